This is an optimization exercise on Yosys and OpenROAD, whose aim is a short achievable clock period and few clock cycles per item, not a production implementation. The RTL was checked by simulation tests, not by an equivalence proof against the original design. Runs are listed by start time; runs that overlapped did not see each other's results, and the first one shown may already differ from the original design. Some runs may be left out. An edit can pass the tests and still lose a function that they never use. The clock cells of runs 4 to 10 come from the design's own scripts or RTL, not from TritonCTS. The flow treats the clock pin as an ideal source. Dropping or thinning the clock tree relies on that and would not hold on a real chip.

**design.v**
```verilog
`timescale 1ns/1ps
package primTypesPkg;
   typedef logic [64-1:0] primWord_t;
   typedef logic [2:0] laneIdx_t;
   typedef logic [5-1:0] fillLevel_t;   
   typedef logic [5-1:0] laneMask_t;     
endpackage
`timescale 1ns/1ps
package ctrlTypesPkg;
   typedef enum logic [1:0] {
      Idle  = 2'd0,
      Hold  = 2'd1,
      Clear = 2'd2,    
      Armed = 2'd3
   } rstPhase_t;
   typedef enum logic [1:0] {
      None = 2'b00,
      Eob  = 2'b10,    
      Sob  = 2'b11     
   } burstMark_t;
endpackage
`timescale 1ns/1ps
module replayController (
   input  logic                    OSC_50_BANK6,
   input  logic                    rstN,
   input  logic                    hostReq,
   input  primTypesPkg::laneIdx_t  hostLane,
   input  primTypesPkg::primWord_t hostData,
   input  logic                    ctrlStart,
   input  logic                    startButtonN,
   input  logic [3:0]              detectorUnderInit,
   input  logic                    clearActive,
   output logic                    hostAck,
   output logic                    burst,
   output primTypesPkg::laneMask_t refillIrq,
   output primTypesPkg::laneMask_t polling,
   output logic                    bankWrEn,
   output primTypesPkg::laneIdx_t  bankWrLane,
   output primTypesPkg::primWord_t bankWrData,
   output logic                    bankClear,    
   input  logic [5-1:0][5-1:0] bankFill,
   input  primTypesPkg::laneMask_t bankFull
);
   logic      laneOk;
   logic      laneRoom;
   logic      accept;
   primTypesPkg::laneMask_t lowMask;
   assign laneOk   = (hostLane < 5);
   assign laneRoom = !laneOk || !bankFull[hostLane];    
   assign accept = hostReq && !hostAck && !clearActive && laneRoom;
   always_ff @(posedge OSC_50_BANK6 or negedge rstN) begin
      if (!rstN) begin
         hostAck <= 1'b0;
      end else if (accept) begin
         hostAck <= 1'b1;
      end else if (!hostReq) begin
         hostAck <= 1'b0;    
      end
   end
   assign bankWrEn   = accept && laneOk;
   assign bankWrLane = hostLane;
   assign bankWrData = hostData;
   assign bankClear  = clearActive;
   assign burst = ctrlStart | ~startButtonN;    
   always_comb begin
      for (int i = 0; i < 5; i++) begin
         lowMask[i] = (bankFill[i] < 8);
      end
   end
   always_ff @(posedge OSC_50_BANK6 or negedge rstN) begin
      if (!rstN) begin
         refillIrq <= '0;
         polling   <= '0;
      end else if (burst) begin
         refillIrq <= lowMask;
         polling   <= lowMask;
      end else begin
         refillIrq <= primTypesPkg::laneMask_t'(detectorUnderInit);
         polling   <= '0;
      end
   end
endmodule
`timescale 1ns/1ps
module primLaneBank (
   input logic      OSC_50_BANK6,
   input logic      rstN,
   input  logic                    wrEn,
   input  primTypesPkg::laneIdx_t  wrLane,
   input  primTypesPkg::primWord_t wrData,
   input  logic                    clear,
   output logic [5-1:0][5-1:0] fill,
   output primTypesPkg::laneMask_t full,
   input  primTypesPkg::laneMask_t rdEn,    
   output logic [5-1:0][64-1:0] rdData,    
   output primTypesPkg::laneMask_t empty
);
   localparam int PtrW = $clog2(16);
   for (genvar i = 0; i < 5; i++) begin : gLane
      primTypesPkg::primWord_t       mem [16];
      primTypesPkg::primWord_t       headWord;
      logic [PtrW-1:0] wrPtr;
      logic [PtrW-1:0] rdPtr;
      primTypesPkg::fillLevel_t      fillCnt;
      logic            wrHit;
      logic            rdHit;
      assign wrHit = wrEn && (wrLane == primTypesPkg::laneIdx_t'(i)) && !full[i];
      assign rdHit = rdEn[i] && (fillCnt != '0);
      always_ff @(posedge OSC_50_BANK6 or negedge rstN) begin
         if (!rstN) begin
            wrPtr   <= '0;
            rdPtr   <= '0;
            fillCnt <= '0;
         end else if (clear) begin    
            wrPtr   <= '0;
            rdPtr   <= '0;
            fillCnt <= '0;
         end else begin
            if (wrHit) begin
               wrPtr <= wrPtr + 1'b1;      
            end
            if (rdHit) begin
               rdPtr <= rdPtr + 1'b1;
            end
            case ({wrHit, rdHit})
               2'b10:   fillCnt <= fillCnt + 1'b1;
               2'b01:   fillCnt <= fillCnt - 1'b1;
               default: fillCnt <= fillCnt;
            endcase
         end
      end
      always_ff @(posedge OSC_50_BANK6) begin
         if (wrHit) begin
            mem[wrPtr] <= wrData;
         end
         if (rdHit) begin
            headWord <= mem[rdPtr];
         end
      end
      assign fill[i]    = fillCnt;
      assign full[i]    = (fillCnt == primTypesPkg::fillLevel_t'(16));
      assign empty[i]        = (fillCnt == '0) || clear;    
      assign rdData[i] = headWord;
   end
endmodule
`timescale 1ns/1ps
module laneDrainArbiter (
   input  logic                    OSC_50_BANK6,
   input  logic                    rstN,
   input  logic                    txReady,
   output logic                    txValid,
   output primTypesPkg::primWord_t txData,
   output primTypesPkg::laneIdx_t  txLane,
   output primTypesPkg::laneMask_t rdEn,
   input  logic [5-1:0][64-1:0] rdData,
   input  primTypesPkg::laneMask_t empty
);
   primTypesPkg::laneMask_t rdEnReg;
   primTypesPkg::laneIdx_t  lastLane;    
   primTypesPkg::laneIdx_t  nextLane;
   logic      found;
   logic      capture;     
   logic      inFlight;
   always_comb begin
      int cand;
      found    = 1'b0;
      nextLane = lastLane;
      for (int k = 1; k <= 5; k++) begin
         cand = int'(lastLane) + k;
         if (cand >= 5) begin
            cand = cand - 5;
         end
         if (!found && !empty[cand]) begin
            found    = 1'b1;
            nextLane = primTypesPkg::laneIdx_t'(cand);
         end
      end
   end
   assign inFlight = (|rdEnReg) || capture || txValid;    
   always_ff @(posedge OSC_50_BANK6 or negedge rstN) begin
      if (!rstN) begin
         rdEnReg  <= '0;
         lastLane <= primTypesPkg::laneIdx_t'(5 - 1);    
         capture  <= 1'b0;
         txValid  <= 1'b0;
      end else begin
         rdEnReg <= '0;
         capture <= |rdEnReg;
         if (!inFlight && txReady && found) begin
            rdEnReg  <= primTypesPkg::laneMask_t'(1) << nextLane;
            lastLane <= nextLane;
         end
         if (capture) begin
            txValid <= 1'b1;
         end else if (txReady) begin
            txValid <= 1'b0;    
         end
      end
   end
   always_ff @(posedge OSC_50_BANK6) begin
      if (capture) begin
         txData <= rdData[lastLane];
         txLane <= lastLane;
      end
   end
   assign rdEn = rdEnReg;
endmodule
`timescale 1ns/1ps
module burstMarkerGen (
   input  logic OSC_50_BANK6,
   input  logic rstN,
   input  logic burst,
   output logic ECRST,
   output logic BCRST,
   output logic syncOut
);
   localparam int CntW = $clog2(4 + 1);
   logic            burstQ;
   logic            burstPrev;
   logic [CntW-1:0] markCnt;      
   ctrlTypesPkg::burstMark_t      mark;
   always_ff @(posedge OSC_50_BANK6 or negedge rstN) begin
      if (!rstN) begin
         burstQ    <= 1'b0;
         burstPrev <= 1'b0;
         markCnt   <= '0;
         mark      <= ctrlTypesPkg::None;
      end else begin
         burstQ    <= burst;
         burstPrev <= burstQ;
         if (burstQ != burstPrev) begin    
            mark    <= burstQ ? ctrlTypesPkg::Sob : ctrlTypesPkg::Eob;
            markCnt <= CntW'(4 - 1);
         end else if (markCnt != '0) begin
            markCnt <= markCnt - 1'b1;
         end else begin
            mark <= ctrlTypesPkg::None;
         end
      end
   end
   assign {ECRST, BCRST} = mark;
   assign syncOut        = burstQ;    
endmodule
`timescale 1ns/1ps
module resetSequencer (
   input  logic OSC_50_BANK6,
   input  logic rstN,
   input  logic rearmCmd,
   output logic clearActive,
   output logic sysReady
);
   localparam int CntW = $clog2(650 + 1);
   ctrlTypesPkg::rstPhase_t       phase;
   logic [CntW-1:0] cycleCnt;    
   always_ff @(posedge OSC_50_BANK6 or negedge rstN) begin
      if (!rstN) begin
         phase    <= ctrlTypesPkg::Idle;
         cycleCnt <= '0;
      end else begin
         case (phase)
            ctrlTypesPkg::Idle: begin
               cycleCnt <= '0;
               phase    <= ctrlTypesPkg::Hold;
            end
            ctrlTypesPkg::Hold: begin
               if (cycleCnt < CntW'(200)) begin
                  cycleCnt <= cycleCnt + 1'b1;
               end else begin
                  phase <= ctrlTypesPkg::Clear;
               end
            end
            ctrlTypesPkg::Clear: begin
               if (cycleCnt < CntW'(650)) begin
                  cycleCnt <= cycleCnt + 1'b1;
               end else begin
                  phase <= ctrlTypesPkg::Armed;
               end
            end
            default: begin    
               if (rearmCmd) begin
                  phase <= ctrlTypesPkg::Idle;
               end
            end
         endcase
      end
   end
   assign clearActive = (phase == ctrlTypesPkg::Clear);
   assign sysReady    = (phase == ctrlTypesPkg::Armed);
endmodule
`timescale 1ns/1ps
module primReplayTop (
   input  logic                    OSC_50_BANK6,
   input  logic                    rstN,
   input  logic                    hostReq,
   input  primTypesPkg::laneIdx_t  hostLane,
   input  primTypesPkg::primWord_t hostData,
   input  logic                    ctrlStart,
   input  logic                    startButtonN,
   input  logic                    rearmCmd,
   input  logic [3:0]              detectorUnderInit,
   input  logic                    txReady,
   output logic                    hostAck,
   output logic                    txValid,
   output primTypesPkg::primWord_t txData,
   output primTypesPkg::laneIdx_t  txLane,
   output primTypesPkg::laneMask_t refillIrq,
   output primTypesPkg::laneMask_t polling,
   output logic                    ECRST,
   output logic                    BCRST,
   output logic                    syncOut,
   output logic                    sysReady
);
   logic burst;
   logic clearActive;    
   logic                                  wrEn;
   primTypesPkg::laneIdx_t                wrLane;
   primTypesPkg::primWord_t               wrData;
   logic                                  bankClear;
   logic [5-1:0][5-1:0] fill;
   primTypesPkg::laneMask_t               full;
   primTypesPkg::laneMask_t               rdEn;
   logic [5-1:0][64-1:0] rdData;
   primTypesPkg::laneMask_t               empty;
   resetSequencer resetSeq0 (
      .OSC_50_BANK6 (OSC_50_BANK6),
      .rstN         (rstN),
      .rearmCmd     (rearmCmd),
      .clearActive  (clearActive),
      .sysReady     (sysReady)
   );
   replayController controller0 (
      .OSC_50_BANK6      (OSC_50_BANK6),
      .rstN              (rstN),
      .hostReq           (hostReq),
      .hostLane          (hostLane),
      .hostData          (hostData),
      .ctrlStart         (ctrlStart),
      .startButtonN      (startButtonN),
      .detectorUnderInit (detectorUnderInit),
      .clearActive       (clearActive),
      .hostAck           (hostAck),
      .burst             (burst),
      .refillIrq         (refillIrq),
      .polling           (polling),
      .bankWrEn          (wrEn),
      .bankWrLane        (wrLane),
      .bankWrData        (wrData),
      .bankClear         (bankClear),
      .bankFill          (fill),
      .bankFull          (full)
   );
   primLaneBank laneBank0 (
      .OSC_50_BANK6 (OSC_50_BANK6),
      .rstN         (rstN),
      .wrEn         (wrEn),
      .wrLane       (wrLane),
      .wrData       (wrData),
      .clear        (bankClear),
      .fill         (fill),
      .full         (full),
      .rdEn         (rdEn),
      .rdData       (rdData),
      .empty        (empty)
   );
   laneDrainArbiter drainArb0 (
      .OSC_50_BANK6 (OSC_50_BANK6),
      .rstN         (rstN),
      .txReady      (txReady),
      .txValid      (txValid),
      .txData       (txData),
      .txLane       (txLane),
      .rdEn         (rdEn),
      .rdData       (rdData),
      .empty        (empty)
   );
   burstMarkerGen markerGen0 (
      .OSC_50_BANK6 (OSC_50_BANK6),
      .rstN         (rstN),
      .burst        (burst),
      .ECRST        (ECRST),
      .BCRST        (BCRST),
      .syncOut      (syncOut)
   );
endmodule
```
**config.mk**
```make
export PLATFORM = sky130hd
export DESIGN_NAME = primReplayTop
export DESIGN_NICKNAME = primReplayTop
export VERILOG_FILES = /design/flow/design.v
export SDC_FILE = /design/flow/constraint.sdc
export NUM_CORES = 4
export LEC_CHECK = 0
export CAP_MARGIN = 20
export CORE_MARGIN = 2
export CORE_UTILIZATION = 40
export SLEW_MARGIN = 20
```
**run.sh**
```bash
#!/bin/bash
# synth_recipe.tcl (not shown) runs the flow's synth.tcl, then flattens the netlist and writes it again
# the make line also repeats each setting of config.mk as NAME=value (left out here)
make -C /OpenROAD-flow-scripts/flow DESIGN_CONFIG=/design/flow/config.mk WORK_HOME=/design/flow/orfs CLKGATE_MAP_FILE= SYNTH_SCRIPT=/design/flow/synth_recipe.tcl finish
```
**constraint.sdc**
```tcl
create_clock -name core_clock -period 5.0 [get_ports {OSC_50_BANK6}]
set_input_delay 1.0000 -clock core_clock [delete_from_list [all_inputs] [get_ports {OSC_50_BANK6}]]
set_output_delay 1.0000 -clock core_clock [all_outputs]
set_load 0.01 [all_outputs]
```
==> results of run 1 <==
synthesized netlist by cell type, types with 9 or more instances:
cell | n | area share [%]
dfrtp_1 | 103 | 1.2
o21ai_0 | 27 | 0.064
a21oi_1 | 109 | 0.26
nand2b_1 | 16 | 0.047
and2_1 | 46 | 0.14
nor3_1 | 33 | 0.078
edfxtp_1 | 5507 | 78
xor2_1 | 20 | 0.082
buf_1 | 143 | 0.25
clkbuf_1 | 280 | 0.49
nand4_1 | 11 | 0.032
nor4_1 | 9 | 0.026
nand3_1 | 20 | 0.047
a21o_1 | 21 | 0.074
mux4_2 | 1602 | 17
nor2_1 | 158 | 0.28
inv_1 | 58 | 0.10
ha_1 | 64 | 0.38
nand2_1 | 82 | 0.14
xnor2_1 | 35 | 0.14
o22ai_1 | 63 | 0.19
mux2i_1 | 142 | 0.67
nor3b_1 | 12 | 0.042
sequential cells by signal, summed over array words and instances, names as in the netlist, 3 cells and up:
register	count
laneBank0.gLane.mem	5120
laneBank0.gLane.headWord	320
drainArb0.txData	64
laneBank0.gLane.fillCnt	25
laneBank0.gLane.rdPtr	20
laneBank0.gLane.wrPtr	20
resetSeq0.cycleCnt	10
controller0.refillIrq	5
drainArb0.rdEnReg	5
controller0.polling	4
drainArb0.lastLane	3
drainArb0.txLane	3
markerGen0.markCnt	3
logic make-up after synthesis:
logic type | after synthesis
flops | 5611
mux | 1750
buf+inv | 492
simple gates | 424
compound gates | 279
fa+ha+maj | 70
xor+xnor | 55
stage by stage:
step / std cells / hold slack, ns / setup TNS [ns]
final: 16900 / 0.277 / 0
after global routing: 16800 / 0.238 / 0
after CTS: 16800 / 0.211 / 0
after detailed placement: 15800 / 0.454 / 0
after global placement: 15800 / 0.456 / 0
after floorplan: 8681 / 0.440 / -194.03
repair_timing:
action | 4_1_cts | 5_1_grt
hold buffers | 1 | 0
hold endpoints to repair | 6 | 0
setup buffers | 0 | 0
layer usage:
layer | GRT usage [%] | up-vias | wire length, um | part of all wire [%]
met3 | 3.57 | 717 | 51100 | 9.0
met2 | 33.6 | 5066 | 274000 | 48
met4 | 4.96 | 2 | 14300 | 2.5
met1 | 29.8 | 54100 | 229000 | 40
met5 | 0 | - | 14 | 0.0025
li1 | - | 38900 | - | -
worst max-delay path by stage:
stage                                           endpoint  slack [ns]  cells past startpoint
6_report                  drainArb0.rdEnReg[4]$_DFF_PN0_        0.94                     11
5_1_grt                   drainArb0.rdEnReg[4]$_DFF_PN0_        0.68                     11
4_1_cts                   drainArb0.rdEnReg[1]$_DFF_PN0_        0.95                     12
3_5_place_dp   laneBank0.gLane[2].fillCnt[4]$_DFFE_PN0P_        0.38                     13
3_3_place_gp   laneBank0.gLane[2].fillCnt[4]$_DFFE_PN0P_        0.35                     13
2_1_floorplan     laneBank0.gLane[4].mem[0][0]$_DFFE_PP_       -0.76                      3
area by class of cell:
| cell class | instances | area, um^2 |
|---|---|---|
| Sequential cell | 5611 | 168000 |
| Multi-Input combinational cell | 2578 | 43300 |
| Clock inverter | 274 | 2320 |
| Clock buffer | 736 | 15400 |
| Inverter | 61 | 241 |
| Antenna cell | 14 | 35.0 |
| Tap cell | 6994 | 8750 |
| Timing Repair Buffer | 590 | 6470 |
| Fill cell | 42800 | 285000 |
worst max-delay path, delay by kind of cell, from the launching register on:
| family | cells | cell delay (ns) |
|---|---|---|
| DFF | 1 | 0.61 |
| AOI/OAI and AO/OA | 5 | 1.61 |
| and+or+nand+nor | 1 | 0.30 |
| muxes | 1 | 0.38 |
| adders and majority gates | 2 | 0.68 |
| buffers and inverters | 2 | 0.35 |
==> summary.md, run 1 <==
| Metric | Value |
|---|---|
| Max Fclk | `246 MHz` |
| Synthesized net count | `roughly 8800` |
| MaxCap Viol Count | `0` |
| Main combinational cell family by area after synthesis | `multiplexers` |
| EDFF count, synth | `5507` |
| Compound-cell area share of the yosys netlist | `less than 1%` |
| Core area | `between 0.5 and 0.6 mm^2` |
| Leading cell types in the layout, fill and taps excluded | `edfxtp_1, mux4_2, clkbuf_16` |
| Worst hold path type | `in -> reg` |
| FF-to-FF setup slack | `0.94 ns` |
| Final core occ | `46.2%` |
| FF-to-FF End | `drainArb0.rdEnReg[4]$_DFF_PN0_` |
| Clk buf depth | `4` |
| Antenna violations before repair | `46` |
| Mux cell area share after synthesis | `17.7%` |
| Design area | `0.245 mm^2` |
| Pre-CTS WS | `approximately 0.38 ns` |
| Ys Warns | `5` |
| Tmin final | `~4.1 ns` |
| Area growth, synth to finish | `15.0%` |
| Adder-cell share of the synthesized area | `less than 1%` |
| Mapped Cells | `about 8700` |
| Crit path required time | `5.91 ns` |
| FP Rows | `267` |
| Maximum fanout along the worst path | `20` |
| Detail Placement HPWL | `approximately 350000 um` |
| Worst-Skew Late Latency | `~1.1 ns` |
| CTS Root Cell | `clkbuf_16` |
| Worst r2r path cells | `11` |
| Leading cell type in the layout, fill and taps excluded | `edfxtp_1` |
| Hold EP | `laneBank0.gLane[2].mem[2][45]$_DFFE_PP_` |
| Share of layout cells above drive strength 1 | `~30%` |
| RSZ-0062 raised after global routing | `no` |
| Hold Vio Cnt, Final | `0` |
| Netlist cell types | `73` |
| CTS tree | `done` |
| DR pass1 iterations | `8` |
| Slew @ Worst Pin | `approximately 1.2 ns` |
| Nets | `roughly 9600` |
| Reg2reg start | `drainArb0.lastLane[1]$_DFFE_PN0P_` |
| Via count | `between 90000 and 100k` |
| Vias/cell | `just under 6` |
| Die area | `0.537 mm^2` |
| Yosys reg bits | `about 5600` |
| CTS sink count | `around 5600` |
| Largest net degree at the start of global routing | `roughly 80` |
| Final Max Slew Viols | `0` |
| Worst Hold Depth | `1` |
| Layout Skew | `between 0.04 and 0.05 ns` |
| DRC viols | `0` |
| Crit path largest cell delay | `roughly 0.68 ns` |
| PostCTS Resize Cnt | `0` |
| Post-synthesis xor/xnor area fraction | `less than 1%` |
| Crit path from | `drainArb0.lastLane[1]$_DFFE_PN0P_` |
| I/O Buffers | `160` |
| Relative slew slack | `about 23%` |
| Post-synth top flop | `edfxtp_1` |
| Syn avg cell area | `~24 um^2` |
| Setup slack after layout | `0.937 ns` |
| Antenna Nets Post-Route | `0` |
| Effective utilization at floorplan | `about two fifths` |
| Placed Area | `0.227 mm^2` |
| Die X | `roughly 730 um` |
| Period utilization | `81.3%` |
| Worst hold start | `hostData[45]` |
| Simple-gate share of the synthesized area | `less than 1%` |
| Seq/Total Area, Yosys | `between 70% and 80%` |
| GP Congestion | `roughly 0.87` |
| # setup viols final | `0` |
| Syn Std Cell Area | `about 0.21 mm^2` |
| Total track usage | `around a fifth` |
| CP cell instances | `inv_1 > ha_1 > ha_1 > a21oi_1 > mux2i_1 > a311oi_1 > o31ai_1 > nand2b_2 > o31a_2 > inv_1 > a2111oi_2` |
| Outcome | `finished clean` |
| Critical path class | `reg -> reg` |
| Critical path's slowest cell | `o31ai_1` |
| First-pass GRT wire length | `~790000 um` |
| Startpoint types | `flop` |
| Post-DR wirelength/cell | `around 34 um` |
| CP endpoint kind | `flop` |
| DR iter-0 viols | `~14000` |
| H-tree levels | `6` |
| Clk pin slew, worst setup/hold paths | `approximately 0.060 ns` |
| Overflow after GRT | `0` |
| Worst path arrival time | `~5 ns` |
| WL final | `568000 um` |
| Boundary Pins | `roughly 160` |
| Chip Height | `about 730 um` |
| Cts bufs inserted | `around 570` |
| FFs w/ async S/R, synth | `1.85%` |
| Number of global-route vias before repair | `just under 100k` |
Testbench counts, summed over its fixed seeds: cycles 47,606, items 9,584.
Power of run 1 is not shown: the default activity estimate is doubtful for this run.
==> run 2: changes to the inputs <==
==> design.v (replaced) <==
`timescale 1ns/1ps
package primTypesPkg;
   typedef logic [64-1:0] primWord_t;
   typedef logic [2:0] laneIdx_t;
   typedef logic [5-1:0] fillLevel_t;   
   typedef logic [5-1:0] laneMask_t;     
endpackage
`timescale 1ns/1ps
package ctrlTypesPkg;
   typedef enum logic [1:0] {
      Idle  = 2'd0,
      Hold  = 2'd1,
      Clear = 2'd2,    
      Armed = 2'd3
   } rstPhase_t;
   typedef enum logic [1:0] {
      None = 2'b00,
      Eob  = 2'b10,    
      Sob  = 2'b11     
   } burstMark_t;
endpackage
`timescale 1ns/1ps
module replayController (
   input  logic                    OSC_50_BANK6,
   input  logic                    rstN,
   input  logic                    hostReq,
   input  primTypesPkg::laneIdx_t  hostLane,
   input  primTypesPkg::primWord_t hostData,
   input  logic                    ctrlStart,
   input  logic                    startButtonN,
   input  logic [3:0]              detectorUnderInit,
   input  logic                    clearActive,
   input  primTypesPkg::laneMask_t txDone,      
   output logic                    hostAck,
   output logic                    burst,
   output primTypesPkg::laneMask_t refillIrq,
   output primTypesPkg::laneMask_t polling,
   output logic                    acceptOk,    
   output logic                    stgAcc,      
   output primTypesPkg::laneIdx_t  stgLane,
   output primTypesPkg::primWord_t stgData
);
   logic                    laneOk;
   logic                    room;
   logic                    accept;
   primTypesPkg::laneMask_t full;
   primTypesPkg::laneMask_t low;
   primTypesPkg::laneMask_t inc;
   primTypesPkg::fillLevel_t fill [5];
   assign laneOk = (hostLane < 5);
   assign room   = !laneOk || !full[hostLane];    
   assign accept   = hostReq && !hostAck && !clearActive && room;
   assign acceptOk = accept && laneOk;
   always_ff @(posedge OSC_50_BANK6 or negedge rstN) begin
      if (!rstN) begin
         hostAck <= 1'b0;
      end else if (accept) begin
         hostAck <= 1'b1;
      end else if (!hostReq) begin
         hostAck <= 1'b0;    
      end
   end
   always_ff @(posedge OSC_50_BANK6 or negedge rstN) begin
      if (!rstN) begin
         stgAcc <= 1'b0;
      end else begin
         stgAcc <= acceptOk;
      end
   end
   always_ff @(posedge OSC_50_BANK6) begin
      stgLane <= hostLane;
      stgData <= hostData;
   end
   for (genvar i = 0; i < 5; i++) begin : gFill
      assign inc[i]  = stgAcc && (stgLane == primTypesPkg::laneIdx_t'(i));
      assign full[i] = fill[i][5-1];    
      assign low[i]  = !fill[i][4] && !fill[i][3] && !(inc[i] && (&fill[i][2:0]));
      always_ff @(posedge OSC_50_BANK6 or negedge rstN) begin
         if (!rstN) begin
            fill[i] <= '0;
         end else if (clearActive) begin
            fill[i] <= '0;
         end else begin
            case ({inc[i], txDone[i]})
               2'b10:   fill[i] <= fill[i] + 1'b1;
               2'b01:   fill[i] <= fill[i] - 1'b1;
               default: fill[i] <= fill[i];
            endcase
         end
      end
   end
   assign burst = ctrlStart | ~startButtonN;    
   always_ff @(posedge OSC_50_BANK6 or negedge rstN) begin
      if (!rstN) begin
         refillIrq <= '0;
         polling   <= '0;
      end else if (burst) begin
         refillIrq <= low;
         polling   <= low;
      end else begin
         refillIrq <= primTypesPkg::laneMask_t'(detectorUnderInit);
         polling   <= '0;
      end
   end
endmodule
`timescale 1ns/1ps
module primLaneBank (
   input  logic                    OSC_50_BANK6,
   input  logic                    rstN,
   input  logic                    clear,      
   input  primTypesPkg::laneMask_t wrEn,       
   input  primTypesPkg::primWord_t wrData,
   input  primTypesPkg::laneMask_t rdEn,       
   output logic [5-1:0][64-1:0] head,
   output primTypesPkg::laneMask_t nonEmptyNext    
);
   for (genvar i = 0; i < 5; i++) begin : gLane
      primTypesPkg::primWord_t  ent [16];
      primTypesPkg::fillLevel_t occ;
      logic [16-1:0]   atTail;     
      logic [16-1:0]   atTail1;    
      for (genvar j = 0; j < 16; j++) begin : gDec
         assign atTail[j]  = wrEn[i] && (occ == primTypesPkg::fillLevel_t'(j));
         assign atTail1[j] = wrEn[i] && (occ == primTypesPkg::fillLevel_t'(j + 1));
      end
      assign nonEmptyNext[i] = !clear && (wrEn[i] || (occ > primTypesPkg::fillLevel_t'(1))
                                          || ((occ == primTypesPkg::fillLevel_t'(1)) && !rdEn[i]));
      always_ff @(posedge OSC_50_BANK6 or negedge rstN) begin
         if (!rstN) begin
            occ <= '0;
         end else if (clear) begin
            occ <= '0;
         end else begin
            case ({wrEn[i], rdEn[i]})
               2'b10:   occ <= occ + 1'b1;
               2'b01:   occ <= occ - 1'b1;
               default: occ <= occ;
            endcase
         end
      end
      for (genvar j = 0; j < 16; j++) begin : gEnt
         always_ff @(posedge OSC_50_BANK6) begin
            if (rdEn[i]) begin
               if (atTail1[j]) begin
                  ent[j] <= wrData;
               end else if (j < 16 - 1) begin
                  ent[j] <= ent[(j < 16 - 1) ? j + 1 : j];
               end
            end else if (atTail[j]) begin
               ent[j] <= wrData;
            end
         end
      end
      assign head[i] = ent[0];
   end
endmodule
`timescale 1ns/1ps
module laneDrainArbiter (
   input  logic                    OSC_50_BANK6,
   input  logic                    rstN,
   input  logic                    txReady,
   input  logic                    clearActive,
   output logic                    txValid,
   output primTypesPkg::primWord_t txData,
   output primTypesPkg::laneIdx_t  txLane,
   output primTypesPkg::laneMask_t txDone,     
   input  logic                    acceptOk,
   input  primTypesPkg::laneIdx_t  hostLane,
   input  primTypesPkg::primWord_t hostData,
   input  primTypesPkg::laneIdx_t  stgLane,
   input  primTypesPkg::primWord_t stgData,
   output primTypesPkg::laneMask_t wrEn,
   output primTypesPkg::laneMask_t rdEn,
   input  logic [5-1:0][64-1:0] head,
   input  primTypesPkg::laneMask_t nonEmptyNext
);
   primTypesPkg::laneMask_t selLane;    
   logic      selStg;                   
   logic      selHost;                  
   logic      stgPend;                  
   logic      tCounted;                 
   logic      tFree;
   logic      tLoad;
   logic      stgPendNext;
   logic      anyNext;
   primTypesPkg::laneMask_t selLaneNext;
   primTypesPkg::primWord_t srcData;
   primTypesPkg::laneIdx_t  srcLane;
   logic      srcValid;
   assign tFree = !txValid || txReady;
   assign tLoad = tFree && !clearActive;
   assign rdEn = tLoad ? selLane : '0;
   for (genvar i = 0; i < 5; i++) begin : gWr
      assign wrEn[i] = stgPend && !(tLoad && selStg) && (stgLane == primTypesPkg::laneIdx_t'(i));
      assign txDone[i] = txValid && txReady && tCounted && (txLane == primTypesPkg::laneIdx_t'(i));
   end
   assign stgPendNext = acceptOk && !(tLoad && selHost);
   always_comb begin
      selLaneNext = '0;
      for (int i = 5 - 1; i >= 0; i--) begin
         if (nonEmptyNext[i]) begin
            selLaneNext = primTypesPkg::laneMask_t'(1) << i;
         end
      end
   end
   assign anyNext = |nonEmptyNext;
   always_ff @(posedge OSC_50_BANK6 or negedge rstN) begin
      if (!rstN) begin
         selLane <= '0;
         selStg  <= 1'b0;
         selHost <= 1'b1;
         stgPend <= 1'b0;
      end else begin
         selLane <= selLaneNext;
         selStg  <= !anyNext && stgPendNext;
         selHost <= !anyNext && !stgPendNext;
         stgPend <= stgPendNext;
      end
   end
   always_comb begin
      srcData = selHost ? hostData : '0;
      srcLane = selHost ? hostLane : '0;
      if (selStg) begin
         srcData = srcData | stgData;
         srcLane = srcLane | stgLane;
      end
      for (int i = 0; i < 5; i++) begin
         if (selLane[i]) begin
            srcData = srcData | head[i];
            srcLane = srcLane | primTypesPkg::laneIdx_t'(i);
         end
      end
   end
   assign srcValid = selHost ? acceptOk : 1'b1;
   always_ff @(posedge OSC_50_BANK6 or negedge rstN) begin
      if (!rstN) begin
         txValid  <= 1'b0;
         tCounted <= 1'b0;
         txData   <= '0;
         txLane   <= '0;
      end else begin
         if (tFree) begin
            txValid  <= srcValid && !clearActive;
            tCounted <= 1'b1;
            txData   <= srcData;
            txLane   <= srcLane;
         end
         if (clearActive) begin
            tCounted <= 1'b0;    
         end
      end
   end
endmodule
`timescale 1ns/1ps
module burstMarkerGen (
   input  logic OSC_50_BANK6,
   input  logic rstN,
   input  logic burst,
   output logic ECRST,
   output logic BCRST,
   output logic syncOut
);
   localparam int CntW = $clog2(4 + 1);
   logic            burstQ;
   logic            burstPrev;
   logic [CntW-1:0] markCnt;      
   ctrlTypesPkg::burstMark_t      mark;
   always_ff @(posedge OSC_50_BANK6 or negedge rstN) begin
      if (!rstN) begin
         burstQ    <= 1'b0;
         burstPrev <= 1'b0;
         markCnt   <= '0;
         mark      <= ctrlTypesPkg::None;
      end else begin
         burstQ    <= burst;
         burstPrev <= burstQ;
         if (burstQ != burstPrev) begin    
            mark    <= burstQ ? ctrlTypesPkg::Sob : ctrlTypesPkg::Eob;
            markCnt <= CntW'(4 - 1);
         end else if (markCnt != '0) begin
            markCnt <= markCnt - 1'b1;
         end else begin
            mark <= ctrlTypesPkg::None;
         end
      end
   end
   assign {ECRST, BCRST} = mark;
   assign syncOut        = burstQ;    
endmodule
`timescale 1ns/1ps
module resetSequencer (
   input  logic OSC_50_BANK6,
   input  logic rstN,
   input  logic rearmCmd,
   output logic clearActive,
   output logic sysReady
);
   localparam int CntW = $clog2(650 + 1);
   ctrlTypesPkg::rstPhase_t phase;
   ctrlTypesPkg::rstPhase_t phaseNext;
   logic [CntW-1:0] cycleCnt;    
   logic [CntW-1:0] cycleCntNext;
   always_comb begin
      phaseNext    = phase;
      cycleCntNext = cycleCnt;
      case (phase)
         ctrlTypesPkg::Idle: begin
            cycleCntNext = '0;
            phaseNext    = ctrlTypesPkg::Hold;
         end
         ctrlTypesPkg::Hold: begin
            if (cycleCnt < CntW'(200)) begin
               cycleCntNext = cycleCnt + 1'b1;
            end else begin
               phaseNext = ctrlTypesPkg::Clear;
            end
         end
         ctrlTypesPkg::Clear: begin
            if (cycleCnt < CntW'(650)) begin
               cycleCntNext = cycleCnt + 1'b1;
            end else begin
               phaseNext = ctrlTypesPkg::Armed;
            end
         end
         default: begin    
            if (rearmCmd) begin
               phaseNext = ctrlTypesPkg::Idle;
            end
         end
      endcase
   end
   always_ff @(posedge OSC_50_BANK6 or negedge rstN) begin
      if (!rstN) begin
         phase       <= ctrlTypesPkg::Idle;
         cycleCnt    <= '0;
         clearActive <= 1'b0;
         sysReady    <= 1'b0;
      end else begin
         phase       <= phaseNext;
         cycleCnt    <= cycleCntNext;
         clearActive <= (phaseNext == ctrlTypesPkg::Clear);
         sysReady    <= (phaseNext == ctrlTypesPkg::Armed);
      end
   end
endmodule
`timescale 1ns/1ps
module primReplayTop (
   input  logic                    OSC_50_BANK6,
   input  logic                    rstN,
   input  logic                    hostReq,
   input  primTypesPkg::laneIdx_t  hostLane,
   input  primTypesPkg::primWord_t hostData,
   input  logic                    ctrlStart,
   input  logic                    startButtonN,
   input  logic                    rearmCmd,
   input  logic [3:0]              detectorUnderInit,
   input  logic                    txReady,
   output logic                    hostAck,
   output logic                    txValid,
   output primTypesPkg::primWord_t txData,
   output primTypesPkg::laneIdx_t  txLane,
   output primTypesPkg::laneMask_t refillIrq,
   output primTypesPkg::laneMask_t polling,
   output logic                    ECRST,
   output logic                    BCRST,
   output logic                    syncOut,
   output logic                    sysReady
);
   logic burst;
   logic clearActive;    
   logic                                   acceptOk;
   logic                                   stgAcc;
   primTypesPkg::laneIdx_t                 stgLane;
   primTypesPkg::primWord_t                stgData;
   primTypesPkg::laneMask_t                txDone;
   primTypesPkg::laneMask_t                wrEn;
   primTypesPkg::laneMask_t                rdEn;
   logic [5-1:0][64-1:0] head;
   primTypesPkg::laneMask_t                nonEmptyNext;
   resetSequencer resetSeq0 (
      .OSC_50_BANK6 (OSC_50_BANK6),
      .rstN         (rstN),
      .rearmCmd     (rearmCmd),
      .clearActive  (clearActive),
      .sysReady     (sysReady)
   );
   replayController controller0 (
      .OSC_50_BANK6      (OSC_50_BANK6),
      .rstN              (rstN),
      .hostReq           (hostReq),
      .hostLane          (hostLane),
      .hostData          (hostData),
      .ctrlStart         (ctrlStart),
      .startButtonN      (startButtonN),
      .detectorUnderInit (detectorUnderInit),
      .clearActive       (clearActive),
      .txDone            (txDone),
      .hostAck           (hostAck),
      .burst             (burst),
      .refillIrq         (refillIrq),
      .polling           (polling),
      .acceptOk          (acceptOk),
      .stgAcc            (stgAcc),
      .stgLane           (stgLane),
      .stgData           (stgData)
   );
   primLaneBank laneBank0 (
      .OSC_50_BANK6 (OSC_50_BANK6),
      .rstN         (rstN),
      .clear        (clearActive),
      .wrEn         (wrEn),
      .wrData       (stgData),
      .rdEn         (rdEn),
      .head         (head),
      .nonEmptyNext (nonEmptyNext)
   );
   laneDrainArbiter drainArb0 (
      .OSC_50_BANK6 (OSC_50_BANK6),
      .rstN         (rstN),
      .txReady      (txReady),
      .clearActive  (clearActive),
      .txValid      (txValid),
      .txData       (txData),
      .txLane       (txLane),
      .txDone       (txDone),
      .acceptOk     (acceptOk),
      .hostLane     (hostLane),
      .hostData     (hostData),
      .stgLane      (stgLane),
      .stgData      (stgData),
      .wrEn         (wrEn),
      .rdEn         (rdEn),
      .head         (head),
      .nonEmptyNext (nonEmptyNext)
   );
   burstMarkerGen markerGen0 (
      .OSC_50_BANK6 (OSC_50_BANK6),
      .rstN         (rstN),
      .burst        (burst),
      .ECRST        (ECRST),
      .BCRST        (BCRST),
      .syncOut      (syncOut)
   );
endmodule
==> summary.md, run 2 <==
| Metric | Value |
|---|---|
| Reg2reg start | `resetSeq0.clearActive$_DFF_PN0_` |
| Outcome | `finished clean` |
| CP most frequent cell | `buf_4` |
| DR iter-0 viols | `21100 (+47%)` |
| Clk pin slew, worst setup/hold paths | `0.06 ns (about the same)` |
| Critical path's slowest cell | `o211ai_1` |
| EDFF count, synth | `640 (-88%)` |
| Most common cell in the synthesized netlist | `dfxtp_1` |
| Crit path largest cell delay | `1.09 ns (+0.41 ns)` |
| Cts bufs inserted | `574 (+1.4%)` |
| Worst-Skew Late Latency | `1.11 ns (+0.05 ns)` |
| Syn Std Cell Area | `0.212 mm^2 (-0.36%)` |
| Post-synth top flop | `dfxtp_1` |
| Yosys top cell area share | `43.0% (-35 points)` |
| CTS sink count | `5346 (-4.7%)` |
| Nets | `19000 (+99%)` |
| CTS tree | `done` |
| Netlist cell types | `96 (+32%)` |
| Fillers | `48400 (+13%)` |
| Worst r2r path cells | `8 (-3)` |
| Antenna Nets Post-Route | `0 (unchanged)` |
| # setup viols final | `0 (unchanged)` |
| Max Fclk | `239 MHz (-2.8%)` |
| FFs w/ async S/R, synth | `2.97% (+1.1 points)` |
| Max reg flops | `5120 (unchanged)` |
| Dominant cells by area after synthesis | `dfxtp_1, o221a_2, edfxtp_1` |
| GP Congestion | `0.906 (+4.6%)` |
| Layout Skew | `0.0811 ns (+0.0336 ns)` |
| Tmin final | `4.18 ns (+0.117 ns)` |
| Period utilization | `83.6% (+2.3 points)` |
| Sequential cell area | `0.114 mm^2 (-32%)` |
| Largest net degree at the start of global routing | `141 (+74%)` |
| Startpoint types | `flop` |
| Vias/cell | `6.42 (+9.7%)` |
| FP Rows | `267 (unchanged)` |
| Post-CTS Setup Bufs | `0 (unchanged)` |
| H-tree levels | `6 (unchanged)` |
| CP top delay family | `compound AO/OA/AOI/OAI gates` |
| Detail Placement HPWL | `488000 um (+40%)` |
| CTS Root Cell | `clkbuf_16` |
| Worst hold start | `hostData[3]` |
| Final Max Slew Viols | `0 (unchanged)` |
| DRC viols | `0 (unchanged)` |
| Overflow after GRT | `0 (unchanged)` |
| Effective utilization at floorplan | `40.1% (-0.067 points)` |
| Maximum fanout along the worst path | `64 (+220%)` |
| Largest registers | `laneBank0.gLane.ent x5120, controller0.stgData x64, drainArb0.txData x64` |
| Worst path arrival time | `5.05 ns (+0.07 ns)` |
| Clk buf depth | `4 (unchanged)` |
| Die area | `0.535 mm^2 (-0.35%)` |
| Worst Hold Depth | `1 (unchanged)` |
| Crit path required time | `5.87 ns (-0.04 ns)` |
| Mapped Cells | `20000 (+130%)` |
| Critical path class | `reg -> reg` |
| Leading cell types in the layout, fill and taps excluded | `dfxtp_1, o221a_2, or3_1` |
| Boundary Pins | `161 (unchanged)` |
| Core area | `0.528 mm^2 (-0.19%)` |
| Relative slew slack | `12.6% (-10 points)` |
| Die X | `732 um (-0.18%)` |
| Slew @ Worst Pin | `1.31 ns (+0.152 ns)` |
| I/O Buffers | `160 (unchanged)` |
| Crit path from | `resetSeq0.clearActive$_DFF_PN0_` |
| FF-to-FF End | `laneBank0.gLane[4].ent[4][44]$_DFF_P_` |
| PostCTS Resize Cnt | `0 (unchanged)` |
| Area growth, synth to finish | `13.4%` |
| Antenna violations before repair | `60 (+30%)` |
| First-pass GRT wire length | `1160000 um (+47%)` |
| Hold EP | `controller0.stgData[3]$_DFF_P_` |
| Via count | `169000 (+72%)` |
| Hold Vio Cnt, Final | `0 (unchanged)` |
| Ys Warns | `11 (+6)` |
| Post-DR wirelength/cell | `30.4 um (-9.6%)` |
| Share of layout cells above drive strength 1 | `23.2% (-7.2 points)` |
| CP cell instances | `nand2b_1 > o211ai_1 > buf_4 > buf_4 > o21ai_4 > buf_12 > o22ai_1 > a21oi_1` |
| FF-to-FF setup slack | `0.82 ns (-0.12 ns)` |
| Placed Area | `0.221 mm^2 (-2.6%)` |
| Design area | `0.240 mm^2 (-1.8%)` |
| Total track usage | `28.6% (+7.7 points)` |
| Number of global-route vias before repair | `161000 (+62%)` |
| Seq/Total Area, Yosys | `53.9% (-25 points)` |
| Synth area leader | `dfxtp_1` |
| CP endpoint kind | `flop` |
| MaxCap Viol Count | `0 (unchanged)` |
| RSZ-0062 raised after global routing | `no` |
| Largest Register | `laneBank0.gLane.ent` |
| Syn avg cell area | `10.6 um^2 (-57%)` |
| Buf/Inv on CP | `3 (+1)` |
| DR pass1 iterations | `12 (+4)` |
| Worst hold path type | `in -> reg` |
| WL final | `803000 um (+41%)` |
| Chip Height | `732 um (-0.18%)` |
| Multi-input logic area | `0.0887 mm^2 (+100%)` |
| Most frequent cells after synthesis | `dfxtp_1, o221a_2, clkbuf_1` |
| Yosys reg bits | `5346 (-4.7%)` |
| Synthesized net count | `20200 (+130%)` |
| Leading cell type in the layout, fill and taps excluded | `dfxtp_1` |
run 2: changes by cell type after synthesis, moves of 810 or more:
| cell | delta |
|---|---|
| o22ai_1 | +1093 |
| nand2_1 | +810 |
| edfxtp_1 | -4867 |
| mux4_2 | -1602 |
| nor2_1 | +1142 |
| o221a_2 | +2214 |
| clkbuf_1 | +1840 |
| or3_1 | +1732 |
| dfxtp_1 | +4547 |
run 2: per-stage QoR:
step	setup WS, ns	hold WS [ns]	setup TNS (ns)	std cells	util (%)
floorplan	-0.568	0.407	-72.08	20000	-
global placement	0.492	0.396	0	25300	41.8
detailed placement	0.489	0.403	0	25300	41.8
CTS	1.04	0.355	0	26300	45.5
global route	0.842	0.399	0	26400	45.5
finish	0.821	0.407	0	26400	45.5
run 2: layout make-up:
cell class	count	share of cell area, %
Inverter	185	0.290
Clock buffer	865	7.10
Clock inverter	191	0.957
Antenna cell	16	0.0167
Tap cell	6994	3.64
Multi-Input combinational cell	12000	36.9
Sequential cell	5346	47.7
Timing Repair Buffer	723	3.42
run 2: how the worst max path moves through the flow:
stage                                         endpoint  slack, ns  cells after the start
2_1_floorplan  laneBank0.gLane[4].ent[15][0]$_DFFE_PP_      -0.57                      7
4_1_cts          laneBank0.gLane[4].ent[9][47]$_DFF_P_       1.04                      8
3_5_place_dp    laneBank0.gLane[1].ent[13][31]$_DFF_P_       0.49                      9
5_1_grt          laneBank0.gLane[2].ent[2][23]$_DFF_P_       0.84                      5
6_report         laneBank0.gLane[4].ent[4][44]$_DFF_P_       0.82                      8
3_3_place_gp    laneBank0.gLane[1].ent[13][31]$_DFF_P_       0.49                      9
run 2: cell families (layout without fill, tap and decap cells):
logic type	count (synthesis)	after routing	share of synthesized area, %
simple gates	5581	5581	13.7
compound gates	5815	5815	24.1
xor+xnor	37	37	0.153
mux	553	553	2.92
flops	5346	5346	53.9
fa+ha+maj	59	59	0.365
other cells	0	16	0
buf+inv	2643	1964	4.86
run 2: worst reg2reg max path: cells and delay by family, from the launching register on:
kind	cells	cell delay (ns)
AOI/OAI and AO/OA	4	1.59
buffers and inverters	3	0.92
and+or+nand+nor	1	0.85
DFF	1	0.60
run 2: metal layers:
metal / global-route usage [%] / routed length [um] / vias to the layer above
met4: 17.9 / 57400 / 16
met2: 42.0 / 337000 / 8609
met5: 0 / 89 / -
li1: - / - / 74400
met3: 6.26 / 79100 / 1816
met1: 38.1 / 329000 / 84500
run 2: repair_timing:
action                                  4_1_cts  5_1_grt
hold buffers                                  1        0
hold endpoints to repair                     52        0
endpoints found under the setup margin        0        0
Testbench counts for the RTL of run 2, summed over its fixed seeds: cycles 23,760, items 9,584.
Power of run 2 is not shown: the default activity estimate is doubtful for this run.
==> run 3: changes to the inputs <==
--- a/design.v
+++ b/design.v
@@ -116,24 +116,23 @@
 );
    for (genvar i = 0; i < 5; i++) begin : gLane
       primTypesPkg::primWord_t  ent [16];
-      primTypesPkg::fillLevel_t occ;
+      logic [16:0]     occ;        
       logic [16-1:0]   atTail;     
       logic [16-1:0]   atTail1;    
       for (genvar j = 0; j < 16; j++) begin : gDec
-         assign atTail[j]  = wrEn[i] && (occ == primTypesPkg::fillLevel_t'(j));
-         assign atTail1[j] = wrEn[i] && (occ == primTypesPkg::fillLevel_t'(j + 1));
+         assign atTail[j]  = wrEn[i] && occ[j];
+         assign atTail1[j] = wrEn[i] && occ[j + 1];
       end
-      assign nonEmptyNext[i] = !clear && (wrEn[i] || (occ > primTypesPkg::fillLevel_t'(1))
-                                          || ((occ == primTypesPkg::fillLevel_t'(1)) && !rdEn[i]));
+      assign nonEmptyNext[i] = !clear && (wrEn[i] || !(occ[0] || occ[1]) || (occ[1] && !rdEn[i]));
       always_ff @(posedge OSC_50_BANK6 or negedge rstN) begin
          if (!rstN) begin
-            occ <= '0;
+            occ <= (16+1)'(1);
          end else if (clear) begin
-            occ <= '0;
+            occ <= (16+1)'(1);
          end else begin
             case ({wrEn[i], rdEn[i]})
-               2'b10:   occ <= occ + 1'b1;
-               2'b01:   occ <= occ - 1'b1;
+               2'b10:   occ <= occ << 1;
+               2'b01:   occ <= occ >> 1;
                default: occ <= occ;
             endcase
          end
@@ -160,6 +159,7 @@
    input  logic                    rstN,
    input  logic                    txReady,
    input  logic                    clearActive,
+   input  logic                    clearNext,
    output logic                    txValid,
    output primTypesPkg::primWord_t txData,
    output primTypesPkg::laneIdx_t  txLane,
@@ -178,23 +178,36 @@
    logic      selStg;                   
    logic      selHost;                  
    logic      stgPend;                  
+   logic      take;                     
+   primTypesPkg::laneMask_t popLane;    
    logic      tCounted;                 
+   logic      skValid;                  
+   primTypesPkg::primWord_t skData;
+   primTypesPkg::laneIdx_t  skLane;
    logic      tFree;
-   logic      tLoad;
+   logic      hold;
    logic      stgPendNext;
    logic      anyNext;
+   logic      skValidNext;
+   logic      takeNext;
    primTypesPkg::laneMask_t selLaneNext;
    primTypesPkg::primWord_t srcData;
    primTypesPkg::laneIdx_t  srcLane;
    logic      srcValid;
+   primTypesPkg::laneMask_t wrEnNext;
+   primTypesPkg::primWord_t tIn;
+   primTypesPkg::laneIdx_t  tInLane;
+   primTypesPkg::primWord_t tShData;
+   primTypesPkg::laneIdx_t  tShLane;
    assign tFree = !txValid || txReady;
-   assign tLoad = tFree && !clearActive;
-   assign rdEn = tLoad ? selLane : '0;
+   assign hold  = txValid && !txReady;
+   assign rdEn = popLane;
    for (genvar i = 0; i < 5; i++) begin : gWr
-      assign wrEn[i] = stgPend && !(tLoad && selStg) && (stgLane == primTypesPkg::laneIdx_t'(i));
-      assign txDone[i] = txValid && txReady && tCounted && (txLane == primTypesPkg::laneIdx_t'(i));
+      assign wrEnNext[i] = stgPendNext && !(takeNext && !anyNext)
+                           && (hostLane == primTypesPkg::laneIdx_t'(i));
+      assign txDone[i] = txValid && txReady && tCounted && (tShLane == primTypesPkg::laneIdx_t'(i));
    end
-   assign stgPendNext = acceptOk && !(tLoad && selHost);
+   assign stgPendNext = acceptOk && !(take && selHost);
    always_comb begin
       selLaneNext = '0;
       for (int i = 5 - 1; i >= 0; i--) begin
@@ -204,19 +217,6 @@
       end
    end
    assign anyNext = |nonEmptyNext;
-   always_ff @(posedge OSC_50_BANK6 or negedge rstN) begin
-      if (!rstN) begin
-         selLane <= '0;
-         selStg  <= 1'b0;
-         selHost <= 1'b1;
-         stgPend <= 1'b0;
-      end else begin
-         selLane <= selLaneNext;
-         selStg  <= !anyNext && stgPendNext;
-         selHost <= !anyNext && !stgPendNext;
-         stgPend <= stgPendNext;
-      end
-   end
    always_comb begin
       srcData = selHost ? hostData : '0;
       srcLane = selHost ? hostLane : '0;
@@ -232,24 +232,66 @@
       end
    end
    assign srcValid = selHost ? acceptOk : 1'b1;
+   assign skValidNext = !clearActive && !tFree && (skValid || (take && srcValid));
+   assign takeNext    = !skValidNext && !clearNext;
+   always_ff @(posedge OSC_50_BANK6 or negedge rstN) begin
+      if (!rstN) begin
+         selLane <= '0;
+         selStg  <= 1'b0;
+         selHost <= 1'b1;
+         stgPend <= 1'b0;
+         take    <= 1'b0;
+         popLane <= '0;
+         wrEn    <= '0;
+         skValid <= 1'b0;
+      end else begin
+         selLane <= selLaneNext;
+         selStg  <= !anyNext && stgPendNext;
+         selHost <= !anyNext && !stgPendNext;
+         stgPend <= stgPendNext;
+         take    <= takeNext;
+         popLane <= takeNext ? selLaneNext : '0;
+         wrEn    <= wrEnNext;
+         skValid <= skValidNext;
+      end
+   end
+   always_ff @(posedge OSC_50_BANK6) begin
+      if (!skValid) begin
+         skData <= srcData;
+         skLane <= srcLane;
+      end
+   end
    always_ff @(posedge OSC_50_BANK6 or negedge rstN) begin
       if (!rstN) begin
          txValid  <= 1'b0;
          tCounted <= 1'b0;
-         txData   <= '0;
-         txLane   <= '0;
       end else begin
-         if (tFree) begin
-            txValid  <= srcValid && !clearActive;
-            tCounted <= 1'b1;
-            txData   <= srcData;
-            txLane   <= srcLane;
-         end
          if (clearActive) begin
+            txValid  <= hold;
             tCounted <= 1'b0;    
+         end else begin
+            txValid  <= hold || skValid || (take && srcValid);
+            if (tFree) begin
+               tCounted <= 1'b1;
+            end
          end
       end
    end
+   assign tIn     = skValid ? skData : srcData;
+   assign tInLane = skValid ? skLane : srcLane;
+   always_ff @(posedge OSC_50_BANK6) begin
+      txData <= hold ? tShData : tIn;
+      txLane <= hold ? tShLane : tInLane;
+   end
+   always_ff @(posedge OSC_50_BANK6 or negedge rstN) begin
+      if (!rstN) begin
+         tShData <= '0;
+         tShLane <= '0;
+      end else if (!hold) begin
+         tShData <= tIn;
+         tShLane <= tInLane;
+      end
+   end
 endmodule
 `timescale 1ns/1ps
 module burstMarkerGen (
@@ -293,6 +335,7 @@
    input  logic rstN,
    input  logic rearmCmd,
    output logic clearActive,
+   output logic clearNext,      
    output logic sysReady
 );
    localparam int CntW = $clog2(650 + 1);
@@ -329,6 +372,7 @@
          end
       endcase
    end
+   assign clearNext = (phaseNext == ctrlTypesPkg::Clear);
    always_ff @(posedge OSC_50_BANK6 or negedge rstN) begin
       if (!rstN) begin
          phase       <= ctrlTypesPkg::Idle;
@@ -338,7 +382,7 @@
       end else begin
          phase       <= phaseNext;
          cycleCnt    <= cycleCntNext;
-         clearActive <= (phaseNext == ctrlTypesPkg::Clear);
+         clearActive <= clearNext;
          sysReady    <= (phaseNext == ctrlTypesPkg::Armed);
       end
    end
@@ -368,6 +412,7 @@
 );
    logic burst;
    logic clearActive;    
+   logic clearNext;
    logic                                   acceptOk;
    logic                                   stgAcc;
    primTypesPkg::laneIdx_t                 stgLane;
@@ -382,6 +427,7 @@
       .rstN         (rstN),
       .rearmCmd     (rearmCmd),
       .clearActive  (clearActive),
+      .clearNext    (clearNext),
       .sysReady     (sysReady)
    );
    replayController controller0 (
@@ -419,6 +465,7 @@
       .rstN         (rstN),
       .txReady      (txReady),
       .clearActive  (clearActive),
+      .clearNext    (clearNext),
       .txValid      (txValid),
       .txData       (txData),
       .txLane       (txLane),
--- a/config.mk
+++ b/config.mk
@@ -5,7 +5,11 @@
 export SDC_FILE = /design/flow/constraint.sdc
 export NUM_CORES = 4
 export LEC_CHECK = 0
+export ABC_CLOCK_PERIOD_IN_PS = 1500
 export CAP_MARGIN = 20
 export CORE_MARGIN = 2
-export CORE_UTILIZATION = 40
+export CORE_UTILIZATION = 45
+export CTS_CLUSTER_DIAMETER = 200
+export CTS_CLUSTER_SIZE = 30
+export SETUP_SLACK_MARGIN = 2.5
 export SLEW_MARGIN = 20
==> summary.md, run 3 <==
| Metric | Value |
|---|---|
| Relative slew slack | `19.9% (+7.2 points)` |
| Syn Std Cell Area | `0.232 mm^2 (+9.5%)` |
| # setup viols final | `0 (unchanged)` |
| Leading cell types in the layout, fill and taps excluded | `nor3_1, dfxtp_1, mux2i_1` |
| Slew @ Worst Pin | `1.20 ns (-0.109 ns)` |
| Total track usage | `25.2% (-3.4 points)` |
| EDFF count, synth | `640 (unchanged)` |
| Leading cell type in the layout, fill and taps excluded | `nor3_1` |
| CTS tree | `done` |
| Area growth, synth to finish | `6.12%` |
| Worst hold path type | `in -> reg` |
| Most frequent cells after synthesis | `nor3_1, dfxtp_1, mux2i_1` |
| Mapped Cells | `24300 (+21%)` |
| Clk pin slew, worst setup/hold paths | `0.12 ns (+0.06 ns)` |
| Outcome | `finished clean` |
| Boundary Pins | `161 (unchanged)` |
| Most common cell in the synthesized netlist | `nor3_1` |
| DRC viols | `0 (unchanged)` |
| Worst path arrival time | `1.64 ns (-3.41 ns)` |
| Nets | `22700 (+20%)` |
| Antenna Nets Post-Route | `0 (unchanged)` |
| Via count | `173000 (+2.2%)` |
| FFs w/ async S/R, synth | `4.14% (+1.2 points)` |
| Effective utilization at floorplan | `45.2% (+5.1 points)` |
| Seq/Total Area, Yosys | `51.2% (-2.8 points)` |
| Vias/cell | `5.86 (-8.7%)` |
| CP endpoint kind | `output port` |
| Number of global-route vias before repair | `160000 (-0.24%)` |
| DR pass1 iterations | `9 (-3)` |
| CTS Root Cell | `clkbuf_16` |
| H-tree levels | `4 (-2)` |
| Startpoint types | `flop` |
| Period utilization | `52.8% (-31 points)` |
| Yosys top cell area share | `40.4% (-2.6 points)` |
| Crit path required time | `4.00 ns (-1.87 ns)` |
| Chip Height | `722 um (-1.3%)` |
| Die X | `722 um (-1.3%)` |
| DR iter-0 viols | `18100 (-14%)` |
| Worst-Skew Late Latency | `1.03 ns (-0.08 ns)` |
| Largest registers | `laneBank0.gLane.ent x5120, laneBank0.gLane.occ x85` |
| Post-Layout Cell Count | `29500 (+12%)` |
| Crit path largest cell delay | `0.45 ns (-0.64 ns)` |
| Core area | `0.513 mm^2 (-2.8%)` |
| Tmin final | `2.64 ns (-1.54 ns)` |
| Share of layout cells above drive strength 1 | `8.75% (-14 points)` |
| Antenna violations before repair | `17 (-72%)` |
| Max reg flops | `5120 (unchanged)` |
| Final Max Slew Viols | `0 (unchanged)` |
| CTS sink count | `5551 (+3.8%)` |
| Clk buf depth | `4 (unchanged)` |
| Setup TNS Final | `0 ns (unchanged)` |
| Synth area leader | `dfxtp_1` |
| Maximum fanout along the worst path | `2 (-97%)` |
| DP Cell Count | `29000 (+14%)` |
| RSZ-0062 raised after global routing | `yes` |
| I/O Buffers | `160 (unchanged)` |
| Syn avg cell area | `9.54 um^2 (-9.8%)` |
| Layout Skew | `0.0749 ns (-0.00615 ns)` |
| Fillers | `47800 (-1.3%)` |
| Post-DR wirelength/cell | `23.5 um (-23%)` |
| Critical path class | `reg -> out` |
| Post-synth top flop | `dfxtp_1` |
| CP top delay family | `flip-flops` |
| Largest net degree at the start of global routing | `204 (+45%)` |
| Hold Vio Cnt, Final | `0 (unchanged)` |
| Final core occ | `48.0% (+2.5 points)` |
| Die area | `0.521 mm^2 (-2.6%)` |
| CP cell instances | `buf_2` |
| Detail Placement HPWL | `405000 um (-17%)` |
| Buf/Inv on CP | `1 (-2)` |
| Synthesized net count | `24400 (+21%)` |
| GP Congestion | `0.838 (-7.5%)` |
| Dominant cells by area after synthesis | `dfxtp_1, mux2i_1, nor3_1` |
| Netlist cell types | `77 (-20%)` |
| Ys Warns | `11 (unchanged)` |
| Critical path's slowest cell | `dfrtp_1` |
| WL final | `695000 um (-13%)` |
| MaxCap Viol Count | `0 (unchanged)` |
| Yosys reg bits | `5551 (+3.8%)` |
| Cts bufs inserted | `207 (-64%)` |
| Max Fclk | `379 MHz (+58%)` |
| Largest Register | `laneBank0.gLane.ent` |
| First-pass GRT wire length | `1050000 um (-10%)` |
| FP Rows | `263 (-1.5%)` |
| Overflow after GRT | `0 (unchanged)` |
run 3: cells by family (layout without fill, tap and decap cells):
family          count (synthesis)  count (layout)  share of synthesized area, %
flops                        5551            5551                          51.2
other cells                     0               3                             0
compound gates               1065            1065                          3.33
buf+inv                      2665            1050                          4.57
mux                          4343            4343                          19.1
xor+xnor                       25              25                        0.0944
simple gates                10600           10700                          21.6
fa+ha+maj                      28              28                         0.167
run 3: final timing paths:
path	startpoint	end	slack, ns	cells past startpoint
max	controller0.refillIrq[4]$_DFF_PN0_	polling[4]	2.36	1
min	hostData[52]	controller0.stgData[52]$_DFF_P_	0.44	1
max reg2reg	drainArb0.selStg$_DFF_PN0_	drainArb0.tShData[40]$_DFF_PN0_	2.39	5
min reg2reg	drainArb0.skData[13]$_DFF_P_	drainArb0.skData[13]$_DFF_P_	0.46	1
max in group asynchronous	rstN	drainArb0.tShLane[0]$_DFF_PN0_	3.33	3
min in group asynchronous	rstN	resetSeq0.cycleCnt[6]$_DFFE_PN0P_	0.57	2
run 3: metal layers:
metal | wire [um] | share of wire [%] | GRT usage [%] | vias up
met4 | 27300 | 3.9 | 8.52 | 0
met5 | 0 | 0 | 0 | -
met1 | 322000 | 46 | 36.9 | 84100
li1 | - | - | - | 82800
met3 | 41700 | 6.0 | 2.55 | 936
met2 | 303000 | 44 | 38.7 | 5343
run 3: metrics by stage:
step / setup WS (ns) / cell area (um^2) / hold slack [ns]
after floorplan: 2.19 / 232000 / 0.422
after global placement: 1.17 / 236000 / 0.395
after CTS: 2.21 / 245000 / 0.357
after global routing: 2.33 / 246000 / 0.421
final: 2.36 / 246000 / 0.438
after detailed placement: 1.28 / 236000 / 0.401
run 3: area by class of cell:
cell class	instances	area [um^2]	area share [%]
Antenna cell	3	7.51	0.00305
Sequential cell	5551	119000	48.4
Clock inverter	5	65.1	0.0264
Timing Repair Buffer	669	7920	3.22
Inverter	19	113	0.0457
Clock buffer	357	5890	2.39
Multi-Input combinational cell	16200	105000	42.5
Tap cell	6757	8450	3.43
run 3: repair_timing:
action	CTS	global route
hold buffers	1	0
pin swaps	28	30
resized for setup	637	118
endpoints found under the setup margin	4612	1694
setup buffers	81	44
hold endpoints to repair	64	0
gates cloned	65	25
Testbench counts for the RTL of run 3, summed over its fixed seeds: cycles 23,760, items 9,584.
Power of run 3 is not shown: the default activity estimate is doubtful for this run.
==> run 4: changes to the inputs <==
==> flow/run.sh (new file) <==
#!/bin/bash
# The standard layout, with the clock tree built by pre_cts.tcl instead of TritonCTS.
# make's output goes to make_finish.log here; each ORFS step keeps its own log
# under orfs/logs.
set -euo pipefail
work=$(pwd)
bash standard.sh PRE_CTS_TCL="$work/flow/pre_cts.tcl" finish > "$work/make_finish.log" 2>&1
==> flow/clock_plan.py (new file) <==
#!/usr/bin/env python3
"""Plan a clock tree bottom-up for pre_cts.tcl.

Usage: clock_plan.py sinks.txt plan.txt SPEC
sinks.txt holds 'index x y' lines (um). SPEC is a comma list of cell:fanout from the
leaf level up; the last level is the single root driver. Each level splits the loads
below it (sinks, or the drivers of the level below) into groups of near equal size by
recursive cuts across the longer side of their bounding box, and places a driver at
each group's centroid."""
import math
import sys


def bisect(pts, ids, k):
    if k <= 1:
        return [ids]
    xs = [pts[i][0] for i in ids]
    ys = [pts[i][1] for i in ids]
    axis = 0 if (max(xs) - min(xs)) >= (max(ys) - min(ys)) else 1
    order = sorted(ids, key=lambda i: pts[i][axis])
    k1 = k // 2
    n1 = int(round(len(ids) * k1 / k))
    return bisect(pts, order[:n1], k1) + bisect(pts, order[n1:], k - k1)


def main():
    ids, pts = [], []
    for line in open(sys.argv[1]):
        i, x, y = line.split()
        ids.append(i)
        pts.append((float(x), float(y)))
    spec = [(c, int(f)) for c, f in (s.split(":") for s in sys.argv[3].split(","))]
    weight = [1.0] * len(pts)
    below = [("sink", i) for i in ids]
    out = []
    for lvl, (cell, cap) in enumerate(spec):
        n = len(pts)
        k = 1 if lvl == len(spec) - 1 else max(1, math.ceil(n / cap))
        groups = bisect(pts, list(range(n)), k)
        cen, wts = [], []
        for gi, g in enumerate(groups):
            w = sum(weight[m] for m in g)
            cx = sum(pts[m][0] * weight[m] for m in g) / w
            cy = sum(pts[m][1] * weight[m] for m in g) / w
            cen.append((cx, cy))
            wts.append(w)
            out.append(f"drv {lvl} {gi} {cell} {cx:.2f} {cy:.2f}")
            for m in g:
                out.append(f"load {lvl} {gi} {below[m][0]} {below[m][1]}")
        sizes = [len(g) for g in groups]
        print(f"level {lvl} {cell}: {len(groups)} drivers, fanout {min(sizes)}-{max(sizes)}")
        pts, weight = cen, wts
        below = [(f"L{lvl}", gi) for gi in range(len(groups))]
    with open(sys.argv[2], "w") as f:
        f.write("\n".join(out) + "\n")


main()
==> flow/pre_cts.tcl (new file) <==
# Sourced by ORFS's cts.tcl before clock tree synthesis (PRE_CTS_TCL). Replaces
# TritonCTS's tree with a shallower one: clkbuf_16 leaf drivers over groups of
# flip-flops, fed by four levels of clkinv_16 (an even count, so the flip-flops
# see the clock's own polarity). Every flip-flop is the same number of cells from
# the clock port, and the groups at each level are of near equal size and placed
# at their loads' centroid, so the tree stays balanced.
set ::mycts_dir [file dirname [file normalize [info script]]]
set ::mycts_spec "clkbuf_16:26,clkinv_8:4,clkinv_16:4,clkinv_16:4,clkinv_16:0"

proc my_clock_tree { args } {
  set db [ord::get_db]
  set block [ord::get_db_block]
  set clk_src [lindex [get_property [lindex [all_clocks] 0] sources] 0]
  set clk_net [$block findNet [get_full_name $clk_src]]
  set dbu [$block getDbUnitsPerMicron]
  set tmp [file join $::env(RESULTS_DIR) clock_sinks.txt]
  set plan [file join $::env(RESULTS_DIR) clock_plan.txt]
  set f [open $tmp w]
  set sinks {}
  foreach it [$clk_net getITerms] {
    set inst [$it getInst]
    set box [$inst getBBox]
    set x [expr {([$box xMin] + [$box xMax]) / 2.0 / $dbu}]
    set y [expr {([$box yMin] + [$box yMax]) / 2.0 / $dbu}]
    puts $f "[llength $sinks] $x $y"
    lappend sinks $it
  }
  close $f
  puts [exec python3 [file join $::mycts_dir clock_plan.py] $tmp $plan $::mycts_spec]
  foreach it $sinks { $it disconnect }
  set pf [open $plan r]
  set lines [split [read $pf] "\n"]
  close $pf
  set nlev 0
  foreach line $lines {
    if { [lindex $line 0] ne "drv" } { continue }
    lassign $line kind lvl gi cell x y
    set master [$db findMaster sky130_fd_sc_hd__$cell]
    set name "clktree_l${lvl}_${gi}"
    set inst [odb::dbInst_create $block $master $name]
    $inst setLocation [expr {int($x * $dbu)}] [expr {int($y * $dbu)}]
    $inst setPlacementStatus PLACED
    set out [odb::dbNet_create $block "${name}_net"]
    $out setSigType CLOCK
    set opin [expr {[string match *inv* $cell] ? "Y" : "X"}]
    [$inst findITerm $opin] connect $out
    set drv_net($lvl,$gi) $out
    set drv_in($lvl,$gi) [$inst findITerm A]
    if { $lvl + 1 > $nlev } { set nlev [expr {$lvl + 1}] }
  }
  foreach line $lines {
    if { [lindex $line 0] ne "load" } { continue }
    lassign $line kind lvl gi what id
    if { $what eq "sink" } {
      [lindex $sinks $id] connect $drv_net($lvl,$gi)
    } else {
      $drv_in([string range $what 1 end],$id) connect $drv_net($lvl,$gi)
    }
  }
  $drv_in([expr {$nlev - 1}],0) connect $clk_net
  $clk_net setSigType CLOCK
  global_connect
  set_propagated_clock [all_clocks]
  puts "clock tree: $nlev levels, [llength $sinks] sinks"
}

rename clock_tree_synthesis tritoncts_clock_tree_synthesis
proc clock_tree_synthesis { args } { my_clock_tree }
==> standard.sh (new file) <==
#!/bin/bash
# synth_recipe.tcl (not shown) runs the flow's synth.tcl, then flattens the netlist and writes it again
# the make line also repeats each setting of config.mk as NAME=value (left out here)
make -C /OpenROAD-flow-scripts/flow DESIGN_CONFIG=/design/flow/config.mk WORK_HOME=/design/flow/orfs CLKGATE_MAP_FILE= SYNTH_SCRIPT=/design/flow/synth_recipe.tcl "${@:-finish}"
removed: run.sh
==> summary.md, run 4 <==
| Metric | Value |
|---|---|
| Outcome | `finished clean` |
| Crit path largest cell delay | `0.71 ns (+0.26 ns)` |
| Relative slew slack | `19.5% (-0.33 points)` |
| Largest net degree at the start of global routing | `205 (+0.49%)` |
| Setup slack after layout | `2.40 ns (+0.0370 ns)` |
| Total track usage | `24.9% (-0.32 points)` |
| Detail Placement HPWL | `405000 um (unchanged)` |
| Clk pin slew, worst setup/hold paths | `0.10 ns (-0.02 ns)` |
| Most frequent cells after synthesis | `nor3_1, dfxtp_1, mux2i_1` |
| Seq/Total Area, Yosys | `51.2% (unchanged)` |
| Effective utilization at floorplan | `45.2% (unchanged)` |
| Chip Height | `722 um (unchanged)` |
| DR pass1 iterations | `10 (+1)` |
| Sequential cell area | `0.119 mm^2 (about the same)` |
| CTS hold repair buffers | `0 (-1)` |
| Nets | `22800 (+0.26%)` |
| Share of layout cells above drive strength 1 | `8.52% (-0.23 points)` |
| I/O Buffers | `160 (unchanged)` |
| Yosys top cell area share | `40.4% (unchanged)` |
| Post-DR wirelength/cell | `23.6 um (+0.20%)` |
| GP Congestion | `0.838 (unchanged)` |
| Syn Std Cell Area | `0.232 mm^2 (unchanged)` |
| Pre-CTS WS | `1.28 ns (unchanged)` |
| FP Rows | `263 (unchanged)` |
| Mapped Cells | `24300 (unchanged)` |
| Period utilization | `52.1% (-0.74 points)` |
| Tmin final | `2.60 ns (-0.0370 ns)` |
| Die area | `0.521 mm^2 (unchanged)` |
| Core area | `0.513 mm^2 (unchanged)` |
| Worst path arrival time | `3.30 ns (+1.66 ns)` |
| Synthesized net count | `24400 (unchanged)` |
| CP endpoint kind | `flop` |
| Vias/cell | `5.88 (+0.28%)` |
| Area growth, synth to finish | `6.27%` |
| Worst hold path type | `in -> async` |
| Netlist cell types | `77 (unchanged)` |
| Startpoint types | `flop` |
| Leading cell type in the layout, fill and taps excluded | `nor3_1` |
| Most common cell in the synthesized netlist | `nor3_1` |
| Max Fclk | `384 MHz (+1.4%)` |
| Antenna Nets Post-Route | `0 (unchanged)` |
| Post-synth top flop | `dfxtp_1` |
| MaxCap Viol Count | `0 (unchanged)` |
| Ys Warns | `11 (unchanged)` |
| Synth area leader | `dfxtp_1` |
| Buf/Inv on CP | `1 (unchanged)` |
| RSZ-0062 raised after global routing | `yes` |
| Worst-Skew Late Latency | `0.84 ns (-0.19 ns)` |
| Critical path class | `reg -> reg` |
| Largest Register | `laneBank0.gLane.ent` |
| DRC viols | `0 (unchanged)` |
| Yosys reg bits | `5551 (unchanged)` |
| Critical path's slowest cell | `a222oi_1` |
| Via count | `173000 (-0.039%)` |
| First-pass GRT wire length | `1040000 um (-0.60%)` |
| Fillers | `47700 (-0.18%)` |
| # setup viols final | `0 (unchanged)` |
| CP top delay family | `compound AO/OA/AOI/OAI gates` |
| Crit path required time | `5.70 ns (+1.70 ns)` |
| WL final | `694000 um (-0.12%)` |
| Max reg flops | `5120 (unchanged)` |
| DR iter-0 viols | `17900 (-1.3%)` |
| CP cell instances | `buf_12 > a222oi_1 > nand4_1 > o21a_1 > mux2_2` |
| Syn avg cell area | `9.54 um^2 (unchanged)` |
| Setup TNS Final | `0 ns (unchanged)` |
| Layout Skew | `0.0839 ns (+0.00902 ns)` |
| Leading cell types in the layout, fill and taps excluded | `nor3_1, dfxtp_1, mux2i_1` |
| Dominant cells by area after synthesis | `dfxtp_1, mux2i_1, nor3_1` |
| EDFF count, synth | `640 (unchanged)` |
| FFs w/ async S/R, synth | `4.14% (unchanged)` |
| Die X | `722 um (unchanged)` |
| Multi-input logic area | `0.105 mm^2 (about the same)` |
| Final Max Slew Viols | `0 (unchanged)` |
| Slew @ Worst Pin | `1.21 ns (+0.00495 ns)` |
| Antenna violations before repair | `16 (-1)` |
| Largest registers | `laneBank0.gLane.ent x5120, laneBank0.gLane.occ x85` |
| Maximum fanout along the worst path | `25 (+23)` |
| Hold Vio Cnt, Final | `0 (unchanged)` |
| Overflow after GRT | `0 (unchanged)` |
| Number of global-route vias before repair | `160000 (-0.11%)` |
| Boundary Pins | `161 (unchanged)` |
## run 4: cell counts after synthesis
No cell type changed its count.
## run 4: logic make-up (layout without fill, tap and decap cells)
logic type                 count (synthesis)  after routing  share of synthesized area (%)
adders and majority gates                 28             28                          0.167
AOI/OAI and AO/OA                       1065           1065                           3.33
xor gates and xnor gates                  25             25                         0.0944
muxes                                   4343           4343                           19.1
and+or+nand+nor                        10600          10700                           21.6
DFF                                     5551           5551                           51.2
other                                      0              7                              0
buffers and inverters                   2665            953                           4.57
## run 4: cell type report
class,count,area share [%]
buffer,214,2.17
sequential,5551,48.3
tap,6757,3.43
antenna,7,0.00710
inverter,92,0.635
timing repair buffer,647,3.03
multi-input combinational,16200,42.4
## run 4: path summary, 6_finish.rpt
kind / from / to / slack (ns) / cells past startpoint
max: drainArb0.selLane[4]$_DFF_PN0_ / drainArb0.tShData[50]$_DFF_PN0_ / 2.40 / 5
min: rstN / laneBank0.gLane[1].occ[11]$_DFFE_PN0P_ / 0.24 / 1
max reg2reg: drainArb0.selLane[4]$_DFF_PN0_ / drainArb0.tShData[50]$_DFF_PN0_ / 2.40 / 5
min reg2reg: drainArb0.skData[13]$_DFF_P_ / drainArb0.skData[13]$_DFF_P_ / 0.46 / 1
max in group asynchronous: rstN / drainArb0.tShLane[1]$_DFF_PN0_ / 3.68 / 2
min in group core_clock: drainArb0.skData[13]$_DFF_P_ / drainArb0.skData[13]$_DFF_P_ / 0.46 / 1
## run 4: per-layer routing
layer,share of wire (%),GRT usage (%)
met1,46,36.7
met2,44,38.1
met3,6.1,2.47
met4,4.0,8.02
met5,0,0
## run 4: what timing repair did
item | 4_1_cts | 5_1_grt
setup endpoints to repair | 4664 | 2094
pin swaps | 29 | 22
hold endpoints to repair | 0 | 0
gates cloned | 50 | 37
setup buffers | 59 | 48
resized for setup | 346 | 130
## run 4: per-stage QoR
stage / hold slack, ns / util (%) / area, um^2 / cells
floorplan: 0.422 / - / 232000 / 24300
global route: 0.217 / 48.0 / 247000 / 29400
detailed placement: 0.401 / 46.0 / 236000 / 29000
finish: 0.235 / 48.0 / 247000 / 29400
global placement: 0.395 / 46.0 / 236000 / 29000
CTS: 0.189 / 47.8 / 245000 / 29400
Power of run 4 is not shown: the default activity estimate is doubtful for this run.
==> run 5: changes to the inputs <==
--- a/design.v
+++ b/design.v
@@ -43,13 +43,14 @@
    logic                    laneOk;
    logic                    room;
    logic                    accept;
+   logic                    ackN;        
    primTypesPkg::laneMask_t full;
    primTypesPkg::laneMask_t low;
    primTypesPkg::laneMask_t inc;
    primTypesPkg::fillLevel_t fill [5];
    assign laneOk = (hostLane < 5);
    assign room   = !laneOk || !full[hostLane];    
-   assign accept   = hostReq && !hostAck && !clearActive && room;
+   assign accept   = hostReq && ackN && !clearActive && room;
    assign acceptOk = accept && laneOk;
    always_ff @(posedge OSC_50_BANK6 or negedge rstN) begin
       if (!rstN) begin
@@ -62,6 +63,15 @@
    end
    always_ff @(posedge OSC_50_BANK6 or negedge rstN) begin
       if (!rstN) begin
+         ackN <= 1'b1;
+      end else if (accept) begin
+         ackN <= 1'b0;
+      end else if (!hostReq) begin
+         ackN <= 1'b1;
+      end
+   end
+   always_ff @(posedge OSC_50_BANK6 or negedge rstN) begin
+      if (!rstN) begin
          stgAcc <= 1'b0;
       end else begin
          stgAcc <= acceptOk;
@@ -185,6 +195,8 @@
    primTypesPkg::primWord_t skData;
    primTypesPkg::laneIdx_t  skLane;
    logic      tFree;
+   logic      vldN;                     
+   logic      tValidNext;
    logic      hold;
    logic      stgPendNext;
    logic      anyNext;
@@ -199,13 +211,13 @@
    primTypesPkg::laneIdx_t  tInLane;
    primTypesPkg::primWord_t tShData;
    primTypesPkg::laneIdx_t  tShLane;
-   assign tFree = !txValid || txReady;
-   assign hold  = txValid && !txReady;
+   assign tFree = vldN || txReady;
+   assign hold  = !vldN && !txReady;
    assign rdEn = popLane;
    for (genvar i = 0; i < 5; i++) begin : gWr
       assign wrEnNext[i] = stgPendNext && !(takeNext && !anyNext)
                            && (hostLane == primTypesPkg::laneIdx_t'(i));
-      assign txDone[i] = txValid && txReady && tCounted && (tShLane == primTypesPkg::laneIdx_t'(i));
+      assign txDone[i] = !vldN && txReady && tCounted && (tShLane == primTypesPkg::laneIdx_t'(i));
    end
    assign stgPendNext = acceptOk && !(take && selHost);
    always_comb begin
@@ -261,19 +273,19 @@
          skLane <= srcLane;
       end
    end
+   assign tValidNext = hold || (!clearActive && (skValid || (take && srcValid)));
    always_ff @(posedge OSC_50_BANK6 or negedge rstN) begin
       if (!rstN) begin
          txValid  <= 1'b0;
+         vldN     <= 1'b1;
          tCounted <= 1'b0;
       end else begin
+         txValid <= tValidNext;
+         vldN    <= !tValidNext;
          if (clearActive) begin
-            txValid  <= hold;
             tCounted <= 1'b0;    
-         end else begin
-            txValid  <= hold || skValid || (take && srcValid);
-            if (tFree) begin
-               tCounted <= 1'b1;
-            end
+         end else if (tFree) begin
+            tCounted <= 1'b1;
          end
       end
    end
@@ -304,20 +316,23 @@
 );
    localparam int CntW = $clog2(4 + 1);
    logic            burstQ;
+   logic            burstQN;      
    logic            burstPrev;
    logic [CntW-1:0] markCnt;      
    ctrlTypesPkg::burstMark_t      mark;
    always_ff @(posedge OSC_50_BANK6 or negedge rstN) begin
       if (!rstN) begin
          burstQ    <= 1'b0;
+         burstQN   <= 1'b1;
          burstPrev <= 1'b0;
          markCnt   <= '0;
          mark      <= ctrlTypesPkg::None;
       end else begin
          burstQ    <= burst;
-         burstPrev <= burstQ;
-         if (burstQ != burstPrev) begin    
-            mark    <= burstQ ? ctrlTypesPkg::Sob : ctrlTypesPkg::Eob;
+         burstQN   <= !burst;
+         burstPrev <= !burstQN;
+         if (!burstQN != burstPrev) begin    
+            mark    <= !burstQN ? ctrlTypesPkg::Sob : ctrlTypesPkg::Eob;
             markCnt <= CntW'(4 - 1);
          end else if (markCnt != '0) begin
             markCnt <= markCnt - 1'b1;
--- a/flow/pre_cts.tcl
+++ b/flow/pre_cts.tcl
@@ -5,9 +5,47 @@
 # the clock port, and the groups at each level are of near equal size and placed
 # at their loads' centroid, so the tree stays balanced.
 set ::mycts_dir [file dirname [file normalize [info script]]]
-set ::mycts_spec "clkbuf_16:26,clkinv_8:4,clkinv_16:4,clkinv_16:4,clkinv_16:0"
+set ::mycts_spec "clkbuf_16:26,clkinv_8:5,clkinv_16:5,clkinv_16:3,clkinv_16:0"
+
+# Put each flip-flop that drives an output port (through its port buffer) next
+# to that buffer, so the register-to-port paths are short. The detailed
+# placement that follows in cts.tcl legalizes the moved cells.
+proc pull_port_registers { } {
+  set block [ord::get_db_block]
+  set moved 0
+  foreach bt [$block getBTerms] {
+    if { [$bt getIoType] ne "OUTPUT" } { continue }
+    set net [$bt getNet]
+    if { $net eq "NULL" } { continue }
+    set buf ""
+    foreach it [$net getITerms] {
+      if { [$it isOutputSignal] } { set buf [$it getInst] }
+    }
+    if { $buf eq "" } { continue }
+    set in_net ""
+    foreach it [$buf getITerms] {
+      if { [$it isInputSignal] } { set in_net [$it getNet] }
+    }
+    if { $in_net eq "" || $in_net eq "NULL" } { continue }
+    set reg ""
+    foreach it [$in_net getITerms] {
+      if { [$it isOutputSignal] } { set reg [$it getInst] }
+    }
+    if { $reg eq "" || ![[$reg getMaster] isSequential] } { continue }
+    set bb [$buf getBBox]
+    set w [[$reg getMaster] getWidth]
+    set bx [$bb xMin]
+    set by [$bb yMin]
+    set core [$block getCoreArea]
+    if { $bx - $w >= [$core xMin] } { set x [expr {$bx - $w}] } else { set x [$bb xMax] }
+    $reg setLocation $x $by
+    incr moved
+  }
+  puts "moved $moved port registers next to their port buffers"
+}
 
 proc my_clock_tree { args } {
+  pull_port_registers
   set db [ord::get_db]
   set block [ord::get_db_block]
   set clk_src [lindex [get_property [lindex [all_clocks] 0] sources] 0]
--- a/config.mk
+++ b/config.mk
@@ -9,7 +9,5 @@
 export CAP_MARGIN = 20
 export CORE_MARGIN = 2
 export CORE_UTILIZATION = 45
-export CTS_CLUSTER_DIAMETER = 200
-export CTS_CLUSTER_SIZE = 30
-export SETUP_SLACK_MARGIN = 2.5
+export SETUP_SLACK_MARGIN = 2.8
 export SLEW_MARGIN = 20
==> summary.md, run 5 <==
| Metric | Value |
|---|---|
| Outcome | `finished clean` |
| Boundary Pins | `161 (unchanged)` |
| Worst-Skew Late Latency | `0.82 ns (-0.02 ns)` |
| First-pass GRT wire length | `1060000 um (+1.6%)` |
| Syn avg cell area | `10.3 um^2 (+8.1%)` |
| Yosys reg bits | `5554 (+0.054%)` |
| DRC viols | `0 (unchanged)` |
| Crit path largest cell delay | `1.16 ns (+0.45 ns)` |
| Maximum fanout along the worst path | `5 (-80%)` |
| Ys Warns | `11 (unchanged)` |
| Max Fclk | `359 MHz (-6.6%)` |
| CP endpoint kind | `flop` |
| DR iter-0 viols | `17200 (-4.0%)` |
| Leading cell types in the layout, fill and taps excluded | `mux2i_1, nor3_1, dfxtp_1` |
| MaxCap Viol Count | `0 (unchanged)` |
| Via count | `167000 (-3.4%)` |
| Startpoint types | `flop` |
| Core area | `0.516 mm^2 (+0.51%)` |
| Antenna violations before repair | `22 (+6)` |
| Setup TNS Final | `0 ns (unchanged)` |
| Detail Placement HPWL | `372000 um (-8.1%)` |
| Critical path's slowest cell | `a222oi_1` |
| Design area | `0.258 mm^2 (+4.6%)` |
| Fillers | `46500 (-2.4%)` |
| Final Max Slew Viols | `0 (unchanged)` |
| # setup viols final | `0 (unchanged)` |
| Synth area leader | `dfxtp_1` |
| WL final | `733000 um (+5.6%)` |
| Largest net degree at the start of global routing | `129 (-37%)` |
| Synthesized net count | `22700 (-7.2%)` |
| Relative slew slack | `11.4% (-8.1 points)` |
| DR pass1 iterations | `8 (-2)` |
| Crit path required time | `5.67 ns (-0.03 ns)` |
| Leading cell type in the layout, fill and taps excluded | `mux2i_1` |
| Yosys top cell area share | `40.3% (-0.11 points)` |
| Largest Register | `laneBank0.gLane.ent` |
| Syn Std Cell Area | `0.233 mm^2 (+0.28%)` |
| Clk pin slew, worst setup/hold paths | `0.10 ns (about the same)` |
| CP cell instances | `a222oi_1 > nand3_1 > mux2_2 > mux2_4` |
| Area growth, synth to finish | `10.9%` |
| Seq/Total Area, Yosys | `51.0% (-0.11 points)` |
| Die area | `0.523 mm^2 (+0.28%)` |
| Worst hold path type | `in -> async` |
| Effective utilization at floorplan | `45.1% (-0.10 points)` |
| Overflow after GRT | `0 (unchanged)` |
| Netlist cell types | `66 (-14%)` |
| I/O Buffers | `160 (unchanged)` |
| Number of global-route vias before repair | `155000 (-3.0%)` |
| Post-synth top flop | `dfxtp_1` |
| Total track usage | `25.9% (+1.0 points)` |
| Max reg flops | `5120 (unchanged)` |
| Hold Vio Cnt, Final | `0 (unchanged)` |
| Worst path arrival time | `3.46 ns (+0.16 ns)` |
| Antenna Nets Post-Route | `0 (unchanged)` |
| Slew @ Worst Pin | `1.33 ns (+0.122 ns)` |
| Dominant cells by area after synthesis | `dfxtp_1, mux2i_1, nor3_1` |
| GP Congestion | `0.810 (-3.3%)` |
| FP Rows | `264 (+0.38%)` |
| Largest registers | `laneBank0.gLane.ent x5120, laneBank0.gLane.occ x85` |
| Critical path class | `reg -> reg` |
| Mapped Cells | `22600 (-7.3%)` |
| FFs w/ async S/R, synth | `4.20% (+0.052 points)` |
| Vias/cell | `5.86 (-0.25%)` |
| Share of layout cells above drive strength 1 | `12.1% (+3.6 points)` |
| Chip Height | `723 um (+0.14%)` |
| Most common cell in the synthesized netlist | `mux2i_1` |
| Most frequent cells after synthesis | `mux2i_1, nor3_1, dfxtp_1` |
| EDFF count, synth | `640 (unchanged)` |
| Nets | `21700 (-4.7%)` |
| Placed Area | `0.238 mm^2 (+0.88%)` |
| Layout Skew | `0.0683 ns (-0.0157 ns)` |
| Die X | `723 um (+0.14%)` |
| Period utilization | `55.7% (+3.7 points)` |
| Tmin final | `2.79 ns (+0.183 ns)` |
| RSZ-0062 raised after global routing | `yes` |
| Post-DR wirelength/cell | `25.7 um (+9.0%)` |
run 5: changes by cell type after synthesis, sizes merged, moves of 57 or more:
cell | before | now
mux2i | 3629 | 5184
clkbuf | 1871 | 1702
nor2 | 2907 | 1973
a21oi | 193 | 326
nand3 | 21 | 78
mux2 | 714 | 777
and3 | 156 | 287
o21a | 71 | 5
nand4 | 65 | 0
nor3 | 7178 | 4787
buf | 773 | 695
run 5: timing repair:
item,CTS,global route
hold buffers,0,0
pin swaps,172,118
endpoints found under the setup margin,6010,2706
resized for setup,1058,387
setup buffers,247,165
gates cloned,174,78
run 5: path summary, 6_finish.rpt:
| check | startpoint | cells past startpoint | endpoint | slack [ns] |
|---|---|---|---|---|
| max | drainArb0.selLane[0]$_DFF_PN0_ | 4 | drainArb0.txData[36]$_DFF_P_ | 2.21 |
| min | rstN | 1 | resetSeq0.cycleCnt[1]$_DFFE_PN0P_ | 0.14 |
| max reg2reg | drainArb0.selLane[0]$_DFF_PN0_ | 4 | drainArb0.txData[36]$_DFF_P_ | 2.21 |
| min reg2reg | drainArb0.skLane[0]$_DFF_P_ | 2 | drainArb0.skLane[0]$_DFF_P_ | 0.46 |
| max in group asynchronous | rstN | 2 | drainArb0.tShData[45]$_DFF_PN0_ | 3.79 |
| min in group core_clock | drainArb0.skLane[0]$_DFF_P_ | 2 | drainArb0.skLane[0]$_DFF_P_ | 0.46 |
run 5: critical path: cells and delay by family (launching register included):
| family | cells | cell delay, ns |
|---|---|---|
| mux | 2 | 0.68 |
| flops | 1 | 0.60 |
| simple gates | 1 | 0.17 |
| compound gates | 1 | 1.16 |
run 5: logic make-up (layout without fill, tap and decap cells):
kind of cell	Yosys count	count (layout)	synth area share, %
AO/OA/AOI/OAI	1150	1151	3.43
XOR/XNOR	25	25	0.0941
adder cells (fa/ha/maj)	28	28	0.167
buffers and inverters	2428	1354	4.14
flip-flops	5554	5554	51.0
multiplexers	5961	5961	26.1
other	0	11	0
AND/OR/NAND/NOR	7410	7528	15.1
run 5: final cells by class:
cell class                      count  area [um^2]  area share (%)
Inverter                           87         1280           0.496
Tap cell                         6916         8650            3.35
Antenna cell                       11         27.5          0.0107
Multi-Input combinational cell  14700       108000            42.0
Timing Repair inverter              4         35.0          0.0136
Buffer                            214         5360            2.08
Timing Repair Buffer             1049        15100            5.85
Sequential cell                  5554       119000            46.2
run 5: per-layer routing:
layer  vias to the layer above  track usage (%)  share of wire, %
met5                         -                0            0.0072
met1                     82000             36.3                44
met2                      5478             41.1                45
li1                      78700                -                 -
met4                         8             9.76               4.9
met3                      1120             2.78               6.2
run 5: through the flow:
step	std cells	hold slack, ns	utilization (%)	setup WS, ns
floorplan	22600	0.427	-	2.16
global placement	27600	0.437	46.2	1.19
detailed placement	27600	0.447	46.2	1.26
CTS	28300	0.150	49.1	2.35
global route	28500	0.181	50.0	2.27
finish	28500	0.142	50.0	2.21
Testbench counts for the RTL of run 5, summed over its fixed seeds: cycles 23,760, items 9,584.
Power of run 5 is not shown: the default activity estimate is doubtful for this run.
==> run 6: changes to the inputs <==
--- a/design.v
+++ b/design.v
@@ -48,6 +48,8 @@
    primTypesPkg::laneMask_t low;
    primTypesPkg::laneMask_t inc;
    primTypesPkg::fillLevel_t fill [5];
+   primTypesPkg::fillLevel_t fillUp [5];
+   primTypesPkg::fillLevel_t fillDown [5];
    assign laneOk = (hostLane < 5);
    assign room   = !laneOk || !full[hostLane];    
    assign accept   = hostReq && ackN && !clearActive && room;
@@ -85,17 +87,15 @@
       assign inc[i]  = stgAcc && (stgLane == primTypesPkg::laneIdx_t'(i));
       assign full[i] = fill[i][5-1];    
       assign low[i]  = !fill[i][4] && !fill[i][3] && !(inc[i] && (&fill[i][2:0]));
+      assign fillUp[i]   = fill[i] + primTypesPkg::fillLevel_t'(inc[i]);
+      assign fillDown[i] = fillUp[i] - 1'b1;
       always_ff @(posedge OSC_50_BANK6 or negedge rstN) begin
          if (!rstN) begin
             fill[i] <= '0;
          end else if (clearActive) begin
             fill[i] <= '0;
          end else begin
-            case ({inc[i], txDone[i]})
-               2'b10:   fill[i] <= fill[i] + 1'b1;
-               2'b01:   fill[i] <= fill[i] - 1'b1;
-               default: fill[i] <= fill[i];
-            endcase
+            fill[i] <= txDone[i] ? fillDown[i] : fillUp[i];
          end
       end
    end
@@ -177,49 +177,64 @@
    input  logic                    acceptOk,
    input  primTypesPkg::laneIdx_t  hostLane,
    input  primTypesPkg::primWord_t hostData,
-   input  primTypesPkg::laneIdx_t  stgLane,
-   input  primTypesPkg::primWord_t stgData,
    output primTypesPkg::laneMask_t wrEn,
    output primTypesPkg::laneMask_t rdEn,
    input  logic [5-1:0][64-1:0] head,
    input  primTypesPkg::laneMask_t nonEmptyNext
 );
    primTypesPkg::laneMask_t selLane;    
-   logic      selStg;                   
    logic      selHost;                  
-   logic      stgPend;                  
-   logic      take;                     
-   primTypesPkg::laneMask_t popLane;    
+   logic      nxValid;                  
+   primTypesPkg::primWord_t nxData;
+   primTypesPkg::laneIdx_t  nxLane;
+   logic      vldN;                     
    logic      tCounted;                 
-   logic      skValid;                  
-   primTypesPkg::primWord_t skData;
-   primTypesPkg::laneIdx_t  skLane;
+   primTypesPkg::primWord_t tShData;
+   primTypesPkg::laneIdx_t  tShLane;
    logic      tFree;
-   logic      vldN;                     
-   logic      tValidNext;
    logic      hold;
+   logic      nxLoad;
+   logic      ldIfAny;                  
+   primTypesPkg::laneMask_t popIfAny;   
+   primTypesPkg::laneMask_t popIfReady;    
+   logic      ldIfAnyNext;
+   primTypesPkg::laneMask_t popIfAnyNext;
+   primTypesPkg::laneMask_t popIfReadyNext;
+   logic      hostOk;
+   logic      tValidNext;
+   logic      nxValidNext;
    logic      stgPendNext;
    logic      anyNext;
-   logic      skValidNext;
-   logic      takeNext;
    primTypesPkg::laneMask_t selLaneNext;
+   primTypesPkg::laneMask_t wrEnNext;
    primTypesPkg::primWord_t srcData;
    primTypesPkg::laneIdx_t  srcLane;
-   logic      srcValid;
-   primTypesPkg::laneMask_t wrEnNext;
    primTypesPkg::primWord_t tIn;
    primTypesPkg::laneIdx_t  tInLane;
-   primTypesPkg::primWord_t tShData;
-   primTypesPkg::laneIdx_t  tShLane;
-   assign tFree = vldN || txReady;
-   assign hold  = !vldN && !txReady;
-   assign rdEn = popLane;
-   for (genvar i = 0; i < 5; i++) begin : gWr
-      assign wrEnNext[i] = stgPendNext && !(takeNext && !anyNext)
-                           && (hostLane == primTypesPkg::laneIdx_t'(i));
-      assign txDone[i] = !vldN && txReady && tCounted && (tShLane == primTypesPkg::laneIdx_t'(i));
+   assign tFree  = vldN || txReady;
+   assign hold   = !vldN && !txReady;
+   assign hostOk = selHost && acceptOk;
+   assign nxLoad = ldIfAny || (!clearActive && txReady);
+   assign rdEn   = popIfAny | (popIfReady & {5{txReady}});
+   assign ldIfAnyNext    = !clearNext && (!nxValidNext || !tValidNext);
+   assign popIfAnyNext   = ldIfAnyNext ? selLaneNext : '0;
+   assign popIfReadyNext = clearNext ? '0 : selLaneNext;
+   always_ff @(posedge OSC_50_BANK6 or negedge rstN) begin
+      if (!rstN) begin
+         ldIfAny    <= 1'b1;    
+         popIfAny   <= '0;
+         popIfReady <= '0;
+      end else begin
+         ldIfAny    <= ldIfAnyNext;
+         popIfAny   <= popIfAnyNext;
+         popIfReady <= popIfReadyNext;
+      end
+   end
+   assign stgPendNext = acceptOk && !(selHost && nxLoad);
+   for (genvar i = 0; i < 5; i++) begin : gLane
+      assign wrEnNext[i] = stgPendNext && (hostLane == primTypesPkg::laneIdx_t'(i));
+      assign txDone[i]   = !vldN && txReady && tCounted && (tShLane == primTypesPkg::laneIdx_t'(i));
    end
-   assign stgPendNext = acceptOk && !(take && selHost);
    always_comb begin
       selLaneNext = '0;
       for (int i = 5 - 1; i >= 0; i--) begin
@@ -229,13 +244,20 @@
       end
    end
    assign anyNext = |nonEmptyNext;
+   always_ff @(posedge OSC_50_BANK6 or negedge rstN) begin
+      if (!rstN) begin
+         selLane <= '0;
+         selHost <= 1'b1;
+         wrEn    <= '0;
+      end else begin
+         selLane <= selLaneNext;
+         selHost <= !anyNext;
+         wrEn    <= wrEnNext;
+      end
+   end
    always_comb begin
       srcData = selHost ? hostData : '0;
       srcLane = selHost ? hostLane : '0;
-      if (selStg) begin
-         srcData = srcData | stgData;
-         srcLane = srcLane | stgLane;
-      end
       for (int i = 0; i < 5; i++) begin
          if (selLane[i]) begin
             srcData = srcData | head[i];
@@ -243,37 +265,22 @@
          end
       end
    end
-   assign srcValid = selHost ? acceptOk : 1'b1;
-   assign skValidNext = !clearActive && !tFree && (skValid || (take && srcValid));
-   assign takeNext    = !skValidNext && !clearNext;
+   assign nxValidNext = !clearActive
+                        && (nxLoad ? ((|selLane) || (hostOk && !(tFree && !nxValid))) : nxValid);
    always_ff @(posedge OSC_50_BANK6 or negedge rstN) begin
       if (!rstN) begin
-         selLane <= '0;
-         selStg  <= 1'b0;
-         selHost <= 1'b1;
-         stgPend <= 1'b0;
-         take    <= 1'b0;
-         popLane <= '0;
-         wrEn    <= '0;
-         skValid <= 1'b0;
+         nxValid <= 1'b0;
       end else begin
-         selLane <= selLaneNext;
-         selStg  <= !anyNext && stgPendNext;
-         selHost <= !anyNext && !stgPendNext;
-         stgPend <= stgPendNext;
-         take    <= takeNext;
-         popLane <= takeNext ? selLaneNext : '0;
-         wrEn    <= wrEnNext;
-         skValid <= skValidNext;
+         nxValid <= nxValidNext;
       end
    end
    always_ff @(posedge OSC_50_BANK6) begin
-      if (!skValid) begin
-         skData <= srcData;
-         skLane <= srcLane;
+      if (nxLoad) begin
+         nxData <= srcData;
+         nxLane <= srcLane;
       end
    end
-   assign tValidNext = hold || (!clearActive && (skValid || (take && srcValid)));
+   assign tValidNext = hold || (!clearActive && (nxValid || hostOk));
    always_ff @(posedge OSC_50_BANK6 or negedge rstN) begin
       if (!rstN) begin
          txValid  <= 1'b0;
@@ -289,8 +296,8 @@
          end
       end
    end
-   assign tIn     = skValid ? skData : srcData;
-   assign tInLane = skValid ? skLane : srcLane;
+   assign tIn     = nxValid ? nxData : hostData;
+   assign tInLane = nxValid ? nxLane : hostLane;
    always_ff @(posedge OSC_50_BANK6) begin
       txData <= hold ? tShData : tIn;
       txLane <= hold ? tShLane : tInLane;
@@ -488,8 +495,6 @@
       .acceptOk     (acceptOk),
       .hostLane     (hostLane),
       .hostData     (hostData),
-      .stgLane      (stgLane),
-      .stgData      (stgData),
       .wrEn         (wrEn),
       .rdEn         (rdEn),
       .head         (head),
==> flow/run.sh (replaced) <==
#!/bin/bash
# The standard layout, with the clock tree built by pre_cts.tcl instead of
# TritonCTS, and the port buffers made buf_8 cells from the start (instead of
# the smallest buffer, which repair then has to grow). make's output goes to
# make_finish.log here; each ORFS step keeps its own log under orfs/logs.
set -euo pipefail
work=$(pwd)
bash standard.sh PRE_CTS_TCL="$work/flow/pre_cts.tcl" \
  BUFFER_PORTS_ARGS="-buffer_cell sky130_fd_sc_hd__buf_8" finish > "$work/make_finish.log" 2>&1
--- a/flow/clock_plan.py
+++ b/flow/clock_plan.py
@@ -23,6 +23,21 @@
     return bisect(pts, order[:n1], k1) + bisect(pts, order[n1:], k - k1)
 
 
+LEAF_SPAN = 140.0  # um: leaf groups wider than this (width plus height) are cut again
+
+
+def narrow(pts, groups):
+    out = []
+    for g in groups:
+        xs = [pts[i][0] for i in g]
+        ys = [pts[i][1] for i in g]
+        if len(g) > 1 and (max(xs) - min(xs)) + (max(ys) - min(ys)) > LEAF_SPAN:
+            out += narrow(pts, bisect(pts, g, 2))
+        else:
+            out.append(g)
+    return out
+
+
 def main():
     ids, pts = [], []
     for line in open(sys.argv[1]):
@@ -37,6 +52,8 @@
         n = len(pts)
         k = 1 if lvl == len(spec) - 1 else max(1, math.ceil(n / cap))
         groups = bisect(pts, list(range(n)), k)
+        if lvl == 0:
+            groups = narrow(pts, groups)
         cen, wts = [], []
         for gi, g in enumerate(groups):
             w = sum(weight[m] for m in g)
--- a/flow/pre_cts.tcl
+++ b/flow/pre_cts.tcl
@@ -5,10 +5,10 @@
 # the clock port, and the groups at each level are of near equal size and placed
 # at their loads' centroid, so the tree stays balanced.
 set ::mycts_dir [file dirname [file normalize [info script]]]
-set ::mycts_spec "clkbuf_16:26,clkinv_8:5,clkinv_16:5,clkinv_16:3,clkinv_16:0"
+set ::mycts_spec "clkbuf_16:20,clkinv_8:5,clkinv_16:5,clkinv_16:4,clkinv_16:0"
 
-# Put each flip-flop that drives an output port (through its port buffer) next
-# to that buffer, so the register-to-port paths are short. The detailed
+# Put each reset flip-flop that drives an output port (through its port buffer)
+# next to that buffer, so the register-to-port paths are short. The detailed
 # placement that follows in cts.tcl legalizes the moved cells.
 proc pull_port_registers { } {
   set block [ord::get_db_block]
@@ -32,6 +32,9 @@
       if { [$it isOutputSignal] } { set reg [$it getInst] }
     }
     if { $reg eq "" || ![[$reg getMaster] isSequential] } { continue }
+    # Only the small control registers: the data registers' inputs come
+    # from wide multiplexers that are better left where placement put them
+    if { ![string match *dfrtp* [[$reg getMaster] getName]] } { continue }
     set bb [$buf getBBox]
     set w [[$reg getMaster] getWidth]
     set bx [$bb xMin]
--- a/config.mk
+++ b/config.mk
@@ -9,5 +9,5 @@
 export CAP_MARGIN = 20
 export CORE_MARGIN = 2
 export CORE_UTILIZATION = 45
-export SETUP_SLACK_MARGIN = 2.8
+export SETUP_SLACK_MARGIN = 2.6
 export SLEW_MARGIN = 20
==> summary.md, run 6 <==
| Metric | Value |
|---|---|
| Outcome | `finished clean` |
| WL final | `752000 um (+2.7%)` |
| Die area | `0.457 mm^2 (-13%)` |
| Mapped Cells | `21000 (-6.8%)` |
| Antenna violations before repair | `42 (+91%)` |
| DR pass1 iterations | `8 (unchanged)` |
| Boundary Pins | `161 (unchanged)` |
| Area growth, synth to finish | `7.66%` |
| Worst-Skew Late Latency | `0.82 ns (about the same)` |
| Crit path largest cell delay | `0.65 ns (-0.51 ns)` |
| Die X | `676 um (-6.5%)` |
| Period utilization | `53.3% (-2.4 points)` |
| Largest net degree at the start of global routing | `250 (+94%)` |
| Startpoint types | `flop` |
| Yosys top cell area share | `45.4% (+5.2 points)` |
| CP cell instances | `buf_4 > a22oi_2 > nand3_1` |
| Max Fclk | `375 MHz (+4.5%)` |
| EDFF count, synth | `707 (+10%)` |
| Effective utilization at floorplan | `45.2% (+0.15 points)` |
| Layout Skew | `0.0759 ns (+0.00768 ns)` |
| Relative slew slack | `12.6% (+1.2 points)` |
| Worst path arrival time | `2.99 ns (-0.47 ns)` |
| Largest registers | `laneBank0.gLane.ent x5120, laneBank0.gLane.occ x85` |
| Nets | `19900 (-8.5%)` |
| Clk pin slew, worst setup/hold paths | `0.08 ns (-0.02 ns)` |
| Syn Std Cell Area | `0.203 mm^2 (-13%)` |
| Dominant cells by area after synthesis | `dfxtp_1, o22ai_1, edfxtp_1` |
| FP Rows | `246 (-6.8%)` |
| Leading cell type in the layout, fill and taps excluded | `dfxtp_1` |
| Yosys reg bits | `5558 (+0.072%)` |
| Max reg flops | `5120 (unchanged)` |
| Tmin final | `2.66 ns (-0.121 ns)` |
| Worst r2r path cells | `3 (-1)` |
| First-pass GRT wire length | `1080000 um (+2.5%)` |
| Detail Placement HPWL | `444000 um (+19%)` |
| FFs w/ async S/R, synth | `4.26% (+0.069 points)` |
| Netlist cell types | `68 (+3.0%)` |
| Final Max Slew Viols | `0 (unchanged)` |
| CP endpoint kind | `flop` |
| Synthesized net count | `21100 (-6.8%)` |
| Syn avg cell area | `9.67 um^2 (-6.3%)` |
| Maximum fanout along the worst path | `28 (+23)` |
| Leading cell types in the layout, fill and taps excluded | `dfxtp_1, o22ai_1, nor2_1` |
| Share of layout cells above drive strength 1 | `9.50% (-2.6 points)` |
| Reg2reg start | `drainArb0.selHost$_DFF_PN1_` |
| Hold Vio Cnt, Final | `0 (unchanged)` |
| Critical path class | `reg -> reg` |
| DR iter-0 viols | `25500 (+49%)` |
| DRC viols | `0 (unchanged)` |
| Critical path's slowest cell | `nand3_1` |
| Chip Height | `676 um (-6.5%)` |
| MaxCap Viol Count | `0 (unchanged)` |
| Post-synth top flop | `dfxtp_1` |
| Post-DR wirelength/cell | `29.2 um (+14%)` |
| Vias/cell | `6.68 (+14%)` |
| Total track usage | `30.8% (+4.9 points)` |
| Seq/Total Area, Yosys | `58.8% (+7.7 points)` |
| Core area | `0.449 mm^2 (-13%)` |
| Antenna Nets Post-Route | `0 (unchanged)` |
| Ys Warns | `13 (+2)` |
| Worst hold path type | `in -> async` |
| Crit path required time | `5.33 ns (-0.34 ns)` |
| CTS hold repair buffers | `0 (unchanged)` |
| Most frequent cells after synthesis | `dfxtp_1, o22ai_1, nor2_1` |
| Crit path from | `drainArb0.selHost$_DFF_PN1_` |
| # setup viols final | `0 (unchanged)` |
| Number of global-route vias before repair | `150000 (-3.4%)` |
| GP Congestion | `0.917 (+13%)` |
| RSZ-0062 raised after global routing | `yes` |
| Synth area leader | `dfxtp_1` |
| I/O Buffers | `160 (unchanged)` |
| Via count | `172000 (+2.8%)` |
| Slew @ Worst Pin | `1.31 ns (-0.0177 ns)` |
| Largest Register | `laneBank0.gLane.ent` |
| Setup TNS Final | `0 ns (unchanged)` |
| Most common cell in the synthesized netlist | `dfxtp_1` |
| Overflow after GRT | `0 (unchanged)` |
==> run 6: cell types whose count changed after synthesis, sizes merged, moves of 235 or more <==
cell    change
mux2      -456
nor2     +1484
a211oi    -511
buf       +264
and3      -235
mux2i    -5082
nand2     +606
clkbuf    -303
nor3     -4769
a31oi    +2757
o21ai     +319
o22ai    +4479
==> run 6: repair_timing <==
item | CTS | global route
setup buffers | 32 | 54
resized for setup | 141 | 117
setup endpoints to repair | 4803 | 2732
gates cloned | 15 | 16
pin swaps | 13 | 5
==> run 6: cell type report <==
type	count	area (um^2)
Fill cell	40900	230000
Sequential cell	5558	120000
Multi-Input combinational cell	13000	74900
Timing Repair Buffer	705	7940
Tap cell	5952	7450
Buffer	278	6960
Inverter	171	1900
Antenna cell	29	72.6
==> run 6: kinds of logic after synthesis <==
logic type      synth area share (%)
compound gates                  24.8
flops                           58.8
simple gates                    8.60
buf+inv                         5.27
mux                             2.28
xor+xnor                       0.151
fa+ha+maj                      0.142
==> run 6: metal layers <==
metal | share of wire (%) | GRT usage (%) | vias to the layer above
met2 | 41 | 42.2 | 9725
met3 | 10 | 5.86 | 1667
li1 | - | - | 76500
met1 | 43 | 45.9 | 84000
met5 | 0.022 | 0 | -
met4 | 5.8 | 15.2 | 26
==> run 6: path summary, 6_finish.rpt <==
path | to | slack [ns]
setup / recovery | drainArb0.nxData[31]$_DFFE_PN_ | 2.34
hold / removal | laneBank0.gLane[2].occ[15]$_DFFE_PN0P_ | 0.15
setup reg to reg | drainArb0.nxData[31]$_DFFE_PN_ | 2.34
hold reg to reg | laneBank0.gLane[1].ent[8][30]$_DFF_P_ | 0.47
max in group asynchronous | drainArb0.tShData[33]$_DFF_PN0_ | 3.68
min in group core_clock | controller0.stgData[53]$_DFF_P_ | 0.30
==> run 6: metrics by stage <==
step | cell area, um^2 | setup slack (ns) | utilization [%] | hold slack (ns) | instances
after floorplan | 204000 | 2.53 | - | 0.427 | 21000
after global placement | 208000 | 1.11 | 46.3 | 0.469 | 25200
after detailed placement | 208000 | 1.05 | 46.3 | 0.479 | 25200
after CTS | 218000 | 2.34 | 48.4 | 0.141 | 25600
after global routing | 219000 | 2.47 | 48.7 | 0.186 | 25700
final | 219000 | 2.34 | 48.7 | 0.145 | 25700
==> run 6: worst max-delay path: cells and delay by family (launching register included) <==
family,cells,cell delay [ns]
buf+inv,1,0.36
simple gates,1,0.65
compound gates,1,0.56
flops,1,0.57
Testbench counts for the RTL of run 6, summed over its fixed seeds: cycles 23,760, items 9,584.
Power of run 6 is not shown: the default activity estimate is doubtful for this run.
==> run 7: changes to the inputs <==
--- a/design.v
+++ b/design.v
@@ -184,25 +184,29 @@
 );
    primTypesPkg::laneMask_t selLane;    
    logic      selHost;                  
-   logic      nxValid;                  
-   primTypesPkg::primWord_t nxData;
-   primTypesPkg::laneIdx_t  nxLane;
+   logic      take;                     
+   primTypesPkg::laneMask_t popLane;    
+   logic      b0Valid;                  
+   primTypesPkg::primWord_t b0Data;
+   primTypesPkg::laneIdx_t  b0Lane;
+   logic      b1Valid;
+   primTypesPkg::primWord_t b1Data;
+   primTypesPkg::laneIdx_t  b1Lane;
    logic      vldN;                     
    logic      tCounted;                 
    primTypesPkg::primWord_t tShData;
    primTypesPkg::laneIdx_t  tShLane;
    logic      tFree;
    logic      hold;
-   logic      nxLoad;
-   logic      ldIfAny;                  
-   primTypesPkg::laneMask_t popIfAny;   
-   primTypesPkg::laneMask_t popIfReady;    
-   logic      ldIfAnyNext;
-   primTypesPkg::laneMask_t popIfAnyNext;
-   primTypesPkg::laneMask_t popIfReadyNext;
    logic      hostOk;
+   logic      tFromB0;                  
+   logic      bypass;                   
+   logic      incoming;                 
+   logic      srcValid;
    logic      tValidNext;
-   logic      nxValidNext;
+   logic      b0ValidNext;
+   logic      b1ValidNext;
+   logic      takeNext;
    logic      stgPendNext;
    logic      anyNext;
    primTypesPkg::laneMask_t selLaneNext;
@@ -211,26 +215,15 @@
    primTypesPkg::laneIdx_t  srcLane;
    primTypesPkg::primWord_t tIn;
    primTypesPkg::laneIdx_t  tInLane;
-   assign tFree  = vldN || txReady;
-   assign hold   = !vldN && !txReady;
-   assign hostOk = selHost && acceptOk;
-   assign nxLoad = ldIfAny || (!clearActive && txReady);
-   assign rdEn   = popIfAny | (popIfReady & {5{txReady}});
-   assign ldIfAnyNext    = !clearNext && (!nxValidNext || !tValidNext);
-   assign popIfAnyNext   = ldIfAnyNext ? selLaneNext : '0;
-   assign popIfReadyNext = clearNext ? '0 : selLaneNext;
-   always_ff @(posedge OSC_50_BANK6 or negedge rstN) begin
-      if (!rstN) begin
-         ldIfAny    <= 1'b1;    
-         popIfAny   <= '0;
-         popIfReady <= '0;
-      end else begin
-         ldIfAny    <= ldIfAnyNext;
-         popIfAny   <= popIfAnyNext;
-         popIfReady <= popIfReadyNext;
-      end
-   end
-   assign stgPendNext = acceptOk && !(selHost && nxLoad);
+   assign tFree    = vldN || txReady;
+   assign hold     = !vldN && !txReady;
+   assign hostOk   = selHost && acceptOk;
+   assign srcValid = (|selLane) || hostOk;
+   assign tFromB0  = !clearActive && tFree && b0Valid;
+   assign bypass   = take && hostOk && !b0Valid && tFree;
+   assign incoming = take && srcValid && !bypass;
+   assign rdEn = popLane;
+   assign stgPendNext = acceptOk && !(selHost && take);
    for (genvar i = 0; i < 5; i++) begin : gLane
       assign wrEnNext[i] = stgPendNext && (hostLane == primTypesPkg::laneIdx_t'(i));
       assign txDone[i]   = !vldN && txReady && tCounted && (tShLane == primTypesPkg::laneIdx_t'(i));
@@ -244,15 +237,26 @@
       end
    end
    assign anyNext = |nonEmptyNext;
+   assign b0ValidNext = !clearActive && (tFromB0 ? (b1Valid || incoming) : (b0Valid || incoming));
+   assign b1ValidNext = !clearActive && (tFromB0 ? (b1Valid && incoming) : (b1Valid || (b0Valid && incoming)));
+   assign takeNext    = !b1ValidNext && !clearNext;
    always_ff @(posedge OSC_50_BANK6 or negedge rstN) begin
       if (!rstN) begin
          selLane <= '0;
          selHost <= 1'b1;
          wrEn    <= '0;
+         take    <= 1'b1;
+         popLane <= '0;
+         b0Valid <= 1'b0;
+         b1Valid <= 1'b0;
       end else begin
          selLane <= selLaneNext;
          selHost <= !anyNext;
          wrEn    <= wrEnNext;
+         take    <= takeNext;
+         popLane <= takeNext ? selLaneNext : '0;
+         b0Valid <= b0ValidNext;
+         b1Valid <= b1ValidNext;
       end
    end
    always_comb begin
@@ -265,22 +269,20 @@
          end
       end
    end
-   assign nxValidNext = !clearActive
-                        && (nxLoad ? ((|selLane) || (hostOk && !(tFree && !nxValid))) : nxValid);
-   always_ff @(posedge OSC_50_BANK6 or negedge rstN) begin
-      if (!rstN) begin
-         nxValid <= 1'b0;
-      end else begin
-         nxValid <= nxValidNext;
-      end
-   end
    always_ff @(posedge OSC_50_BANK6) begin
-      if (nxLoad) begin
-         nxData <= srcData;
-         nxLane <= srcLane;
+      if (tFromB0) begin
+         b0Data <= b1Valid ? b1Data : srcData;
+         b0Lane <= b1Valid ? b1Lane : srcLane;
+      end else if (!b0Valid) begin
+         b0Data <= srcData;
+         b0Lane <= srcLane;
+      end
+      if (tFromB0 ? !b1Valid : (b0Valid && !b1Valid)) begin
+         b1Data <= srcData;
+         b1Lane <= srcLane;
       end
    end
-   assign tValidNext = hold || (!clearActive && (nxValid || hostOk));
+   assign tValidNext = hold || (!clearActive && (b0Valid || bypass));
    always_ff @(posedge OSC_50_BANK6 or negedge rstN) begin
       if (!rstN) begin
          txValid  <= 1'b0;
@@ -296,8 +298,8 @@
          end
       end
    end
-   assign tIn     = nxValid ? nxData : hostData;
-   assign tInLane = nxValid ? nxLane : hostLane;
+   assign tIn     = b0Valid ? b0Data : hostData;
+   assign tInLane = b0Valid ? b0Lane : hostLane;
    always_ff @(posedge OSC_50_BANK6) begin
       txData <= hold ? tShData : tIn;
       txLane <= hold ? tShLane : tInLane;
==> summary.md, run 7 <==
| Metric | Value |
|---|---|
| Detail Placement HPWL | `435000 um (-1.8%)` |
| DP Cell Count | `29400 (+17%)` |
| Maximum fanout along the worst path | `50 (+79%)` |
| Post-DR wirelength/cell | `26.2 um (-10%)` |
| # setup viols final | `0 (unchanged)` |
| Via count | `182000 (+5.9%)` |
| CP endpoint kind | `flop` |
| Tmin final | `2.52 ns (-0.146 ns)` |
| Crit path required time | `5.64 ns (+0.31 ns)` |
| Netlist cell types | `69 (+1.5%)` |
| Relative slew slack | `16.8% (+4.2 points)` |
| Number of global-route vias before repair | `165000 (+10%)` |
| Crit path largest cell delay | `0.67 ns (+0.02 ns)` |
| WL met2 | `339000 um (+11%)` |
| Worst hold path type | `in -> async` |
| Mapped Cells | `24700 (+17%)` |
| Uppermost routed layer | `met5` |
| FF-to-FF End | `laneBank0.gLane[0].ent[3][37]$_DFF_P_` |
| Setup slack after layout | `2.48 ns (+0.146 ns)` |
| Boundary Pins | `161 (unchanged)` |
| Syn Std Cell Area | `0.236 mm^2 (+16%)` |
| CP cell instances | `buf_4 > and2_4 > buf_12 > nor3_1 > nor3_1` |
| Pre-CTS WS | `1.42 ns (+0.370 ns)` |
| Seq/Total Area, Yosys | `51.6% (-7.2 points)` |
| Syn avg cell area | `9.54 um^2 (-1.3%)` |
| Most common cell in the synthesized netlist | `nor3_1` |
| Core area | `0.521 mm^2 (+16%)` |
| Chip Height | `727 um (+7.6%)` |
| EDFF count, synth | `774 (+9.5%)` |
| Final Max Slew Viols | `0 (unchanged)` |
| Fillers | `48000 (+17%)` |
| Startpoint types | `flop` |
| I/O Buffers | `160 (unchanged)` |
| Met3 WL post-DR | `67500 um (-14%)` |
| DRC viols | `0 (unchanged)` |
| Synthesized net count | `24800 (+17%)` |
| Final core occ | `48.8% (+0.052 points)` |
| Yosys reg bits | `5621 (+1.1%)` |
| Outcome | `finished clean` |
| Crit path from | `drainArb0.wrEn[0]$_DFF_PN0_` |
| Overflow after GRT | `0 (unchanged)` |
| WL final | `790000 um (+5.0%)` |
| Clk pin slew, worst setup/hold paths | `0.09 ns (about the same)` |
| DR pass1 iterations | `6 (-2)` |
| Layout Skew | `0.0526 ns (-0.0233 ns)` |
| Largest Register | `laneBank0.gLane.ent` |
| Antenna Nets Post-Route | `0 (unchanged)` |
| Worst r2r path cells | `5 (+2)` |
| Antenna violations before repair | `22 (-48%)` |
| Yosys top cell area share | `39.2% (-6.2 points)` |
| Worst path arrival time | `3.15 ns (+0.16 ns)` |
| Critical path class | `reg -> reg` |
| M1 wire length | `345000 um (+6.2%)` |
| FFs w/ async S/R, synth | `4.15% (-0.12 points)` |
| Vias/cell | `6.04 (-9.5%)` |
| RSZ-0062 raised after global routing | `yes` |
| Critical path's slowest cell | `nor3_1` |
| FF-to-FF setup slack | `2.48 ns (+0.15 ns)` |
| DR iter-0 viols | `22400 (-12%)` |
| Post-Layout Cell Count | `30100 (+17%)` |
| Max reg flops | `5120 (unchanged)` |
| Die X | `727 um (+7.6%)` |
| Hold Vio Cnt, Final | `0 (unchanged)` |
| Setup TNS Final | `0 ns (unchanged)` |
| GP Congestion | `0.873 (-4.8%)` |
| Reg2reg start | `drainArb0.wrEn[0]$_DFF_PN0_` |
| FP Rows | `265 (+7.7%)` |
| Most frequent cells after synthesis | `nor3_1, dfxtp_1, mux2i_1` |
| Largest registers | `laneBank0.gLane.ent x5120, laneBank0.gLane.occ x85` |
| Share of layout cells above drive strength 1 | `9.70% (+0.20 points)` |
| Post-synth top flop | `dfxtp_1` |
| Synth area leader | `dfxtp_1` |
| Max Fclk | `397 MHz (+5.8%)` |
| Effective utilization at floorplan | `45.2% (-0.066 points)` |
| Nets | `23300 (+17%)` |
| Dominant cells by area after synthesis | `dfxtp_1, nor3_1, mux2i_1` |
| Die area | `0.529 mm^2 (+16%)` |
| Largest net degree at the start of global routing | `237 (-5.2%)` |
| Worst-Skew Late Latency | `0.81 ns (about the same)` |
| CP most frequent cell | `nor3_1` |
| Slew @ Worst Pin | `1.25 ns (-0.0631 ns)` |
| Leading cell types in the layout, fill and taps excluded | `nor3_1, dfxtp_1, mux2i_1` |
| MaxCap Viol Count | `0 (unchanged)` |
| Area growth, synth to finish | `7.93%` |
| CTS hold repair buffers | `0 (unchanged)` |
| First-pass GRT wire length | `1140000 um (+5.2%)` |
| Total track usage | `27.8% (-3.0 points)` |
| Leading cell type in the layout, fill and taps excluded | `nor3_1` |
| Period utilization | `50.4% (-2.9 points)` |
| Ys Warns | `13 (unchanged)` |
## run 7: cell types whose count changed after synthesis, sizes merged, moves of 125 or more
cell    delta
a31oi   -2747
nor3    +7158
o22ai   -4476
buf      +125
and3     +144
o21ai    -223
mux2i   +3395
nand2    -553
a211oi   +565
mux2     +393
nor2     -524
clkbuf   +215
## run 7: worst max path at each step
stage                                                  endpoint  slack (ns)  depth (start not counted)
final                     laneBank0.gLane[0].ent[3][37]$_DFF_P_        2.48                          5
after global routing      laneBank0.gLane[0].ent[6][23]$_DFF_P_        2.49                          6
after CTS                 laneBank0.gLane[0].ent[12][5]$_DFF_P_        2.37                          6
after detailed placement  laneBank0.gLane[0].ent[3][44]$_DFF_P_        1.42                          6
after global placement    laneBank0.gLane[0].ent[3][37]$_DFF_P_        1.43                          6
after floorplan                   drainArb0.b0Data[0]$_DFFE_PP_        1.99                          5
## run 7: critical path, delay by kind of cell, from the launching register on
kind	cells	cell delay [ns]
simple gates	3	1.09
flops	1	0.64
buf+inv	2	0.57
## run 7: kinds of logic after synthesis
kind of cell / synth area share [%]
and+or+nand+nor: 21.5
DFF: 51.6
muxes: 18.3
buffers and inverters: 4.75
AOI/OAI and AO/OA: 3.62
xor gates and xnor gates: 0.145
adders and majority gates: 0.122
## run 7: stage by stage
step	area (um^2)	hold WS, ns
final	254000	0.166
after global routing	254000	0.157
after floorplan	236000	0.427
after detailed placement	240000	0.437
after global placement	240000	0.434
after CTS	252000	0.162
## run 7: timing repair
action | in CTS | in global routing
setup endpoints to repair | 5330 | 2081
setup buffers | 82 | 76
gates resized for setup | 234 | 146
cloned | 97 | 55
pin swaps | 40 | 18
## run 7: area by class of cell
type / count / area [um^2] / area share [%]
inverter: 106 / 1610 / 0.632
multi-input combinational: 16500 / 106000 / 41.6
tap: 6942 / 8690 / 3.42
buffer: 283 / 7080 / 2.79
sequential: 5621 / 122000 / 47.9
timing repair buffer: 698 / 9410 / 3.70
antenna: 10 / 25.0 / 0.00984
## run 7: layer usage
layer,global-route usage [%],vias to the layer above
met2,41.5,8006
met5,0.0726,-
met4,11.1,10
li1,-,84400
met3,3.85,1421
met1,40.3,88200
Testbench counts for the RTL of run 7, summed over its fixed seeds: cycles 23,760, items 9,584.
Power of run 7 is not shown: the default activity estimate is doubtful for this run.
==> run 8: changes to the inputs <==
--- a/design.v
+++ b/design.v
@@ -121,41 +121,46 @@
    input  primTypesPkg::laneMask_t wrEn,       
    input  primTypesPkg::primWord_t wrData,
    input  primTypesPkg::laneMask_t rdEn,       
+   input  primTypesPkg::laneMask_t wrEnNext,   
+   input  primTypesPkg::laneMask_t rdEnNext,
    output logic [5-1:0][64-1:0] head,
    output primTypesPkg::laneMask_t nonEmptyNext    
 );
    for (genvar i = 0; i < 5; i++) begin : gLane
       primTypesPkg::primWord_t  ent [16];
       logic [16:0]     occ;        
-      logic [16-1:0]   atTail;     
-      logic [16-1:0]   atTail1;    
-      for (genvar j = 0; j < 16; j++) begin : gDec
-         assign atTail[j]  = wrEn[i] && occ[j];
-         assign atTail1[j] = wrEn[i] && occ[j + 1];
-      end
+      logic [16:0]     occNext;
+      logic [16-1:0]   shiftIn;
+      logic [16-1:0]   writeIn;
       assign nonEmptyNext[i] = !clear && (wrEn[i] || !(occ[0] || occ[1]) || (occ[1] && !rdEn[i]));
+      always_comb begin
+         occNext = occ;
+         if (clear) begin
+            occNext = (16+1)'(1);
+         end else if (wrEn[i] && !rdEn[i]) begin
+            occNext = occ << 1;
+         end else if (!wrEn[i] && rdEn[i]) begin
+            occNext = occ >> 1;
+         end
+      end
       always_ff @(posedge OSC_50_BANK6 or negedge rstN) begin
          if (!rstN) begin
-            occ <= (16+1)'(1);
-         end else if (clear) begin
-            occ <= (16+1)'(1);
+            occ     <= (16+1)'(1);
+            shiftIn <= '0;
+            writeIn <= '0;
          end else begin
-            case ({wrEn[i], rdEn[i]})
-               2'b10:   occ <= occ << 1;
-               2'b01:   occ <= occ >> 1;
-               default: occ <= occ;
-            endcase
+            occ <= occNext;
+            for (int j = 0; j < 16; j++) begin
+               shiftIn[j] <= rdEnNext[i] && !(wrEnNext[i] && occNext[j + 1]);
+               writeIn[j] <= wrEnNext[i] && (rdEnNext[i] ? occNext[j + 1] : occNext[j]);
+            end
          end
       end
       for (genvar j = 0; j < 16; j++) begin : gEnt
          always_ff @(posedge OSC_50_BANK6) begin
-            if (rdEn[i]) begin
-               if (atTail1[j]) begin
-                  ent[j] <= wrData;
-               end else if (j < 16 - 1) begin
-                  ent[j] <= ent[(j < 16 - 1) ? j + 1 : j];
-               end
-            end else if (atTail[j]) begin
+            if (shiftIn[j] && (j < 16 - 1)) begin
+               ent[j] <= ent[(j < 16 - 1) ? j + 1 : j];
+            end else if (writeIn[j]) begin
                ent[j] <= wrData;
             end
          end
@@ -179,6 +184,8 @@
    input  primTypesPkg::primWord_t hostData,
    output primTypesPkg::laneMask_t wrEn,
    output primTypesPkg::laneMask_t rdEn,
+   output primTypesPkg::laneMask_t wrEnAhead,    
+   output primTypesPkg::laneMask_t rdEnAhead,
    input  logic [5-1:0][64-1:0] head,
    input  primTypesPkg::laneMask_t nonEmptyNext
 );
@@ -222,7 +229,9 @@
    assign tFromB0  = !clearActive && tFree && b0Valid;
    assign bypass   = take && hostOk && !b0Valid && tFree;
    assign incoming = take && srcValid && !bypass;
-   assign rdEn = popLane;
+   assign rdEn      = popLane;
+   assign wrEnAhead = wrEnNext;
+   assign rdEnAhead = takeNext ? selLaneNext : '0;
    assign stgPendNext = acceptOk && !(selHost && take);
    for (genvar i = 0; i < 5; i++) begin : gLane
       assign wrEnNext[i] = stgPendNext && (hostLane == primTypesPkg::laneIdx_t'(i));
@@ -254,7 +263,7 @@
          selHost <= !anyNext;
          wrEn    <= wrEnNext;
          take    <= takeNext;
-         popLane <= takeNext ? selLaneNext : '0;
+         popLane <= rdEnAhead;
          b0Valid <= b0ValidNext;
          b1Valid <= b1ValidNext;
       end
@@ -444,6 +453,8 @@
    primTypesPkg::laneMask_t                txDone;
    primTypesPkg::laneMask_t                wrEn;
    primTypesPkg::laneMask_t                rdEn;
+   primTypesPkg::laneMask_t                wrEnAhead;
+   primTypesPkg::laneMask_t                rdEnAhead;
    logic [5-1:0][64-1:0] head;
    primTypesPkg::laneMask_t                nonEmptyNext;
    resetSequencer resetSeq0 (
@@ -481,6 +492,8 @@
       .wrEn         (wrEn),
       .wrData       (stgData),
       .rdEn         (rdEn),
+      .wrEnNext     (wrEnAhead),
+      .rdEnNext     (rdEnAhead),
       .head         (head),
       .nonEmptyNext (nonEmptyNext)
    );
@@ -499,6 +512,8 @@
       .hostData     (hostData),
       .wrEn         (wrEn),
       .rdEn         (rdEn),
+      .wrEnAhead    (wrEnAhead),
+      .rdEnAhead    (rdEnAhead),
       .head         (head),
       .nonEmptyNext (nonEmptyNext)
    );
==> summary.md, run 8 <==
| Metric | Value |
|---|---|
| I/O Buffers | `160 (unchanged)` |
| DR iter-0 viols | `14300 (-36%)` |
| DRC viols | `0 (unchanged)` |
| Worst r2r path cells | `14 (+9)` |
| Tmin final | `2.79 ns (+0.268 ns)` |
| CTS hold repair buffers | `0 (unchanged)` |
| Maximum fanout along the worst path | `6 (-88%)` |
| Period utilization | `55.7% (+5.4 points)` |
| DR pass1 iterations | `8 (+2)` |
| Most common cell in the synthesized netlist | `edfxtp_1` |
| Startpoint types | `flop` |
| # setup viols final | `0 (unchanged)` |
| First-pass GRT wire length | `928000 um (-19%)` |
| Setup TNS Final | `0 ns (unchanged)` |
| Pre-CTS WS | `1.34 ns (-0.0808 ns)` |
| Leading cell type in the layout, fill and taps excluded | `edfxtp_1` |
| Post-DR wirelength/cell | `32.3 um (+23%)` |
| Yosys reg bits | `5776 (+2.8%)` |
| Syn Std Cell Area | `0.239 mm^2 (+1.5%)` |
| Outcome | `finished clean` |
| Relative slew slack | `20.6% (+3.8 points)` |
| Post-synth top flop | `edfxtp_1` |
| CP endpoint kind | `flop` |
| Largest registers | `laneBank0.gLane.ent x5120, laneBank0.gLane.occ x85, laneBank0.gLane.writeIn x80` |
| WL final | `648000 um (-18%)` |
| Worst hold path type | `in -> async` |
| Synth area leader | `edfxtp_1` |
| Synthesized net count | `13400 (-46%)` |
| Antenna violations before repair | `91 (+310%)` |
| FP Rows | `267 (+0.75%)` |
| Layout Skew | `0.108 ns (+0.0556 ns)` |
| RSZ-0062 raised after global routing | `yes` |
| Dominant cells by area after synthesis | `edfxtp_1, mux2_2, dfrtp_1` |
| Final Max Slew Viols | `0 (unchanged)` |
| FF-to-FF setup slack | `2.21 ns (-0.27 ns)` |
| Antenna Nets Post-Route | `0 (unchanged)` |
| Largest Register | `laneBank0.gLane.ent` |
| Total track usage | `23.5% (-4.3 points)` |
| Crit path required time | `5.74 ns (+0.10 ns)` |
| Seq/Total Area, Yosys | `71.2% (+20 points)` |
| GP Congestion | `0.906 (+3.8%)` |
| Max reg flops | `5120 (unchanged)` |
| Effective utilization at floorplan | `45.2% (about the same)` |
| Die area | `0.537 mm^2 (+1.5%)` |
| EDFF count, synth | `5254 (+580%)` |
| Ys Warns | `13 (unchanged)` |
| Die X | `733 um (+0.72%)` |
| Fillers | `42800 (-11%)` |
| Clk pin slew, worst setup/hold paths | `0.08 ns (about the same)` |
| Netlist cell types | `75 (+8.7%)` |
| Largest net degree at the start of global routing | `102 (-57%)` |
| Max Fclk | `359 MHz (-9.6%)` |
| Overflow after GRT | `0 (unchanged)` |
| Mapped Cells | `13300 (-46%)` |
| Critical path class | `reg -> reg` |
| Hold Vio Cnt, Final | `0 (unchanged)` |
| Area growth, synth to finish | `8.98%` |
| Worst path arrival time | `3.53 ns (+0.38 ns)` |
| Yosys top cell area share | `66.0% (+27 points)` |
| Vias/cell | `5.98 (-1.1%)` |
| Slew @ Worst Pin | `1.19 ns (-0.0570 ns)` |
| Detail Placement HPWL | `388000 um (-11%)` |
| Setup slack after layout | `2.21 ns (-0.268 ns)` |
| Most frequent cells after synthesis | `edfxtp_1, mux2_2, clkbuf_1` |
| Nets | `13100 (-44%)` |
| Share of layout cells above drive strength 1 | `48.8% (+39 points)` |
| Worst-Skew Late Latency | `0.84 ns (+0.03 ns)` |
| FFs w/ async S/R, synth | `6.72% (+2.6 points)` |
| FF-to-FF End | `laneBank0.gLane[4].writeIn[11]$_DFF_PN0_` |
| Chip Height | `733 um (+0.72%)` |
| MaxCap Viol Count | `0 (unchanged)` |
| Syn avg cell area | `18.0 um^2 (+89%)` |
| Via count | `120000 (-34%)` |
| Core area | `0.529 mm^2 (+1.5%)` |
| Leading cell types in the layout, fill and taps excluded | `edfxtp_1, mux2_2, buf_4` |
| Number of global-route vias before repair | `122000 (-26%)` |
| Boundary Pins | `161 (unchanged)` |
| Reg2reg start | `resetSeq0.phase[1]$_DFF_PN0_` |
[run 8: area by class of cell]
| type | instances | area [um^2] | share of cell area (%) |
|---|---|---|---|
| Antenna cell | 14 | 35.0 | 0.0135 |
| Buffer | 289 | 7230 | 2.78 |
| Inverter | 114 | 1620 | 0.624 |
| Multi-Input combinational cell | 6277 | 65700 | 25.2 |
| Sequential cell | 5776 | 171000 | 65.5 |
| Tap cell | 6994 | 8750 | 3.36 |
| Timing Repair Buffer | 579 | 6480 | 2.49 |
[run 8: layer usage]
| metal | track usage [%] | wire (um) | vias to the layer above |
|---|---|---|---|
| met4 | 5.90 | 19900 | 8 |
| met1 | 34.1 | 283000 | 63700 |
| li1 | - | - | 50700 |
| met5 | 0 | 55 | - |
| met3 | 5.09 | 55900 | 857 |
| met2 | 36.0 | 289000 | 4541 |
[run 8: worst max path at each step]
stage | slack (ns) | from | cells after the start | end
2_1_floorplan | 2.11 | txReady | 4 | drainArb0.b0Data[0]$_DFFE_PP_
3_3_place_gp | 1.26 | hostLane[1] | 8 | laneBank0.gLane[2].writeIn[11]$_DFF_PN0_
3_5_place_dp | 1.34 | drainArb0.popLane[2]$_DFF_PN0_ | 7 | laneBank0.gLane[2].shiftIn[12]$_DFF_PN0_
4_1_cts | 2.32 | resetSeq0.phase[0]$_DFF_PN0_ | 11 | laneBank0.gLane[2].writeIn[7]$_DFF_PN0_
5_1_grt | 2.21 | resetSeq0.phase[1]$_DFF_PN0_ | 14 | laneBank0.gLane[4].writeIn[11]$_DFF_PN0_
6_report | 2.21 | resetSeq0.phase[1]$_DFF_PN0_ | 14 | laneBank0.gLane[4].writeIn[11]$_DFF_PN0_
[run 8: kinds of logic (layout without fill, tap and decap cells)]
group                    Yosys count  in the layout  synth area share (%)
adder cells (fa/ha/maj)           23             23                 0.120
flip-flops                      5776           5776                  71.2
other                              0             14                     0
buffers and inverters           1235            982                  1.96
AO/OA/AOI/OAI                    558            561                  1.61
XOR/XNOR                          36             36                 0.132
AND/OR/NAND/NOR                  612            618                  1.29
multiplexers                    5039           5039                  23.7
[run 8: worst max-delay path, cell delays in order (launching register included)]
cell and delay (ns):
dfrtp_2 0.43, buf_4 0.15, ha_4 0.16, nand2b_1 0.14
a21oi_4 0.09, nor4_4 0.35, bufinv_8 0.27, buf_6 0.13
o211ai_4 0.19, buf_12 0.14, buf_12 0.14, buf_16 0.14
buf_12 0.12, o21ai_4 0.05, a21oi_2 0.17
[run 8: timing repair]
| item | 4_1_cts | 5_1_grt |
|---|---|---|
| gates resized for setup | 245 | 106 |
| hold endpoints to repair | 0 | 0 |
| gates cloned | 17 | 2 |
| setup buffers | 68 | 15 |
| pin swaps | 46 | 31 |
| endpoints found under the setup margin | 949 | 437 |
[run 8: stage by stage]
| stage | util (%) | instances | instance area, um^2 | hold WS, ns |
|---|---|---|---|---|
| after global routing | 49.2 | 20000 | 260000 | 0.190 |
| after CTS | 49.1 | 20000 | 260000 | 0.156 |
| after floorplan | - | 13300 | 240000 | 0.427 |
| after global placement | 47.1 | 19600 | 249000 | 0.450 |
| final | 49.2 | 20000 | 260000 | 0.177 |
| after detailed placement | 47.1 | 19600 | 249000 | 0.444 |
Testbench counts for the RTL of run 8, summed over its fixed seeds: cycles 23,760, items 9,584.
Power of run 8 is not shown: the default activity estimate is doubtful for this run.
==> run 9: changes to the inputs <==
--- a/design.v
+++ b/design.v
@@ -376,6 +376,7 @@
    ctrlTypesPkg::rstPhase_t phaseNext;
    logic [CntW-1:0] cycleCnt;    
    logic [CntW-1:0] cycleCntNext;
+   logic            clearSoon;
    always_comb begin
       phaseNext    = phase;
       cycleCntNext = cycleCnt;
@@ -405,17 +406,26 @@
          end
       endcase
    end
-   assign clearNext = (phaseNext == ctrlTypesPkg::Clear);
+   always_comb begin
+      clearSoon = 1'b0;
+      case (phaseNext)
+         ctrlTypesPkg::Hold:  clearSoon = (cycleCntNext >= CntW'(200));
+         ctrlTypesPkg::Clear: clearSoon = (cycleCntNext < CntW'(650));
+         default:             clearSoon = 1'b0;
+      endcase
+   end
    always_ff @(posedge OSC_50_BANK6 or negedge rstN) begin
       if (!rstN) begin
          phase       <= ctrlTypesPkg::Idle;
          cycleCnt    <= '0;
          clearActive <= 1'b0;
+         clearNext   <= 1'b0;
          sysReady    <= 1'b0;
       end else begin
+         clearNext   <= clearSoon;
          phase       <= phaseNext;
          cycleCnt    <= cycleCntNext;
-         clearActive <= clearNext;
+         clearActive <= (phaseNext == ctrlTypesPkg::Clear);
          sysReady    <= (phaseNext == ctrlTypesPkg::Armed);
       end
    end
==> summary.md, run 9 <==
| Metric | Value |
|---|---|
| Outcome | `finished clean` |
| FF-to-FF setup slack | `2.23 ns (+0.02 ns)` |
| Via count | `120000 (+0.40%)` |
| Nets | `13100 (-0.0076%)` |
| Crit path required time | `5.69 ns (-0.05 ns)` |
| Antenna violations before repair | `88 (-3.3%)` |
| Simple-gate share of the synthesized area | `1.21% (-0.075 points)` |
| Vias/cell | `6.00 (+0.41%)` |
| Antenna Nets Post-Route | `0 (unchanged)` |
| EDFF count, synth | `5254 (unchanged)` |
| # setup viols final | `0 (unchanged)` |
| Maximum fanout along the worst path | `6 (unchanged)` |
| Number of global-route vias before repair | `122000 (-0.32%)` |
| Seq/Total Area, Yosys | `71.2% (about the same)` |
| Post-synth top flop | `edfxtp_1` |
| Adder-cell share of the synthesized area | `0.115% (-0.0053 points)` |
| Syn Std Cell Area | `0.239 mm^2 (about the same)` |
| First-pass GRT wire length | `941000 um (+1.4%)` |
| Max Fclk | `361 MHz (+0.64%)` |
| Largest registers | `laneBank0.gLane.ent x5120, laneBank0.gLane.occ x85, laneBank0.gLane.writeIn x80` |
| Layout Skew | `0.0879 ns (-0.0203 ns)` |
| Syn avg cell area | `18.0 um^2 (about the same)` |
| Area growth, synth to finish | `8.88% (about the same)` |
| I/O Buffers | `160 (unchanged)` |
| Compound-cell area share of the yosys netlist | `1.65% (+0.038 points)` |
| Boundary Pins | `161 (unchanged)` |
| Multi-input logic area | `0.0657 mm^2 (about the same)` |
| Post-synthesis xor/xnor area fraction | `0.132% (about the same)` |
| Mux cell area share after synthesis | `23.7% (+0.075 points)` |
| Yosys top cell area share | `66.0% (about the same)` |
| CTS hold repair buffers | `0 (unchanged)` |
| RSZ-0062 raised after global routing | `yes` |
| MaxCap Viol Count | `0 (unchanged)` |
| Startpoint types | `flop` |
| Clk pin slew, worst setup/hold paths | `0.09 ns (about the same)` |
| Largest Register | `laneBank0.gLane.ent` |
| Chip Height | `733 um (about the same)` |
| Effective utilization at floorplan | `45.2% (about the same)` |
| Sequential cell area | `0.171 mm^2 (about the same)` |
| Setup TNS Final | `0 ns (unchanged)` |
| Yosys reg bits | `5777 (+0.017%)` |
| Core area | `0.529 mm^2 (about the same)` |
| Netlist cell types | `81 (+8.0%)` |
| GP Congestion | `0.905 (about the same)` |
| Most frequent cells after synthesis | `edfxtp_1, mux2_2, clkbuf_1` |
| Synthesized net count | `13400 (+0.037%)` |
| Detail Placement HPWL | `400000 um (+3.1%)` |
| Final Max Slew Viols | `0 (unchanged)` |
| Die X | `733 um (about the same)` |
| FP Rows | `267 (unchanged)` |
| WL final | `663000 um (+2.4%)` |
| Main combinational cell family by area after synthesis | `multiplexers` |
| Worst r2r path cells | `11 (-3)` |
| Worst hold path type | `in -> async` |
| Leading cell types in the layout, fill and taps excluded | `edfxtp_1, mux2_2, buf_4` |
| Fillers | `42800 (-0.10%)` |
| Reg2reg start | `controller0.fill[4][4]$_DFF_PN0_` |
| Hold Vio Cnt, Final | `0 (unchanged)` |
| Tmin final | `2.77 ns (-0.0177 ns)` |
| Most common cell in the synthesized netlist | `edfxtp_1` |
| Die area | `0.537 mm^2 (about the same)` |
| Overflow after GRT | `0 (unchanged)` |
| Slew @ Worst Pin | `1.21 ns (+0.0213 ns)` |
| Crit path from | `controller0.fill[4][4]$_DFF_PN0_` |
| Total track usage | `24.0% (+0.49 points)` |
| Share of layout cells above drive strength 1 | `48.6% (-0.20 points)` |
| FFs w/ async S/R, synth | `6.73% (+0.016 points)` |
| Dominant cells by area after synthesis | `edfxtp_1, mux2_2, dfrtp_1` |
| Worst Setup EP | `laneBank0.gLane[0].writeIn[0]$_DFF_PN0_` |
| Leading cell type in the layout, fill and taps excluded | `edfxtp_1` |
| Ys Warns | `13 (unchanged)` |
| DR pass1 iterations | `6 (-2)` |
| Max reg flops | `5120 (unchanged)` |
| CP endpoint kind | `flop` |
| FF-to-FF End | `laneBank0.gLane[0].writeIn[0]$_DFF_PN0_` |
| Relative slew slack | `19.2% (-1.4 points)` |
| Largest net degree at the start of global routing | `119 (+17%)` |
| DRC viols | `0 (unchanged)` |
| DR iter-0 viols | `14900 (+4.1%)` |
| Synth area leader | `edfxtp_1` |
| Post-DR wirelength/cell | `33.1 um (+2.4%)` |
| Mapped Cells | `13300 (+0.045%)` |
| Worst path arrival time | `3.46 ns (-0.07 ns)` |
| Critical path class | `reg -> reg` |
| Worst-Skew Late Latency | `0.86 ns (+0.02 ns)` |
| Period utilization | `55.4% (-0.35 points)` |
## run 9: final cells by class
type                       count  share of cell area (%)
antenna                       12                  0.0115
timing repair inverter         6                  0.0259
inverter                     115                   0.629
tap                         6994                    3.36
buffer                       290                    2.79
timing repair buffer         562                    2.44
multi-input combinational   6285                    25.2
sequential                  5777                    65.5
## run 9: layer usage
metal | vias up | track usage, % | part of all wire (%)
met3 | 845 | 5.19 | 8.9
met1 | 64000 | 35.4 | 44
li1 | 50600 | - | -
met5 | - | 0 | 0.0041
met2 | 4755 | 36.0 | 44
met4 | 4 | 6.43 | 3.2
## run 9: how the worst min path moves through the flow
stage,startpoint,end,slack (ns),cells past startpoint
after global routing,rstN,controller0.fill[0][1]$_DFF_PN0_,0.11,1
after detailed placement,controller0.ackN$_DFFE_PN1P_,controller0.ackN$_DFFE_PN1P_,0.46,2
final,rstN,controller0.fill[0][1]$_DFF_PN0_,0.08,1
after CTS,rstN,drainArb0.txValid$_DFF_PN0_,0.12,1
after global placement,markerGen0.burstQN$_DFF_PN1_,markerGen0.burstPrev$_DFF_PN0_,0.44,1
after floorplan,resetSeq0.clearNext$_DFF_PN0_,drainArb0.take$_DFF_PN1_,0.37,1
## run 9: what timing repair did
action | in CTS | in global routing
cloned | 16 | 6
hold endpoints to repair | 0 | 0
gates resized for setup | 232 | 175
setup endpoints to repair | 1485 | 667
pin swaps | 23 | 44
setup buffers | 50 | 21
## run 9: critical path: stages (launching register included)
cell	delay, ns
dfrtp_2	0.44
or4b_4	0.48
o31a_4	0.16
a211oi_4	0.37
o211a_4	0.25
a21oi_4	0.07
buf_12	0.16
buf_8	0.13
nand2_4	0.07
buf_12	0.14
inv_8	0.05
o221a_4	0.27
## run 9: logic make-up after synthesis
kind of cell               Yosys count
DFF                               5777
muxes                             5062
buffers and inverters             1237
AOI/OAI and AO/OA                  580
and+or+nand+nor                    571
xor gates and xnor gates            36
adders and majority gates           22
## run 9: stage by stage
step	utilization, %	area, um^2	hold slack (ns)	cells	worst slack (ns)
finish	49.2	260000	0.0827	20000	2.23
global route	49.2	260000	0.112	20000	2.17
CTS	49.0	259000	0.116	20000	2.24
detailed placement	47.0	249000	0.464	19600	0.677
global placement	47.0	249000	0.437	19600	0.743
floorplan	-	240000	0.370	13300	1.94
Testbench counts for the RTL of run 9, summed over its fixed seeds: cycles 23,760, items 9,584.
Power of run 9 is not shown: the default activity estimate is doubtful for this run.
==> run 10: changes to the inputs <==
--- a/config.mk
+++ b/config.mk
@@ -9,5 +9,5 @@
 export CAP_MARGIN = 20
 export CORE_MARGIN = 2
 export CORE_UTILIZATION = 45
-export SETUP_SLACK_MARGIN = 2.6
+export SETUP_SLACK_MARGIN = 2.5
 export SLEW_MARGIN = 20
==> summary.md, run 10 <==
| Metric | Value |
|---|---|
| Met3 WL post-DR | `58900 um (-0.36%)` |
| Worst path arrival time | `3.31 ns (-0.15 ns)` |
| Syn Std Cell Area | `0.239 mm^2 (unchanged)` |
| Dominant cells by area after synthesis | `edfxtp_1, mux2_2, dfrtp_1` |
| M1 wire length | `287000 um (-1.3%)` |
| Most common cell in the synthesized netlist | `edfxtp_1` |
| Effective utilization at floorplan | `45.2% (unchanged)` |
| EDFF count, synth | `5254 (unchanged)` |
| FFs w/ async S/R, synth | `6.73% (unchanged)` |
| Synthesized net count | `13400 (unchanged)` |
| Yosys reg bits | `5777 (unchanged)` |
| Largest Register | `laneBank0.gLane.ent` |
| Most frequent cells after synthesis | `edfxtp_1, mux2_2, clkbuf_1` |
| GP Congestion | `0.919 (+1.5%)` |
| Overflow after GRT | `0 (unchanged)` |
| Antenna violations before repair | `89 (+1.1%)` |
| Leading cell type in the layout, fill and taps excluded | `edfxtp_1` |
| Setup TNS Final | `0 ns (unchanged)` |
| Largest net degree at the start of global routing | `123 (+3.4%)` |
| Area growth, synth to finish | `8.51%` |
| Outcome | `finished clean` |
| Final core occ | `49.0% (-0.17 points)` |
| FP Rows | `267 (unchanged)` |
| MaxCap Viol Count | `0 (unchanged)` |
| RSZ-0062 raised after global routing | `yes` |
| Largest registers | `laneBank0.gLane.ent x5120, laneBank0.gLane.occ x85, laneBank0.gLane.writeIn x80` |
| WL final | `655000 um (-1.2%)` |
| FF-to-FF setup slack | `2.25 ns (+0.02 ns)` |
| Die X | `733 um (unchanged)` |
| Via count | `120000 (-0.34%)` |
| Layout Skew | `0.0788 ns (-0.00918 ns)` |
| Maximum fanout along the worst path | `64 (+58)` |
| Post-DR wirelength/cell | `32.7 um (-1.1%)` |
| Final Max Slew Viols | `0 (unchanged)` |
| Nets | `13100 (-0.18%)` |
| Post-synth top flop | `edfxtp_1` |
| Chip Height | `733 um (unchanged)` |
| Leading cell types in the layout, fill and taps excluded | `edfxtp_1, mux2_2, buf_4` |
| WL met2 | `289000 um (-1.3%)` |
| Fillers | `43000 (+0.39%)` |
| DR iter-0 viols | `15500 (+4.3%)` |
| First-pass GRT wire length | `936000 um (-0.46%)` |
| Share of layout cells above drive strength 1 | `47.9% (-0.67 points)` |
| Period utilization | `55.0% (-0.35 points)` |
| Hold Vio Cnt, Final | `0 (unchanged)` |
| Startpoint types | `flop` |
| Slew @ Worst Pin | `1.20 ns (-0.0147 ns)` |
| Core area | `0.529 mm^2 (unchanged)` |
| Synth area leader | `edfxtp_1` |
| Detail Placement HPWL | `394000 um (-1.5%)` |
| Vias/cell | `5.99 (-0.22%)` |
| DRC viols | `0 (unchanged)` |
| Number of global-route vias before repair | `122000 (+0.28%)` |
| Worst r2r path cells | `4 (-7)` |
| Uppermost routed layer | `met5` |
| Die area | `0.537 mm^2 (unchanged)` |
| Total track usage | `23.7% (-0.25 points)` |
| CP endpoint kind | `flop` |
| Max Fclk | `363 MHz (+0.64%)` |
| I/O Buffers | `160 (unchanged)` |
| FF-to-FF End | `drainArb0.b0Data[10]$_DFFE_PP_` |
| Max reg flops | `5120 (unchanged)` |
| Antenna Nets Post-Route | `0 (unchanged)` |
| DR pass1 iterations | `5 (-1)` |
| Ys Warns | `13 (unchanged)` |
| Syn avg cell area | `18.0 um^2 (unchanged)` |
| Yosys top cell area share | `66.0% (unchanged)` |
| Tmin final | `2.75 ns (-0.0175 ns)` |
| Boundary Pins | `161 (unchanged)` |
| Seq/Total Area, Yosys | `71.2% (unchanged)` |
| Critical path class | `reg -> reg` |
| Clk pin slew, worst setup/hold paths | `0.08 ns (about the same)` |
| Worst hold path type | `in -> async` |
| Reg2reg start | `drainArb0.selLane[0]$_DFF_PN0_` |
| # setup viols final | `0 (unchanged)` |
| CTS hold repair buffers | `0 (unchanged)` |
| Crit path required time | `5.56 ns (-0.13 ns)` |
| Relative slew slack | `20.2% (+0.98 points)` |
| Mapped Cells | `13300 (unchanged)` |
| Netlist cell types | `81 (unchanged)` |
| Worst-Skew Late Latency | `0.81 ns (-0.05 ns)` |
[run 10: how the worst max path moves through the flow]
stage,endpoint,start
6_report,drainArb0.b0Data[10]$_DFFE_PP_,drainArb0.selLane[0]$_DFF_PN0_
5_1_grt,laneBank0.gLane[2].writeIn[5]$_DFF_PN0_,resetSeq0.clearActive$_DFF_PN0_
4_1_cts,laneBank0.gLane[4].writeIn[3]$_DFF_PN0_,resetSeq0.clearActive$_DFF_PN0_
3_5_place_dp,laneBank0.gLane[2].shiftIn[12]$_DFF_PN0_,hostLane[0]
3_3_place_gp,laneBank0.gLane[2].shiftIn[12]$_DFF_PN0_,hostLane[0]
2_1_floorplan,laneBank0.gLane[2].shiftIn[0]$_DFF_PN0_,hostLane[0]
[run 10: logic make-up after synthesis]
group	share of synthesized area, %
AO/OA/AOI/OAI	1.65
AND/OR/NAND/NOR	1.21
buffers and inverters	1.98
adder cells (fa/ha/maj)	0.115
XOR/XNOR	0.132
multiplexers	23.7
flip-flops	71.2
[run 10: repair_timing]
item	in CTS	in global routing
gates cloned	10	1
pin swaps	15	20
setup buffers	51	13
gates resized for setup	169	77
setup endpoints to repair	963	317
[run 10: worst max-delay path: stages, from the launching register on]
cell	delay, ns
dfrtp_2	0.43
buf_4	0.40
a22oi_1	1.06
nand3_1	0.23
mux2_2	0.34
[run 10: metrics by stage]
step	cells	area, um^2	setup WS, ns	hold WS [ns]
final	20000	259000	2.25	0.297
after CTS	20000	259000	2.28	0.227
after floorplan	13300	239000	1.94	0.370
after global placement	19600	249000	0.998	0.433
after global routing	20000	259000	2.24	0.242
after detailed placement	19600	249000	0.971	0.446
[run 10: final cells by class]
class                           instances  area (um^2)  area share, %
Sequential cell                      5777       171000           65.7
Multi-Input combinational cell       6274        65100           25.1
Tap cell                             6994         8750           3.37
Buffer                                291         7280           2.81
Timing Repair Buffer                  550         6090           2.35
Inverter                              116         1640          0.634
Timing Repair inverter                  3         33.8         0.0130
Antenna cell                           12         30.0         0.0116
[run 10: routing by layer]
| layer | vias to the layer above | GRT usage [%] |
|---|---|---|
| met5 | - | 0 |
| met4 | 10 | 6.14 |
| met3 | 821 | 4.76 |
| met2 | 4851 | 35.7 |
| met1 | 63600 | 35.2 |
| li1 | 50600 | - |
Power of run 10 is not shown: the default activity estimate is doubtful for this run.

==> port drivers added, routing unchanged <==
How much do the figures lean on ideal ports? The routed layouts below were timed once more, with nothing changed but the port constraints. Step 1 assumes that a clkbuf_16 drives the clock port and a buf_2 every other input. Step 2 adds t to the input delays and takes it off the output delays; t is the mean of the earliest and latest rising clock arrival at the registers after step 1. Input paths then give back, and output paths get back, about the clock's delay inside the block. Slacks: no drivers / after step 1 / after step 2; pairs: no drivers / after step 1.
run	t, ns	setup WS [ns]	worst setup path at the end	pins driven straight from the clock port
run 1	1.153	0.937 / 0.937 / 0.376	input to register	1
run 2	1.207	0.821 / 0.821 / 0.233	input to register	1
run 3	1.124	2.360 / 2.239 / 1.658	input to register	1
run 4	0.944	2.397 / 2.397 / 1.696	input to register	1
run 5	0.946	2.215 / 2.215 / 1.762	input to register	1
run 6	0.932	2.335 / 2.335 / 1.713	input to register	1
run 7	0.943	2.482 / 2.482 / 2.095	input to register	1
run 8	0.952	2.214 / 2.214 / 1.577	input to register	1
run 9	0.973	2.231 / 2.231 / 1.378	input to register	1
run 10	0.926	2.249 / 2.249 / 1.439	input to register	1
After both steps every run listed still meets setup and hold. For run 9, which loses most, drivers alone change the setup slack by 0.000 ns; drivers and shift together by -0.853 ns.
